What follows belongs to an exercise in optimizing a design on an open flow for small area and a short achievable clock period; a production flow would make more cautious choices. At most, simulation tests tie the RTL to the original design; equivalence was not proved. The runs stand in the order in which they began. Some may have run side by side, so a run need not build on the results above it, and the first need not be the original design. The series may have gaps, and a smaller design here may also do less where the tests do not look. No functional check of the RTL was part of runs 2 to 7, 11 to 13 and 20. Power and IR drop assume default switching activity.

File: flow/design.v
package lc3b_types;
    typedef logic [16-1:0] lc3b_word;
    typedef logic [3-1:0] lc3b_reg;
    typedef enum logic [3:0] {
        op_br   = 4'b0000,
        op_add  = 4'b0001,
        op_ldb  = 4'b0010,
        op_stb  = 4'b0011,
        op_jsr  = 4'b0100,
        op_and  = 4'b0101,
        op_ldr  = 4'b0110,
        op_str  = 4'b0111,
        op_rti  = 4'b1000,
        op_not  = 4'b1001,
        op_ldi  = 4'b1010,
        op_sti  = 4'b1011,
        op_jmp  = 4'b1100,
        op_shf  = 4'b1101,
        op_lea  = 4'b1110,
        op_trap = 4'b1111
    } lc3b_opcode;
    typedef enum logic [2:0] {
        alu_add,
        alu_and,
        alu_not,
        alu_passa,
        alu_passb
    } lc3b_aluop;
    typedef struct packed {
        lc3b_opcode opcode;
        lc3b_aluop  aluop;
        logic       addr1mux_sel;
        logic [1:0] addr2mux_sel;
        logic       addr3mux_sel;
        logic       lshf;
        logic       br_op;
        logic       jsr_op;
        logic       trap_op;
        logic       jmp_op;
        logic       uncond_op;
        logic       sr2mux_sel;
        logic       storemux_sel;
        logic [1:0] wbmux_sel;
        logic       dest_mux_sel;
        logic       load_reg;
        logic       load_cc;
        logic       dcacheR;
        logic       dcacheW;
        logic       dcache_enable;
        logic       d_mem_byte_sel;
        logic       alu_result_mux_sel;
        logic       stb_op;
        logic       ldi_op;
        logic       ldb_op;
        lc3b_word   pc;
    } lc3b_control_word;
    typedef struct packed {
        lc3b_control_word ctrl;
        lc3b_word         ir;
        lc3b_word         sr1_val;
        lc3b_word         sr2_val;
        lc3b_reg          dest;
    } idex_t;
    typedef struct packed {
        logic       reg_we;
        lc3b_reg    dest;
        lc3b_word   value;
        logic [2:0] cc;
        logic       mem_rd;
        logic       mem_wr;
        logic       mem_byte;
        lc3b_word   mem_addr;
        lc3b_word   mem_wdata;
        logic       redirect;
        lc3b_word   target;
    } retire_t;
endpackage
module control_rom
(
    input  lc3b_types::lc3b_opcode        opcode,
    input  logic                          ir11,
    input  logic                          ir5,
    input  lc3b_types::lc3b_word          pc,
    output lc3b_types::lc3b_control_word ctrl
);
    always_comb
    begin
        ctrl.opcode = opcode;
        ctrl.aluop = lc3b_types::alu_passa;
        ctrl.addr1mux_sel = 1'b0;
        ctrl.addr2mux_sel = 2'b00;
        ctrl.addr3mux_sel = 1'b0;
        ctrl.lshf = 1'b0;
        ctrl.br_op = 1'b0;
        ctrl.jsr_op = 1'b0;
        ctrl.trap_op = 1'b0;
        ctrl.jmp_op = 1'b0;
        ctrl.uncond_op = 1'b0;
        ctrl.sr2mux_sel = 1'b0;
        ctrl.storemux_sel = 1'b0;
        ctrl.wbmux_sel = 2'b00;
        ctrl.dest_mux_sel = 1'b0;
        ctrl.load_reg = 1'b0;
        ctrl.load_cc = 1'b0;
        ctrl.dcacheR = 1'b0;
        ctrl.dcacheW = 1'b0;
        ctrl.dcache_enable = 1'b0;
        ctrl.d_mem_byte_sel = 1'b0;
        ctrl.alu_result_mux_sel = 1'b0;
        ctrl.stb_op = 1'b0;
        ctrl.ldi_op = 1'b0;
        ctrl.ldb_op = 1'b0;
        ctrl.pc = pc;
        case (opcode)
            lc3b_types::op_add, lc3b_types::op_and, lc3b_types::op_not:
            begin
                ctrl.aluop = (opcode == lc3b_types::op_add) ? lc3b_types::alu_add :
                             (opcode == lc3b_types::op_and) ? lc3b_types::alu_and : lc3b_types::alu_not;
                ctrl.load_reg = 1'b1;
                ctrl.load_cc = 1'b1;
                ctrl.wbmux_sel = 2'b11;
                ctrl.sr2mux_sel = ir5 && (opcode != lc3b_types::op_not);
            end
            lc3b_types::op_shf:
            begin
                ctrl.alu_result_mux_sel = 1'b1;
                ctrl.load_reg = 1'b1;
                ctrl.load_cc = 1'b1;
                ctrl.wbmux_sel = 2'b11;
            end
            lc3b_types::op_ldr, lc3b_types::op_ldb, lc3b_types::op_ldi:
            begin
                ctrl.addr1mux_sel = 1'b1;
                ctrl.addr2mux_sel = 2'b01;
                ctrl.lshf = (opcode != lc3b_types::op_ldb);
                ctrl.wbmux_sel = 2'b01;
                ctrl.load_reg = 1'b1;
                ctrl.load_cc = 1'b1;
                ctrl.dcacheR = 1'b1;
                ctrl.dcache_enable = 1'b1;
                ctrl.d_mem_byte_sel = (opcode == lc3b_types::op_ldb);
                ctrl.ldb_op = (opcode == lc3b_types::op_ldb);
                ctrl.ldi_op = (opcode == lc3b_types::op_ldi);
            end
            lc3b_types::op_str, lc3b_types::op_stb, lc3b_types::op_sti:
            begin
                ctrl.addr1mux_sel = 1'b1;
                ctrl.addr2mux_sel = 2'b01;
                ctrl.lshf = (opcode != lc3b_types::op_stb);
                ctrl.storemux_sel = 1'b1;
                ctrl.aluop = lc3b_types::alu_passb;
                ctrl.dcacheW = 1'b1;
                ctrl.dcache_enable = 1'b1;
                ctrl.d_mem_byte_sel = (opcode == lc3b_types::op_stb);
                ctrl.stb_op = (opcode == lc3b_types::op_stb);
            end
            lc3b_types::op_br:
            begin
                ctrl.addr2mux_sel = 2'b10;
                ctrl.lshf = 1'b1;
                ctrl.br_op = 1'b1;
            end
            lc3b_types::op_lea:
            begin
                ctrl.addr2mux_sel = 2'b10;
                ctrl.lshf = 1'b1;
                ctrl.load_reg = 1'b1;
                ctrl.load_cc = 1'b1;
            end
            lc3b_types::op_jmp:
            begin
                ctrl.addr1mux_sel = 1'b1;
                ctrl.jmp_op = 1'b1;
                ctrl.uncond_op = 1'b1;
            end
            lc3b_types::op_jsr:
            begin
                ctrl.jsr_op = 1'b1;
                ctrl.uncond_op = 1'b1;
                ctrl.dest_mux_sel = 1'b1;
                ctrl.load_reg = 1'b1;
                ctrl.wbmux_sel = 2'b10;
                if (ir11)
                begin
                    ctrl.addr2mux_sel = 2'b11;
                    ctrl.lshf = 1'b1;
                end
                else
                begin
                    ctrl.addr1mux_sel = 1'b1;
                    ctrl.jmp_op = 1'b1;
                end
            end
            lc3b_types::op_trap:
            begin
                ctrl.trap_op = 1'b1;
                ctrl.addr3mux_sel = 1'b1;
                ctrl.dest_mux_sel = 1'b1;
                ctrl.load_reg = 1'b1;
                ctrl.wbmux_sel = 2'b10;
                ctrl.dcacheR = 1'b1;
                ctrl.dcache_enable = 1'b1;
            end
            default:
            begin
                ctrl = '0;
            end
        endcase
    end
endmodule
module regfile
(
    input  logic                 clk,
    input  logic                 rst_n,
    input  lc3b_types::lc3b_reg  sr1,
    input  lc3b_types::lc3b_reg  sr2,
    output lc3b_types::lc3b_word sr1_out,
    output lc3b_types::lc3b_word sr2_out,
    input  logic                 we,
    input  lc3b_types::lc3b_reg  dest,
    input  lc3b_types::lc3b_word wdata
);
    lc3b_types::lc3b_word regs [8];
    always_ff @(posedge clk or negedge rst_n)
    begin
        if (!rst_n)
        begin
            for (int i = 0; i < 8; i++)
                regs[i] <= '0;
        end
        else if (we)
        begin
            regs[dest] <= wdata;
        end
    end
    assign sr1_out = (we && (dest == sr1)) ? wdata : regs[sr1];
    assign sr2_out = (we && (dest == sr2)) ? wdata : regs[sr2];
endmodule
module stage_reg #(
    parameter int WIDTH = 1
)
(
    input  logic             clk,
    input  logic             rst_n,
    input  logic             in_valid,
    input  logic [WIDTH-1:0] in_data,
    output logic             out_valid,
    output logic [WIDTH-1:0] out_data
);
    always_ff @(posedge clk or negedge rst_n)
    begin
        if (!rst_n)
        begin
            out_valid <= 1'b0;
            out_data <= '0;
        end
        else
        begin
            out_valid <= in_valid;
            if (in_valid)
                out_data <= in_data;
        end
    end
endmodule
module lc3b_alu
(
    input  lc3b_types::lc3b_aluop aluop,
    input  lc3b_types::lc3b_word  a,
    input  lc3b_types::lc3b_word  b,
    input  logic                  shf_en,
    input  logic [1:0]            shf_ctl,
    input  logic [3:0]            shf_amt,
    output lc3b_types::lc3b_word  f
);
    always_comb
    begin
        if (shf_en)
        begin
            if (!shf_ctl[0])
                f = a << shf_amt;
            else if (shf_ctl[1])
                f = lc3b_types::lc3b_word'($signed(a) >>> shf_amt);
            else
                f = a >> shf_amt;
        end
        else
        begin
            case (aluop)
                lc3b_types::alu_add:   f = a + b;
                lc3b_types::alu_and:   f = a & b;
                lc3b_types::alu_not:   f = ~a;
                lc3b_types::alu_passb: f = b;
                default:   f = a;
            endcase
        end
    end
endmodule
module exec_stage
(
    input  logic                   clk,
    input  logic                   rst_n,
    input  logic                   valid,
    input  lc3b_types::idex_t   idex,
    output logic                   rf_we,
    output lc3b_types::lc3b_reg    rf_dest,
    output lc3b_types::lc3b_word   rf_wdata,
    output lc3b_types::retire_t retire_next
);
    lc3b_types::lc3b_control_word ctrl;
    lc3b_types::lc3b_word         ir;
    lc3b_types::lc3b_word         pc_plus2;
    lc3b_types::lc3b_word         alu_b;
    lc3b_types::lc3b_word         alu_f;
    lc3b_types::lc3b_word         base1;
    lc3b_types::lc3b_word         offset;
    lc3b_types::lc3b_word         addr;
    logic [2:0]       cc_q;
    logic [2:0]       cc_new;
    logic             wb_ok;
    logic             cc_load;
    logic             br_match;
    assign ctrl = idex.ctrl;
    assign ir = idex.ir;
    assign pc_plus2 = ctrl.pc + lc3b_types::lc3b_word'(2);
    assign alu_b = ctrl.sr2mux_sel ? {{11{ir[4]}}, ir[4:0]} : idex.sr2_val;
    lc3b_alu alu_i (
        .aluop   (ctrl.aluop),
        .a       (idex.sr1_val),
        .b       (alu_b),
        .shf_en  (ctrl.alu_result_mux_sel),
        .shf_ctl (ir[5:4]),
        .shf_amt (ir[3:0]),
        .f       (alu_f)
    );
    assign base1 = ctrl.addr1mux_sel ? idex.sr1_val : pc_plus2;
    always_comb
    begin
        case (ctrl.addr2mux_sel)
            2'b01:   offset = {{10{ir[5]}}, ir[5:0]};
            2'b10:   offset = {{7{ir[8]}}, ir[8:0]};
            2'b11:   offset = {{5{ir[10]}}, ir[10:0]};
            default: offset = '0;
        endcase
        if (ctrl.lshf)
            offset = offset << 1;
    end
    assign addr = ctrl.addr3mux_sel ? {7'b0, ir[7:0], 1'b0} : base1 + offset;
    assign wb_ok = valid && !ctrl.dcacheR;
    assign rf_we = wb_ok && ctrl.load_reg;
    assign rf_dest = idex.dest;
    always_comb
    begin
        case (ctrl.wbmux_sel)
            2'b11:   rf_wdata = alu_f;
            2'b10:   rf_wdata = pc_plus2;
            default: rf_wdata = addr;
        endcase
    end
    assign cc_load = wb_ok && ctrl.load_cc;
    assign cc_new = {rf_wdata[15], rf_wdata == '0, !rf_wdata[15] && (rf_wdata != '0)};
    always_ff @(posedge clk or negedge rst_n)
    begin
        if (!rst_n)
            cc_q <= 3'b010;
        else if (cc_load)
            cc_q <= cc_new;
    end
    assign br_match = |(ir[11:9] & cc_q);
    always_comb
    begin
        retire_next.reg_we = rf_we;
        retire_next.dest = rf_dest;
        retire_next.value = rf_wdata;
        retire_next.cc = cc_load ? cc_new : cc_q;
        retire_next.mem_rd = valid && ctrl.dcache_enable && ctrl.dcacheR;
        retire_next.mem_wr = valid && ctrl.dcache_enable && ctrl.dcacheW;
        retire_next.mem_byte = valid && ctrl.dcache_enable && ctrl.d_mem_byte_sel;
        retire_next.mem_addr = addr;
        retire_next.mem_wdata = ctrl.stb_op ? {alu_f[7:0], alu_f[7:0]} : alu_f;
        retire_next.redirect = valid && (ctrl.uncond_op || (ctrl.br_op && br_match));
        retire_next.target = addr;
    end
endmodule
module lc3b_decode_exec
(
    input  logic                   clk,
    input  logic                   rst_n,
    input  logic                   instr_valid,
    input  lc3b_types::lc3b_word   instr,
    input  lc3b_types::lc3b_word   pc,
    output logic                   retire_valid,
    output logic                   retire_reg_we,
    output logic [2:0]             retire_dest,
    output logic [15:0]            retire_value,
    output logic [2:0]             retire_cc,
    output logic                   retire_mem_rd,
    output logic                   retire_mem_wr,
    output logic                   retire_mem_byte,
    output logic [15:0]            retire_mem_addr,
    output logic [15:0]            retire_mem_wdata,
    output logic                   retire_redirect,
    output logic [15:0]            retire_target
);
    lc3b_types::lc3b_control_word ctrl;
    lc3b_types::lc3b_reg          sr2_idx;
    lc3b_types::lc3b_reg          dest;
    lc3b_types::lc3b_word         sr1_out;
    lc3b_types::lc3b_word         sr2_out;
    lc3b_types::idex_t            idex_d;
    lc3b_types::idex_t            idex_q;
    logic             idex_valid;
    logic             rf_we;
    lc3b_types::lc3b_reg          rf_dest;
    lc3b_types::lc3b_word         rf_wdata;
    lc3b_types::retire_t          retire_next;
    lc3b_types::retire_t          retire;
    control_rom control_rom_i (
        .opcode (lc3b_types::lc3b_opcode'(instr[15:12])),
        .ir11   (instr[11]),
        .ir5    (instr[5]),
        .pc     (pc),
        .ctrl   (ctrl)
    );
    assign sr2_idx = ctrl.storemux_sel ? instr[11:9] : instr[2:0];
    assign dest = ctrl.dest_mux_sel ? lc3b_types::lc3b_reg'(7) : instr[11:9];
    regfile regfile_i (
        .clk     (clk),
        .rst_n   (rst_n),
        .sr1     (instr[8:6]),
        .sr2     (sr2_idx),
        .sr1_out (sr1_out),
        .sr2_out (sr2_out),
        .we      (rf_we),
        .dest    (rf_dest),
        .wdata   (rf_wdata)
    );
    always_comb
    begin
        idex_d.ctrl = ctrl;
        idex_d.ir = instr;
        idex_d.sr1_val = sr1_out;
        idex_d.sr2_val = sr2_out;
        idex_d.dest = dest;
    end
    stage_reg #(.WIDTH($bits(idex_q))) idex_reg_i (
        .clk       (clk),
        .rst_n     (rst_n),
        .in_valid  (instr_valid),
        .in_data   (idex_d),
        .out_valid (idex_valid),
        .out_data  (idex_q)
    );
    exec_stage exec_stage_i (
        .clk         (clk),
        .rst_n       (rst_n),
        .valid       (idex_valid),
        .idex        (idex_q),
        .rf_we       (rf_we),
        .rf_dest     (rf_dest),
        .rf_wdata    (rf_wdata),
        .retire_next (retire_next)
    );
    stage_reg #(.WIDTH($bits(retire))) retire_reg_i (
        .clk       (clk),
        .rst_n     (rst_n),
        .in_valid  (idex_valid),
        .in_data   (retire_next),
        .out_valid (retire_valid),
        .out_data  (retire)
    );
    assign retire_reg_we = retire.reg_we;
    assign retire_dest = retire.dest;
    assign retire_value = retire.value;
    assign retire_cc = retire.cc;
    assign retire_mem_rd = retire.mem_rd;
    assign retire_mem_wr = retire.mem_wr;
    assign retire_mem_byte = retire.mem_byte;
    assign retire_mem_addr = retire.mem_addr;
    assign retire_mem_wdata = retire.mem_wdata;
    assign retire_redirect = retire.redirect;
    assign retire_target = retire.target;
endmodule
File: flow/run.sh
#!/bin/bash
# synth_recipe.tcl (not shown) runs the flow's synth.tcl, then flattens the netlist and writes it again
# the make line also repeats each setting of config.mk as NAME=value (left out here)
make -C /OpenROAD-flow-scripts/flow DESIGN_CONFIG=/design/flow/config.mk WORK_HOME=/design/flow/orfs CLKGATE_MAP_FILE= SYNTH_SCRIPT=/design/flow/synth_recipe.tcl finish
File: flow/config.mk
export PLATFORM = sky130hd
export DESIGN_NAME = lc3b_decode_exec
export DESIGN_NICKNAME = lc3b_decode_exec
export VERILOG_FILES = /design/flow/design.v
export SDC_FILE = /design/flow/constraint.sdc
export NUM_CORES = 4
export LEC_CHECK = 0
export CAP_MARGIN = 20
export CORE_MARGIN = 2
export CORE_UTILIZATION = 40
export SLEW_MARGIN = 20
File: flow/constraint.sdc
create_clock -name core_clock -period 5.0 [get_ports {clk}]
set_input_delay 1.0000 -clock core_clock [delete_from_list [all_inputs] [get_ports {clk}]]
set_output_delay 1.0000 -clock core_clock [all_outputs]
set_load 0.01 [all_outputs]
==> run notes, run 1 <==
* GRT Resource Usage Total at 0.272
* Count of H-tree levels built during CTS at 1
* DIE AREA at 46400 um^2
* Worst Path Buf+Inv at 1
* Async SR Flop Fraction at 1.00
* Max clock buf depth at 3
* Final setup TNS at 0 ns
* Biggest cell delay along the critical path at 0.61 ns
* R2R setup slack at 0.69 ns
* Clock transition at the register clock pins on the worst setup and hold paths after CTS at 0.06 ns
* Category of the worst setup path launch point: register
* Library cell contributing the largest single delay on the critical path: a22oi_1
* Clock tree from TritonCTS: built
* Maximum vdd ir drop at 0.355 mV
* Worst skew pair latency at 0.59 ns
* Levels on crit path at 15
* Fill cells at 4264
* Number of I/O pins at 111
* CP startpoint: idex_reg_i.out_data[90]$_DFFE_PN0P_
* Starting utilization of the core area at 0.405
* Cell family with the largest share of critical-path delay: compound AO/OA/AOI/OAI gates
* Reported max-cap violation count at 0
* Count of final hold-check violations at 0
* Clock Tree Root: clkbuf_16
* Time the final worst path needs with I/O delays and setup at 4.31 ns
* Drt pass-1 iters at 5
* Detail Route Antenna Nets at 0
* Critical R2R Launch: idex_reg_i.out_data[90]$_DFFE_PN0P_
* Unrepaired setup endpoints after global routing: false
* Number of DRC markers in iteration 0 at 1740
* Routed via count divided by cell count at 6.07
* Total congestion overflow after global routing at 0
* Post-CTS setup buffer count at 0
* DIE WIDTH at 215 um
* Cells traversed along the worst timing path: nor2_1 -> nor3b_1 -> ha_1 -> inv_1 -> fa_1 -> nor2b_1 -> o2111ai_1 -> nand3_1 -> a221oi_1 -> o21ai_0 -> xor2_1 -> a22oi_1 -> and2_1 -> and4_1 -> o21ai_1
* Leakage power at 8.75 nW
* Slew headroom at 0.313
* Net total in the final layout at 2133
* Post-synthesis to final-layout area growth at 15.6%
* Fraction of the core area covered by cells at the end of the flow at 0.468
* Worst setup path endpoint: retire_reg_i.out_data[52]$_DFFE_PN0P_
* Number of setup violations in the final report at 0
* Post-Route WL at 63.6 mm
* Area contributors post-synth: dfrtp_1 38%, nand2_1 6.5%, mux2_2 6.5%
* Finished Cell Area at 20700 um^2
* Buffers added on ports at 110
* Count of antenna diodes in the layout at 0
* Routability congestion estimate at 0.938
* First-pass GRT wire length at 98.1 mm
* Largest net degree at the start of global routing at 93
* Max Clock Skew at 0.0180 ns
* Required arrival time at the worst endpoint at 5.46 ns
* Cell count after synthesis at 2019
* Area of the placeable core at 44200 um^2
* Data arrival time at the worst-slack endpoint at 4.78 ns
* Fin cells at 2680
* Number of enable flip-flop cells after synthesis at 0
* Vias in the first global route at 15600
* Status: complete, no violations
* Leading register cell type out of synthesis: dfrtp_1
* Fin crit share at 0.863
* Placement Rows at 77
* Crit Path Class: reg -> reg
* Yosys top cell area share at 0.385
* CTS resizes at 0
* Total area of sequential cells at 6910 um^2
* Via count at 16300
* Total area of multi-input combinational cells at 10000 um^2
* Fin. max-slew vios at 0
* Worst hold path type: in -> async
* Hold slack final at 0.383 ns
* Crit Reg-Reg Endpoint: retire_reg_i.out_data[52]$_DFFE_PN0P_
* Inst Count DP at 2624
* Sequential area share after synthesis at 0.386
* Endpoint type of the worst setup path: register
* Most used cells in the layout excluding fill and tap cells: 310 x nand2_1, 273 x dfrtp_1, 220 x o21ai_0
* HPWL reported at the end of detailed placement at 46.2 mm
* Least-Margin Pin Slew at 1.03 ns
* Number of sinks on the clock net at 276
* Total CTS buffers at 30
* Leading area contributor after synthesis: dfrtp_1
* Fraction of layout cells with a size suffix above 1 at 0.143
* Total of flip-flops plus latches after synthesis at 276
* Syn Std Cell Area at 17900 um^2
* Fmax achieved at 232 MHz
* Wire length per cell after detailed routing at 23.7 um
* Total DRC errors in the routed layout at 0
* Antenna violations before repair at 0
* Post-synthesis cell type count at 81
* Critical path fanouts, max at 14
* Hold buffer count at CTS at 0
* Synth Area per Inst at 8.86 um^2
* R2R depth at 15
* Die extent in y at 215 um
* Most frequent standard cell in the layout excluding fill and tap cells: nand2_1
* Synthesized Nets at 2088
* Power density over the cells at 544 nW/um^2
* Number of warnings printed during yosys synthesis at 8
* Placed inst area at 19600 um^2
worst reg2reg max path, stage by stage (launching register included):
cell       delay [ns]
dfrtp_1          0.52
nor2_1           0.45
nor3b_1          0.13
ha_1             0.23
inv_1            0.08
fa_1             0.18
nor2b_1          0.07
o2111ai_1        0.30
nand3_1          0.16
a221oi_1         0.48
o21ai_0          0.27
xor2_1           0.22
a22oi_1          0.61
and2_1           0.24
and4_1           0.19
o21ai_1          0.07
synthesized netlist by cell type, types with 31 or more instances:
library cell and count:
clkbuf_1 122, o21ai_0 220, nand2_1 310, mux2_2 103, inv_1 75, ha_1 32
mux2i_1 40, nor2_1 115, nand3_1 43, dfrtp_1 275, a22oi_1 31, a21oi_1 122
mux4_2 41
metrics by stage:
step                      setup slack [ns]  total power, mW
after global placement               0.827             8.74
after CTS                            0.776             11.2
after floorplan                      0.965             6.75
final                                0.686             11.3
after detailed placement             0.745             8.79
after global routing                 0.296             11.9
where the power goes:
part	switching [mW]	total, mW	internal, mW
clock network	0.977	2.38	1.40
registers	1.00	4.02	3.02
logic	2.65	4.85	2.20
total	4.63	11.3	6.62
sequential cells by signal, indices dropped and copies added, names as in the netlist:
signal	flops
idex_reg_i.out_valid	1
retire_reg_i.out_data	59
retire_reg_i.out_valid	1
idex_reg_i.out_data	84
regfile_i.regs	128
exec_stage_i.cc_q	3
kinds of logic after synthesis:
logic type | share of synthesized area
adder cells (fa/ha/maj) | 0.0257
flip-flops | 0.386
XOR/XNOR | 0.0186
AND/OR/NAND/NOR | 0.157
buffers and inverters | 0.0566
multiplexers | 0.143
AO/OA/AOI/OAI | 0.212
worst min-delay path by stage:
stage | start | to | slack (ns) | depth (start not counted)
2_1_floorplan | idex_reg_i.out_valid$_DFF_PN0_ | retire_reg_i.out_valid$_DFF_PN0_ | 0.39 | 0
3_3_place_gp | retire_reg_i.out_data[74]$_DFFE_PN0P_ | retire_reg_i.out_data[74]$_DFFE_PN0P_ | 0.47 | 1
3_5_place_dp | retire_reg_i.out_data[74]$_DFFE_PN0P_ | retire_reg_i.out_data[74]$_DFFE_PN0P_ | 0.47 | 1
4_1_cts | rst_n | retire_reg_i.out_data[40]$_DFFE_PN0P_ | 0.40 | 1
5_1_grt | rst_n | retire_reg_i.out_data[48]$_DFFE_PN0P_ | 0.42 | 1
6_report | rst_n | retire_reg_i.out_data[48]$_DFFE_PN0P_ | 0.38 | 1
metal layers:
layer | GRT usage | wire [um] | vias to the layer above
met5 | 0 | 0 | -
met4 | 0.0931 | 2320 | 0
met3 | 0.0351 | 4140 | 157
met2 | 0.436 | 29200 | 731
met1 | 0.379 | 28000 | 7985
li1 | - | - | 7384
final cells by class:
class                   instances  area share
multi-input cells            1496       0.484
flip-flops and latches        276       0.334
repair buffers                182      0.0809
clock buffers                  38      0.0407
well taps                     592      0.0358
inverters                      78      0.0142
clock inverters                18      0.0107
==> run 2: changes to the inputs <==
==> flow/design.v (replaced) <==
package lc3b_types;
    typedef logic [16-1:0] lc3b_word;
    typedef logic [3-1:0] lc3b_reg;
    typedef enum logic [3:0] {
        op_br   = 4'b0000,
        op_add  = 4'b0001,
        op_ldb  = 4'b0010,
        op_stb  = 4'b0011,
        op_jsr  = 4'b0100,
        op_and  = 4'b0101,
        op_ldr  = 4'b0110,
        op_str  = 4'b0111,
        op_rti  = 4'b1000,
        op_not  = 4'b1001,
        op_ldi  = 4'b1010,
        op_sti  = 4'b1011,
        op_jmp  = 4'b1100,
        op_shf  = 4'b1101,
        op_lea  = 4'b1110,
        op_trap = 4'b1111
    } lc3b_opcode;
    typedef enum logic [2:0] {
        alu_add,
        alu_and,
        alu_not,
        alu_passa,
        alu_passb
    } lc3b_aluop;
    typedef struct packed {
        lc3b_opcode opcode;
        lc3b_aluop  aluop;
        logic       addr1mux_sel;
        logic [1:0] addr2mux_sel;
        logic       addr3mux_sel;
        logic       lshf;
        logic       br_op;
        logic       jsr_op;
        logic       trap_op;
        logic       jmp_op;
        logic       uncond_op;
        logic       sr2mux_sel;
        logic       storemux_sel;
        logic [1:0] wbmux_sel;
        logic       dest_mux_sel;
        logic       load_reg;
        logic       load_cc;
        logic       dcacheR;
        logic       dcacheW;
        logic       dcache_enable;
        logic       d_mem_byte_sel;
        logic       alu_result_mux_sel;
        logic       stb_op;
        logic       ldi_op;
        logic       ldb_op;
        lc3b_word   pc;
    } lc3b_control_word;
    typedef struct packed {
        lc3b_control_word ctrl;
        lc3b_word         ir;
        lc3b_word         sr1_val;
        lc3b_word         sr2_val;
        lc3b_reg          dest;
    } idex_t;
    typedef struct packed {
        logic       reg_we;
        lc3b_reg    dest;
        lc3b_word   value;
        logic [2:0] cc;
        logic       mem_rd;
        logic       mem_wr;
        logic       mem_byte;
        lc3b_word   mem_addr;
        lc3b_word   mem_wdata;
        logic       redirect;
        lc3b_word   target;
    } retire_t;
endpackage
module lc3b_decode_exec
(
    input  logic                   clk,
    input  logic                   rst_n,
    input  logic                   instr_valid,
    input  lc3b_types::lc3b_word   instr,
    input  lc3b_types::lc3b_word   pc,
    output logic                   retire_valid,
    output logic                   retire_reg_we,
    output logic [2:0]             retire_dest,
    output logic [15:0]            retire_value,
    output logic [2:0]             retire_cc,
    output logic                   retire_mem_rd,
    output logic                   retire_mem_wr,
    output logic                   retire_mem_byte,
    output logic [15:0]            retire_mem_addr,
    output logic [15:0]            retire_mem_wdata,
    output logic                   retire_redirect,
    output logic [15:0]            retire_target
);
    logic        ex_valid;
    logic [15:0] ir;
    logic [15:0] pc2;
    logic [7:0]  sel_a;      
    logic        byp_a;      
    logic [7:0]  sel_b;      
    logic        byp_b;
    logic        use_pc;     
    logic        r_valid;
    logic        r_we, r_rd, r_wr, r_byte, r_redirect;
    logic [2:0]  r_dest;
    logic [15:0] r_value;
    logic [15:0] r_target;
    logic [2:0]  cc_old;
    logic        cc_pend;
    logic [15:0] rf [8];
    logic [7:0]  rf_ok;
    logic [7:0] wsel;
    always_comb
        for (int i = 0; i < 8; i++)
            wsel[i] = r_we && r_dest == i;
    always_ff @(posedge clk)
        for (int i = 0; i < 8; i++)
            if (wsel[i])
                rf[i] <= r_value;
    always_ff @(posedge clk or negedge rst_n)
        if (!rst_n)
            rf_ok <= '0;
        else
            rf_ok <= rf_ok | wsel;
    logic [3:0] d_op;
    logic       d_st, d_use_a, d_use_b, d_use_pc;
    logic [2:0] d_idx_b;
    logic [7:0] ok_next;
    logic       x_we;
    logic [2:0] x_dest;
    assign d_op = instr[15:12];
    assign d_st = (d_op[1:0] == 2'b11) && (d_op[3:2] != 2'b11);
    assign d_use_a = !(d_op == 4'b0000 || d_op == 4'b1000 || d_op == 4'b1110 ||
                       d_op == 4'b1111 || (d_op == 4'b0100 && instr[11]));
    assign d_use_b = d_st || ((d_op == 4'b0001 || d_op == 4'b0101) && !instr[5]);
    assign d_idx_b = d_st ? instr[11:9] : instr[2:0];
    assign d_use_pc = d_op == 4'b0000 || d_op == 4'b1110 || (d_op == 4'b0100 && instr[11]);
    assign ok_next = rf_ok | wsel;
    always_ff @(posedge clk or negedge rst_n)
        if (!rst_n)
            ex_valid <= 1'b0;
        else
            ex_valid <= instr_valid;
    always_ff @(posedge clk)
    begin
        ir <= instr;
        pc2 <= {pc[15:1] + 15'd1, pc[0]};
        use_pc <= d_use_pc;
        byp_a <= d_use_a && x_we && x_dest == instr[8:6];
        byp_b <= d_use_b && x_we && x_dest == d_idx_b;
        for (int i = 0; i < 8; i++)
        begin
            sel_a[i] <= d_use_a && ok_next[i] && instr[8:6] == i &&
                        !(x_we && x_dest == instr[8:6]);
            sel_b[i] <= d_use_b && ok_next[i] && d_idx_b == i &&
                        !(x_we && x_dest == d_idx_b);
        end
    end
    logic [3:0] op;
    assign op = ir[15:12];
    logic is_br, is_add, is_ldb, is_stb, is_jsr, is_and, is_ldr, is_str;
    logic is_not, is_ldi, is_sti, is_jmp, is_shf, is_lea, is_trap;
    assign is_br   = op == 4'b0000;
    assign is_add  = op == 4'b0001;
    assign is_ldb  = op == 4'b0010;
    assign is_stb  = op == 4'b0011;
    assign is_jsr  = op == 4'b0100;
    assign is_and  = op == 4'b0101;
    assign is_ldr  = op == 4'b0110;
    assign is_str  = op == 4'b0111;
    assign is_not  = op == 4'b1001;
    assign is_ldi  = op == 4'b1010;
    assign is_sti  = op == 4'b1011;
    assign is_jmp  = op == 4'b1100;
    assign is_shf  = op == 4'b1101;
    assign is_lea  = op == 4'b1110;
    assign is_trap = op == 4'b1111;
    logic is_ld, is_st, is_byte, ld_cc, wr;
    assign is_ld   = is_ldr | is_ldi | is_ldb;
    assign is_st   = is_str | is_sti | is_stb;
    assign is_byte = is_ldb | is_stb;
    assign ld_cc   = is_add | is_and | is_not | is_shf | is_lea;
    assign wr      = ld_cc | is_jsr;
    assign x_we = ex_valid && wr;
    assign x_dest = is_jsr ? 3'd7 : ir[11:9];
    logic [15:0] a, b;
    always_comb
    begin
        a = {16{byp_a}} & r_value;
        b = {16{byp_b}} & r_value;
        for (int i = 0; i < 8; i++)
        begin
            a = a | ({16{sel_a[i]}} & rf[i]);
            b = b | ({16{sel_b[i]}} & rf[i]);
        end
    end
    logic [15:0] opb;
    assign opb = b | ({16{ir[5] & (is_add | is_and)}} & {{11{ir[4]}}, ir[4:0]});
    logic [15:0] base, off, sum;
    assign base = a | ({16{use_pc}} & pc2);
    always_comb
    begin
        if (is_add)
            off = opb;
        else if (is_ld | is_st)
            off = is_byte ? {{10{ir[5]}}, ir[5:0]} : {{9{ir[5]}}, ir[5:0], 1'b0};
        else if (is_jsr)
            off = ir[11] ? {{4{ir[10]}}, ir[10:0], 1'b0} : 16'd0;
        else if (is_br | is_lea)
            off = {{6{ir[8]}}, ir[8:0], 1'b0};
        else
            off = 16'd0;
    end
    assign sum = base + off;
    logic [15:0] shf;
    always_comb
    begin
        if (!ir[4])
            shf = a << ir[3:0];
        else if (ir[5])
            shf = 16'($signed(a) >>> ir[3:0]);
        else
            shf = a >> ir[3:0];
    end
    logic [15:0] value, target;
    always_comb
    begin
        if (is_and)
            value = a & opb;
        else if (is_not)
            value = ~a;
        else if (is_shf)
            value = shf;
        else if (is_jsr | is_trap)
            value = pc2;
        else if (is_st)
            value = is_byte ? {b[7:0], b[7:0]} : b;
        else
            value = sum;
    end
    assign target = is_trap ? {7'b0, ir[7:0], 1'b0} : sum;
    logic [2:0] cc_cur;
    assign cc_cur = cc_pend ? {r_value[15], r_value == 16'd0, !r_value[15] && (r_value != 16'd0)}
                            : cc_old;
    always_ff @(posedge clk or negedge rst_n)
    begin
        if (!rst_n)
        begin
            r_valid <= 1'b0;
            r_we <= 1'b0;
            cc_old <= 3'b010;
            cc_pend <= 1'b0;
        end
        else
        begin
            r_valid <= ex_valid;
            r_we <= x_we;
            cc_old <= cc_cur;
            cc_pend <= ex_valid & ld_cc;
        end
    end
    always_ff @(posedge clk)
    begin
        r_rd <= is_ld | is_trap;
        r_wr <= is_st;
        r_byte <= is_byte;
        r_redirect <= is_jmp | is_jsr | (is_br & |(ir[11:9] & cc_cur));
        r_dest <= (is_jsr | is_trap) ? 3'd7 : ir[11:9];
        r_value <= value;
        r_target <= target;
    end
    assign retire_valid = r_valid;
    assign retire_reg_we = r_we;
    assign retire_dest = r_dest;
    assign retire_value = r_value;
    assign retire_cc = cc_cur;
    assign retire_mem_rd = r_rd;
    assign retire_mem_wr = r_wr;
    assign retire_mem_byte = r_byte;
    assign retire_mem_addr = r_target;
    assign retire_mem_wdata = r_value;
    assign retire_redirect = r_redirect;
    assign retire_target = r_target;
endmodule
==> run notes, run 2 <==
* Endpoint type of the worst setup path: register (unchanged)
* Starting utilization of the core area at 0.404 (was 0.405)
* Fin. max-slew vios at 0 (unchanged)
* Fmax achieved at 234 MHz (was 232 MHz)
* Power density over the cells at 394 nW/um^2 (was 544 nW/um^2)
* Antenna violations before repair at 2 (was 0)
* Post-synthesis cell type count at 79 (was 81)
* First-pass GRT wire length at 70.3 mm (was 98.1 mm)
* Routed via count divided by cell count at 6.50 (was 6.07)
* Post-synthesis simple-gate area fraction at 0.152 (was 0.157)
* Library cell contributing the largest single delay on the critical path: dfxtp_1 (was a22oi_1)
* Clock Tree Root: clkbuf_16 (unchanged)
* Number of enable flip-flop cells after synthesis at 128 (was 0)
* Cells traversed along the worst timing path: nand2_1 -> buf_4 -> inv_1 -> nor2_1 -> a21oi_1 -> o22ai_1 -> ha_1 -> nor2b_1 -> o31a_1 -> o21ai_0 -> nand3_1 -> a31oi_1 -> mux2i_1 -> a21oi_1 -> or3_1 (was nor2_1 -> nor3b_1 -> ha_1 -> inv_1 -> fa_1 -> nor2b_1 -> o2111ai_1 -> nand3_1 -> a221oi_1 -> o21ai_0 -> xor2_1 -> a22oi_1 -> and2_1 -> and4_1 -> o21ai_1)
* Worst skew pair latency at 0.55 ns (was 0.59 ns)
* Data arrival time at the worst-slack endpoint at 4.69 ns (was 4.78 ns)
* Slew headroom at 0.240 (was 0.313)
* Clock tree from TritonCTS: built (unchanged)
* Yosys top cell area share at 0.304 (was 0.385)
* Max Clock Skew at 0.0147 ns (was 0.0180 ns)
* DIE WIDTH at 182 um (was 215 um)
* Most frequent cell after synthesis: edfxtp_1 (was nand2_1)
* Fill cells at 2911 (was 4264)
* Worst hold path type: reg -> reg (was in -> async)
* Buffers added on ports at 110 (unchanged)
* Worst setup timing slack at the placement stage at 0.790 ns (was 0.745 ns)
* Top Metal Used: met5 (was met4)
* Compound-Gate Fraction of Synth Area at 0.234 (was 0.212)
* Total of flip-flops plus latches after synthesis at 233 (was 276)
* Cell count after synthesis at 1290 (was 2019)
* Area of the placeable core at 31300 um^2 (was 44200 um^2)
* Leading register cell type out of synthesis: edfxtp_1 (was dfrtp_1)
* Count of final hold-check violations at 0 (unchanged)
* Least-Margin Pin Slew at 1.14 ns (was 1.03 ns)
* Required arrival time at the worst endpoint at 5.43 ns (was 5.46 ns)
* Critical path fanouts, max at 17 (was 14)
* HPWL reported at the end of detailed placement at 34.4 mm (was 46.2 mm)
* Category of the worst setup path launch point: register (unchanged)
* Maximum vdd ir drop at 0.279 mV (was 0.355 mV)
* Main combinational cell family by area after synthesis: compound AO/OA/AOI/OAI gates (unchanged)
* Xor and xnor area share after synthesis at 0.0194 (was 0.0186)
* Final setup TNS at 0 ns (unchanged)
* Multiplexer share of the synthesized area at 0.0392 (was 0.143)
* Routability congestion estimate at 1.03 (was 0.938)
* Number of I/O pins at 111 (unchanged)
* Number of warnings printed during yosys synthesis at 2 (was 8)
* Post-CTS setup buffer count at 0 (unchanged)
* Adder-Cell Fraction of Synth Area at 0.0174 (was 0.0257)
* Die extent in y at 182 um (was 215 um)
* Unrepaired setup endpoints after global routing: false (unchanged)
* Drt pass-1 iters at 6 (was 5)
* Clock transition at the register clock pins on the worst setup and hold paths after CTS at 0.06 ns (about the same)
* Number of sinks on the clock net at 233 (was 276)
* Total congestion overflow after global routing at 0 (unchanged)
* Setup slack of the critical path after layout at 0.733 ns (was 0.686 ns)
* Number of setup violations in the final report at 0 (unchanged)
* Fin crit share at 0.853 (was 0.863)
* Placement Rows at 65 (was 77)
* Most frequent standard cell in the layout excluding fill and tap cells: edfxtp_1 (was nand2_1)
* Total CTS buffers at 26 (was 30)
* Vias in the first global route at 11200 (was 15600)
* GRT Resource Usage Total at 0.283 (was 0.272)
* Flip-flop count of the largest register, all copies and words added at 128 (unchanged)
* Number of DRC markers in iteration 0 at 1882 (was 1740)
* Synth Area per Inst at 9.81 um^2 (was 8.86 um^2)
* Hold slack final at 0.406 ns (was 0.383 ns)
* Crit Path Class: reg -> reg (unchanged)
* Biggest cell delay along the critical path at 0.71 ns (was 0.61 ns)
* Post-synthesis to final-layout area growth at 17.7% (was 15.6%)
* CTS resizes at 0 (unchanged)
* Total DRC errors in the routed layout at 0 (unchanged)
* Status: complete, no violations (unchanged)
* DIE AREA at 33100 um^2 (was 46400 um^2)
* Fraction of layout cells with a size suffix above 1 at 0.0926 (was 0.143)
* Most instantiated cells after synthesis: 128 x edfxtp_1, 119 x nand2_1, 110 x nor2_1 (was 310 x nand2_1, 275 x dfrtp_1, 220 x o21ai_0)
* Crit-path most repeated cell: a21oi_1
* Synthesized Nets at 1342 (was 2088)
* Detail Route Antenna Nets at 0 (unchanged)
* Leakage power at 5.47 nW (was 8.75 nW)
* Count of H-tree levels built during CTS at 1 (unchanged)
* Via count at 11600 (was 16300)
* Most used cells in the layout excluding fill and tap cells: 128 x edfxtp_1, 119 x nand2_1, 110 x clkdlybuf4s50_1 (was 310 x nand2_1, 273 x dfrtp_1, 220 x o21ai_0)
* Syn Std Cell Area at 12600 um^2 (was 17900 um^2)
* Sequential area share after synthesis at 0.476 (was 0.386)
* Async SR Flop Fraction at 0.0644 (was 1.00)
* Total area of sequential cells at 6020 um^2 (was 6910 um^2)
* Leading area contributor after synthesis: edfxtp_1 (was dfrtp_1)
* Hold buffer count at CTS at 0 (unchanged)
* Length of routed met3 wiring at 5.83 mm (was 4.14 mm)
* Wire length per cell after detailed routing at 26.7 um (was 23.7 um)
* Area contributors post-synth: edfxtp_1 30%, dfxtp_1 14%, a22oi_1 4.4% (was dfrtp_1 38%, nand2_1 6.5%, mux2_2 6.5%)
* Time the final worst path needs with I/O delays and setup at 4.27 ns (was 4.31 ns)
* Met2 wire len at 19.8 mm (was 29.2 mm)
* Net total in the final layout at 1415 (was 2133)
* Post-Route WL at 47.7 mm (was 63.6 mm)
* Largest net degree at the start of global routing at 32 (was 93)
* Largest Register: rf (was regfile_i.regs)
* Met1 wire length at 19.5 mm (was 28.0 mm)
* Total area of multi-input combinational cells at 5860 um^2 (was 10000 um^2)
* Reported max-cap violation count at 0 (unchanged)
* Max clock buf depth at 3 (unchanged)
[run 2: cell count changes after synthesis, sizes merged, moves of 41 or more]
cell | previous run | this run
mux2 | 110 | 7
a22oi | 31 | 74
a21oi | 122 | 81
dfxtp | 0 | 90
nand2 | 310 | 120
o21ai | 226 | 52
dfrtp | 275 | 14
inv | 76 | 30
clkbuf | 122 | 57
edfxtp | 0 | 128
[run 2: final timing paths]
kind,endpoint,depth (start not counted),slack (ns),from
max reg2reg,r_value[14]$_DFF_P_,15,0.73,ir[13]$_DFF_P_
min,r_valid$_DFF_PN0_,0,0.41,ex_valid$_DFF_PN0_
min in group asynchronous,cc_old[0]$_DFF_PN0_,1,0.89,rst_n
max,r_value[14]$_DFF_P_,15,0.73,ir[13]$_DFF_P_
min reg2reg,r_valid$_DFF_PN0_,0,0.41,ex_valid$_DFF_PN0_
max in group asynchronous,rf_ok[1]$_DFF_PN0_,1,3.65,rst_n
[run 2: layout make-up]
cell class	count	area share
inverters	33	0.00832
diodes	1	0.000168
flip-flops and latches	233	0.404
multi-input cells	906	0.394
well taps	402	0.0338
clock buffers	31	0.0464
repair buffers	163	0.101
clock inverters	17	0.0128
[run 2: routing by layer]
layer / global-route usage / up-vias
met5: 0 / -
met4: 0.127 / 2
met3: 0.0812 / 169
met2: 0.412 / 832
met1: 0.392 / 5506
li1: - / 5096
[run 2: power breakdown]
part / switching, mW / total [mW] / leakage [nW] / internal, mW
Combinational: 0.799 / 1.43 / 2.96 / 0.636
Clock: 0.810 / 1.96 / 0.425 / 1.15
Sequential: 0.232 / 2.47 / 2.08 / 2.24
Total: 1.84 / 5.87 / 5.47 / 4.03
[run 2: critical path: cells and delay by family, from the launching register on]
kind	cells	cell delay [ns]
compound gates	6	1.27
fa+ha+maj	1	0.40
buf+inv	2	0.59
flops	1	0.71
mux	1	0.23
simple gates	5	0.95
[run 2: cells by family (layout without fill, tap and decap cells)]
| kind of cell | count (synthesis) | in the layout |
|---|---|---|
| fa+ha+maj | 17 | 17 |
| compound gates | 418 | 418 |
| other cells | 0 | 1 |
| xor+xnor | 28 | 28 |
| simple gates | 406 | 406 |
| buf+inv | 151 | 244 |
| flops | 233 | 233 |
| mux | 37 | 37 |
[run 2: per-stage QoR]
step,util,power [mW],area (um^2),instances
floorplan,-,3.25,12600,1290
global placement,0.447,3.90,14000,1737
detailed placement,0.447,3.91,14000,1737
CTS,0.476,5.87,14900,1785
global route,0.476,6.09,14900,1785
finish,0.476,5.87,14900,1786
==> run 3: changes to the inputs <==
--- a/flow/design.v
+++ b/flow/design.v
@@ -104,4 +104,6 @@
     logic        byp_b;
     logic        use_pc;     
+    logic        c_st;       
+    logic        i5, i6w, i6b, i9, i11;   
     logic        r_valid;
     logic        r_we, r_rd, r_wr, r_byte, r_redirect;
@@ -150,4 +152,10 @@
         pc2 <= {pc[15:1] + 15'd1, pc[0]};
         use_pc <= d_use_pc;
+        c_st <= d_st;
+        i5  <= (d_op == 4'b0001 || d_op == 4'b0101) && instr[5];
+        i6w <= (d_op == 4'b0110 || d_op == 4'b1010 || d_op == 4'b0111 || d_op == 4'b1011);
+        i6b <= (d_op == 4'b0010 || d_op == 4'b0011);
+        i9  <= d_op == 4'b0000 || d_op == 4'b1110;
+        i11 <= d_op == 4'b0100 && instr[11];
         byp_a <= d_use_a && x_we && x_dest == instr[8:6];
         byp_b <= d_use_b && x_we && x_dest == d_idx_b;
@@ -198,37 +206,29 @@
         end
     end
-    logic [15:0] opb;
-    assign opb = b | ({16{ir[5] & (is_add | is_and)}} & {{11{ir[4]}}, ir[4:0]});
-    logic [15:0] base, off, sum;
+    logic [15:0] imm, y;
+    assign imm = ({16{i5}}  & {{11{ir[4]}}, ir[4:0]}) |
+                 ({16{i6b}} & {{10{ir[5]}}, ir[5:0]}) |
+                 ({16{i6w}} & {{9{ir[5]}}, ir[5:0], 1'b0}) |
+                 ({16{i9}}  & {{6{ir[8]}}, ir[8:0], 1'b0}) |
+                 ({16{i11}} & {{4{ir[10]}}, ir[10:0], 1'b0});
+    assign y = ({16{!c_st}} & b) | imm;
+    logic [15:0] base, sum;
     assign base = a | ({16{use_pc}} & pc2);
-    always_comb
-    begin
-        if (is_add)
-            off = opb;
-        else if (is_ld | is_st)
-            off = is_byte ? {{10{ir[5]}}, ir[5:0]} : {{9{ir[5]}}, ir[5:0], 1'b0};
-        else if (is_jsr)
-            off = ir[11] ? {{4{ir[10]}}, ir[10:0], 1'b0} : 16'd0;
-        else if (is_br | is_lea)
-            off = {{6{ir[8]}}, ir[8:0], 1'b0};
-        else
-            off = 16'd0;
-    end
-    assign sum = base + off;
-    logic [15:0] shf;
-    always_comb
-    begin
-        if (!ir[4])
-            shf = a << ir[3:0];
-        else if (ir[5])
-            shf = 16'($signed(a) >>> ir[3:0]);
-        else
-            shf = a >> ir[3:0];
-    end
+    assign sum = base + y;
+    logic        shl;
+    logic [15:0] sh_in, sh_out, shf;
+    assign shl = !ir[4];
+    always_comb
+        for (int i = 0; i < 16; i++)
+            sh_in[i] = shl ? a[15 - i] : a[i];
+    assign sh_out = 16'($signed({ir[5] & ir[4] & a[15], sh_in}) >>> ir[3:0]);
+    always_comb
+        for (int i = 0; i < 16; i++)
+            shf[i] = shl ? sh_out[15 - i] : sh_out[i];
     logic [15:0] value, target;
     always_comb
     begin
         if (is_and)
-            value = a & opb;
+            value = a & y;
         else if (is_not)
             value = ~a;
--- a/flow/config.mk
+++ b/flow/config.mk
@@ -9,3 +9,4 @@
 export CORE_MARGIN = 2
 export CORE_UTILIZATION = 40
+export SETUP_SLACK_MARGIN = 1.5
 export SLEW_MARGIN = 20
==> run notes, run 3 <==
* Post-synthesis to final-layout area growth at 27.5% (was 17.7%)
* Post-synthesis cell type count at 70 (was 79)
* DIE WIDTH at 178 um (was 182 um)
* Cell count after synthesis at 1214 (was 1290)
* Crit Path Class: reg -> reg (unchanged)
* Most instantiated cells after synthesis: 128 x edfxtp_1, 116 x nand2_1, 96 x dfxtp_1 (was 128 x edfxtp_1, 119 x nand2_1, 110 x nor2_1)
* Synth Area per Inst at 10.0 um^2 (was 9.81 um^2)
* Leading area contributor after synthesis: edfxtp_1 (unchanged)
* Worst hold path type: reg -> reg (unchanged)
* Fin. max-slew vios at 0 (unchanged)
* Routed via count divided by cell count at 6.44 (was 6.50)
* Total of flip-flops plus latches after synthesis at 239 (was 233)
* Number of setup violations in the final report at 0 (unchanged)
* Detail Route Antenna Nets at 0 (unchanged)
* Fraction of layout cells with a size suffix above 1 at 0.194 (was 0.0926)
* Total CTS buffers at 26 (unchanged)
* Library cell contributing the largest single delay on the critical path: dfxtp_4 (was dfxtp_1)
* Endpoint type of the worst setup path: register (unchanged)
* Area contributors post-synth: edfxtp_1 32%, dfxtp_1 16%, a22oi_1 5.3% (was edfxtp_1 30%, dfxtp_1 14%, a22oi_1 4.4%)
* Wire length per cell after detailed routing at 26.5 um (was 26.7 um)
* Required arrival time at the worst endpoint at 5.47 ns (was 5.43 ns)
* Data arrival time at the worst-slack endpoint at 4.12 ns (was 4.69 ns)
* Synthesized Nets at 1266 (was 1342)
* Routability congestion estimate at 0.988 (was 1.03)
* Antenna violations before repair at 1 (was 2)
* Drt pass-1 iters at 6 (unchanged)
* Leakage power at 5.83 nW (was 5.47 nW)
* Worst hold path stage count at 0 (unchanged)
* Count of H-tree levels built during CTS at 1 (unchanged)
* Time the final worst path needs with I/O delays and setup at 3.64 ns (was 4.27 ns)
* Fmax achieved at 275 MHz (was 234 MHz)
* Total congestion overflow after global routing at 0 (unchanged)
* Crit Reg-Reg Endpoint: r_value[14]$_DFF_P_ (unchanged)
* Maximum vdd ir drop at 0.251 mV (was 0.279 mV)
* Buffers added on ports at 110 (unchanged)
* Most frequent standard cell in the layout excluding fill and tap cells: edfxtp_1 (unchanged)
* Max Clock Skew at 0.0338 ns (was 0.0147 ns)
* Placed inst area at 13500 um^2 (was 14000 um^2)
* Net total in the final layout at 1405 (was 1415)
* Worst Path Buf+Inv at 3 (was 2)
* GRT Resource Usage Total at 0.287 (was 0.283)
* Power density over the cells at 396 nW/um^2 (was 394 nW/um^2)
* Number of I/O pins at 111 (unchanged)
* Syn Std Cell Area at 12200 um^2 (was 12600 um^2)
* Total DRC errors in the routed layout at 0 (unchanged)
* Die extent in y at 178 um (was 182 um)
* Flip-flop count of the largest register, all copies and words added at 128 (unchanged)
* Sequential area share after synthesis at 0.505 (was 0.476)
* Largest Register: rf (unchanged)
* Biggest cell delay along the critical path at 0.39 ns (was 0.71 ns)
* Largest net degree at the start of global routing at 30 (was 32)
* Yosys top cell area share at 0.316 (was 0.304)
* Number of DRC markers in iteration 0 at 1870 (was 1882)
* Via count at 11400 (was 11600)
* Number of warnings printed during yosys synthesis at 2 (unchanged)
* First-pass GRT wire length at 67.6 mm (was 70.3 mm)
* Most frequent cell after synthesis: edfxtp_1 (unchanged)
* Number of sinks on the clock net at 239 (was 233)
* Worst skew pair latency at 0.58 ns (was 0.55 ns)
* Min-delay src: ex_valid$_DFF_PN0_ (unchanged)
* Clock tree from TritonCTS: built (unchanged)
* Starting utilization of the core area at 0.408 (was 0.404)
* Clock transition at the register clock pins on the worst setup and hold paths after CTS at 0.07 ns (was 0.06 ns)
* Leading register cell type out of synthesis: edfxtp_1 (unchanged)
* Finished Cell Area at 15500 um^2 (was 14900 um^2)
* Least-Margin Pin Slew at 1.25 ns (was 1.14 ns)
* Post-Route WL at 46.8 mm (was 47.7 mm)
* Cells traversed along the worst timing path: buf_8 -> buf_4 -> a22oi_1 -> nand3_1 -> or2_4 -> a21o_1 -> inv_1 -> fa_2 -> nor2b_4 -> o31a_1 -> o211ai_1 -> a311oi_2 -> a31oi_1 -> xor2_1 -> o21ai_1 -> o211a_1 (was nand2_1 -> buf_4 -> inv_1 -> nor2_1 -> a21oi_1 -> o22ai_1 -> ha_1 -> nor2b_1 -> o31a_1 -> o21ai_0 -> nand3_1 -> a31oi_1 -> mux2i_1 -> a21oi_1 -> or3_1)
* Critical path fanouts, max at 7 (was 17)
* Clock Tree Root: clkbuf_16 (unchanged)
* Max clock buf depth at 3 (unchanged)
* Final setup TNS at 0 ns (unchanged)
* Critical R2R Launch: sel_a[4]$_DFF_P_ (was ir[13]$_DFF_P_)
* Async SR Flop Fraction at 0.0628 (was 0.0644)
* Count of antenna diodes in the layout at 0 (was 1)
* Vias in the first global route at 10600 (was 11200)
* Count of final hold-check violations at 0 (unchanged)
* Most used cells in the layout excluding fill and tap cells: 128 x edfxtp_1, 114 x nand2_1, 109 x clkdlybuf4s50_1 (was 128 x edfxtp_1, 119 x nand2_1, 110 x clkdlybuf4s50_1)
* DIE AREA at 31800 um^2 (was 33100 um^2)
* Unrepaired setup endpoints after global routing: true (was false)
* Area of the placeable core at 29800 um^2 (was 31300 um^2)
* Cell family with the largest share of critical-path delay: compound AO/OA/AOI/OAI gates (unchanged)
* Category of the worst setup path launch point: register (unchanged)
* Reported max-cap violation count at 0 (unchanged)
* R2R setup slack at 1.36 ns (was 0.73 ns)
* Slew headroom at 0.165 (was 0.240)
* Hold buffer count at CTS at 0 (unchanged)
* Status: complete, no violations (unchanged)
* Placement Rows at 63 (was 65)
* Fin crit share at 0.728 (was 0.853)
* R2R depth at 16 (was 15)
* Number of enable flip-flop cells after synthesis at 128 (unchanged)
* Fill cells at 2714 (was 2911)
* Total Power Consumption at 6.14 mW (was 5.87 mW)
* HPWL reported at the end of detailed placement at 32.2 mm (was 34.4 mm)
* Endpoint of the worst hold-timing path: r_valid$_DFF_PN0_ (unchanged)
## run 3: how the worst max path moves through the flow
stage / startpoint / endpoint / slack, ns / cells past startpoint
final: sel_a[4]$_DFF_P_ / r_value[14]$_DFF_P_ / 1.36 / 16
after global placement: sel_b[1]$_DFF_P_ / r_value[8]$_DFF_P_ / 0.84 / 14
after global routing: sel_a[4]$_DFF_P_ / r_value[15]$_DFF_P_ / 1.23 / 16
after detailed placement: sel_b[5]$_DFF_P_ / r_value[15]$_DFF_P_ / 0.75 / 13
after floorplan: sel_a[4]$_DFF_P_ / r_value[8]$_DFF_P_ / 1.58 / 15
after CTS: sel_a[4]$_DFF_P_ / r_value[8]$_DFF_P_ / 1.43 / 14
## run 3: where the power goes
group / switching (mW) / internal [mW] / leakage [nW]
Clock: 0.826 / 1.04 / 0.413
Combinational: 0.869 / 0.814 / 3.27
Sequential: 0.273 / 2.32 / 2.15
Total: 1.97 / 4.18 / 5.83
## run 3: timing repair
action | CTS | global route
endpoints found under the setup margin | 25 | 30
resized for setup | 87 | 71
pin swaps | 32 | 43
cloned | 0 | 1
setup buffers | 49 | 24
## run 3: stage by stage
| step | hold slack, ns | setup WS [ns] | instances | utilization |
|---|---|---|---|---|
| 2_1_floorplan | 0.368 | 1.58 | 1214 | - |
| 3_3_place_gp | 0.382 | 0.841 | 1640 | 0.452 |
| 3_5_place_dp | 0.401 | 0.748 | 1641 | 0.452 |
| 4_1_cts | 0.415 | 1.43 | 1738 | 0.503 |
| 5_1_grt | 0.432 | 1.23 | 1763 | 0.520 |
| 6_report | 0.414 | 1.36 | 1763 | 0.520 |
## run 3: cell type report
class	count	area, um^2	share of cell area
Inverter	41	154	0.00993
Sequential cell	239	6210	0.401
Clock inverter	18	141	0.00912
Timing Repair Buffer	217	2000	0.129
Clock buffer	30	687	0.0443
Multi-Input combinational cell	828	5820	0.375
Tap cell	390	488	0.0315
## run 3: logic make-up (layout without fill, tap and decap cells)
group,count (synthesis),after routing,share of synthesized area
AO/OA/AOI/OAI,374,374,0.224
multiplexers,25,25,0.0278
buffers and inverters,147,306,0.0567
AND/OR/NAND/NOR,382,382,0.147
flip-flops,239,239,0.505
adder cells (fa/ha/maj),17,17,0.0181
XOR/XNOR,30,30,0.0216
## run 3: per-layer routing
layer | vias to the layer above | global-route usage | routed length, um
met2 | 827 | 0.419 | 20000
li1 | 4912 | - | -
met5 | - | 0 | 9
met4 | 2 | 0.119 | 2040
met1 | 5470 | 0.406 | 19100
met3 | 150 | 0.0718 | 5530
==> run 4: changes to the inputs <==
--- a/flow/config.mk
+++ b/flow/config.mk
@@ -9,4 +9,3 @@
 export CORE_MARGIN = 2
 export CORE_UTILIZATION = 40
-export SETUP_SLACK_MARGIN = 1.5
 export SLEW_MARGIN = 20
==> run notes, run 4 <==
* Biggest cell delay along the critical path at 0.97 ns (was 0.39 ns)
* Most used cells in the layout excluding fill and tap cells: 128 x edfxtp_1, 116 x nand2_1, 110 x clkdlybuf4s50_1 (was 128 x edfxtp_1, 114 x nand2_1, 109 x clkdlybuf4s50_1)
* Via count at 10800 (was 11400)
* Count of H-tree levels built during CTS at 1 (unchanged)
* DIE AREA at 31800 um^2 (unchanged)
* Most instantiated cells after synthesis: 128 x edfxtp_1, 116 x nand2_1, 96 x dfxtp_1 (unchanged)
* Count of antenna diodes in the layout at 0 (unchanged)
* Post-synthesis simple-gate area fraction at 0.147 (unchanged)
* Worst skew pair latency at 0.57 ns (was 0.58 ns)
* Clock tree from TritonCTS: built (unchanged)
* Synth Area per Inst at 10.0 um^2 (unchanged)
* Number of enable flip-flop cells after synthesis at 128 (unchanged)
* Buffers added on ports at 110 (unchanged)
* Yosys top cell area share at 0.316 (unchanged)
* Detail Route Antenna Nets at 0 (unchanged)
* Number of sinks on the clock net at 239 (unchanged)
* Routability congestion estimate at 0.988 (unchanged)
* Leakage power at 5.33 nW (was 5.83 nW)
* Inst Count DP at 1641 (unchanged)
* Data arrival time at the worst-slack endpoint at 4.91 ns (was 4.12 ns)
* Leading register cell type out of synthesis: edfxtp_1 (unchanged)
* Post-Route WL at 45.0 mm (was 46.8 mm)
* Slew headroom at 0.185 (was 0.165)
* Total congestion overflow after global routing at 0 (unchanged)
* Cells traversed along the worst timing path: a222oi_1 -> nand3_1 -> a22o_1 -> ha_1 -> inv_1 -> fa_1 -> nor2b_1 -> o31a_1 -> o211ai_1 -> a311oi_1 -> a31oi_1 -> xor2_1 -> o21ai_0 -> o211a_1 (was buf_8 -> buf_4 -> a22oi_1 -> nand3_1 -> or2_4 -> a21o_1 -> inv_1 -> fa_2 -> nor2b_4 -> o31a_1 -> o211ai_1 -> a311oi_2 -> a31oi_1 -> xor2_1 -> o21ai_1 -> o211a_1)
* Starting utilization of the core area at 0.408 (unchanged)
* Maximum vdd ir drop at 0.241 mV (was 0.251 mV)
* Leading area contributor after synthesis: edfxtp_1 (unchanged)
* Largest Register: rf (unchanged)
* Vias in the first global route at 10300 (was 10600)
* Compound-Gate Fraction of Synth Area at 0.224 (unchanged)
* Flip-flop count of the largest register, all copies and words added at 128 (unchanged)
* Async SR Flop Fraction at 0.0628 (unchanged)
* Clock Tree Root: clkbuf_16 (unchanged)
* Number of I/O pins at 111 (unchanged)
* Met3 track demand over resource at 0.0682 (was 0.0718)
* Cell count after synthesis at 1214 (unchanged)
* First-pass GRT wire length at 65.9 mm (was 67.6 mm)
* Adder-Cell Fraction of Synth Area at 0.0181 (unchanged)
* Worst setup timing slack at the placement stage at 0.748 ns (unchanged)
* Endpoint type of the worst setup path: register (unchanged)
* Unrepaired setup endpoints after global routing: false (was true)
* Total CTS buffers at 26 (unchanged)
* Total DRC errors in the routed layout at 0 (unchanged)
* Wire length per cell after detailed routing at 26.6 um (was 26.5 um)
* Max clock buf depth at 3 (unchanged)
* Clock transition at the register clock pins on the worst setup and hold paths after CTS at 0.07 ns (about the same)
* Post-synthesis cell type count at 70 (unchanged)
* Area of the placeable core at 29800 um^2 (unchanged)
* Number of warnings printed during yosys synthesis at 2 (unchanged)
* Fin crit share at 0.877 (was 0.728)
* DIE WIDTH at 178 um (unchanged)
* Main combinational cell family by area after synthesis: compound AO/OA/AOI/OAI gates (unchanged)
* Worst hold path type: reg -> reg (unchanged)
* Routed via count divided by cell count at 6.42 (was 6.44)
* Fmax achieved at 228 MHz (was 275 MHz)
* Syn Std Cell Area at 12200 um^2 (unchanged)
* Critical path fanouts, max at 16 (was 7)
* Total of flip-flops plus latches after synthesis at 239 (unchanged)
* Drt pass-1 iters at 6 (unchanged)
* Crit Path Class: reg -> reg (unchanged)
* CTS resizes at 0 (was 87)
* R2R setup slack at 0.62 ns (was 1.36 ns)
* Max Clock Skew at 0.0297 ns (was 0.0338 ns)
* Fin. max-slew vios at 0 (unchanged)
* Post-CTS setup buffer count at 0 (was 49)
* Final setup TNS at 0 ns (unchanged)
* Die extent in y at 178 um (unchanged)
* Power density over the cells at 413 nW/um^2 (was 396 nW/um^2)
* Most frequent standard cell in the layout excluding fill and tap cells: edfxtp_1 (unchanged)
* Post-synthesis to final-layout area growth at 17.6% (was 27.5%)
* Multiplexer share of the synthesized area at 0.0278 (unchanged)
* Most Used Layer, Global Route: met2 (unchanged)
* HPWL reported at the end of detailed placement at 32.2 mm (unchanged)
* Fin cells at 1689 (was 1763)
* Area contributors post-synth: edfxtp_1 32%, dfxtp_1 16%, a22oi_1 5.3% (unchanged)
* Sequential area share after synthesis at 0.505 (unchanged)
* Reported max-cap violation count at 0 (unchanged)
* Category of the worst setup path launch point: register (unchanged)
* Most frequent cell after synthesis: edfxtp_1 (unchanged)
* Number of setup violations in the final report at 0 (unchanged)
* Required arrival time at the worst endpoint at 5.52 ns (was 5.47 ns)
* Library cell contributing the largest single delay on the critical path: dfxtp_1 (was dfxtp_4)
* Hold buffer count at CTS at 0 (unchanged)
* Count of final hold-check violations at 0 (unchanged)
* Fraction of layout cells with a size suffix above 1 at 0.0778 (was 0.194)
* Grt met2 use at 0.404 (was 0.419)
* Hold slack final at 0.412 ns (was 0.414 ns)
* Net total in the final layout at 1331 (was 1405)
* Number of DRC markers in iteration 0 at 1656 (was 1870)
* Status: complete, no violations (unchanged)
* Antenna violations before repair at 1 (unchanged)
* Placement Rows at 63 (unchanged)
* GRT Resource Usage Total at 0.281 (was 0.287)
* Least-Margin Pin Slew at 1.22 ns (was 1.25 ns)
* Largest net degree at the start of global routing at 30 (unchanged)
* Xor and xnor area share after synthesis at 0.0216 (unchanged)
* Synthesized Nets at 1266 (unchanged)
* Met1 routing resource usage after global routing at 0.403 (was 0.406)
* Time the final worst path needs with I/O delays and setup at 4.38 ns (was 3.64 ns)
* Setup slack of the critical path after layout at 0.617 ns (was 1.36 ns)
==> run 4: cell count changes in the layout (fill, tap and decap cells not counted), moves of 7 or more <==
| cell | previous run | this run |
|---|---|---|
| a221oi_1 | 10 | 17 |
| dfxtp_4 | 15 | 0 |
| buf_6 | 16 | 0 |
| dfxtp_1 | 68 | 96 |
| dfxtp_2 | 13 | 0 |
| o21ai_1 | 10 | 0 |
| nand3_2 | 7 | 0 |
| nand3_1 | 51 | 58 |
| o21ai_0 | 40 | 53 |
| buf_4 | 87 | 33 |
==> run 4: report_power, final <==
group,internal [mW],leakage [nW],total [mW],switching [mW]
sequential,2.32,2.13,2.58,0.265
clock,1.04,0.413,1.86,0.820
combinational,0.677,2.78,1.47,0.789
==> run 4: cell families (layout without fill, tap and decap cells) <==
| family | after synthesis | count (layout) |
|---|---|---|
| AOI/OAI and AO/OA | 374 | 374 |
| xor gates and xnor gates | 30 | 30 |
| adders and majority gates | 17 | 17 |
| buffers and inverters | 147 | 232 |
| DFF | 239 | 239 |
| muxes | 25 | 25 |
| and+or+nand+nor | 382 | 382 |
==> run 4: metal layers <==
metal | vias to the layer above | share of wire
li1 | 4763 | -
met3 | 111 | 0.12
met1 | 5245 | 0.42
met5 | - | 0.00020
met4 | 2 | 0.042
met2 | 724 | 0.42
==> run 4: cell type report <==
cell class	instances	area [um^2]
Fill cell	2820	15500
Timing Repair Buffer	143	1350
Clock inverter	18	141
Clock buffer	30	687
Inverter	41	154
Multi-Input combinational cell	828	5340
Sequential cell	239	6140
Tap cell	390	488
==> run 4: worst paths after layout <==
| check | start | endpoint | cells after the start |
|---|---|---|---|
| setup / recovery | sel_b[0]$_DFF_P_ | r_value[14]$_DFF_P_ | 14 |
| hold / removal | ex_valid$_DFF_PN0_ | r_valid$_DFF_PN0_ | 0 |
| setup reg to reg | sel_b[0]$_DFF_P_ | r_value[14]$_DFF_P_ | 14 |
| hold reg to reg | ex_valid$_DFF_PN0_ | r_valid$_DFF_PN0_ | 0 |
| max in group asynchronous | rst_n | cc_pend$_DFF_PN0_ | 1 |
| min in group asynchronous | rst_n | r_we$_DFF_PN0_ | 1 |
==> run 4: stage by stage <==
step | instance area, um^2 | total power, mW | utilization
3_3_place_gp | 13500 | 4.06 | 0.452
5_1_grt | 14300 | 6.15 | 0.480
3_5_place_dp | 13500 | 4.06 | 0.452
2_1_floorplan | 12200 | 3.36 | -
6_report | 14300 | 5.91 | 0.480
4_1_cts | 14300 | 5.91 | 0.480
==> run 4: worst max-delay path, delay by kind of cell (launching register included) <==
family                   cells  cell delay (ns)
XOR/XNOR                     1             0.19
flip-flops                   1             0.97
AND/OR/NAND/NOR              2             0.48
AO/OA/AOI/OAI                8             1.94
adder cells (fa/ha/maj)      2             0.69
buffers and inverters        1             0.08
==> run 5: changes to the inputs <==
==> flow/flow/run.sh (new file) <==
#!/bin/bash
# standard layout, with the port buffers made from the smallest buffer
cp standard.sh standard_sh.txt
export BUFFER_PORTS_ARGS="-buffer_cell sky130_fd_sc_hd__buf_1"
bash standard.sh > standard.log 2>&1
==> flow/standard.sh (new file) <==
#!/bin/bash
# synth_recipe.tcl (not shown) runs the flow's synth.tcl, then flattens the netlist and writes it again
# the make line also repeats each setting of config.mk as NAME=value (left out here)
make -C /OpenROAD-flow-scripts/flow DESIGN_CONFIG=/design/flow/config.mk WORK_HOME=/design/flow/orfs CLKGATE_MAP_FILE= SYNTH_SCRIPT=/design/flow/synth_recipe.tcl "${@:-finish}"
--- a/flow/config.mk
+++ b/flow/config.mk
@@ -9,3 +9,4 @@
 export CORE_MARGIN = 2
 export CORE_UTILIZATION = 40
+export SETUP_SLACK_MARGIN = 1.5
 export SLEW_MARGIN = 20
removed: flow/run.sh
==> run notes, run 5 <==
* Number of I/O pins at 111 (unchanged)
* Flip-flop count of the largest register, all copies and words added at 128 (unchanged)
* Number of enable flip-flop cells after synthesis at 128 (unchanged)
* Number of warnings printed during yosys synthesis at 2 (unchanged)
* Setup slack of the critical path after layout at 1.40 ns (was 0.617 ns)
* Fin. max-slew vios at 0 (unchanged)
* Worst hold path type: reg -> reg (unchanged)
* Fin crit share at 0.720 (was 0.877)
* Hold buffer count at CTS at 0 (unchanged)
* Routed via count divided by cell count at 6.41 (was 6.42)
* Number of sinks on the clock net at 239 (unchanged)
* GRT Resource Usage Total at 0.277 (was 0.281)
* Post-synthesis cell type count at 70 (unchanged)
* Reported max-cap violation count at 0 (unchanged)
* Antenna violations before repair at 0 (was 1)
* CP startpoint: sel_a[4]$_DFF_P_ (was sel_b[0]$_DFF_P_)
* Buffers added on ports at 110 (unchanged)
* Data arrival time at the worst-slack endpoint at 4.05 ns (was 4.91 ns)
* Number of setup violations in the final report at 0 (unchanged)
* Critical R2R Launch: sel_a[4]$_DFF_P_ (was sel_b[0]$_DFF_P_)
* R2R setup slack at 1.40 ns (was 0.62 ns)
* Required arrival time at the worst endpoint at 5.45 ns (was 5.52 ns)
* Clock transition at the register clock pins on the worst setup and hold paths after CTS at 0.06 ns (was 0.07 ns)
* Yosys top cell area share at 0.316 (unchanged)
* Slew headroom at 0.231 (was 0.185)
* Leading area contributor after synthesis: edfxtp_1 (unchanged)
* Total CTS buffers at 27 (was 26)
* Most frequent cell after synthesis: edfxtp_1 (unchanged)
* Count of H-tree levels built during CTS at 1 (unchanged)
* R2R depth at 14 (unchanged)
* Clock tree from TritonCTS: built (unchanged)
* Clock Tree Root: clkbuf_16 (unchanged)
* Post-synthesis to final-layout area growth at 19.1% (was 17.6%)
* Category of the worst setup path launch point: register (unchanged)
* Count of final hold-check violations at 0 (unchanged)
* Largest net degree at the start of global routing at 35 (was 30)
* Crit Path Class: reg -> reg (unchanged)
* Leakage power at 5.43 nW (was 5.33 nW)
* Unrepaired setup endpoints after global routing: true (was false)
* Status: complete, no violations (unchanged)
* Most instantiated cells after synthesis: 128 x edfxtp_1, 116 x nand2_1, 96 x dfxtp_1 (unchanged)
* Cell count after synthesis at 1214 (unchanged)
* Least-Margin Pin Slew at 1.15 ns (was 1.22 ns)
* Inst Count DP at 1635 (was 1641)
* Library cell contributing the largest single delay on the critical path: dfxtp_4 (was dfxtp_1)
* Starting utilization of the core area at 0.408 (unchanged)
* Async SR Flop Fraction at 0.0628 (unchanged)
* Most used cells in the layout excluding fill and tap cells: 128 x edfxtp_1, 116 x nand2_1, 110 x buf_1 (was 128 x edfxtp_1, 116 x nand2_1, 110 x clkdlybuf4s50_1)
* Cells traversed along the worst timing path: a222oi_1 -> buf_4 -> inv_1 -> or2_2 -> a21o_1 -> ha_1 -> nor2b_2 -> o31a_1 -> o31ai_2 -> xor2_1 -> o211ai_1 -> a31oi_2 -> o311ai_1 -> o21a_1 (was a222oi_1 -> nand3_1 -> a22o_1 -> ha_1 -> inv_1 -> fa_1 -> nor2b_1 -> o31a_1 -> o211ai_1 -> a311oi_1 -> a31oi_1 -> xor2_1 -> o21ai_0 -> o211a_1)
* Fmax achieved at 278 MHz (was 228 MHz)
* Crit Reg-Reg Endpoint: r_value[8]$_DFF_P_ (was r_value[14]$_DFF_P_)
* Most frequent standard cell in the layout excluding fill and tap cells: edfxtp_1 (unchanged)
* Max clock buf depth at 3 (unchanged)
* Worst skew pair latency at 0.56 ns (was 0.57 ns)
* Final setup TNS at 0 ns (unchanged)
* Wire length per cell after detailed routing at 26.0 um (was 26.6 um)
* Area of the placeable core at 29800 um^2 (unchanged)
* Total DRC errors in the routed layout at 0 (unchanged)
* Worst setup path endpoint: r_value[8]$_DFF_P_ (was r_value[14]$_DFF_P_)
* Detail Route Antenna Nets at 0 (unchanged)
* Vias in the first global route at 10000 (was 10300)
* Post-Route WL at 45.2 mm (was 45.0 mm)
* Biggest cell delay along the critical path at 0.43 ns (was 0.97 ns)
* Count of antenna diodes in the layout at 0 (unchanged)
* Synth Area per Inst at 10.0 um^2 (unchanged)
* Endpoint type of the worst setup path: register (unchanged)
* Total Power Consumption at 6.10 mW (was 5.91 mW)
* Total congestion overflow after global routing at 0 (unchanged)
* Fill cells at 2788 (was 2820)
* Power density over the cells at 421 nW/um^2 (was 413 nW/um^2)
* Routability congestion estimate at 1.03 (was 0.988)
* Maximum vdd ir drop at 0.228 mV (was 0.241 mV)
* Die extent in y at 178 um (unchanged)
* Worst setup timing slack at the placement stage at 0.900 ns (was 0.748 ns)
* Time the final worst path needs with I/O delays and setup at 3.60 ns (was 4.38 ns)
* HPWL reported at the end of detailed placement at 31.4 mm (was 32.2 mm)
* Fraction of the core area covered by cells at the end of the flow at 0.486 (was 0.480)
* Placement Rows at 63 (unchanged)
* Fin cells at 1739 (was 1689)
* Leading register cell type out of synthesis: edfxtp_1 (unchanged)
* Via count at 11200 (was 10800)
* Sequential area share after synthesis at 0.505 (unchanged)
* Syn Std Cell Area at 12200 um^2 (unchanged)
* Area contributors post-synth: edfxtp_1 32%, dfxtp_1 16%, a22oi_1 5.3% (unchanged)
* Synthesized Nets at 1266 (unchanged)
* Max Clock Skew at 0.0141 ns (was 0.0297 ns)
* Net total in the final layout at 1380 (was 1331)
* Total of flip-flops plus latches after synthesis at 239 (unchanged)
* First-pass GRT wire length at 65.1 mm (was 65.9 mm)
* Drt pass-1 iters at 6 (unchanged)
* DIE WIDTH at 178 um (unchanged)
* Number of DRC markers in iteration 0 at 1539 (was 1656)
* Largest Register: rf (unchanged)
* Fraction of layout cells with a size suffix above 1 at 0.159 (was 0.0778)
* Critical path fanouts, max at 16 (unchanged)
* DIE AREA at 31800 um^2 (unchanged)
run 5: cell count changes in the layout (fill, tap and decap cells not counted), sizes merged, moves of 3 or more:
cell / change
clkinvlp: +3
buf: +158
bufinv: +5
clkinv: -10
clkdlybuf4s50: -110
run 5: how the worst min path moves through the flow:
| stage | start | to | depth (start not counted) |
|---|---|---|---|
| after CTS | ex_valid$_DFF_PN0_ | r_valid$_DFF_PN0_ | 0 |
| after global routing | ex_valid$_DFF_PN0_ | r_valid$_DFF_PN0_ | 0 |
| after global placement | ex_valid$_DFF_PN0_ | r_valid$_DFF_PN0_ | 0 |
| final | ex_valid$_DFF_PN0_ | r_valid$_DFF_PN0_ | 0 |
| after floorplan | ex_valid$_DFF_PN0_ | r_valid$_DFF_PN0_ | 0 |
| after detailed placement | ex_valid$_DFF_PN0_ | r_valid$_DFF_PN0_ | 0 |
run 5: kinds of logic after synthesis:
family / Yosys count / share of synthesized area
adders and majority gates: 17 / 0.0181
muxes: 25 / 0.0278
DFF: 239 / 0.505
AOI/OAI and AO/OA: 374 / 0.224
and+or+nand+nor: 382 / 0.147
xor gates and xnor gates: 30 / 0.0216
buffers and inverters: 147 / 0.0567
run 5: cell type report:
type,count,area (um^2),share of cell area
clock buffers,32,716,0.0494
clock inverters,18,263,0.0181
inverters,41,154,0.0106
repair buffers,191,1030,0.0713
multi-input cells,828,5620,0.388
well taps,390,488,0.0337
flip-flops and latches,239,6210,0.429
run 5: through the flow:
stage	cell area (um^2)	hold WS (ns)
after floorplan	12200	0.368
after global placement	12700	0.399
after detailed placement	12700	0.396
after CTS	14100	0.415
after global routing	14500	0.428
final	14500	0.412
run 5: what timing repair did:
action | 4_1_cts | 5_1_grt
setup endpoints to repair | 21 | 21
resized for setup | 52 | 40
pin swaps | 20 | 22
endpoints found under the hold margin | 0 | 0
setup buffers | 30 | 24
run 5: worst max-delay path: cells and delay by family, from the launching register on:
family / cells / cell delay [ns]
compound gates: 8 / 1.72
simple gates: 2 / 0.52
flops: 1 / 0.43
fa+ha+maj: 1 / 0.35
xor+xnor: 1 / 0.25
buf+inv: 2 / 0.21
run 5: power by group:
part	switching [mW]	total, mW	internal [mW]
logic	0.841	1.36	0.515
clock network	0.833	2.17	1.34
registers	0.260	2.58	2.32
run 5: routing by layer:
metal,GRT usage,part of all wire,vias up,wire (um)
li1,-,-,4868,-
met1,0.401,0.41,5384,18400
met2,0.405,0.43,777,19400
met3,0.0650,0.12,123,5600
met4,0.0979,0.039,0,1740
met5,0,0,-,0
==> run 6: changes to the inputs <==
==> flow/run.sh (new file) <==
#!/bin/bash
# synth_recipe.tcl (not shown) runs the flow's synth.tcl, then flattens the netlist and writes it again
# the make line also repeats each setting of config.mk as NAME=value (left out here)
make -C /OpenROAD-flow-scripts/flow DESIGN_CONFIG=/design/flow/config.mk WORK_HOME=/design/flow/orfs CLKGATE_MAP_FILE= SYNTH_SCRIPT=/design/flow/synth_recipe.tcl finish
--- a/flow/config.mk
+++ b/flow/config.mk
@@ -8,5 +8,5 @@
 export CAP_MARGIN = 20
 export CORE_MARGIN = 2
-export CORE_UTILIZATION = 40
-export SETUP_SLACK_MARGIN = 1.5
+export CORE_UTILIZATION = 55
+export SETUP_SLACK_MARGIN = 2.2
 export SLEW_MARGIN = 20
removed: flow/flow/run.sh
removed: flow/standard.sh
==> run notes, run 6 <==
* Status: complete, no violations (unchanged)
* Routed via count divided by cell count at 7.00 (was 6.41)
* Detail Route Antenna Nets at 0 (unchanged)
* Worst Path Buf+Inv at 3 (was 2)
* Biggest cell delay along the critical path at 0.38 ns (was 0.43 ns)
* Most frequent cell after synthesis: edfxtp_1 (unchanged)
* Endpoint type of the worst setup path: register (unchanged)
* Fraction of layout cells with a size suffix above 1 at 0.224 (was 0.159)
* Sw Pwr at 2.00 mW (was 1.93 mW)
* Worst hold path stage count at 0 (unchanged)
* HPWL reported at the end of detailed placement at 30.7 mm (was 31.4 mm)
* Net total in the final layout at 1422 (was 1380)
* Clock Tree Root: clkbuf_16 (unchanged)
* Number of sinks on the clock net at 239 (unchanged)
* Number of I/O pins at 111 (unchanged)
* Syn Std Cell Area at 12200 um^2 (unchanged)
* Data arrival time at the worst-slack endpoint at 4.05 ns (about the same)
* Critical R2R Launch: sel_b[1]$_DFF_P_ (was sel_a[4]$_DFF_P_)
* Leading area contributor after synthesis: edfxtp_1 (unchanged)
* Starting utilization of the core area at 0.559 (was 0.408)
* Levels on crit path at 16 (was 14)
* Power Internal at 4.43 mW (was 4.17 mW)
* Finished Cell Area at 15600 um^2 (was 14500 um^2)
* Most frequent standard cell in the layout excluding fill and tap cells: edfxtp_1 (unchanged)
* Number of setup violations in the final report at 0 (unchanged)
* Cell count after synthesis at 1214 (unchanged)
* Via count at 11700 (was 11200)
* Slew headroom at 0.352 (was 0.231)
* Total CTS buffers at 26 (was 27)
* Crit Reg-Reg Endpoint: r_value[14]$_DFF_P_ (was r_value[8]$_DFF_P_)
* Category of the worst setup path launch point: register (unchanged)
* Yosys top cell area share at 0.316 (unchanged)
* Power density over the cells at 412 nW/um^2 (was 421 nW/um^2)
* Wire length per cell after detailed routing at 27.6 um (was 26.0 um)
* Total Power Consumption at 6.44 mW (was 6.10 mW)
* Number of DRC markers in iteration 0 at 1807 (was 1539)
* GRT Resource Usage Total at 0.381 (was 0.277)
* Async SR Flop Fraction at 0.0628 (unchanged)
* Worst hold path type: reg -> reg (unchanged)
* Most instantiated cells after synthesis: 128 x edfxtp_1, 116 x nand2_1, 96 x dfxtp_1 (unchanged)
* CP startpoint: sel_b[1]$_DFF_P_ (was sel_a[4]$_DFF_P_)
* Required arrival time at the worst endpoint at 5.43 ns (was 5.45 ns)
* Total of flip-flops plus latches after synthesis at 239 (unchanged)
* Clock transition at the register clock pins on the worst setup and hold paths after CTS at 0.06 ns (about the same)
* Count of final hold-check violations at 0 (unchanged)
* Cells traversed along the worst timing path: a222oi_1 -> nand3_1 -> a221o_1 -> a222oi_1 -> buf_4 -> buf_4 -> fa_2 -> nor2b_2 -> o31a_1 -> o211ai_1 -> buf_4 -> a311oi_2 -> a31oi_1 -> xor2_1 -> o21ai_1 -> o211a_1 (was a222oi_1 -> buf_4 -> inv_1 -> or2_2 -> a21o_1 -> ha_1 -> nor2b_2 -> o31a_1 -> o31ai_2 -> xor2_1 -> o211ai_1 -> a31oi_2 -> o311ai_1 -> o21a_1)
* Switching Fraction at 0.311 (was 0.317)
* Placed inst area at 13400 um^2 (was 12700 um^2)
* Clock tree from TritonCTS: built (unchanged)
* Flip-flop count of the largest register, all copies and words added at 128 (unchanged)
* Unrepaired setup endpoints after global routing: true (unchanged)
* Max Clock Skew at 0.0181 ns (was 0.0141 ns)
* Least-Margin Pin Slew at 0.972 ns (was 1.15 ns)
* Final setup TNS at 0 ns (unchanged)
* Number of enable flip-flop cells after synthesis at 128 (unchanged)
* Reported max-cap violation count at 0 (unchanged)
* Antenna violations before repair at 0 (unchanged)
* Synth Area per Inst at 10.0 um^2 (unchanged)
* Maximum vdd ir drop at 0.298 mV (was 0.228 mV)
* Critical path fanouts, max at 6 (was 16)
* Synthesized Nets at 1266 (unchanged)
* Post-Route WL at 46.1 mm (was 45.2 mm)
* Count of H-tree levels built during CTS at 1 (unchanged)
* R2R setup slack at 1.38 ns (was 1.40 ns)
* Min-delay src: ex_valid$_DFF_PN0_ (unchanged)
* Routability congestion estimate at 1.04 (was 1.03)
* Area of the placeable core at 21800 um^2 (was 29800 um^2)
* Clock Power Share at 0.305 (was 0.356)
* Cell family with the largest share of critical-path delay: compound AO/OA/AOI/OAI gates (unchanged)
* Most used cells in the layout excluding fill and tap cells: 128 x edfxtp_1, 113 x nand2_1, 108 x buf_4 (was 128 x edfxtp_1, 116 x nand2_1, 110 x buf_1)
* Largest net degree at the start of global routing at 37 (was 35)
* Largest Register: rf (unchanged)
* Crit-path most repeated cell: buf_4
* Post-synthesis to final-layout area growth at 28.4% (was 19.1%)
* Number of warnings printed during yosys synthesis at 2 (unchanged)
* Library cell contributing the largest single delay on the critical path: dfxtp_4 (unchanged)
* Total DRC errors in the routed layout at 0 (unchanged)
* Gate power share at 0.300 (was 0.222)
* Post-synthesis cell type count at 70 (unchanged)
* Fmax achieved at 276 MHz (was 278 MHz)
* Endpoint of the worst hold-timing path: r_valid$_DFF_PN0_ (unchanged)
* Fin crit share at 0.724 (was 0.720)
* Buffers added on ports at 110 (unchanged)
* Max clock buf depth at 3 (unchanged)
* Time the final worst path needs with I/O delays and setup at 3.62 ns (was 3.60 ns)
* Leakage power at 6.00 nW (was 5.43 nW)
* DIE WIDTH at 153 um (was 178 um)
* Area contributors post-synth: edfxtp_1 32%, dfxtp_1 16%, a22oi_1 5.3% (unchanged)
* R2R depth at 16 (was 14)
* Total congestion overflow after global routing at 0 (unchanged)
* Die extent in y at 153 um (was 178 um)
* Fin. max-slew vios at 0 (unchanged)
* Drt pass-1 iters at 10 (was 6)
* First-pass GRT wire length at 67.9 mm (was 65.1 mm)
* Sequential area share after synthesis at 0.505 (unchanged)
* Count of antenna diodes in the layout at 0 (unchanged)
* Crit Path Class: reg -> reg (unchanged)
* Power share of the sequential group at 0.396 (was 0.422)
* Hold buffer count at CTS at 0 (unchanged)
* DIE AREA at 23300 um^2 (was 31800 um^2)
* Vias in the first global route at 10900 (was 10000)
* Leading register cell type out of synthesis: edfxtp_1 (unchanged)
* Placement Rows at 54 (was 63)
* Worst skew pair latency at 0.54 ns (was 0.56 ns)
-- run 6: cell counts after synthesis --
Identical to the previous run, type by type.
-- run 6: metal layers --
| metal | vias up | track usage | part of all wire | wire length [um] |
|---|---|---|---|---|
| met4 | 0 | 0.161 | 0.051 | 2330 |
| met1 | 5451 | 0.544 | 0.37 | 17200 |
| met2 | 1093 | 0.546 | 0.42 | 19200 |
| met5 | - | 0 | 0 | 0 |
| li1 | 4959 | - | - | - |
| met3 | 179 | 0.109 | 0.16 | 7370 |
-- run 6: worst reg2reg max path, cell delays in order (launching register included) --
cell and delay [ns]:
dfxtp_4 0.38, a222oi_1 0.33, nand3_1 0.12, a221o_1 0.38, a222oi_1 0.29, buf_4 0.18, buf_4 0.10, fa_2 0.20
nor2b_2 0.05, o31a_1 0.32, o211ai_1 0.20, buf_4 0.18, a311oi_2 0.11, a31oi_1 0.21, xor2_1 0.22, o21ai_1 0.08
o211a_1 0.15
-- run 6: cells by family after synthesis --
family,share of synthesized area
compound gates,0.224
xor+xnor,0.0216
fa+ha+maj,0.0181
buf+inv,0.0567
flops,0.505
mux,0.0278
simple gates,0.147
-- run 6: worst max path at each step --
| stage | slack (ns) | to |
|---|---|---|
| 5_1_grt | 1.21 | r_value[13]$_DFF_P_ |
| 3_3_place_gp | 0.97 | r_value[10]$_DFF_P_ |
| 2_1_floorplan | 1.88 | r_value[8]$_DFF_P_ |
| 3_5_place_dp | 1.02 | r_value[14]$_DFF_P_ |
| 4_1_cts | 1.49 | r_value[3]$_DFF_P_ |
| 6_report | 1.38 | r_value[14]$_DFF_P_ |
-- run 6: power groups by stage --
stage / Sequential [mW] / Combinational, mW / Clock [mW]
floorplan: 2.54 / 0.845 / 0
global placement: 2.61 / 1.44 / 0
detailed placement: 2.62 / 1.44 / 0
CTS: 2.53 / 1.81 / 1.97
global route: 2.56 / 2.02 / 2.06
finish: 2.55 / 1.93 / 1.96
-- run 6: stage by stage --
stage	utilization	hold WS [ns]	std cells	setup slack [ns]
final	0.718	0.402	1670	1.38
after global routing	0.718	0.427	1670	1.21
after CTS	0.705	0.403	1655	1.49
after detailed placement	0.615	0.388	1525	1.02
after global placement	0.614	0.392	1523	0.974
after floorplan	-	0.368	1214	1.88
-- run 6: what timing repair did --
action,4_1_cts,5_1_grt
endpoints found under the hold margin,0,0
gates resized for setup,163,42
pin swaps,55,40
setup buffers,82,15
endpoints found under the setup margin,65,49
gates cloned,0,0
-- run 6: final cells by class --
type	count	area [um^2]
Clock inverter	18	206
Tap cell	280	350
Inverter	41	158
Timing Repair Buffer	234	2100
Fill cell	1577	6140
Sequential cell	239	6250
Multi-Input combinational cell	828	5880
Clock buffer	30	666
==> run 7: changes to the inputs <==
==> flow/flow/run.sh (new file) <==
#!/bin/bash
# standard layout, with the port buffers made from the smallest buffer
cp standard.sh standard_sh.txt
export BUFFER_PORTS_ARGS="-buffer_cell sky130_fd_sc_hd__buf_1"
bash standard.sh > standard.log 2>&1
==> flow/standard.sh (new file) <==
#!/bin/bash
# synth_recipe.tcl (not shown) runs the flow's synth.tcl, then flattens the netlist and writes it again
# the make line also repeats each setting of config.mk as NAME=value (left out here)
make -C /OpenROAD-flow-scripts/flow DESIGN_CONFIG=/design/flow/config.mk WORK_HOME=/design/flow/orfs CLKGATE_MAP_FILE= SYNTH_SCRIPT=/design/flow/synth_recipe.tcl "${@:-finish}"
--- a/flow/config.mk
+++ b/flow/config.mk
@@ -9,4 +9,5 @@
 export CORE_MARGIN = 2
 export CORE_UTILIZATION = 55
-export SETUP_SLACK_MARGIN = 2.2
+export CTS_BUF_LIST = sky130_fd_sc_hd__clkbuf_8
+export SETUP_SLACK_MARGIN = 1.5
 export SLEW_MARGIN = 20
removed: flow/run.sh
==> run notes, run 7 <==
* Status: complete, no violations (unchanged)
* Category of the worst setup path launch point: register (unchanged)
* Worst skew pair latency at 0.56 ns (was 0.54 ns)
* Hold buffer count at CTS at 0 (unchanged)
* Final setup TNS at 0 ns (unchanged)
* GRT Resource Usage Total at 0.364 (was 0.381)
* Count of final hold-check violations at 0 (unchanged)
* Post-Route WL at 44.2 mm (was 46.1 mm)
* Sequential area share after synthesis at 0.505 (unchanged)
* Power density over the cells at 398 nW/um^2 (was 412 nW/um^2)
* Antenna violations before repair at 0 (unchanged)
* Data arrival time at the worst-slack endpoint at 3.98 ns (was 4.05 ns)
* Total CTS buffers at 40 (was 26)
* Drt pass-1 iters at 9 (was 10)
* Net total in the final layout at 1398 (was 1422)
* Least-Margin Pin Slew at 1.33 ns (was 0.972 ns)
* Worst setup timing slack at the placement stage at 0.911 ns (was 1.02 ns)
* Placement Rows at 54 (unchanged)
* Fmax achieved at 282 MHz (was 276 MHz)
* CP startpoint: rf[1][1]$_DFFE_PP_ (was sel_b[1]$_DFF_P_)
* Number of enable flip-flop cells after synthesis at 128 (unchanged)
* Starting utilization of the core area at 0.559 (unchanged)
* Flip-flop count of the largest register, all copies and words added at 128 (unchanged)
* Slew headroom at 0.115 (was 0.352)
* Time the final worst path needs with I/O delays and setup at 3.55 ns (was 3.62 ns)
* Max Clock Skew at 0.0326 ns (was 0.0181 ns)
* Fin cells at 1656 (was 1670)
* Total DRC errors in the routed layout at 0 (unchanged)
* Synthesized Nets at 1266 (unchanged)
* Worst setup path endpoint: r_value[5]$_DFF_P_ (was r_value[14]$_DFF_P_)
* Critical path fanouts, max at 2 (was 6)
* Critical R2R Launch: rf[1][1]$_DFFE_PP_ (was sel_b[1]$_DFF_P_)
* R2R depth at 16 (unchanged)
* DIE WIDTH at 153 um (unchanged)
* Fraction of the core area covered by cells at the end of the flow at 0.656 (was 0.718)
* Crit Path Class: reg -> reg (unchanged)
* Fin crit share at 0.710 (was 0.724)
* DIE AREA at 23300 um^2 (unchanged)
* Most frequent standard cell in the layout excluding fill and tap cells: edfxtp_1 (unchanged)
* Leading register cell type out of synthesis: edfxtp_1 (unchanged)
* Buffers added on ports at 110 (unchanged)
* Unrepaired setup endpoints after global routing: true (unchanged)
* Die extent in y at 153 um (unchanged)
* Most instantiated cells after synthesis: 128 x edfxtp_1, 116 x nand2_1, 96 x dfxtp_1 (unchanged)
* Largest net degree at the start of global routing at 28 (was 37)
* Crit Reg-Reg Endpoint: r_value[5]$_DFF_P_ (was r_value[14]$_DFF_P_)
* Area of the placeable core at 21800 um^2 (unchanged)
* Post-synthesis cell type count at 70 (unchanged)
* Fin. max-slew vios at 0 (unchanged)
* Count of H-tree levels built during CTS at 2 (was 1)
* Total of flip-flops plus latches after synthesis at 239 (unchanged)
* Maximum vdd ir drop at 0.335 mV (was 0.298 mV)
* R2R setup slack at 1.45 ns (was 1.38 ns)
* Number of DRC markers in iteration 0 at 1890 (was 1807)
* Number of setup violations in the final report at 0 (unchanged)
* Synth Area per Inst at 10.0 um^2 (unchanged)
* First-pass GRT wire length at 64.7 mm (was 67.9 mm)
* Yosys top cell area share at 0.316 (unchanged)
* Clock Tree Root: clkbuf_8 (was clkbuf_16)
* Total congestion overflow after global routing at 0 (unchanged)
* Max clock buf depth at 3 (unchanged)
* HPWL reported at the end of detailed placement at 30.7 mm (about the same)
* Wire length per cell after detailed routing at 26.7 um (was 27.6 um)
* Required arrival time at the worst endpoint at 5.43 ns (about the same)
* Endpoint type of the worst setup path: register (unchanged)
* Fill cells at 1828 (was 1577)
* Number of sinks on the clock net at 239 (unchanged)
* Leakage power at 5.44 nW (was 6.00 nW)
* Routability congestion estimate at 1.03 (was 1.04)
* Clock transition at the register clock pins on the worst setup and hold paths after CTS at 0.06 ns (about the same)
* Clock tree from TritonCTS: built (unchanged)
* Syn Std Cell Area at 12200 um^2 (unchanged)
* Most frequent cell after synthesis: edfxtp_1 (unchanged)
* Number of I/O pins at 111 (unchanged)
* Detail Route Antenna Nets at 0 (unchanged)
* Count of antenna diodes in the layout at 0 (unchanged)
* Cell count after synthesis at 1214 (unchanged)
* Most used cells in the layout excluding fill and tap cells: 128 x edfxtp_1, 115 x nand2_1, 110 x buf_1 (was 128 x edfxtp_1, 113 x nand2_1, 108 x buf_4)
* Via count at 11400 (was 11700)
* Fraction of layout cells with a size suffix above 1 at 0.176 (was 0.224)
* Area contributors post-synth: edfxtp_1 32%, dfxtp_1 16%, a22oi_1 5.3% (unchanged)
* Vias in the first global route at 10300 (was 10900)
* Post-synthesis to final-layout area growth at 17.5% (was 28.4%)
* Worst hold path type: reg -> reg (unchanged)
* Leading area contributor after synthesis: edfxtp_1 (unchanged)
* Routed via count divided by cell count at 6.90 (was 7.00)
* Largest Register: rf (unchanged)
* Setup slack of the critical path after layout at 1.45 ns (was 1.38 ns)
* Async SR Flop Fraction at 0.0628 (unchanged)
* Inst Count DP at 1525 (unchanged)
* Number of warnings printed during yosys synthesis at 2 (unchanged)
* Reported max-cap violation count at 0 (unchanged)
run 7: cell type report:
class / instances / area, um^2 / area share
clock inverters: 27 / 164 / 0.0115
multi-input cells: 828 / 5720 / 0.400
clock buffers: 45 / 619 / 0.0434
inverters: 41 / 154 / 0.0108
well taps: 280 / 350 / 0.0245
flip-flops and latches: 239 / 6220 / 0.435
repair buffers: 196 / 1060 / 0.0744
run 7: timing repair:
action                     in CTS  in global routing
resized for setup              59                 54
setup endpoints to repair      21                 21
pin swaps                      23                 54
cloned                          0                  0
setup buffers                  34                 25
run 7: worst min path at each step:
stage	cells past startpoint	slack, ns	endpoint	start
after global placement	0	0.40	r_valid$_DFF_PN0_	ex_valid$_DFF_PN0_
final	0	0.42	r_valid$_DFF_PN0_	ex_valid$_DFF_PN0_
after floorplan	0	0.37	r_valid$_DFF_PN0_	ex_valid$_DFF_PN0_
after global routing	0	0.44	r_valid$_DFF_PN0_	ex_valid$_DFF_PN0_
after detailed placement	0	0.41	r_valid$_DFF_PN0_	ex_valid$_DFF_PN0_
after CTS	0	0.42	r_valid$_DFF_PN0_	ex_valid$_DFF_PN0_
run 7: worst max-delay path, stage by stage, from the launching register on:
cell	delay, ns
edfxtp_1	0.39
a222oi_1	0.38
nand3_1	0.13
a221o_1	0.36
a222oi_1	0.24
buf_4	0.18
inv_1	0.07
ha_4	0.23
a211oi_4	0.30
buf_4	0.16
o21bai_1	0.07
a21oi_1	0.16
xor2_1	0.25
nor2_1	0.07
o22ai_1	0.12
o221ai_1	0.15
a21o_1	0.18
run 7: where the power goes:
group	internal, mW	switching (mW)
clock network	0.887	0.812
registers	2.32	0.239
logic	0.552	0.873
run 7: per-stage QoR:
stage / hold slack (ns) / cell area, um^2 / power [mW]
floorplan: 0.368 / 12200 / 3.36
detailed placement: 0.410 / 12600 / 3.79
global placement: 0.399 / 12600 / 3.79
CTS: 0.422 / 13800 / 5.52
global route: 0.439 / 14300 / 5.89
finish: 0.416 / 14300 / 5.68
run 7: kinds of logic (layout without fill, tap and decap cells):
| group | count (synthesis) | after routing | share of synthesized area |
|---|---|---|---|
| simple gates | 382 | 382 | 0.147 |
| compound gates | 374 | 374 | 0.224 |
| flops | 239 | 239 | 0.505 |
| buf+inv | 147 | 309 | 0.0567 |
| xor+xnor | 30 | 30 | 0.0216 |
| mux | 25 | 25 | 0.0278 |
| fa+ha+maj | 17 | 17 | 0.0181 |
run 7: routing by layer:
layer  vias to the layer above  part of all wire  track usage
met4                         0             0.043        0.115
met1                      5363              0.39        0.528
met3                       144              0.14       0.0978
met2                      1015              0.42        0.535
met5                         -                 0            0
li1                       4897                 -            -
==> run 8: changes to the inputs <==
--- a/flow/design.v
+++ b/flow/design.v
@@ -100,19 +100,24 @@
     logic [15:0] pc2;
     logic [7:0]  sel_a;      
-    logic        byp_a;      
+    logic        byps_a;     
+    logic        bypo_a;     
     logic [7:0]  sel_b;      
-    logic        byp_b;
+    logic        byps_b;
+    logic        bypo_b;
     logic        use_pc;     
     logic        c_st;       
-    logic        i5, i6w, i6b, i9, i11;   
+    logic        i5, i6w, i6b, i8t, i9, i11;   
     logic        r_valid;
     logic        r_we, r_rd, r_wr, r_byte, r_redirect;
     logic [2:0]  r_dest;
-    logic [15:0] r_value;
-    logic [15:0] r_target;
+    logic        r_vsel;     
+    logic [15:0] r_sum;
+    logic [15:0] r_oth;
     logic [2:0]  cc_old;
     logic        cc_pend;
     logic [15:0] rf [8];
     logic [7:0]  rf_ok;
+    logic [15:0] r_value;
+    assign r_value = r_vsel ? r_sum : r_oth;
     logic [7:0] wsel;
     always_comb
@@ -131,6 +136,7 @@
     logic       d_st, d_use_a, d_use_b, d_use_pc;
     logic [2:0] d_idx_b;
+    logic       d_hit_a, d_hit_b;
     logic [7:0] ok_next;
-    logic       x_we;
+    logic       x_we, x_vsel;
     logic [2:0] x_dest;
     assign d_op = instr[15:12];
@@ -142,4 +148,6 @@
     assign d_use_pc = d_op == 4'b0000 || d_op == 4'b1110 || (d_op == 4'b0100 && instr[11]);
     assign ok_next = rf_ok | wsel;
+    assign d_hit_a = x_we && x_dest == instr[8:6];
+    assign d_hit_b = x_we && x_dest == d_idx_b;
     always_ff @(posedge clk or negedge rst_n)
         if (!rst_n)
@@ -156,14 +164,15 @@
         i6w <= (d_op == 4'b0110 || d_op == 4'b1010 || d_op == 4'b0111 || d_op == 4'b1011);
         i6b <= (d_op == 4'b0010 || d_op == 4'b0011);
+        i8t <= d_op == 4'b1111;
         i9  <= d_op == 4'b0000 || d_op == 4'b1110;
         i11 <= d_op == 4'b0100 && instr[11];
-        byp_a <= d_use_a && x_we && x_dest == instr[8:6];
-        byp_b <= d_use_b && x_we && x_dest == d_idx_b;
-        for (int i = 0; i < 8; i++)
-        begin
-            sel_a[i] <= d_use_a && ok_next[i] && instr[8:6] == i &&
-                        !(x_we && x_dest == instr[8:6]);
-            sel_b[i] <= d_use_b && ok_next[i] && d_idx_b == i &&
-                        !(x_we && x_dest == d_idx_b);
+        byps_a <= d_use_a && d_hit_a && x_vsel;
+        bypo_a <= d_use_a && d_hit_a && !x_vsel;
+        byps_b <= d_use_b && d_hit_b && x_vsel;
+        bypo_b <= d_use_b && d_hit_b && !x_vsel;
+        for (int i = 0; i < 8; i++)
+        begin
+            sel_a[i] <= d_use_a && ok_next[i] && instr[8:6] == i && !d_hit_a;
+            sel_b[i] <= d_use_b && ok_next[i] && d_idx_b == i && !d_hit_b;
         end
     end
@@ -195,9 +204,10 @@
     assign x_we = ex_valid && wr;
     assign x_dest = is_jsr ? 3'd7 : ir[11:9];
-    logic [15:0] a, b;
-    always_comb
-    begin
-        a = {16{byp_a}} & r_value;
-        b = {16{byp_b}} & r_value;
+    assign x_vsel = is_add | is_ld | is_lea;
+    logic [15:0] a, b, base, imm, y;
+    always_comb
+    begin
+        a = ({16{byps_a}} & r_sum) | ({16{bypo_a}} & r_oth);
+        b = ({16{byps_b}} & r_sum) | ({16{bypo_b}} & r_oth);
         for (int i = 0; i < 8; i++)
         begin
@@ -206,13 +216,13 @@
         end
     end
-    logic [15:0] imm, y;
+    assign base = a | ({16{use_pc}} & pc2);
     assign imm = ({16{i5}}  & {{11{ir[4]}}, ir[4:0]}) |
                  ({16{i6b}} & {{10{ir[5]}}, ir[5:0]}) |
                  ({16{i6w}} & {{9{ir[5]}}, ir[5:0], 1'b0}) |
+                 ({16{i8t}} & {7'b0, ir[7:0], 1'b0}) |
                  ({16{i9}}  & {{6{ir[8]}}, ir[8:0], 1'b0}) |
                  ({16{i11}} & {{4{ir[10]}}, ir[10:0], 1'b0});
     assign y = ({16{!c_st}} & b) | imm;
-    logic [15:0] base, sum;
-    assign base = a | ({16{use_pc}} & pc2);
+    logic [15:0] sum;
     assign sum = base + y;
     logic        shl;
@@ -226,24 +236,23 @@
         for (int i = 0; i < 16; i++)
             shf[i] = shl ? sh_out[15 - i] : sh_out[i];
-    logic [15:0] value, target;
+    logic [15:0] other;
     always_comb
     begin
         if (is_and)
-            value = a & y;
+            other = a & y;
         else if (is_not)
-            value = ~a;
+            other = ~a;
         else if (is_shf)
-            value = shf;
-        else if (is_jsr | is_trap)
-            value = pc2;
+            other = shf;
         else if (is_st)
-            value = is_byte ? {b[7:0], b[7:0]} : b;
-        else
-            value = sum;
-    end
-    assign target = is_trap ? {7'b0, ir[7:0], 1'b0} : sum;
+            other = is_byte ? {b[7:0], b[7:0]} : b;
+        else
+            other = pc2;
+    end
+    function automatic logic [2:0] nzp(input logic [15:0] v);
+        nzp = {v[15], v == 16'd0, !v[15] && (v != 16'd0)};
+    endfunction
     logic [2:0] cc_cur;
-    assign cc_cur = cc_pend ? {r_value[15], r_value == 16'd0, !r_value[15] && (r_value != 16'd0)}
-                            : cc_old;
+    assign cc_cur = !cc_pend ? cc_old : r_vsel ? nzp(r_sum) : nzp(r_oth);
     always_ff @(posedge clk or negedge rst_n)
     begin
@@ -270,6 +279,7 @@
         r_redirect <= is_jmp | is_jsr | (is_br & |(ir[11:9] & cc_cur));
         r_dest <= (is_jsr | is_trap) ? 3'd7 : ir[11:9];
-        r_value <= value;
-        r_target <= target;
+        r_vsel <= x_vsel;
+        r_sum <= sum;
+        r_oth <= other;
     end
     assign retire_valid = r_valid;
@@ -281,7 +291,7 @@
     assign retire_mem_wr = r_wr;
     assign retire_mem_byte = r_byte;
-    assign retire_mem_addr = r_target;
-    assign retire_mem_wdata = r_value;
+    assign retire_mem_addr = r_sum;
+    assign retire_mem_wdata = r_oth;
     assign retire_redirect = r_redirect;
-    assign retire_target = r_target;
+    assign retire_target = r_sum;
 endmodule
==> run notes, run 8 <==
* Status: complete, no violations (unchanged)
* Number of I/O pins at 111 (unchanged)
* Max clock buf depth at 3 (unchanged)
* Worst Path Buf+Inv at 1 (was 3)
* HPWL reported at the end of detailed placement at 35.2 mm (was 30.7 mm)
* Most frequent cell after synthesis: edfxtp_1 (unchanged)
* Largest Register: rf (unchanged)
* Biggest cell delay along the critical path at 0.73 ns (was 0.39 ns)
* Least-Margin Pin Slew at 1.07 ns (was 1.33 ns)
* Routed via count divided by cell count at 7.04 (was 6.90)
* Leakage power at 5.20 nW (was 5.44 nW)
* Library cell contributing the largest single delay on the critical path: dfxtp_1 (was edfxtp_1)
* Async SR Flop Fraction at 0.0617 (was 0.0628)
* Total DRC errors in the routed layout at 0 (unchanged)
* Most frequent standard cell in the layout excluding fill and tap cells: edfxtp_1 (unchanged)
* Count of antenna diodes in the layout at 0 (unchanged)
* Starting utilization of the core area at 0.559 (about the same)
* Fraction of layout cells with a size suffix above 1 at 0.142 (was 0.176)
* Leading area contributor after synthesis: edfxtp_1 (unchanged)
* Number of DRC markers in iteration 0 at 1746 (was 1890)
* Final setup TNS at 0 ns (unchanged)
* Placed inst area at 13100 um^2 (was 12600 um^2)
* Clock Tree Root: clkbuf_8 (unchanged)
* Worst hold path type: reg -> reg (unchanged)
* Fin. max-slew vios at 0 (unchanged)
* Clock Power Share at 0.317 (was 0.299)
* Sw Pwr at 1.92 mW (about the same)
* Number of enable flip-flop cells after synthesis at 128 (unchanged)
* Wire length per cell after detailed routing at 29.9 um (was 26.7 um)
* Max Clock Skew at 0.0315 ns (was 0.0326 ns)
* Reported max-cap violation count at 0 (unchanged)
* Antenna violations before repair at 1 (was 0)
* Clock tree from TritonCTS: built (unchanged)
* Switching Fraction at 0.345 (was 0.339)
* Total CTS buffers at 40 (unchanged)
* Total Power Consumption at 5.57 mW (was 5.68 mW)
* Detail Route Antenna Nets at 0 (unchanged)
* Cell count after synthesis at 1225 (was 1214)
* Area contributors post-synth: edfxtp_1 30%, dfxtp_1 16%, a22oi_1 6.6% (was edfxtp_1 32%, dfxtp_1 16%, a22oi_1 5.3%)
* Total congestion overflow after global routing at 0 (unchanged)
* Fin crit share at 0.694 (was 0.710)
* Syn Std Cell Area at 12600 um^2 (was 12200 um^2)
* Endpoint type of the worst setup path: register (unchanged)
* Most instantiated cells after synthesis: 128 x edfxtp_1, 111 x a22oi_1, 110 x nand2_1 (was 128 x edfxtp_1, 116 x nand2_1, 96 x dfxtp_1)
* Fmax achieved at 288 MHz (was 282 MHz)
* Power share of the sequential group at 0.477 (was 0.450)
* DIE AREA at 24200 um^2 (was 23300 um^2)
* Data arrival time at the worst-slack endpoint at 3.96 ns (was 3.98 ns)
* Hold buffer count at CTS at 0 (unchanged)
* Time the final worst path needs with I/O delays and setup at 3.47 ns (was 3.55 ns)
* Power Internal at 3.64 mW (was 3.76 mW)
* Net total in the final layout at 1365 (was 1398)
* Drt pass-1 iters at 8 (was 9)
* Via count at 11500 (was 11400)
* Fin cells at 1630 (was 1656)
* Hold slack final at 0.415 ns (was 0.416 ns)
* Post-Route WL at 48.8 mm (was 44.2 mm)
* Count of final hold-check violations at 0 (unchanged)
* Number of sinks on the clock net at 243 (was 239)
* Leading register cell type out of synthesis: edfxtp_1 (unchanged)
* Yosys top cell area share at 0.304 (was 0.316)
* Crit Path Class: reg -> reg (unchanged)
* Vias in the first global route at 10700 (was 10300)
* Number of setup violations in the final report at 0 (unchanged)
* GRT Resource Usage Total at 0.400 (was 0.364)
* Flip-flop count of the largest register, all copies and words added at 128 (unchanged)
* Gate power share at 0.206 (was 0.251)
* Unrepaired setup endpoints after global routing: true (unchanged)
* DIE WIDTH at 156 um (was 153 um)
* Area of the placeable core at 22600 um^2 (was 21800 um^2)
* Sequential area share after synthesis at 0.492 (was 0.505)
* First-pass GRT wire length at 70.0 mm (was 64.7 mm)
* Maximum vdd ir drop at 0.287 mV (was 0.335 mV)
* Slew headroom at 0.284 (was 0.115)
* Count of H-tree levels built during CTS at 2 (unchanged)
* Worst skew pair latency at 0.58 ns (was 0.56 ns)
* Most used cells in the layout excluding fill and tap cells: 128 x edfxtp_1, 111 x a22oi_1, 110 x nand2_1, 110 x buf_1, 85 x nor2_1 (was 128 x edfxtp_1, 115 x nand2_1, 110 x buf_1)
* Routability congestion estimate at 1.05 (was 1.03)
* Placement Rows at 55 (was 54)
* Buffers added on ports at 110 (unchanged)
* Category of the worst setup path launch point: register (unchanged)
* Finished Cell Area at 14000 um^2 (was 14300 um^2)
* Synthesized Nets at 1277 (was 1266)
* Number of warnings printed during yosys synthesis at 2 (unchanged)
* Die extent in y at 156 um (was 153 um)
* Critical path fanouts, max at 15 (was 2)
* Post-synthesis cell type count at 75 (was 70)
* Cells traversed along the worst timing path: nor2_1 -> nand2_1 -> clkinvlp_4 -> a211oi_1 -> a21o_1 -> a22oi_1 -> o21ai_0 -> a211o_1 (was a222oi_1 -> nand3_1 -> a221o_1 -> a222oi_1 -> buf_4 -> inv_1 -> ha_4 -> a211oi_4 -> buf_4 -> o21bai_1 -> a21oi_1 -> xor2_1 -> nor2_1 -> o22ai_1 -> o221ai_1 -> a21o_1)
* Required arrival time at the worst endpoint at 5.49 ns (was 5.43 ns)
* Clock transition at the register clock pins on the worst setup and hold paths after CTS at 0.06 ns (about the same)
* Synth Area per Inst at 10.3 um^2 (was 10.0 um^2)
* Largest net degree at the start of global routing at 29 (was 28)
* Cell family with the largest share of critical-path delay: compound AO/OA/AOI/OAI gates (unchanged)
* Power density over the cells at 397 nW/um^2 (was 398 nW/um^2)
* Inst Count DP at 1550 (was 1525)
* Total of flip-flops plus latches after synthesis at 243 (was 239)
* Post-synthesis to final-layout area growth at 11.0% (was 17.5%)
[run 8: changes by cell type after synthesis, sizes merged, moves of 7 or more]
cell and delta:
a221oi +12, a222oi -29, a22o +20, a22oi +43, clkbuf -11, inv -7
mux2 +15, nand2 -7, o22ai -12
[run 8: layer usage]
metal | GRT usage | part of all wire
met5 | 0 | 0
met4 | 0.208 | 0.056
met3 | 0.106 | 0.13
met2 | 0.576 | 0.42
met1 | 0.554 | 0.39
[run 8: cells by family (layout without fill, tap and decap cells)]
logic type      count (synthesis)  in the layout  share of synthesized area
compound gates                376            376                      0.224
fa+ha+maj                      17             17                     0.0174
mux                            46             46                     0.0458
buf+inv                       126            246                     0.0531
simple gates                  389            389                      0.148
flops                         243            243                      0.492
xor+xnor                       28             28                     0.0194
[run 8: worst register-to-register path, stage by stage, from the launching register on]
cell and delay, ns:
dfxtp_1 0.73, nor2_1 0.17, nand2_1 0.52, clkinvlp_4 0.48, a211oi_1 0.58, a21o_1 0.17
a22oi_1 0.06, o21ai_0 0.53, a211o_1 0.17
[run 8: area by class of cell]
cell class | instances | area (um^2)
fillers | 1884 | 8600
flip-flops and latches | 243 | 6250
multi-input cells | 856 | 5850
repair buffers | 139 | 634
clock buffers | 45 | 619
well taps | 285 | 357
clock inverters | 29 | 194
inverters | 33 | 128
[run 8: power by group through the flow]
stage	logic, mW	clock network, mW	registers, mW
floorplan	0.775	0	2.49
global placement	1.08	0	2.66
detailed placement	1.08	0	2.65
CTS	1.09	1.78	2.62
global route	1.23	1.87	2.65
finish	1.14	1.76	2.66
[run 8: stage by stage]
step / util / setup slack (ns)
detailed placement: 0.577 / 1.33
global placement: 0.577 / 1.43
floorplan: - / 1.83
global route: 0.620 / 1.47
finish: 0.620 / 1.53
CTS: 0.614 / 1.45
[run 8: worst paths after layout]
kind                                     from                  end  slack (ns)  depth (start not counted)
max                            ir[14]$_DFF_P_    r_oth[10]$_DFF_P_        1.53                          8
min                        ex_valid$_DFF_PN0_    r_valid$_DFF_PN0_        0.42                          0
max reg2reg                    ir[14]$_DFF_P_    r_oth[10]$_DFF_P_        1.53                          8
min reg2reg                ex_valid$_DFF_PN0_    r_valid$_DFF_PN0_        0.42                          0
max in group asynchronous               rst_n  cc_old[2]$_DFF_PN0_        3.94                          1
min in group asynchronous               rst_n       r_we$_DFF_PN0_        0.52                          1
[run 8: what timing repair did]
action / in CTS / in global routing
endpoints found under the setup margin: 6 / 10
resized for setup: 10 / 31
setup buffers: 1 / 5
pin swaps: 1 / 5
==> run 9: changes to the inputs <==
--- a/flow/config.mk
+++ b/flow/config.mk
@@ -10,4 +10,6 @@
 export CORE_UTILIZATION = 55
 export CTS_BUF_LIST = sky130_fd_sc_hd__clkbuf_8
-export SETUP_SLACK_MARGIN = 1.5
+export CTS_CLUSTER_DIAMETER = 60
+export CTS_CLUSTER_SIZE = 14
+export SETUP_SLACK_MARGIN = 2.0
 export SLEW_MARGIN = 20
==> run notes, run 9 <==
* Synthesized Nets at 1277 (unchanged)
* Placement Rows at 55 (unchanged)
* Worst skew pair latency at 0.59 ns (was 0.58 ns)
* Sw Pwr at 1.89 mW (was 1.92 mW)
* Fraction of layout cells with a size suffix above 1 at 0.226 (was 0.142)
* Time the final worst path needs with I/O delays and setup at 3.19 ns (was 3.47 ns)
* Cell family with the largest share of critical-path delay: simple AND/OR/NAND/NOR gates (was compound AO/OA/AOI/OAI gates)
* Number of DRC markers in iteration 0 at 1872 (was 1746)
* Post-Route WL at 48.7 mm (was 48.8 mm)
* Leading area contributor after synthesis: edfxtp_1 (unchanged)
* Die extent in y at 156 um (unchanged)
* Wire length per cell after detailed routing at 29.4 um (was 29.9 um)
* Most instantiated cells after synthesis: 128 x edfxtp_1, 111 x a22oi_1, 110 x nand2_1 (unchanged)
* Clock tree from TritonCTS: built (unchanged)
* Via count at 11700 (was 11500)
* HPWL reported at the end of detailed placement at 33.9 mm (was 35.2 mm)
* Post-synthesis to final-layout area growth at 15.4% (was 11.0%)
* Count of H-tree levels built during CTS at 1 (was 2)
* Fin crit share at 0.637 (was 0.694)
* DIE WIDTH at 156 um (unchanged)
* Post-synthesis simple-gate area fraction at 0.148 (unchanged)
* Compound-Gate Fraction of Synth Area at 0.224 (unchanged)
* Vias in the first global route at 10800 (was 10700)
* Most frequent cell after synthesis: edfxtp_1 (unchanged)
* Total of flip-flops plus latches after synthesis at 243 (unchanged)
* Fin. max-slew vios at 0 (unchanged)
* Worst hold path type: reg -> reg (unchanged)
* Antenna violations before repair at 0 (was 1)
* Reported max-cap violation count at 0 (unchanged)
* Finished Cell Area at 14600 um^2 (was 14000 um^2)
* Power Internal at 3.32 mW (was 3.64 mW)
* Fmax achieved at 314 MHz (was 288 MHz)
* Yosys top cell area share at 0.304 (unchanged)
* Number of enable flip-flop cells after synthesis at 128 (unchanged)
* Maximum vdd ir drop at 0.282 mV (was 0.287 mV)
* Critical path fanouts, max at 2 (was 15)
* Status: complete, no violations (unchanged)
* Detail Route Antenna Nets at 0 (unchanged)
* Number of sinks on the clock net at 243 (unchanged)
* Leakage power at 5.40 nW (was 5.20 nW)
* Area of the placeable core at 22600 um^2 (unchanged)
* Synth Area per Inst at 10.3 um^2 (unchanged)
* Clock Tree Root: clkbuf_8 (unchanged)
* Multiplexer share of the synthesized area at 0.0458 (unchanged)
* Category of the worst setup path launch point: register (unchanged)
* Fin cells at 1655 (was 1630)
* Hold buffer count at CTS at 0 (unchanged)
* Biggest cell delay along the critical path at 0.38 ns (was 0.73 ns)
* Endpoint type of the worst setup path: output port (was register)
* Clock transition at the register clock pins on the worst setup and hold paths after CTS at 0.09 ns (was 0.06 ns)
* Leading register cell type out of synthesis: edfxtp_1 (unchanged)
* Total Power Consumption at 5.21 mW (was 5.57 mW)
* Final setup TNS at 0 ns (unchanged)
* Main combinational cell family by area after synthesis: compound AO/OA/AOI/OAI gates (unchanged)
* Routed via count divided by cell count at 7.04 (about the same)
* Cell count after synthesis at 1225 (unchanged)
* Most used cells in the layout excluding fill and tap cells: 128 x edfxtp_1, 110 x nand2_1, 109 x buf_1 (was 128 x edfxtp_1, 111 x a22oi_1, 110 x nand2_1, 110 x buf_1, 85 x nor2_1)
* Post-synthesis cell type count at 75 (unchanged)
* Flip-flop count of the largest register, all copies and words added at 128 (unchanged)
* Library cell contributing the largest single delay on the critical path: dfxtp_4 (was dfxtp_1)
* Gate power share at 0.252 (was 0.206)
* Routability congestion estimate at 1.06 (was 1.05)
* Crit Path Class: reg -> out (was reg -> reg)
* Largest net degree at the start of global routing at 34 (was 29)
* Count of final hold-check violations at 0 (unchanged)
* First-pass GRT wire length at 70.3 mm (was 70.0 mm)
* Async SR Flop Fraction at 0.0617 (unchanged)
* Power density over the cells at 357 nW/um^2 (was 397 nW/um^2)
* Number of setup violations in the final report at 0 (unchanged)
* Drt pass-1 iters at 9 (was 8)
* Required arrival time at the worst endpoint at 4.00 ns (was 5.49 ns)
* Placed inst area at 13000 um^2 (was 13100 um^2)
* Unrepaired setup endpoints after global routing: true (unchanged)
* Total CTS buffers at 25 (was 40)
* Adder-Cell Fraction of Synth Area at 0.0174 (unchanged)
* Total congestion overflow after global routing at 0 (unchanged)
* DIE AREA at 24200 um^2 (unchanged)
* Net total in the final layout at 1403 (was 1365)
* Buffers added on ports at 110 (unchanged)
* Clock Power Share at 0.241 (was 0.317)
* GRT Resource Usage Total at 0.395 (was 0.400)
* Area contributors post-synth: edfxtp_1 30%, dfxtp_1 16%, a22oi_1 6.6% (unchanged)
* Slew headroom at 0.379 (was 0.284)
* Switching Fraction at 0.363 (was 0.345)
* Sequential area share after synthesis at 0.492 (unchanged)
* Inst Count DP at 1541 (was 1550)
* Xor and xnor area share after synthesis at 0.0194 (unchanged)
* Number of I/O pins at 111 (unchanged)
* Worst Path Buf+Inv at 1 (unchanged)
* Syn Std Cell Area at 12600 um^2 (unchanged)
* Max Clock Skew at 0.0303 ns (was 0.0315 ns)
* Most frequent standard cell in the layout excluding fill and tap cells: edfxtp_1 (unchanged)
* Cells traversed along the worst timing path: nor4_4 -> nand4_1 -> mux2_4 -> a21oi_4 -> buf_6 (was nor2_1 -> nand2_1 -> clkinvlp_4 -> a211oi_1 -> a21o_1 -> a22oi_1 -> o21ai_0 -> a211o_1)
* Power share of the sequential group at 0.508 (was 0.477)
* Starting utilization of the core area at 0.559 (unchanged)
* Least-Margin Pin Slew at 0.931 ns (was 1.07 ns)
* Total DRC errors in the routed layout at 0 (unchanged)
* Count of antenna diodes in the layout at 0 (unchanged)
* Largest Register: rf (unchanged)
* Max clock buf depth at 3 (unchanged)
* Number of warnings printed during yosys synthesis at 2 (unchanged)
* Data arrival time at the worst-slack endpoint at 2.19 ns (was 3.96 ns)
[run 9: cell counts after synthesis]
Identical to the previous run, type by type.
[run 9: cells by family after synthesis]
kind of cell	count (synthesis)
DFF	243
muxes	46
buffers and inverters	126
and+or+nand+nor	389
AOI/OAI and AO/OA	376
adders and majority gates	17
xor gates and xnor gates	28
[run 9: area by class of cell]
type	count	area, um^2
well taps	285	357
multi-input cells	856	6180
inverters	33	135
fillers	1859	8040
flip-flops and latches	243	6350
clock buffers	26	358
repair buffers	192	1080
clock inverters	20	135
[run 9: what timing repair did]
action	4_1_cts	5_1_grt
pin swaps	25	24
gates resized for setup	120	53
endpoints found under the setup margin	40	19
cloned	0	0
setup buffers	49	18
[run 9: metal layers]
layer | track usage | routed length, um | part of all wire | vias up
met2 | 0.575 | 20400 | 0.42 | 1008
met1 | 0.559 | 18700 | 0.38 | 5501
met3 | 0.0900 | 6590 | 0.14 | 187
met4 | 0.193 | 2980 | 0.061 | 0
li1 | - | - | - | 4960
met5 | 0 | 0 | 0 | -
[run 9: power groups by stage]
stage	clock (mW)	combinational (mW)	sequential (mW)
6_report	1.25	1.31	2.64
2_1_floorplan	0	0.781	2.49
4_1_cts	1.27	1.20	2.62
3_5_place_dp	0	1.07	2.66
3_3_place_gp	0	1.07	2.67
5_1_grt	1.35	1.39	2.64
[run 9: worst paths after layout]
| path | startpoint | end | slack, ns | cells after the start |
|---|---|---|---|---|
| worst min-delay path | ex_valid$_DFF_PN0_ | r_valid$_DFF_PN0_ | 0.42 | 0 |
| worst max register to register | rf[1][3]$_DFFE_PP_ | r_sum[15]$_DFF_P_ | 1.89 | 13 |
| max in group asynchronous | rst_n | rf_ok[6]$_DFF_PN0_ | 3.96 | 1 |
| worst min register to register | ex_valid$_DFF_PN0_ | r_valid$_DFF_PN0_ | 0.42 | 0 |
| min in group asynchronous | rst_n | r_we$_DFF_PN0_ | 0.50 | 1 |
| worst max-delay path | r_oth[11]$_DFF_P_ | retire_cc[1] | 1.81 | 5 |
[run 9: through the flow]
step,util,setup WS [ns],hold slack (ns)
global placement,0.574,1.50,0.390
global route,0.645,1.75,0.432
finish,0.645,1.81,0.423
CTS,0.629,1.89,0.428
detailed placement,0.574,1.44,0.379
floorplan,-,2.00,0.367
==> run 10: changes to the inputs <==
--- a/flow/config.mk
+++ b/flow/config.mk
@@ -9,7 +9,7 @@
 export CORE_MARGIN = 2
 export CORE_UTILIZATION = 55
-export CTS_BUF_LIST = sky130_fd_sc_hd__clkbuf_8
-export CTS_CLUSTER_DIAMETER = 60
-export CTS_CLUSTER_SIZE = 14
-export SETUP_SLACK_MARGIN = 2.0
+export CTS_BUF_LIST = sky130_fd_sc_hd__clkbuf_16
+export CTS_CLUSTER_DIAMETER = 100
+export CTS_CLUSTER_SIZE = 24
+export SETUP_SLACK_MARGIN = 1.8
 export SLEW_MARGIN = 20
==> run notes, run 10 <==
* Number of I/O pins at 111 (unchanged)
* Worst skew pair latency at 0.53 ns (was 0.59 ns)
* Placement Rows at 55 (unchanged)
* Required arrival time at the worst endpoint at 4.00 ns (about the same)
* Status: complete, no violations (unchanged)
* Fin crit share at 0.652 (was 0.637)
* DIE WIDTH at 156 um (unchanged)
* Fmax achieved at 307 MHz (was 314 MHz)
* Total CTS buffers at 14 (was 25)
* Data arrival time at the worst-slack endpoint at 2.26 ns (was 2.19 ns)
* Clock tree from TritonCTS: built (unchanged)
* Time the final worst path needs with I/O delays and setup at 3.26 ns (was 3.19 ns)
* Net total in the final layout at 1369 (was 1403)
* Vias in the first global route at 10400 (was 10800)
* Drt pass-1 iters at 6 (was 9)
* Sequential area share after synthesis at 0.492 (unchanged)
* Endpoint type of the worst setup path: output port (unchanged)
* Total of flip-flops plus latches after synthesis at 243 (unchanged)
* Cell family with the largest share of critical-path delay: flip-flops (was simple AND/OR/NAND/NOR gates)
* GRT Resource Usage Total at 0.395 (about the same)
* Antenna violations before repair at 1 (was 0)
* Routed via count divided by cell count at 7.08 (was 7.04)
* Least-Margin Pin Slew at 1.08 ns (was 0.931 ns)
* Multiplexer share of the synthesized area at 0.0458 (unchanged)
* Clock Tree Root: clkbuf_16 (was clkbuf_8)
* Fill cells at 1881 (was 1859)
* Leading register cell type out of synthesis: edfxtp_1 (unchanged)
* Count of final hold-check violations at 0 (unchanged)
* Clock transition at the register clock pins on the worst setup and hold paths after CTS at 0.10 ns (was 0.09 ns)
* Most used cells in the layout excluding fill and tap cells: 128 x edfxtp_1, 110 x nand2_1, 110 x buf_1 (was 128 x edfxtp_1, 110 x nand2_1, 109 x buf_1)
* Main combinational cell family by area after synthesis: compound AO/OA/AOI/OAI gates (unchanged)
* Post-synthesis cell type count at 75 (unchanged)
* Detail Route Antenna Nets at 0 (unchanged)
* Post-synthesis simple-gate area fraction at 0.148 (unchanged)
* First-pass GRT wire length at 69.4 mm (was 70.3 mm)
* Total area of multi-input combinational cells at 6030 um^2 (was 6180 um^2)
* Reported max-cap violation count at 0 (unchanged)
* Worst hold path type: reg -> reg (unchanged)
* Hold buffer count at CTS at 0 (unchanged)
* Compound-Gate Fraction of Synth Area at 0.224 (unchanged)
* Fin. max-slew vios at 0 (unchanged)
* Total DRC errors in the routed layout at 0 (unchanged)
* Critical path fanouts, max at 6 (was 2)
* Number of sinks on the clock net at 243 (unchanged)
* Syn Std Cell Area at 12600 um^2 (unchanged)
* Count of antenna diodes in the layout at 0 (unchanged)
* Starting utilization of the core area at 0.559 (unchanged)
* Synthesized Nets at 1277 (unchanged)
* Placed inst area at 13100 um^2 (was 13000 um^2)
* Total congestion overflow after global routing at 0 (unchanged)
* Buffers added on ports at 110 (unchanged)
* Via count at 11400 (was 11700)
* Synth Area per Inst at 10.3 um^2 (unchanged)
* Category of the worst setup path launch point: register (unchanged)
* Biggest cell delay along the critical path at 0.53 ns (was 0.38 ns)
* Xor and xnor area share after synthesis at 0.0194 (unchanged)
* Worst Path Buf+Inv at 1 (unchanged)
* Most frequent cell after synthesis: edfxtp_1 (unchanged)
* Count of H-tree levels built during CTS at 1 (unchanged)
* Cells traversed along the worst timing path: nor4_4 -> nand4_1 -> mux2_2 -> a21oi_2 -> buf_1 (was nor4_4 -> nand4_1 -> mux2_4 -> a21oi_4 -> buf_6)
* Most frequent standard cell in the layout excluding fill and tap cells: edfxtp_1 (unchanged)
* Maximum vdd ir drop at 0.278 mV (was 0.282 mV)
* Library cell contributing the largest single delay on the critical path: dfxtp_1 (was dfxtp_4)
* Area contributors post-synth: edfxtp_1 30%, dfxtp_1 16%, a22oi_1 6.6% (unchanged)
* Finished Cell Area at 14100 um^2 (was 14600 um^2)
* Number of setup violations in the final report at 0 (unchanged)
* DIE AREA at 24200 um^2 (unchanged)
* Yosys top cell area share at 0.304 (unchanged)
* Number of DRC markers in iteration 0 at 1626 (was 1872)
* Crit Path Class: reg -> out (unchanged)
* Post-synthesis to final-layout area growth at 11.5% (was 15.4%)
* Wire length per cell after detailed routing at 30.1 um (was 29.4 um)
* Largest net degree at the start of global routing at 29 (was 34)
* Largest Register: rf (unchanged)
* Power density over the cells at 359 nW/um^2 (was 357 nW/um^2)
* Adder-Cell Fraction of Synth Area at 0.0174 (unchanged)
* Final setup TNS at 0 ns (unchanged)
* Area of the placeable core at 22600 um^2 (unchanged)
* Cell count after synthesis at 1225 (unchanged)
* Leakage power at 5.17 nW (was 5.40 nW)
* Unrepaired setup endpoints after global routing: true (unchanged)
* Fraction of the core area covered by cells at the end of the flow at 0.623 (was 0.645)
* Die extent in y at 156 um (unchanged)
* Slew headroom at 0.276 (was 0.379)
* Flip-flop count of the largest register, all copies and words added at 128 (unchanged)
* Post-Route WL at 48.5 mm (was 48.7 mm)
* HPWL reported at the end of detailed placement at 35.2 mm (was 33.9 mm)
* Number of enable flip-flop cells after synthesis at 128 (unchanged)
* Number of warnings printed during yosys synthesis at 2 (unchanged)
* Leading area contributor after synthesis: edfxtp_1 (unchanged)
* Total area of sequential cells at 6310 um^2 (was 6350 um^2)
* Most instantiated cells after synthesis: 128 x edfxtp_1, 111 x a22oi_1, 110 x nand2_1 (unchanged)
* Max clock buf depth at 3 (unchanged)
* Async SR Flop Fraction at 0.0617 (unchanged)
* Max Clock Skew at 0.0422 ns (was 0.0303 ns)
* Fraction of layout cells with a size suffix above 1 at 0.180 (was 0.226)
* Routability congestion estimate at 1.05 (was 1.06)
==> run 10: cell counts after synthesis <==
No cell type changed its count.
==> run 10: through the flow <==
| step | instances | setup slack, ns | hold WS, ns | power, mW |
|---|---|---|---|---|
| final | 1609 | 1.74 | 0.427 | 5.06 |
| after global routing | 1609 | 1.69 | 0.440 | 5.21 |
| after CTS | 1580 | 1.77 | 0.423 | 4.96 |
| after detailed placement | 1550 | 1.33 | 0.393 | 3.74 |
| after global placement | 1550 | 1.43 | 0.392 | 3.74 |
| after floorplan | 1225 | 1.83 | 0.367 | 3.26 |
==> run 10: report_power, final <==
group | total (mW) | leakage, nW | internal [mW] | switching, mW
Combinational | 1.20 | 2.77 | 0.438 | 0.762
Sequential | 2.66 | 2.18 | 2.30 | 0.359
Clock | 1.20 | 0.220 | 0.528 | 0.676
Total | 5.06 | 5.17 | 3.27 | 1.80
==> run 10: cells by family (layout without fill, tap and decap cells) <==
logic type	Yosys count	after routing
AO/OA/AOI/OAI	376	376
XOR/XNOR	28	28
adder cells (fa/ha/maj)	17	17
buffers and inverters	126	225
flip-flops	243	243
multiplexers	46	46
AND/OR/NAND/NOR	389	389
==> run 10: final timing paths <==
kind	from	end	slack (ns)	cells after the start
worst max-delay path	r_sum[4]$_DFF_P_	retire_cc[1]	1.74	5
worst min-delay path	ex_valid$_DFF_PN0_	r_valid$_DFF_PN0_	0.43	0
worst max register to register	sel_b[5]$_DFF_P_	r_sum[14]$_DFF_P_	1.77	16
worst min register to register	ex_valid$_DFF_PN0_	r_valid$_DFF_PN0_	0.43	0
max in group asynchronous	rst_n	rf_ok[5]$_DFF_PN0_	3.91	1
min in group asynchronous	rst_n	cc_old[2]$_DFF_PN0_	0.56	1
==> run 10: area by class of cell <==
class                      count  share of cell area
clock buffer                  14              0.0248
clock inverter                 9             0.00417
inverter                      33             0.00914
multi-input combinational    856               0.428
sequential                   243               0.447
tap                          285              0.0253
timing repair buffer         169              0.0616
==> run 10: what timing repair did <==
action / CTS / global route
resized for setup: 63 / 57
pin swaps: 8 / 25
endpoints found under the setup margin: 33 / 20
cloned: 0 / 0
setup buffers: 7 / 29
==> run 10: layer usage <==
metal / up-vias / GRT usage / wire [um]
met5: - / 0.0166 / 57
met4: 2 / 0.197 / 3140
met3: 167 / 0.0992 / 5750
met2: 868 / 0.579 / 20600
met1: 5467 / 0.545 / 19000
li1: 4882 / - / -
==> run 11: changes to the inputs <==
--- a/flow/design.v
+++ b/flow/design.v
@@ -108,4 +108,5 @@
     logic        c_st;       
     logic        i5, i6w, i6b, i8t, i9, i11;   
+    logic        o_and, o_not, o_shf, o_st, o_stb, o_pc;   
     logic        r_valid;
     logic        r_we, r_rd, r_wr, r_byte, r_redirect;
@@ -115,5 +116,6 @@
     logic [15:0] r_oth;
     logic [2:0]  cc_old;
-    logic        cc_pend;
+    logic        cc_psum;    
+    logic        cc_poth;    
     logic [15:0] rf [8];
     logic [7:0]  rf_ok;
@@ -167,4 +169,10 @@
         i9  <= d_op == 4'b0000 || d_op == 4'b1110;
         i11 <= d_op == 4'b0100 && instr[11];
+        o_and <= d_op == 4'b0101;
+        o_not <= d_op == 4'b1001;
+        o_shf <= d_op == 4'b1101;
+        o_st  <= d_op == 4'b0111 || d_op == 4'b1011;
+        o_stb <= d_op == 4'b0011;
+        o_pc  <= d_op == 4'b0100 || d_op == 4'b1111;
         byps_a <= d_use_a && d_hit_a && x_vsel;
         bypo_a <= d_use_a && d_hit_a && !x_vsel;
@@ -237,22 +245,17 @@
             shf[i] = shl ? sh_out[15 - i] : sh_out[i];
     logic [15:0] other;
-    always_comb
-    begin
-        if (is_and)
-            other = a & y;
-        else if (is_not)
-            other = ~a;
-        else if (is_shf)
-            other = shf;
-        else if (is_st)
-            other = is_byte ? {b[7:0], b[7:0]} : b;
-        else
-            other = pc2;
-    end
+    assign other = ({16{o_and}} & a & y) |
+                   ({16{o_not}} & ~a) |
+                   ({16{o_shf}} & shf) |
+                   ({16{o_st}} & b) |
+                   ({16{o_stb}} & {b[7:0], b[7:0]}) |
+                   ({16{o_pc}} & pc2);
     function automatic logic [2:0] nzp(input logic [15:0] v);
         nzp = {v[15], v == 16'd0, !v[15] && (v != 16'd0)};
     endfunction
     logic [2:0] cc_cur;
-    assign cc_cur = !cc_pend ? cc_old : r_vsel ? nzp(r_sum) : nzp(r_oth);
+    assign cc_cur = ({3{!cc_psum && !cc_poth}} & cc_old) |
+                    ({3{cc_psum}} & nzp(r_sum)) |
+                    ({3{cc_poth}} & nzp(r_oth));
     always_ff @(posedge clk or negedge rst_n)
     begin
@@ -262,5 +265,6 @@
             r_we <= 1'b0;
             cc_old <= 3'b010;
-            cc_pend <= 1'b0;
+            cc_psum <= 1'b0;
+            cc_poth <= 1'b0;
         end
         else
@@ -269,5 +273,6 @@
             r_we <= x_we;
             cc_old <= cc_cur;
-            cc_pend <= ex_valid & ld_cc;
+            cc_psum <= ex_valid & ld_cc & x_vsel;
+            cc_poth <= ex_valid & ld_cc & !x_vsel;
         end
     end
--- a/flow/config.mk
+++ b/flow/config.mk
@@ -12,4 +12,4 @@
 export CTS_CLUSTER_DIAMETER = 100
 export CTS_CLUSTER_SIZE = 24
-export SETUP_SLACK_MARGIN = 1.8
+export SETUP_SLACK_MARGIN = 2.0
 export SLEW_MARGIN = 20
==> run notes, run 11 <==
* Status: complete, no violations (unchanged)
* Total CTS buffers at 14 (unchanged)
* Vias in the first global route at 9896 (was 10400)
* Crit Reg-Reg Endpoint: r_sum[15]$_DFF_P_ (was r_sum[14]$_DFF_P_)
* Most instantiated cells after synthesis: 128 x edfxtp_1, 114 x a22oi_1, 106 x dfxtp_1 (was 128 x edfxtp_1, 111 x a22oi_1, 110 x nand2_1)
* Data arrival time at the worst-slack endpoint at 3.66 ns (was 2.26 ns)
* DIE WIDTH at 154 um (was 156 um)
* Net total in the final layout at 1337 (was 1369)
* Max clock buf depth at 3 (unchanged)
* Placement Rows at 55 (unchanged)
* Endpoint of the worst hold-timing path: r_valid$_DFF_PN0_ (unchanged)
* Critical path fanouts, max at 5 (was 6)
* Power density over the cells at 349 nW/um^2 (was 359 nW/um^2)
* Number of sinks on the clock net at 250 (was 243)
* Detail Route Antenna Nets at 0 (unchanged)
* Synthesized Nets at 1209 (was 1277)
* Leading register cell type out of synthesis: edfxtp_1 (unchanged)
* Post-synthesis to final-layout area growth at 15.8% (was 11.5%)
* Total of flip-flops plus latches after synthesis at 250 (was 243)
* Number of DRC markers in iteration 0 at 1869 (was 1626)
* Area of the placeable core at 22400 um^2 (was 22600 um^2)
* Worst hold path stage count at 0 (unchanged)
* Max Clock Skew at 0.0280 ns (was 0.0422 ns)
* Time the final worst path needs with I/O delays and setup at 3.21 ns (was 3.26 ns)
* Gate power share at 0.235 (was 0.237)
* R2R depth at 13 (was 16)
* Cell count after synthesis at 1157 (was 1225)
* R2R setup slack at 1.79 ns (was 1.77 ns)
* Reported max-cap violation count at 0 (unchanged)
* Fin. max-slew vios at 0 (unchanged)
* Yosys top cell area share at 0.309 (was 0.304)
* Endpoint type of the worst setup path: register (was output port)
* Starting utilization of the core area at 0.554 (was 0.559)
* Required arrival time at the worst endpoint at 5.46 ns (was 4.00 ns)
* Number of I/O pins at 111 (unchanged)
* Switching Fraction at 0.337 (was 0.355)
* Post-synthesis cell type count at 82 (was 75)
* First-pass GRT wire length at 64.7 mm (was 69.4 mm)
* Largest Register: rf (unchanged)
* Routed via count divided by cell count at 6.92 (was 7.08)
* Total congestion overflow after global routing at 0 (unchanged)
* Clock tree from TritonCTS: built (unchanged)
* Category of the worst setup path launch point: register (unchanged)
* Die extent in y at 154 um (was 156 um)
* Buffers added on ports at 110 (unchanged)
* Maximum vdd ir drop at 0.308 mV (was 0.278 mV)
* Area contributors post-synth: edfxtp_1 31%, dfxtp_1 17%, a22oi_1 6.9% (was edfxtp_1 30%, dfxtp_1 16%, a22oi_1 6.6%)
* Number of enable flip-flop cells after synthesis at 128 (unchanged)
* Fin crit share at 0.641 (was 0.652)
* Most frequent standard cell in the layout excluding fill and tap cells: edfxtp_1 (unchanged)
* Leading area contributor after synthesis: edfxtp_1 (unchanged)
* Syn Std Cell Area at 12400 um^2 (was 12600 um^2)
* DIE AREA at 23800 um^2 (was 24200 um^2)
* Crit Path Class: reg -> reg (was reg -> out)
* Most frequent cell after synthesis: edfxtp_1 (unchanged)
* HPWL reported at the end of detailed placement at 31.8 mm (was 35.2 mm)
* Total DRC errors in the routed layout at 0 (unchanged)
* Post-Route WL at 45.8 mm (was 48.5 mm)
* Synth Area per Inst at 10.7 um^2 (was 10.3 um^2)
* Worst hold path type: reg -> reg (unchanged)
* Worst skew pair latency at 0.53 ns (about the same)
* Least-Margin Pin Slew at 0.894 ns (was 1.08 ns)
* Async SR Flop Fraction at 0.0640 (was 0.0617)
* Sw Pwr at 1.69 mW (was 1.80 mW)
* Clock Power Share at 0.239 (was 0.238)
* Most used cells in the layout excluding fill and tap cells: 128 x edfxtp_1, 109 x a22oi_1, 108 x buf_1 (was 128 x edfxtp_1, 110 x nand2_1, 110 x buf_1)
* GRT Resource Usage Total at 0.370 (was 0.395)
* Count of final hold-check violations at 0 (unchanged)
* Sequential area share after synthesis at 0.512 (was 0.492)
* Final setup TNS at 0 ns (unchanged)
* Drt pass-1 iters at 6 (unchanged)
* Fraction of layout cells with a size suffix above 1 at 0.219 (was 0.180)
* Wire length per cell after detailed routing at 29.0 um (was 30.1 um)
* Number of warnings printed during yosys synthesis at 2 (unchanged)
* Critical R2R Launch: sel_b[6]$_DFF_P_ (was sel_b[5]$_DFF_P_)
* Flip-flop count of the largest register, all copies and words added at 128 (unchanged)
* Routability congestion estimate at 1.04 (was 1.05)
* Unrepaired setup endpoints after global routing: true (unchanged)
* Min-delay src: ex_valid$_DFF_PN0_ (unchanged)
* Power Internal at 3.32 mW (was 3.27 mW)
* Slew headroom at 0.404 (was 0.276)
* Via count at 10900 (was 11400)
* Power share of the sequential group at 0.526 (about the same)
* Fraction of the core area covered by cells at the end of the flow at 0.641 (was 0.623)
* Count of H-tree levels built during CTS at 1 (unchanged)
* Number of setup violations in the final report at 0 (unchanged)
* Fmax achieved at 312 MHz (was 307 MHz)
* Leakage power at 5.24 nW (was 5.17 nW)
* Antenna violations before repair at 1 (unchanged)
* Clock transition at the register clock pins on the worst setup and hold paths after CTS at 0.10 ns (about the same)
* Largest net degree at the start of global routing at 26 (was 29)
* Clock Tree Root: clkbuf_16 (unchanged)
## run 11: changes by cell type in the layout (fill, tap and decap cells not counted), moves of 13 or more
cell,previous run,this run
buf_4,56,76
dfxtp_4,15,32
nand2_1,110,93
a21oi_1,37,22
o221ai_1,5,19
a22oi_2,21,8
## run 11: power groups by stage
stage / sequential, mW / clock [mW] / combinational (mW)
4_1_cts: 2.62 / 1.20 / 1.07
5_1_grt: 2.64 / 1.28 / 1.26
6_report: 2.64 / 1.20 / 1.18
3_5_place_dp: 2.67 / 0 / 0.981
3_3_place_gp: 2.67 / 0 / 0.982
2_1_floorplan: 2.51 / 0 / 0.717
## run 11: cell families (layout without fill, tap and decap cells)
group,after synthesis,in the layout,synth area share
AOI/OAI and AO/OA,349,349,0.211
xor gates and xnor gates,31,31,0.0218
adders and majority gates,17,17,0.0177
buffers and inverters,111,247,0.0487
DFF,250,250,0.512
muxes,42,42,0.0472
other,0,1,0
and+or+nand+nor,357,357,0.141
## run 11: metrics by stage
step | hold slack (ns) | total power, mW | area, um^2 | std cells | setup WS (ns)
floorplan | 0.388 | 3.23 | 12500 | 1157 | 2.00
global placement | 0.410 | 3.65 | 12800 | 1481 | 1.27
detailed placement | 0.400 | 3.65 | 12800 | 1481 | 1.16
CTS | 0.431 | 4.89 | 13800 | 1543 | 1.85
global route | 0.457 | 5.18 | 14400 | 1578 | 1.76
finish | 0.441 | 5.02 | 14400 | 1579 | 1.79
## run 11: how the worst max path moves through the flow
stage | start | endpoint
floorplan | i11$_DFF_P_ | r_sum[14]$_DFF_P_
global placement | sel_b[4]$_DFF_P_ | r_sum[14]$_DFF_P_
detailed placement | sel_b[6]$_DFF_P_ | r_sum[14]$_DFF_P_
CTS | sel_b[6]$_DFF_P_ | r_sum[14]$_DFF_P_
global route | sel_b[6]$_DFF_P_ | r_sum[15]$_DFF_P_
finish | sel_b[6]$_DFF_P_ | r_sum[15]$_DFF_P_
## run 11: layout make-up
cell class | count | area (um^2)
Antenna cell | 1 | 2.50
Tap cell | 285 | 357
Clock inverter | 10 | 57.6
Sequential cell | 250 | 6500
Timing Repair Buffer | 196 | 1140
Inverter | 27 | 101
Clock buffer | 14 | 350
Multi-Input combinational cell | 796 | 5880
Fill cell | 1838 | 8040
## run 11: timing repair
item	4_1_cts	5_1_grt
setup buffers	38	35
resized for setup	111	69
hold buffers	0	0
pin swaps	22	37
endpoints found under the setup margin	42	20
## run 11: routing by layer
| layer | wire length, um | track usage | part of all wire |
|---|---|---|---|
| met5 | 0 | 0 | 0 |
| met2 | 19400 | 0.540 | 0.42 |
| met1 | 17900 | 0.522 | 0.39 |
| met4 | 2310 | 0.154 | 0.050 |
| met3 | 6210 | 0.104 | 0.14 |
## run 11: worst max-delay path, stage by stage (launching register included)
cell      delay (ns)
dfxtp_4         0.39
buf_12          0.14
a22o_1          0.21
a221oi_2        0.16
nand4_1         0.26
a221o_1         0.45
ha_4            0.29
and2_1          0.20
a31oi_2         0.31
a31oi_4         0.17
nand4_1         0.14
nand4b_1        0.13
a21oi_2         0.17
xnor2_1         0.13
==> run 12: changes to the inputs <==
--- a/flow/design.v
+++ b/flow/design.v
@@ -97,16 +97,12 @@
 );
     logic        ex_valid;
-    logic [15:0] ir;
-    logic [15:0] pc2;
-    logic [7:0]  sel_a;      
-    logic        byps_a;     
-    logic        bypo_a;     
-    logic [7:0]  sel_b;      
-    logic        byps_b;
-    logic        bypo_b;
-    logic        use_pc;     
-    logic        c_st;       
-    logic        i5, i6w, i6b, i8t, i9, i11;   
-    logic        o_and, o_not, o_shf, o_st, o_stb, o_pc;   
+    logic [3:0]  op;         
+    logic [2:0]  dr;         
+    logic [5:0]  sh;         
+    logic [15:0] a_q, y_q, b_q;
+    logic        bya_s, bya_o;   
+    logic        byy_s, byy_o;   
+    logic        byb_s, byb_o;   
+    logic        o_and, o_not, o_shf, o_b, o_stb;   
     logic        r_valid;
     logic        r_we, r_rd, r_wr, r_byte, r_redirect;
@@ -135,56 +131,4 @@
         else
             rf_ok <= rf_ok | wsel;
-    logic [3:0] d_op;
-    logic       d_st, d_use_a, d_use_b, d_use_pc;
-    logic [2:0] d_idx_b;
-    logic       d_hit_a, d_hit_b;
-    logic [7:0] ok_next;
-    logic       x_we, x_vsel;
-    logic [2:0] x_dest;
-    assign d_op = instr[15:12];
-    assign d_st = (d_op[1:0] == 2'b11) && (d_op[3:2] != 2'b11);
-    assign d_use_a = !(d_op == 4'b0000 || d_op == 4'b1000 || d_op == 4'b1110 ||
-                       d_op == 4'b1111 || (d_op == 4'b0100 && instr[11]));
-    assign d_use_b = d_st || ((d_op == 4'b0001 || d_op == 4'b0101) && !instr[5]);
-    assign d_idx_b = d_st ? instr[11:9] : instr[2:0];
-    assign d_use_pc = d_op == 4'b0000 || d_op == 4'b1110 || (d_op == 4'b0100 && instr[11]);
-    assign ok_next = rf_ok | wsel;
-    assign d_hit_a = x_we && x_dest == instr[8:6];
-    assign d_hit_b = x_we && x_dest == d_idx_b;
-    always_ff @(posedge clk or negedge rst_n)
-        if (!rst_n)
-            ex_valid <= 1'b0;
-        else
-            ex_valid <= instr_valid;
-    always_ff @(posedge clk)
-    begin
-        ir <= instr;
-        pc2 <= {pc[15:1] + 15'd1, pc[0]};
-        use_pc <= d_use_pc;
-        c_st <= d_st;
-        i5  <= (d_op == 4'b0001 || d_op == 4'b0101) && instr[5];
-        i6w <= (d_op == 4'b0110 || d_op == 4'b1010 || d_op == 4'b0111 || d_op == 4'b1011);
-        i6b <= (d_op == 4'b0010 || d_op == 4'b0011);
-        i8t <= d_op == 4'b1111;
-        i9  <= d_op == 4'b0000 || d_op == 4'b1110;
-        i11 <= d_op == 4'b0100 && instr[11];
-        o_and <= d_op == 4'b0101;
-        o_not <= d_op == 4'b1001;
-        o_shf <= d_op == 4'b1101;
-        o_st  <= d_op == 4'b0111 || d_op == 4'b1011;
-        o_stb <= d_op == 4'b0011;
-        o_pc  <= d_op == 4'b0100 || d_op == 4'b1111;
-        byps_a <= d_use_a && d_hit_a && x_vsel;
-        bypo_a <= d_use_a && d_hit_a && !x_vsel;
-        byps_b <= d_use_b && d_hit_b && x_vsel;
-        bypo_b <= d_use_b && d_hit_b && !x_vsel;
-        for (int i = 0; i < 8; i++)
-        begin
-            sel_a[i] <= d_use_a && ok_next[i] && instr[8:6] == i && !d_hit_a;
-            sel_b[i] <= d_use_b && ok_next[i] && d_idx_b == i && !d_hit_b;
-        end
-    end
-    logic [3:0] op;
-    assign op = ir[15:12];
     logic is_br, is_add, is_ldb, is_stb, is_jsr, is_and, is_ldr, is_str;
     logic is_not, is_ldi, is_sti, is_jmp, is_shf, is_lea, is_trap;
@@ -210,35 +154,91 @@
     assign ld_cc   = is_add | is_and | is_not | is_shf | is_lea;
     assign wr      = ld_cc | is_jsr;
+    logic       x_we, x_vsel;
+    logic [2:0] x_dest;
     assign x_we = ex_valid && wr;
-    assign x_dest = is_jsr ? 3'd7 : ir[11:9];
+    assign x_dest = is_jsr ? 3'd7 : dr;
     assign x_vsel = is_add | is_ld | is_lea;
-    logic [15:0] a, b, base, imm, y;
+    logic [3:0]  d_op;
+    logic        d_st, d_use_a, d_use_b, d_pcrel, d_yreg, d_bpc;
+    logic [2:0]  d_idx_a, d_idx_b;
+    logic [15:0] d_pc2;
+    assign d_op = instr[15:12];
+    assign d_st = (d_op[1:0] == 2'b11) && (d_op[3:2] != 2'b11);
+    assign d_use_a = !(d_op == 4'b0000 || d_op == 4'b1000 || d_op == 4'b1110 ||
+                       d_op == 4'b1111 || (d_op == 4'b0100 && instr[11]));
+    assign d_pcrel = d_op == 4'b0000 || d_op == 4'b1110 || (d_op == 4'b0100 && instr[11]);
+    assign d_yreg = (d_op == 4'b0001 || d_op == 4'b0101) && !instr[5];
+    assign d_use_b = d_st || d_yreg;
+    assign d_bpc = d_op == 4'b0100 || d_op == 4'b1111;
+    assign d_idx_a = instr[8:6];
+    assign d_idx_b = d_st ? instr[11:9] : instr[2:0];
+    assign d_pc2 = {pc[15:1] + 15'd1, pc[0]};
+    logic d_hit_a, d_hit_b, d_pend_a, d_pend_b;
+    assign d_hit_a = x_we && x_dest == d_idx_a;
+    assign d_hit_b = x_we && x_dest == d_idx_b;
+    assign d_pend_a = r_we && r_dest == d_idx_a;
+    assign d_pend_b = r_we && r_dest == d_idx_b;
+    logic [15:0] rd_a, rd_b;
     always_comb
     begin
-        a = ({16{byps_a}} & r_sum) | ({16{bypo_a}} & r_oth);
-        b = ({16{byps_b}} & r_sum) | ({16{bypo_b}} & r_oth);
+        rd_a = ({16{d_use_a && !d_hit_a && d_pend_a && r_vsel}} & r_sum) |
+               ({16{d_use_a && !d_hit_a && d_pend_a && !r_vsel}} & r_oth);
+        rd_b = ({16{d_use_b && !d_hit_b && d_pend_b && r_vsel}} & r_sum) |
+               ({16{d_use_b && !d_hit_b && d_pend_b && !r_vsel}} & r_oth);
         for (int i = 0; i < 8; i++)
         begin
-            a = a | ({16{sel_a[i]}} & rf[i]);
-            b = b | ({16{sel_b[i]}} & rf[i]);
+            rd_a = rd_a | ({16{d_use_a && !d_hit_a && !d_pend_a && rf_ok[i] && d_idx_a == i}} & rf[i]);
+            rd_b = rd_b | ({16{d_use_b && !d_hit_b && !d_pend_b && rf_ok[i] && d_idx_b == i}} & rf[i]);
         end
     end
-    assign base = a | ({16{use_pc}} & pc2);
-    assign imm = ({16{i5}}  & {{11{ir[4]}}, ir[4:0]}) |
-                 ({16{i6b}} & {{10{ir[5]}}, ir[5:0]}) |
-                 ({16{i6w}} & {{9{ir[5]}}, ir[5:0], 1'b0}) |
-                 ({16{i8t}} & {7'b0, ir[7:0], 1'b0}) |
-                 ({16{i9}}  & {{6{ir[8]}}, ir[8:0], 1'b0}) |
-                 ({16{i11}} & {{4{ir[10]}}, ir[10:0], 1'b0});
-    assign y = ({16{!c_st}} & b) | imm;
+    logic [15:0] d_imm;
+    always_comb
+        case (d_op)
+            4'b0001, 4'b0101: d_imm = instr[5] ? {{11{instr[4]}}, instr[4:0]} : 16'd0;
+            4'b0010, 4'b0011: d_imm = {{10{instr[5]}}, instr[5:0]};
+            4'b0110, 4'b0111, 4'b1010, 4'b1011: d_imm = {{9{instr[5]}}, instr[5:0], 1'b0};
+            4'b0000, 4'b1110: d_imm = {{6{instr[8]}}, instr[8:0], 1'b0};
+            4'b0100: d_imm = instr[11] ? {{4{instr[10]}}, instr[10:0], 1'b0} : 16'd0;
+            4'b1111: d_imm = {7'd0, instr[7:0], 1'b0};
+            default: d_imm = 16'd0;
+        endcase
+    always_ff @(posedge clk or negedge rst_n)
+        if (!rst_n)
+            ex_valid <= 1'b0;
+        else
+            ex_valid <= instr_valid;
+    always_ff @(posedge clk)
+    begin
+        op <= d_op;
+        dr <= instr[11:9];
+        sh <= instr[5:0];
+        a_q <= rd_a | ({16{d_pcrel}} & d_pc2);
+        y_q <= ({16{d_yreg}} & rd_b) | d_imm;
+        b_q <= rd_b | ({16{d_bpc}} & d_pc2);
+        bya_s <= d_use_a && d_hit_a && x_vsel;
+        bya_o <= d_use_a && d_hit_a && !x_vsel;
+        byy_s <= d_yreg && d_hit_b && x_vsel;
+        byy_o <= d_yreg && d_hit_b && !x_vsel;
+        byb_s <= d_st && d_hit_b && x_vsel;
+        byb_o <= d_st && d_hit_b && !x_vsel;
+        o_and <= d_op == 4'b0101;
+        o_not <= d_op == 4'b1001;
+        o_shf <= d_op == 4'b1101;
+        o_b   <= d_op == 4'b0111 || d_op == 4'b1011 || d_bpc;
+        o_stb <= d_op == 4'b0011;
+    end
+    logic [15:0] a, y, b;
+    assign a = a_q | ({16{bya_s}} & r_sum) | ({16{bya_o}} & r_oth);
+    assign y = y_q | ({16{byy_s}} & r_sum) | ({16{byy_o}} & r_oth);
+    assign b = b_q | ({16{byb_s}} & r_sum) | ({16{byb_o}} & r_oth);
     logic [15:0] sum;
-    assign sum = base + y;
+    assign sum = a + y;
     logic        shl;
     logic [15:0] sh_in, sh_out, shf;
-    assign shl = !ir[4];
+    assign shl = !sh[4];
     always_comb
         for (int i = 0; i < 16; i++)
             sh_in[i] = shl ? a[15 - i] : a[i];
-    assign sh_out = 16'($signed({ir[5] & ir[4] & a[15], sh_in}) >>> ir[3:0]);
+    assign sh_out = 16'($signed({sh[5] & sh[4] & a[15], sh_in}) >>> sh[3:0]);
     always_comb
         for (int i = 0; i < 16; i++)
@@ -248,7 +248,6 @@
                    ({16{o_not}} & ~a) |
                    ({16{o_shf}} & shf) |
-                   ({16{o_st}} & b) |
-                   ({16{o_stb}} & {b[7:0], b[7:0]}) |
-                   ({16{o_pc}} & pc2);
+                   ({16{o_b}} & b) |
+                   ({16{o_stb}} & {b[7:0], b[7:0]});
     function automatic logic [2:0] nzp(input logic [15:0] v);
         nzp = {v[15], v == 16'd0, !v[15] && (v != 16'd0)};
@@ -282,6 +281,6 @@
         r_wr <= is_st;
         r_byte <= is_byte;
-        r_redirect <= is_jmp | is_jsr | (is_br & |(ir[11:9] & cc_cur));
-        r_dest <= (is_jsr | is_trap) ? 3'd7 : ir[11:9];
+        r_redirect <= is_jmp | is_jsr | (is_br & |(dr & cc_cur));
+        r_dest <= (is_jsr | is_trap) ? 3'd7 : dr;
         r_vsel <= x_vsel;
         r_sum <= sum;
--- a/flow/config.mk
+++ b/flow/config.mk
@@ -12,4 +12,4 @@
 export CTS_CLUSTER_DIAMETER = 100
 export CTS_CLUSTER_SIZE = 24
-export SETUP_SLACK_MARGIN = 2.0
+export SETUP_SLACK_MARGIN = 1.8
 export SLEW_MARGIN = 20
==> run notes, run 12 <==
* Largest Register: rf (unchanged)
* Fraction of layout cells with a size suffix above 1 at 0.136 (was 0.219)
* Worst skew pair latency at 0.50 ns (was 0.53 ns)
* Critical path fanouts, max at 17 (was 5)
* Starting utilization of the core area at 0.556 (was 0.554)
* Flip-flop count of the largest register, all copies and words added at 128 (unchanged)
* Total congestion overflow after global routing at 0 (unchanged)
* Post-Route WL at 48.3 mm (was 45.8 mm)
* Vias in the first global route at 10800 (was 9896)
* Most instantiated cells after synthesis: 128 x edfxtp_1, 112 x dfxtp_1, 106 x nand2_1 (was 128 x edfxtp_1, 114 x a22oi_1, 106 x dfxtp_1)
* Drt pass-1 iters at 9 (was 6)
* Number of enable flip-flop cells after synthesis at 128 (unchanged)
* Count of H-tree levels built during CTS at 1 (unchanged)
* R2R depth at 12 (was 13)
* Number of I/O pins at 111 (unchanged)
* Min-delay src: ex_valid$_DFF_PN0_ (unchanged)
* Crit-path most repeated cell: buf_4 (was nand4_1)
* Crit Path Class: in -> reg (was reg -> reg)
* Buffers added on ports at 110 (unchanged)
* Syn Std Cell Area at 13400 um^2 (was 12400 um^2)
* Reported max-cap violation count at 0 (unchanged)
* Async SR Flop Fraction at 0.0625 (was 0.0640)
* Biggest cell delay along the critical path at 0.43 ns (was 0.45 ns)
* Yosys top cell area share at 0.286 (was 0.309)
* Net total in the final layout at 1388 (was 1337)
* Main combinational cell family by area after synthesis: compound AO/OA/AOI/OAI gates (unchanged)
* Most used cells in the layout excluding fill and tap cells: 128 x edfxtp_1, 105 x dfxtp_1, 103 x buf_1 (was 128 x edfxtp_1, 109 x a22oi_1, 108 x buf_1)
* First-pass GRT wire length at 70.0 mm (was 64.7 mm)
* Total CTS buffers at 15 (was 14)
* Category of the worst setup path launch point: input pin (was register)
* DIE WIDTH at 160 um (was 154 um)
* Clock Tree Root: clkbuf_16 (unchanged)
* Count of antenna diodes in the layout at 0 (was 1)
* Crit Reg-Reg Endpoint: r_sum[15]$_DFF_P_ (unchanged)
* Number of DRC markers in iteration 0 at 2232 (was 1869)
* Status: complete, no violations (unchanged)
* Max Clock Skew at 0.0224 ns (was 0.0280 ns)
* Least-Margin Pin Slew at 1.10 ns (was 0.894 ns)
* Unrepaired setup endpoints after global routing: true (unchanged)
* Routed via count divided by cell count at 7.17 (was 6.92)
* Placement Rows at 57 (was 55)
* Antenna violations before repair at 1 (unchanged)
* Data arrival time at the worst-slack endpoint at 3.52 ns (was 3.66 ns)
* Clock tree from TritonCTS: built (unchanged)
* Largest net degree at the start of global routing at 28 (was 26)
* Cell count after synthesis at 1277 (was 1157)
* Fill cells at 2087 (was 1838)
* Compound-Gate Fraction of Synth Area at 0.233 (was 0.211)
* Leading area contributor after synthesis: edfxtp_1 (unchanged)
* Synthesized Nets at 1329 (was 1209)
* Post-synthesis cell type count at 89 (was 82)
* Final setup TNS at 0 ns (unchanged)
* Number of warnings printed during yosys synthesis at 2 (unchanged)
* Synth Area per Inst at 10.5 um^2 (was 10.7 um^2)
* Adder-Cell Fraction of Synth Area at 0.0164 (was 0.0177)
* HPWL reported at the end of detailed placement at 35.6 mm (was 31.8 mm)
* Cells traversed along the worst timing path: clkbuf_2 -> buf_6 -> nor4b_2 -> buf_4 -> and2_1 -> or2_1 -> buf_4 -> and2_4 -> a221o_1 -> or4_4 -> a32oi_2 -> o21ai_0 (was buf_12 -> a22o_1 -> a221oi_2 -> nand4_1 -> a221o_1 -> ha_4 -> and2_1 -> a31oi_2 -> a31oi_4 -> nand4_1 -> nand4b_1 -> a21oi_2 -> xnor2_1)
* Wire length per cell after detailed routing at 29.0 um (about the same)
* Endpoint of the worst hold-timing path: r_valid$_DFF_PN0_ (unchanged)
* Xor and xnor area share after synthesis at 0.0196 (was 0.0218)
* Critical R2R Launch: bya_o$_DFF_P_ (was sel_b[6]$_DFF_P_)
* Routability congestion estimate at 0.986 (was 1.04)
* Worst hold path type: reg -> reg (unchanged)
* Total area of multi-input combinational cells at 6520 um^2 (was 5880 um^2)
* Clock transition at the register clock pins on the worst setup and hold paths after CTS at 0.10 ns (about the same)
* Endpoint type of the worst setup path: register (unchanged)
* Fmax achieved at 317 MHz (was 312 MHz)
* Most frequent cell after synthesis: edfxtp_1 (unchanged)
* Hold buffer count at CTS at 0 (unchanged)
* Hold slack final at 0.392 ns (was 0.441 ns)
* Maximum vdd ir drop at 0.332 mV (was 0.308 mV)
* Required arrival time at the worst endpoint at 5.37 ns (was 5.46 ns)
* Slew headroom at 0.264 (was 0.404)
* Number of setup violations in the final report at 0 (unchanged)
* Total DRC errors in the routed layout at 0 (unchanged)
* Library cell contributing the largest single delay on the critical path: or4_4 (was a221o_1)
* Count of final hold-check violations at 0 (unchanged)
* Die extent in y at 160 um (was 154 um)
* Leading register cell type out of synthesis: edfxtp_1 (unchanged)
* DIE AREA at 25700 um^2 (was 23800 um^2)
* GRT Resource Usage Total at 0.361 (was 0.370)
* Max clock buf depth at 3 (unchanged)
* Fin crit share at 0.630 (was 0.641)
* Via count at 12000 (was 10900)
* Fin. max-slew vios at 0 (unchanged)
* Time the final worst path needs with I/O delays and setup at 3.15 ns (was 3.21 ns)
* Post-synthesis simple-gate area fraction at 0.150 (was 0.141)
* Number of sinks on the clock net at 256 (was 250)
* Multiplexer share of the synthesized area at 0.0479 (was 0.0472)
* Leakage power at 5.23 nW (was 5.24 nW)
* Power density over the cells at 347 nW/um^2 (was 349 nW/um^2)
* Sequential area share after synthesis at 0.483 (was 0.512)
* Most frequent standard cell in the layout excluding fill and tap cells: edfxtp_1 (unchanged)
* Detail Route Antenna Nets at 0 (unchanged)
* Area contributors post-synth: edfxtp_1 29%, dfxtp_1 17%, nand2_1 3.0% (was edfxtp_1 31%, dfxtp_1 17%, a22oi_1 6.9%)
* Total area of sequential cells at 6510 um^2 (was 6500 um^2)
* Total of flip-flops plus latches after synthesis at 256 (was 250)
* Worst hold path stage count at 0 (unchanged)
* Post-synthesis to final-layout area growth at 9.63% (was 15.8%)
* Area of the placeable core at 24200 um^2 (was 22400 um^2)
* R2R setup slack at 1.87 ns (was 1.79 ns)
==> run 12: changes by cell type in the layout (fill, tap and decap cells not counted), sizes merged, moves of 12 or more <==
cell    change
a21oi      +18
buf        -53
a222oi     +27
a22oi      -70
nand4      +12
nor2       -15
o221ai     -13
a221o      +40
nand2      +13
o21ai      +12
a32oi      +14
==> run 12: worst max path at each step <==
| stage | from | end |
|---|---|---|
| 2_1_floorplan | instr[13] | y_q[15]$_DFF_P_ |
| 3_3_place_gp | instr[15] | y_q[15]$_DFF_P_ |
| 5_1_grt | bya_o$_DFF_P_ | r_sum[15]$_DFF_P_ |
| 6_report | instr[12] | y_q[2]$_DFF_P_ |
| 4_1_cts | bya_s$_DFF_P_ | r_oth[14]$_DFF_P_ |
| 3_5_place_dp | instr[15] | y_q[15]$_DFF_P_ |
==> run 12: cell type report <==
| class | instances | share of cell area |
|---|---|---|
| Multi-Input combinational cell | 880 | 0.443 |
| Sequential cell | 256 | 0.442 |
| Timing Repair Buffer | 144 | 0.0471 |
| Tap cell | 324 | 0.0275 |
| Clock buffer | 16 | 0.0272 |
| Inverter | 39 | 0.00994 |
| Clock inverter | 9 | 0.00391 |
==> run 12: per-stage QoR <==
stage               power, mW  cell area, um^2  cells  worst slack [ns]   util
floorplan                3.35            13400   1277              1.85      -
global placement         3.76            13900   1632             0.864  0.576
detailed placement       3.77            13900   1632             0.749  0.576
CTS                      5.04            14500   1660              1.80  0.599
global route             5.28            14700   1668              1.72  0.609
finish                   5.11            14700   1668              1.85  0.609
==> run 12: repair_timing <==
item                                    in CTS  in global routing
cloned                                       0                  1
endpoints found under the setup margin      58                 48
resized for setup                           33                 46
pin swaps                                    2                  9
setup buffers                                3                  7
endpoints found under the hold margin        0                  0
==> run 12: logic make-up after synthesis <==
group	count (synthesis)
adders and majority gates	17
and+or+nand+nor	395
AOI/OAI and AO/OA	396
DFF	256
buffers and inverters	142
muxes	41
xor gates and xnor gates	30
==> run 12: power by group <==
group | internal (mW) | switching, mW | total, mW
combinational | 0.422 | 0.735 | 1.16
sequential | 2.40 | 0.261 | 2.66
clock | 0.593 | 0.700 | 1.29
==> run 12: worst max-delay path, delay by kind of cell <==
family | cells | cell delay, ns
buf+inv | 4 | 0.72
compound gates | 3 | 0.62
simple gates | 5 | 1.20
==> run 12: metal layers <==
layer  part of all wire  global-route usage  vias to the layer above
li1                   -                   -                     5146
met1               0.39               0.504                     5731
met2               0.45               0.560                      916
met3               0.11              0.0579                      170
met4              0.048               0.161                        2
met5            0.00027                   0                        -
==> run 13: changes to the inputs <==
--- a/flow/config.mk
+++ b/flow/config.mk
@@ -12,4 +12,4 @@
 export CTS_CLUSTER_DIAMETER = 100
 export CTS_CLUSTER_SIZE = 24
-export SETUP_SLACK_MARGIN = 1.8
+export SETUP_SLACK_MARGIN = 2.2
 export SLEW_MARGIN = 20
==> run notes, run 13 <==
* Final setup TNS at 0 ns (unchanged)
* Area contributors post-synth: edfxtp_1 29%, dfxtp_1 17%, nand2_1 3.0% (unchanged)
* Most frequent cell after synthesis: edfxtp_1 (unchanged)
* Most frequent standard cell in the layout excluding fill and tap cells: edfxtp_1 (unchanged)
* Sw Pwr at 1.81 mW (was 1.70 mW)
* DIE WIDTH at 160 um (unchanged)
* Max clock buf depth at 3 (unchanged)
* Most used cells in the layout excluding fill and tap cells: 128 x edfxtp_1, 100 x nand2_1, 94 x buf_1 (was 128 x edfxtp_1, 105 x dfxtp_1, 103 x buf_1)
* Flip-flop count of the largest register, all copies and words added at 128 (unchanged)
* Total area of sequential cells at 6560 um^2 (was 6510 um^2)
* Status: complete, no violations (unchanged)
* Max Clock Skew at 0.0223 ns (was 0.0224 ns)
* Hold slack final at 0.393 ns (was 0.392 ns)
* Finished Cell Area at 16200 um^2 (was 14700 um^2)
* Fraction of layout cells with a size suffix above 1 at 0.258 (was 0.136)
* Time the final worst path needs with I/O delays and setup at 3.01 ns (was 3.15 ns)
* Total of flip-flops plus latches after synthesis at 256 (unchanged)
* Slew headroom at 0.343 (was 0.264)
* Unrepaired setup endpoints after global routing: true (unchanged)
* Starting utilization of the core area at 0.556 (unchanged)
* Total CTS buffers at 14 (was 15)
* DIE AREA at 25700 um^2 (unchanged)
* Setup slack of the critical path after layout at 1.99 ns (was 1.85 ns)
* HPWL reported at the end of detailed placement at 35.2 mm (was 35.6 mm)
* Post-synthesis cell type count at 89 (unchanged)
* Largest net degree at the start of global routing at 28 (unchanged)
* Leakage power at 5.80 nW (was 5.23 nW)
* Number of sinks on the clock net at 256 (unchanged)
* Number of I/O pins at 111 (unchanged)
* Maximum vdd ir drop at 0.374 mV (was 0.332 mV)
* Total congestion overflow after global routing at 0 (unchanged)
* Via count at 12800 (was 12000)
* Clock Power Share at 0.234 (was 0.253)
* Placement Rows at 57 (unchanged)
* Switching Fraction at 0.340 (was 0.332)
* Largest Register: rf (unchanged)
* Number of enable flip-flop cells after synthesis at 128 (unchanged)
* Power share of the sequential group at 0.508 (was 0.521)
* Vias in the first global route at 11500 (was 10800)
* Wire length per cell after detailed routing at 29.9 um (was 29.0 um)
* First-pass GRT wire length at 74.8 mm (was 70.0 mm)
* Count of H-tree levels built during CTS at 1 (unchanged)
* Count of final hold-check violations at 0 (unchanged)
* Gate power share at 0.258 (was 0.226)
* Antenna violations before repair at 1 (unchanged)
* GRT Resource Usage Total at 0.386 (was 0.361)
* Fill cells at 1899 (was 2087)
* Fin crit share at 0.602 (was 0.630)
* Data arrival time at the worst-slack endpoint at 3.41 ns (was 3.52 ns)
* Required arrival time at the worst endpoint at 5.40 ns (was 5.37 ns)
* Placed inst area at 14100 um^2 (was 13900 um^2)
* Die extent in y at 160 um (unchanged)
* Clock transition at the register clock pins on the worst setup and hold paths after CTS at 0.10 ns (about the same)
* Total area of multi-input combinational cells at 7190 um^2 (was 6520 um^2)
* Clock tree from TritonCTS: built (unchanged)
* Leading area contributor after synthesis: edfxtp_1 (unchanged)
* Most instantiated cells after synthesis: 128 x edfxtp_1, 112 x dfxtp_1, 106 x nand2_1 (unchanged)
* Worst skew pair latency at 0.52 ns (was 0.50 ns)
* Power density over the cells at 329 nW/um^2 (was 347 nW/um^2)
* Reported max-cap violation count at 0 (unchanged)
* Worst setup timing slack at the placement stage at 0.848 ns (was 0.749 ns)
* Total Power Consumption at 5.35 mW (was 5.11 mW)
* Crit Path Class: reg -> reg (was in -> reg)
* Post-Route WL at 52.2 mm (was 48.3 mm)
* Worst hold path type: reg -> reg (unchanged)
* Total DRC errors in the routed layout at 0 (unchanged)
* Fin. max-slew vios at 0 (unchanged)
* Sequential area share after synthesis at 0.483 (unchanged)
* Critical path fanouts, max at 8 (was 17)
* Least-Margin Pin Slew at 0.977 ns (was 1.10 ns)
* Power Internal at 3.53 mW (was 3.42 mW)
* Async SR Flop Fraction at 0.0625 (unchanged)
* Number of warnings printed during yosys synthesis at 2 (unchanged)
* Net total in the final layout at 1468 (was 1388)
* Synth Area per Inst at 10.5 um^2 (unchanged)
* Synthesized Nets at 1329 (unchanged)
* Detail Route Antenna Nets at 0 (unchanged)
* Number of DRC markers in iteration 0 at 2135 (was 2232)
* Buffers added on ports at 110 (unchanged)
* Clock Tree Root: clkbuf_16 (unchanged)
* Routed via count divided by cell count at 7.31 (was 7.17)
* Post-synthesis to final-layout area growth at 20.7% (was 9.63%)
* Category of the worst setup path launch point: register (was input pin)
* Routability congestion estimate at 0.971 (was 0.986)
* Cell count after synthesis at 1277 (unchanged)
* Drt pass-1 iters at 9 (unchanged)
* Area of the placeable core at 24200 um^2 (unchanged)
* Syn Std Cell Area at 13400 um^2 (unchanged)
* Yosys top cell area share at 0.286 (unchanged)
* Fmax achieved at 332 MHz (was 317 MHz)
* Number of setup violations in the final report at 0 (unchanged)
* Endpoint type of the worst setup path: register (unchanged)
* Leading register cell type out of synthesis: edfxtp_1 (unchanged)
-- run 13: cell counts after synthesis --
Identical to the previous run, type by type.
-- run 13: logic make-up after synthesis --
family,after synthesis,synth area share
AOI/OAI and AO/OA,396,0.233
xor gates and xnor gates,30,0.0196
adders and majority gates,17,0.0164
buffers and inverters,142,0.0499
DFF,256,0.483
muxes,41,0.0479
and+or+nand+nor,395,0.150
-- run 13: area by class of cell --
cell class	count	share of cell area
diodes	1	0.000154
repair buffers	223	0.0928
inverters	39	0.00925
flip-flops and latches	256	0.404
clock inverters	9	0.00239
clock buffers	15	0.0231
well taps	324	0.0250
multi-input cells	882	0.443
-- run 13: through the flow --
stage,instances,util
floorplan,1277,-
global placement,1624,0.582
detailed placement,1624,0.582
CTS,1692,0.631
global route,1749,0.671
finish,1749,0.671
-- run 13: repair_timing --
item | in CTS | in global routing
cloned | 3 | 1
setup endpoints to repair | 93 | 70
pin swaps | 24 | 45
setup buffers | 41 | 55
resized for setup | 126 | 103
hold buffers | 0 | 0
hold endpoints to repair | 0 | 0
-- run 13: power by group through the flow --
stage | logic, mW | clock network (mW) | registers [mW]
after CTS | 1.18 | 1.26 | 2.68
after global routing | 1.46 | 1.34 | 2.72
after global placement | 1.08 | 0 | 2.70
after floorplan | 0.777 | 0 | 2.60
final | 1.38 | 1.25 | 2.71
after detailed placement | 1.08 | 0 | 2.70
-- run 13: path summary, 6_finish.rpt --
check / from / end / slack [ns] / cells past startpoint
worst max-delay path: bya_o$_DFF_P_ / r_oth[4]$_DFF_P_ / 1.99 / 11
worst min-delay path: ex_valid$_DFF_PN0_ / r_valid$_DFF_PN0_ / 0.39 / 0
worst max register to register: bya_o$_DFF_P_ / r_oth[4]$_DFF_P_ / 1.99 / 11
worst min register to register: ex_valid$_DFF_PN0_ / r_valid$_DFF_PN0_ / 0.39 / 0
max in group asynchronous: rst_n / cc_old[1]$_DFF_PN1_ / 4.21 / 1
min in group asynchronous: rst_n / r_we$_DFF_PN0_ / 0.43 / 1
-- run 13: metal layers --
metal / GRT usage / vias up / share of wire
met3: 0.0628 / 229 / 0.11
met1: 0.529 / 6152 / 0.38
met2: 0.595 / 1069 / 0.44
li1: - / 5328 / -
met5: 0 / - / 0
met4: 0.207 / 0 / 0.070
-- run 13: critical path: stages (launching register included) --
cell,delay [ns]
dfxtp_4,0.39
buf_12,0.16
buf_12,0.15
buf_6,0.13
a221o_2,0.43
mux4_2,0.53
mux4_2,0.55
and2_4,0.17
a21oi_2,0.11
nand2_1,0.08
o211ai_2,0.12
nand3_2,0.08
==> run 14: changes to the inputs <==
--- a/flow/design.v
+++ b/flow/design.v
@@ -97,12 +97,14 @@
 );
     logic        ex_valid;
-    logic [3:0]  op;         
-    logic [2:0]  dr;         
-    logic [5:0]  sh;         
-    logic [15:0] a_q, y_q, b_q;
-    logic        bya_s, bya_o;   
-    logic        byy_s, byy_o;   
-    logic        byb_s, byb_o;   
-    logic        o_and, o_not, o_shf, o_b, o_stb;   
+    logic [15:0] ir;
+    logic [15:0] pc2;
+    logic [7:0]  sel_a;      
+    logic        byp_a;      
+    logic [7:0]  sel_b;      
+    logic        byp_b;
+    logic        use_pc;     
+    logic        c_st;       
+    logic        i5, i6w, i6b, i8t, i9, i11;   
+    logic        o_and, o_not, o_shf, o_st, o_stb, o_pc;   
     logic        r_valid;
     logic        r_we, r_rd, r_wr, r_byte, r_redirect;
@@ -131,4 +133,54 @@
         else
             rf_ok <= rf_ok | wsel;
+    logic [3:0] d_op;
+    logic       d_st, d_use_a, d_use_b, d_use_pc;
+    logic [2:0] d_idx_b;
+    logic       d_hit_a, d_hit_b;
+    logic [7:0] ok_next;
+    logic       x_we, x_vsel;
+    logic [2:0] x_dest;
+    assign d_op = instr[15:12];
+    assign d_st = (d_op[1:0] == 2'b11) && (d_op[3:2] != 2'b11);
+    assign d_use_a = !(d_op == 4'b0000 || d_op == 4'b1000 || d_op == 4'b1110 ||
+                       d_op == 4'b1111 || (d_op == 4'b0100 && instr[11]));
+    assign d_use_b = d_st || ((d_op == 4'b0001 || d_op == 4'b0101) && !instr[5]);
+    assign d_idx_b = d_st ? instr[11:9] : instr[2:0];
+    assign d_use_pc = d_op == 4'b0000 || d_op == 4'b1110 || (d_op == 4'b0100 && instr[11]);
+    assign ok_next = rf_ok | wsel;
+    assign d_hit_a = x_we && x_dest == instr[8:6];
+    assign d_hit_b = x_we && x_dest == d_idx_b;
+    always_ff @(posedge clk or negedge rst_n)
+        if (!rst_n)
+            ex_valid <= 1'b0;
+        else
+            ex_valid <= instr_valid;
+    always_ff @(posedge clk)
+    begin
+        ir <= instr;
+        pc2 <= {pc[15:1] + 15'd1, pc[0]};
+        use_pc <= d_use_pc;
+        c_st <= d_st;
+        i5  <= (d_op == 4'b0001 || d_op == 4'b0101) && instr[5];
+        i6w <= (d_op == 4'b0110 || d_op == 4'b1010 || d_op == 4'b0111 || d_op == 4'b1011);
+        i6b <= (d_op == 4'b0010 || d_op == 4'b0011);
+        i8t <= d_op == 4'b1111;
+        i9  <= d_op == 4'b0000 || d_op == 4'b1110;
+        i11 <= d_op == 4'b0100 && instr[11];
+        o_and <= d_op == 4'b0101;
+        o_not <= d_op == 4'b1001;
+        o_shf <= d_op == 4'b1101;
+        o_st  <= d_op == 4'b0111 || d_op == 4'b1011;
+        o_stb <= d_op == 4'b0011;
+        o_pc  <= d_op == 4'b0100 || d_op == 4'b1111;
+        byp_a <= d_use_a && d_hit_a;
+        byp_b <= d_use_b && d_hit_b;
+        for (int i = 0; i < 8; i++)
+        begin
+            sel_a[i] <= d_use_a && ok_next[i] && instr[8:6] == i && !d_hit_a;
+            sel_b[i] <= d_use_b && ok_next[i] && d_idx_b == i && !d_hit_b;
+        end
+    end
+    logic [3:0] op;
+    assign op = ir[15:12];
     logic is_br, is_add, is_ldb, is_stb, is_jsr, is_and, is_ldr, is_str;
     logic is_not, is_ldi, is_sti, is_jmp, is_shf, is_lea, is_trap;
@@ -154,91 +206,35 @@
     assign ld_cc   = is_add | is_and | is_not | is_shf | is_lea;
     assign wr      = ld_cc | is_jsr;
-    logic       x_we, x_vsel;
-    logic [2:0] x_dest;
     assign x_we = ex_valid && wr;
-    assign x_dest = is_jsr ? 3'd7 : dr;
+    assign x_dest = is_jsr ? 3'd7 : ir[11:9];
     assign x_vsel = is_add | is_ld | is_lea;
-    logic [3:0]  d_op;
-    logic        d_st, d_use_a, d_use_b, d_pcrel, d_yreg, d_bpc;
-    logic [2:0]  d_idx_a, d_idx_b;
-    logic [15:0] d_pc2;
-    assign d_op = instr[15:12];
-    assign d_st = (d_op[1:0] == 2'b11) && (d_op[3:2] != 2'b11);
-    assign d_use_a = !(d_op == 4'b0000 || d_op == 4'b1000 || d_op == 4'b1110 ||
-                       d_op == 4'b1111 || (d_op == 4'b0100 && instr[11]));
-    assign d_pcrel = d_op == 4'b0000 || d_op == 4'b1110 || (d_op == 4'b0100 && instr[11]);
-    assign d_yreg = (d_op == 4'b0001 || d_op == 4'b0101) && !instr[5];
-    assign d_use_b = d_st || d_yreg;
-    assign d_bpc = d_op == 4'b0100 || d_op == 4'b1111;
-    assign d_idx_a = instr[8:6];
-    assign d_idx_b = d_st ? instr[11:9] : instr[2:0];
-    assign d_pc2 = {pc[15:1] + 15'd1, pc[0]};
-    logic d_hit_a, d_hit_b, d_pend_a, d_pend_b;
-    assign d_hit_a = x_we && x_dest == d_idx_a;
-    assign d_hit_b = x_we && x_dest == d_idx_b;
-    assign d_pend_a = r_we && r_dest == d_idx_a;
-    assign d_pend_b = r_we && r_dest == d_idx_b;
-    logic [15:0] rd_a, rd_b;
-    always_comb
-    begin
-        rd_a = ({16{d_use_a && !d_hit_a && d_pend_a && r_vsel}} & r_sum) |
-               ({16{d_use_a && !d_hit_a && d_pend_a && !r_vsel}} & r_oth);
-        rd_b = ({16{d_use_b && !d_hit_b && d_pend_b && r_vsel}} & r_sum) |
-               ({16{d_use_b && !d_hit_b && d_pend_b && !r_vsel}} & r_oth);
-        for (int i = 0; i < 8; i++)
-        begin
-            rd_a = rd_a | ({16{d_use_a && !d_hit_a && !d_pend_a && rf_ok[i] && d_idx_a == i}} & rf[i]);
-            rd_b = rd_b | ({16{d_use_b && !d_hit_b && !d_pend_b && rf_ok[i] && d_idx_b == i}} & rf[i]);
-        end
-    end
-    logic [15:0] d_imm;
-    always_comb
-        case (d_op)
-            4'b0001, 4'b0101: d_imm = instr[5] ? {{11{instr[4]}}, instr[4:0]} : 16'd0;
-            4'b0010, 4'b0011: d_imm = {{10{instr[5]}}, instr[5:0]};
-            4'b0110, 4'b0111, 4'b1010, 4'b1011: d_imm = {{9{instr[5]}}, instr[5:0], 1'b0};
-            4'b0000, 4'b1110: d_imm = {{6{instr[8]}}, instr[8:0], 1'b0};
-            4'b0100: d_imm = instr[11] ? {{4{instr[10]}}, instr[10:0], 1'b0} : 16'd0;
-            4'b1111: d_imm = {7'd0, instr[7:0], 1'b0};
-            default: d_imm = 16'd0;
-        endcase
-    always_ff @(posedge clk or negedge rst_n)
-        if (!rst_n)
-            ex_valid <= 1'b0;
-        else
-            ex_valid <= instr_valid;
-    always_ff @(posedge clk)
-    begin
-        op <= d_op;
-        dr <= instr[11:9];
-        sh <= instr[5:0];
-        a_q <= rd_a | ({16{d_pcrel}} & d_pc2);
-        y_q <= ({16{d_yreg}} & rd_b) | d_imm;
-        b_q <= rd_b | ({16{d_bpc}} & d_pc2);
-        bya_s <= d_use_a && d_hit_a && x_vsel;
-        bya_o <= d_use_a && d_hit_a && !x_vsel;
-        byy_s <= d_yreg && d_hit_b && x_vsel;
-        byy_o <= d_yreg && d_hit_b && !x_vsel;
-        byb_s <= d_st && d_hit_b && x_vsel;
-        byb_o <= d_st && d_hit_b && !x_vsel;
-        o_and <= d_op == 4'b0101;
-        o_not <= d_op == 4'b1001;
-        o_shf <= d_op == 4'b1101;
-        o_b   <= d_op == 4'b0111 || d_op == 4'b1011 || d_bpc;
-        o_stb <= d_op == 4'b0011;
-    end
-    logic [15:0] a, y, b;
-    assign a = a_q | ({16{bya_s}} & r_sum) | ({16{bya_o}} & r_oth);
-    assign y = y_q | ({16{byy_s}} & r_sum) | ({16{byy_o}} & r_oth);
-    assign b = b_q | ({16{byb_s}} & r_sum) | ({16{byb_o}} & r_oth);
+    logic [15:0] a, b, base, imm, y;
+    always_comb
+    begin
+        a = {16{byp_a}} & r_value;
+        b = {16{byp_b}} & r_value;
+        for (int i = 0; i < 8; i++)
+        begin
+            a = a | ({16{sel_a[i]}} & rf[i]);
+            b = b | ({16{sel_b[i]}} & rf[i]);
+        end
+    end
+    assign base = a | ({16{use_pc}} & pc2);
+    assign imm = ({16{i5}}  & {{11{ir[4]}}, ir[4:0]}) |
+                 ({16{i6b}} & {{10{ir[5]}}, ir[5:0]}) |
+                 ({16{i6w}} & {{9{ir[5]}}, ir[5:0], 1'b0}) |
+                 ({16{i8t}} & {7'b0, ir[7:0], 1'b0}) |
+                 ({16{i9}}  & {{6{ir[8]}}, ir[8:0], 1'b0}) |
+                 ({16{i11}} & {{4{ir[10]}}, ir[10:0], 1'b0});
+    assign y = ({16{!c_st}} & b) | imm;
     logic [15:0] sum;
-    assign sum = a + y;
+    assign sum = base + y;
     logic        shl;
     logic [15:0] sh_in, sh_out, shf;
-    assign shl = !sh[4];
+    assign shl = !ir[4];
     always_comb
         for (int i = 0; i < 16; i++)
             sh_in[i] = shl ? a[15 - i] : a[i];
-    assign sh_out = 16'($signed({sh[5] & sh[4] & a[15], sh_in}) >>> sh[3:0]);
+    assign sh_out = 16'($signed({ir[5] & ir[4] & a[15], sh_in}) >>> ir[3:0]);
     always_comb
         for (int i = 0; i < 16; i++)
@@ -248,6 +244,7 @@
                    ({16{o_not}} & ~a) |
                    ({16{o_shf}} & shf) |
-                   ({16{o_b}} & b) |
-                   ({16{o_stb}} & {b[7:0], b[7:0]});
+                   ({16{o_st}} & b) |
+                   ({16{o_stb}} & {b[7:0], b[7:0]}) |
+                   ({16{o_pc}} & pc2);
     function automatic logic [2:0] nzp(input logic [15:0] v);
         nzp = {v[15], v == 16'd0, !v[15] && (v != 16'd0)};
@@ -281,6 +278,6 @@
         r_wr <= is_st;
         r_byte <= is_byte;
-        r_redirect <= is_jmp | is_jsr | (is_br & |(dr & cc_cur));
-        r_dest <= (is_jsr | is_trap) ? 3'd7 : dr;
+        r_redirect <= is_jmp | is_jsr | (is_br & |(ir[11:9] & cc_cur));
+        r_dest <= (is_jsr | is_trap) ? 3'd7 : ir[11:9];
         r_vsel <= x_vsel;
         r_sum <= sum;
--- a/flow/config.mk
+++ b/flow/config.mk
@@ -12,4 +12,4 @@
 export CTS_CLUSTER_DIAMETER = 100
 export CTS_CLUSTER_SIZE = 24
-export SETUP_SLACK_MARGIN = 2.2
+export SETUP_SLACK_MARGIN = 1.8
 export SLEW_MARGIN = 20
==> run notes, run 14 <==
* Status: complete, no violations (unchanged)
* Placed inst area at 12500 um^2 (was 14100 um^2)
* Worst hold path type: reg -> reg (unchanged)
* Max clock buf depth at 3 (unchanged)
* Async SR Flop Fraction at 0.0645 (was 0.0625)
* Endpoint of the worst hold-timing path: r_valid$_DFF_PN0_ (unchanged)
* Area of the placeable core at 21800 um^2 (was 24200 um^2)
* Worst setup timing slack at the placement stage at 1.17 ns (was 0.848 ns)
* Power density over the cells at 368 nW/um^2 (was 329 nW/um^2)
* Setup slack of the critical path after layout at 1.85 ns (was 1.99 ns)
* Count of H-tree levels built during CTS at 1 (unchanged)
* Most used cells in the layout excluding fill and tap cells: 128 x edfxtp_1, 110 x buf_1, 108 x nand2_1 (was 128 x edfxtp_1, 100 x nand2_1, 94 x buf_1)
* Total of flip-flops plus latches after synthesis at 248 (was 256)
* Largest net degree at the start of global routing at 33 (was 28)
* Fin. max-slew vios at 0 (unchanged)
* Most frequent cell after synthesis: edfxtp_1 (unchanged)
* Least-Margin Pin Slew at 0.874 ns (was 0.977 ns)
* Flip-flop count of the largest register, all copies and words added at 128 (unchanged)
* R2R depth at 13 (was 11)
* Reported max-cap violation count at 0 (unchanged)
* Worst skew pair latency at 0.49 ns (was 0.52 ns)
* Routed via count divided by cell count at 6.83 (was 7.31)
* Sw Pwr at 1.59 mW (was 1.81 mW)
* Synth Area per Inst at 11.0 um^2 (was 10.5 um^2)
* Vias in the first global route at 9374 (was 11500)
* Switching Fraction at 0.325 (was 0.340)
* Buffers added on ports at 110 (unchanged)
* Fin crit share at 0.630 (was 0.602)
* Number of setup violations in the final report at 0 (unchanged)
* Yosys top cell area share at 0.316 (was 0.286)
* Syn Std Cell Area at 12200 um^2 (was 13400 um^2)
* Unrepaired setup endpoints after global routing: true (unchanged)
* Leakage power at 4.73 nW (was 5.80 nW)
* Clock transition at the register clock pins on the worst setup and hold paths after CTS at 0.10 ns (about the same)
* Post-Route WL at 40.4 mm (was 52.2 mm)
* Gate power share at 0.231 (was 0.258)
* GRT Resource Usage Total at 0.336 (was 0.386)
* Maximum vdd ir drop at 0.343 mV (was 0.374 mV)
* Total DRC errors in the routed layout at 0 (unchanged)
* Clock tree from TritonCTS: built (unchanged)
* Area contributors post-synth: edfxtp_1 32%, dfxtp_1 17%, a22oi_1 4.5% (was edfxtp_1 29%, dfxtp_1 17%, nand2_1 3.0%)
* Critical path fanouts, max at 9 (was 8)
* Cell count after synthesis at 1108 (was 1277)
* Wire length per cell after detailed routing at 27.7 um (was 29.9 um)
* Leading area contributor after synthesis: edfxtp_1 (unchanged)
* Max Clock Skew at 0.0269 ns (was 0.0223 ns)
* Net total in the final layout at 1226 (was 1468)
* Category of the worst setup path launch point: register (unchanged)
* Number of enable flip-flop cells after synthesis at 128 (unchanged)
* Die extent in y at 153 um (was 160 um)
* Number of warnings printed during yosys synthesis at 2 (unchanged)
* Count of final hold-check violations at 0 (unchanged)
* Antenna violations before repair at 0 (was 1)
* R2R setup slack at 1.85 ns (was 1.99 ns)
* Hold buffer count at CTS at 0 (unchanged)
* Fill cells at 1824 (was 1899)
* Sequential area share after synthesis at 0.520 (was 0.483)
* Most frequent standard cell in the layout excluding fill and tap cells: edfxtp_1 (unchanged)
* Total CTS buffers at 14 (unchanged)
* Detail Route Antenna Nets at 0 (unchanged)
* Total congestion overflow after global routing at 0 (unchanged)
* Routability congestion estimate at 0.982 (was 0.971)
* Crit Reg-Reg Endpoint: r_sum[15]$_DFF_P_ (was r_oth[4]$_DFF_P_)
* Most instantiated cells after synthesis: 128 x edfxtp_1, 108 x nand2_1, 104 x dfxtp_1 (was 128 x edfxtp_1, 112 x dfxtp_1, 106 x nand2_1)
* Time the final worst path needs with I/O delays and setup at 3.15 ns (was 3.01 ns)
* Final setup TNS at 0 ns (unchanged)
* Critical R2R Launch: sel_b[1]$_DFF_P_ (was bya_o$_DFF_P_)
* HPWL reported at the end of detailed placement at 29.0 mm (was 35.2 mm)
* Starting utilization of the core area at 0.559 (was 0.556)
* Clock Tree Root: clkbuf_16 (unchanged)
* Min-delay src: ex_valid$_DFF_PN0_ (unchanged)
* DIE AREA at 23300 um^2 (was 25700 um^2)
* Drt pass-1 iters at 6 (was 9)
* Via count at 9978 (was 12800)
* Post-synthesis cell type count at 75 (was 89)
* Post-synthesis to final-layout area growth at 9.68% (was 20.7%)
* Slew headroom at 0.417 (was 0.343)
* Crit Path Class: reg -> reg (unchanged)
* Clock Power Share at 0.247 (was 0.234)
* Count of antenna diodes in the layout at 0 (was 1)
* Data arrival time at the worst-slack endpoint at 3.54 ns (was 3.41 ns)
* Worst hold path stage count at 0 (unchanged)
* Placement Rows at 54 (was 57)
* Endpoint type of the worst setup path: register (unchanged)
* DIE WIDTH at 153 um (was 160 um)
* Required arrival time at the worst endpoint at 5.38 ns (was 5.40 ns)
* Leading register cell type out of synthesis: edfxtp_1 (unchanged)
* Number of I/O pins at 111 (unchanged)
* Number of DRC markers in iteration 0 at 1415 (was 2135)
* Synthesized Nets at 1160 (was 1329)
* Largest Register: rf (unchanged)
* Finished Cell Area at 13300 um^2 (was 16200 um^2)
* First-pass GRT wire length at 59.4 mm (was 74.8 mm)
* Number of sinks on the clock net at 248 (was 256)
* Fraction of layout cells with a size suffix above 1 at 0.146 (was 0.258)
* Power share of the sequential group at 0.522 (was 0.508)
* Power Internal at 3.31 mW (was 3.53 mW)
* Fmax achieved at 317 MHz (was 332 MHz)
run 14: cell count changes after synthesis, moves of 10 or more:
cell      change
a221o_1      -34
a222oi_1     -26
a22oi_1      +25
a32oi_1      -14
buf_2        -10
clkbuf_1     -11
mux2i_1      +12
nand3_1      -38
nor3_1       -11
o21ai_0      -14
run 14: final cells by class:
class	count	area, um^2	area share
sequential	248	6380	0.478
multi-input combinational	735	5380	0.404
timing repair buffer	147	706	0.0529
clock buffer	15	375	0.0281
tap	280	350	0.0263
inverter	28	105	0.00788
clock inverter	8	42.5	0.00319
run 14: worst max path at each step:
stage / startpoint / cells after the start / end
2_1_floorplan: r_vsel$_DFF_P_ / 17 / r_sum[14]$_DFF_P_
3_3_place_gp: sel_b[0]$_DFF_P_ / 15 / r_sum[14]$_DFF_P_
3_5_place_dp: sel_a[1]$_DFF_P_ / 15 / r_sum[14]$_DFF_P_
4_1_cts: r_vsel$_DFF_P_ / 11 / r_sum[14]$_DFF_P_
5_1_grt: r_vsel$_DFF_P_ / 13 / r_sum[14]$_DFF_P_
6_report: sel_b[1]$_DFF_P_ / 13 / r_sum[15]$_DFF_P_
run 14: kinds of logic (layout without fill, tap and decap cells):
kind of cell,Yosys count,in the layout,share of synthesized area
buffers and inverters,125,198,0.0542
adders and majority gates,17,17,0.0181
xor gates and xnor gates,31,31,0.0223
DFF,248,248,0.520
and+or+nand+nor,328,328,0.136
muxes,59,59,0.0693
AOI/OAI and AO/OA,300,300,0.180
run 14: power by group through the flow:
stage	clock (mW)	sequential, mW	combinational, mW
floorplan	0	2.48	0.755
global route	1.29	2.56	1.21
CTS	1.23	2.55	1.06
global placement	0	2.60	1.03
finish	1.21	2.56	1.13
detailed placement	0	2.60	1.04
run 14: timing repair:
action / CTS / global route
endpoints found under the setup margin: 27 / 28
setup buffers: 5 / 15
pin swaps: 5 / 13
resized for setup: 40 / 47
cloned: 0 / 0
run 14: metrics by stage:
stage / utilization / std cells / power (mW) / hold slack (ns)
4_1_cts: 0.600 / 1446 / 4.84 / 0.430
3_3_place_gp: 0.576 / 1418 / 3.63 / 0.403
3_5_place_dp: 0.576 / 1418 / 3.63 / 0.405
5_1_grt: 0.613 / 1461 / 5.07 / 0.441
2_1_floorplan: - / 1108 / 3.24 / 0.373
6_report: 0.613 / 1461 / 4.90 / 0.434
run 14: critical path, stage by stage (launching register included):
cell and delay [ns]:
dfxtp_2 0.42, buf_4 0.21, a22oi_1 0.17, nand4_1 0.17, a21oi_2 0.35, o21ai_0 0.26, ha_1 0.44, and3_1 0.17
o211ai_1 0.12, a31oi_2 0.29, nand4_1 0.12, nand4b_1 0.13, a21oi_2 0.08, xnor2_1 0.11
run 14: routing by layer:
metal | part of all wire | global-route usage | vias up
met1 | 0.39 | 0.451 | 4815
met2 | 0.46 | 0.548 | 662
li1 | - | - | 4345
met3 | 0.092 | 0.0552 | 156
met4 | 0.059 | 0.138 | 0
met5 | 0 | 0 | -
==> run 15: changes to the inputs <==
--- a/flow/config.mk
+++ b/flow/config.mk
@@ -12,4 +12,5 @@
 export CTS_CLUSTER_DIAMETER = 100
 export CTS_CLUSTER_SIZE = 24
+export PLACE_DENSITY = 0.75
 export SETUP_SLACK_MARGIN = 1.8
 export SLEW_MARGIN = 20
==> run notes, run 15 <==
* Count of antenna diodes in the layout at 0 (unchanged)
* Vias in the first global route at 9387 (was 9374)
* Die extent in y at 153 um (unchanged)
* Maximum vdd ir drop at 0.260 mV (was 0.343 mV)
* Largest net degree at the start of global routing at 33 (unchanged)
* Worst hold path type: reg -> reg (unchanged)
* Fraction of the core area covered by cells at the end of the flow at 0.627 (was 0.613)
* Most used cells in the layout excluding fill and tap cells: 128 x edfxtp_1, 110 x buf_1, 108 x nand2_1 (unchanged)
* Number of DRC markers in iteration 0 at 1409 (was 1415)
* Wire length per cell after detailed routing at 26.4 um (was 27.7 um)
* Total congestion overflow after global routing at 0 (unchanged)
* Hold slack final at 0.429 ns (was 0.434 ns)
* Area contributors post-synth: edfxtp_1 32%, dfxtp_1 17%, a22oi_1 4.5% (unchanged)
* Total DRC errors in the routed layout at 0 (unchanged)
* Final setup TNS at 0 ns (unchanged)
* R2R setup slack at 1.85 ns (about the same)
* Most instantiated cells after synthesis: 128 x edfxtp_1, 108 x nand2_1, 104 x dfxtp_1 (unchanged)
* Post-synthesis simple-gate area fraction at 0.136 (unchanged)
* Max Clock Skew at 0.0261 ns (was 0.0269 ns)
* Placement Rows at 54 (unchanged)
* Count of H-tree levels built during CTS at 1 (unchanged)
* Number of enable flip-flop cells after synthesis at 128 (unchanged)
* Least-Margin Pin Slew at 0.855 ns (was 0.874 ns)
* Post-synthesis cell type count at 75 (unchanged)
* Via count at 10200 (was 9978)
* Endpoint of the worst hold-timing path: r_valid$_DFF_PN0_ (unchanged)
* Biggest cell delay along the critical path at 0.43 ns (was 0.44 ns)
* Unrepaired setup endpoints after global routing: false (was true)
* Worst Path Buf+Inv at 3 (was 1)
* Crit Path Class: reg -> reg (unchanged)
* Cell family with the largest share of critical-path delay: simple AND/OR/NAND/NOR gates (was compound AO/OA/AOI/OAI gates)
* Number of I/O pins at 111 (unchanged)
* Leakage power at 4.87 nW (was 4.73 nW)
* Number of setup violations in the final report at 0 (unchanged)
* Adder-Cell Fraction of Synth Area at 0.0181 (unchanged)
* Detail Route Antenna Nets at 0 (unchanged)
* Clock Tree Root: clkbuf_16 (unchanged)
* Area of the placeable core at 21800 um^2 (unchanged)
* Xor and xnor area share after synthesis at 0.0223 (unchanged)
* Crit Reg-Reg Endpoint: r_sum[15]$_DFF_P_ (unchanged)
* Routability congestion estimate at 1.04 (was 0.982)
* CP startpoint: r_vsel$_DFF_P_ (was sel_b[1]$_DFF_P_)
* Library cell contributing the largest single delay on the critical path: and3_1 (was ha_1)
* Drt pass-1 iters at 8 (was 6)
* Time the final worst path needs with I/O delays and setup at 3.15 ns (about the same)
* Total of flip-flops plus latches after synthesis at 248 (unchanged)
* Post-Route WL at 39.2 mm (was 40.4 mm)
* Most frequent standard cell in the layout excluding fill and tap cells: edfxtp_1 (unchanged)
* Fin. max-slew vios at 0 (unchanged)
* Largest Register: rf (unchanged)
* Main combinational cell family by area after synthesis: compound AO/OA/AOI/OAI gates (unchanged)
* Most frequent cell after synthesis: edfxtp_1 (unchanged)
* Synth Area per Inst at 11.0 um^2 (unchanged)
* Cells traversed along the worst timing path: buf_12 -> mux2_4 -> buf_4 -> nand2_1 -> and3_1 -> nand2_1 -> ha_4 -> and3_1 -> o211ai_1 -> buf_4 -> a31oi_4 -> nand4_1 -> nand4b_1 -> a21oi_2 -> xnor2_1 (was buf_4 -> a22oi_1 -> nand4_1 -> a21oi_2 -> o21ai_0 -> ha_1 -> and3_1 -> o211ai_1 -> a31oi_2 -> nand4_1 -> nand4b_1 -> a21oi_2 -> xnor2_1)
* Worst hold path stage count at 0 (unchanged)
* Status: complete, no violations (unchanged)
* Number of warnings printed during yosys synthesis at 2 (unchanged)
* Cell count after synthesis at 1108 (unchanged)
* Starting utilization of the core area at 0.559 (unchanged)
* Slew headroom at 0.430 (was 0.417)
* Critical R2R Launch: r_vsel$_DFF_P_ (was sel_b[1]$_DFF_P_)
* Fin crit share at 0.631 (was 0.630)
* Number of sinks on the clock net at 248 (unchanged)
* Clock transition at the register clock pins on the worst setup and hold paths after CTS at 0.09 ns (was 0.10 ns)
* Power density over the cells at 363 nW/um^2 (was 368 nW/um^2)
* Buffers added on ports at 110 (unchanged)
* Async SR Flop Fraction at 0.0645 (unchanged)
* Sequential area share after synthesis at 0.520 (unchanged)
* Leading register cell type out of synthesis: edfxtp_1 (unchanged)
* Compound-Gate Fraction of Synth Area at 0.180 (unchanged)
* Antenna violations before repair at 0 (unchanged)
* Total CTS buffers at 14 (unchanged)
* Net total in the final layout at 1249 (was 1226)
* Post-synthesis to final-layout area growth at 12.2% (was 9.68%)
* Multiplexer share of the synthesized area at 0.0693 (unchanged)
* Fmax achieved at 317 MHz (about the same)
* R2R depth at 15 (was 13)
* Leading area contributor after synthesis: edfxtp_1 (unchanged)
* Reported max-cap violation count at 0 (unchanged)
* Yosys top cell area share at 0.316 (unchanged)
* Synthesized Nets at 1160 (unchanged)
* Clock tree from TritonCTS: built (unchanged)
* Data arrival time at the worst-slack endpoint at 3.54 ns (about the same)
* Critical path fanouts, max at 11 (was 9)
* Max clock buf depth at 3 (unchanged)
* Required arrival time at the worst endpoint at 5.38 ns (about the same)
* Hold buffer count at CTS at 0 (unchanged)
* Syn Std Cell Area at 12200 um^2 (unchanged)
* Category of the worst setup path launch point: register (unchanged)
* Flip-flop count of the largest register, all copies and words added at 128 (unchanged)
* Worst skew pair latency at 0.51 ns (was 0.49 ns)
* Endpoint type of the worst setup path: register (unchanged)
* Count of final hold-check violations at 0 (unchanged)
* Routed via count divided by cell count at 6.86 (was 6.83)
* First-pass GRT wire length at 58.1 mm (was 59.4 mm)
* Min-delay src: ex_valid$_DFF_PN0_ (unchanged)
* Fraction of layout cells with a size suffix above 1 at 0.168 (was 0.146)
* DIE AREA at 23300 um^2 (unchanged)
* Fill cells at 1727 (was 1824)
* HPWL reported at the end of detailed placement at 27.4 mm (was 29.0 mm)
* DIE WIDTH at 153 um (unchanged)
* GRT Resource Usage Total at 0.325 (was 0.336)
==> run 15: layer usage <==
metal  up-vias  track usage  share of wire
li1       4388            -              -
met1      4842        0.439           0.37
met2       802        0.505           0.44
met5         -            0              0
met3       156       0.0668           0.13
met4         0        0.152          0.058
==> run 15: worst reg2reg max path, cell delays in order, from the launching register on <==
cell and delay (ns):
dfxtp_4 0.40, buf_12 0.15, mux2_4 0.34, buf_4 0.15
nand2_1 0.05, and3_1 0.43, nand2_1 0.17, ha_4 0.32
and3_1 0.15, o211ai_1 0.08, buf_4 0.15, a31oi_4 0.20
nand4_1 0.12, nand4b_1 0.12, a21oi_2 0.07, xnor2_1 0.12
==> run 15: cells by family after synthesis <==
kind of cell,count (synthesis)
flops,248
compound gates,300
fa+ha+maj,17
simple gates,328
mux,59
buf+inv,125
xor+xnor,31
==> run 15: through the flow <==
stage	setup WS (ns)	power (mW)	std cells	cell area, um^2
3_5_place_dp	1.17	3.63	1416	12500
6_report	1.85	4.95	1485	13600
4_1_cts	1.77	4.83	1451	13100
2_1_floorplan	1.85	3.24	1108	12200
5_1_grt	1.78	5.11	1485	13600
3_3_place_gp	1.26	3.62	1416	12500
==> run 15: worst max-delay path by stage <==
stage	to	slack (ns)	cells after the start
floorplan	r_sum[14]$_DFF_P_	1.85	17
global placement	sel_b[2]$_DFF_P_	1.26	9
detailed placement	sel_b[2]$_DFF_P_	1.17	9
CTS	r_oth[9]$_DFF_P_	1.77	10
global route	r_sum[15]$_DFF_P_	1.78	14
finish	r_sum[15]$_DFF_P_	1.85	15
==> run 15: area by class of cell <==
| cell class | count | area [um^2] | area share |
|---|---|---|---|
| Clock buffer | 14 | 350 | 0.0257 |
| Clock inverter | 10 | 63.8 | 0.00468 |
| Inverter | 28 | 105 | 0.00771 |
| Multi-Input combinational cell | 735 | 5500 | 0.403 |
| Sequential cell | 248 | 6380 | 0.468 |
| Tap cell | 280 | 350 | 0.0257 |
| Timing Repair Buffer | 170 | 888 | 0.0651 |
==> run 15: what timing repair did <==
action | 4_1_cts | 5_1_grt
pin swaps | 10 | 16
setup buffers | 11 | 34
endpoints found under the setup margin | 22 | 24
resized for setup | 54 | 52
==> run 15: power breakdown <==
group,internal (mW),switching [mW]
sequential,2.33,0.231
clock,0.529,0.669
combinational,0.470,0.731
==> run 16: changes to the inputs <==
--- a/flow/config.mk
+++ b/flow/config.mk
@@ -12,5 +12,4 @@
 export CTS_CLUSTER_DIAMETER = 100
 export CTS_CLUSTER_SIZE = 24
-export PLACE_DENSITY = 0.75
-export SETUP_SLACK_MARGIN = 1.8
+export SETUP_SLACK_MARGIN = 2.1
 export SLEW_MARGIN = 20
==> run notes, run 16 <==
* Largest Register: rf (unchanged)
* Post-Route WL at 41.5 mm (was 39.2 mm)
* Number of I/O pins at 111 (unchanged)
* Net total in the final layout at 1280 (was 1249)
* Count of final hold-check violations at 0 (unchanged)
* Worst skew pair latency at 0.51 ns (about the same)
* Total of flip-flops plus latches after synthesis at 248 (unchanged)
* Max Clock Skew at 0.0274 ns (was 0.0261 ns)
* Post-synthesis cell type count at 75 (unchanged)
* Fmax achieved at 337 MHz (was 317 MHz)
* Fraction of layout cells with a size suffix above 1 at 0.236 (was 0.168)
* Total CTS buffers at 14 (unchanged)
* Clock tree from TritonCTS: built (unchanged)
* Cell count after synthesis at 1108 (unchanged)
* Category of the worst setup path launch point: register (unchanged)
* Number of sinks on the clock net at 248 (unchanged)
* Cells traversed along the worst timing path: buf_6 -> a22o_1 -> a221oi_1 -> and3_4 -> nand2_1 -> ha_2 -> o21ai_1 -> nor2_1 -> o211ai_1 -> a31oi_2 -> nand4_1 -> nand4b_1 -> a21oi_2 -> xnor2_1 (was buf_12 -> mux2_4 -> buf_4 -> nand2_1 -> and3_1 -> nand2_1 -> ha_4 -> and3_1 -> o211ai_1 -> buf_4 -> a31oi_4 -> nand4_1 -> nand4b_1 -> a21oi_2 -> xnor2_1)
* Most used cells in the layout excluding fill and tap cells: 128 x edfxtp_1, 106 x buf_1, 104 x nand2_1 (was 128 x edfxtp_1, 110 x buf_1, 108 x nand2_1)
* Area contributors post-synth: edfxtp_1 32%, dfxtp_1 17%, a22oi_1 4.5% (unchanged)
* Cell family with the largest share of critical-path delay: compound AO/OA/AOI/OAI gates (was simple AND/OR/NAND/NOR gates)
* Vias in the first global route at 9528 (was 9387)
* R2R setup slack at 2.04 ns (was 1.85 ns)
* Finished Cell Area at 14200 um^2 (was 13600 um^2)
* Multiplexer share of the synthesized area at 0.0693 (unchanged)
* Status: complete, no violations (unchanged)
* Critical R2R Launch: sel_a[4]$_DFF_P_ (was r_vsel$_DFF_P_)
* Clock transition at the register clock pins on the worst setup and hold paths after CTS at 0.10 ns (was 0.09 ns)
* Sequential area share after synthesis at 0.520 (unchanged)
* Syn Std Cell Area at 12200 um^2 (unchanged)
* Count of H-tree levels built during CTS at 1 (unchanged)
* Buffers added on ports at 110 (unchanged)
* Flip-flop count of the largest register, all copies and words added at 128 (unchanged)
* HPWL reported at the end of detailed placement at 28.4 mm (was 27.4 mm)
* Main combinational cell family by area after synthesis: compound AO/OA/AOI/OAI gates (unchanged)
* Most instantiated cells after synthesis: 128 x edfxtp_1, 108 x nand2_1, 104 x dfxtp_1 (unchanged)
* Endpoint type of the worst setup path: register (unchanged)
* Critical path fanouts, max at 12 (was 11)
* Post-synthesis to final-layout area growth at 17.1% (was 12.2%)
* Compound-Gate Fraction of Synth Area at 0.180 (unchanged)
* Slew headroom at 0.368 (was 0.430)
* Yosys top cell area share at 0.316 (unchanged)
* Reported max-cap violation count at 0 (unchanged)
* Drt pass-1 iters at 7 (was 8)
* Setup slack of the critical path after layout at 2.04 ns (was 1.85 ns)
* Leading register cell type out of synthesis: edfxtp_1 (unchanged)
* Clock Tree Root: clkbuf_16 (unchanged)
* Area of the placeable core at 21800 um^2 (unchanged)
* Crit Path Class: reg -> reg (unchanged)
* Wire length per cell after detailed routing at 27.3 um (was 26.4 um)
* Routed via count divided by cell count at 6.76 (was 6.86)
* Total DRC errors in the routed layout at 0 (unchanged)
* Detail Route Antenna Nets at 0 (unchanged)
* Async SR Flop Fraction at 0.0645 (unchanged)
* Fin crit share at 0.593 (was 0.631)
* Adder-Cell Fraction of Synth Area at 0.0181 (unchanged)
* Count of antenna diodes in the layout at 0 (unchanged)
* Placement Rows at 54 (unchanged)
* Placed inst area at 12500 um^2 (about the same)
* First-pass GRT wire length at 60.4 mm (was 58.1 mm)
* Largest net degree at the start of global routing at 33 (unchanged)
* Most frequent standard cell in the layout excluding fill and tap cells: edfxtp_1 (unchanged)
* DIE WIDTH at 153 um (unchanged)
* Total Power Consumption at 5.06 mW (was 4.95 mW)
* Routability congestion estimate at 0.994 (was 1.04)
* Worst Path Buf+Inv at 1 (was 3)
* GRT Resource Usage Total at 0.342 (was 0.325)
* Worst setup timing slack at the placement stage at 1.28 ns (was 1.17 ns)
* Leakage power at 5.13 nW (was 4.87 nW)
* Number of enable flip-flop cells after synthesis at 128 (unchanged)
* DIE AREA at 23300 um^2 (unchanged)
* Fraction of the core area covered by cells at the end of the flow at 0.654 (was 0.627)
* Final setup TNS at 0 ns (unchanged)
* Power density over the cells at 356 nW/um^2 (was 363 nW/um^2)
* Data arrival time at the worst-slack endpoint at 3.37 ns (was 3.54 ns)
* Least-Margin Pin Slew at 0.948 ns (was 0.855 ns)
* Antenna violations before repair at 0 (unchanged)
* Fin cells at 1516 (was 1485)
* Fin. max-slew vios at 0 (unchanged)
* Worst hold path type: reg -> reg (unchanged)
* Post-synthesis simple-gate area fraction at 0.136 (unchanged)
* Biggest cell delay along the critical path at 0.38 ns (was 0.43 ns)
* Number of warnings printed during yosys synthesis at 2 (unchanged)
* Starting utilization of the core area at 0.559 (unchanged)
* Time the final worst path needs with I/O delays and setup at 2.96 ns (was 3.15 ns)
* Fill cells at 1699 (was 1727)
* Library cell contributing the largest single delay on the critical path: dfxtp_4 (was and3_1)
* Min-delay src: ex_valid$_DFF_PN0_ (unchanged)
* Xor and xnor area share after synthesis at 0.0223 (unchanged)
* Required arrival time at the worst endpoint at 5.41 ns (was 5.38 ns)
* Synth Area per Inst at 11.0 um^2 (unchanged)
* Leading area contributor after synthesis: edfxtp_1 (unchanged)
* Total congestion overflow after global routing at 0 (unchanged)
* Die extent in y at 153 um (unchanged)
* R2R depth at 14 (was 15)
* Endpoint of the worst hold-timing path: r_valid$_DFF_PN0_ (unchanged)
* Maximum vdd ir drop at 0.224 mV (was 0.260 mV)
* Number of setup violations in the final report at 0 (unchanged)
* Max clock buf depth at 3 (unchanged)
* Unrepaired setup endpoints after global routing: true (was false)
* Most frequent cell after synthesis: edfxtp_1 (unchanged)
* Crit Reg-Reg Endpoint: r_sum[15]$_DFF_P_ (unchanged)
* Inst Count DP at 1413 (was 1416)
* Hold slack final at 0.436 ns (was 0.429 ns)
* Worst hold path stage count at 0 (unchanged)
* Via count at 10300 (was 10200)
* Synthesized Nets at 1160 (unchanged)
* Number of DRC markers in iteration 0 at 1346 (was 1409)
-- run 16: worst max-delay path by stage --
stage                                   from                 to  slack, ns  depth (start not counted)
final                       sel_a[4]$_DFF_P_  r_sum[15]$_DFF_P_       2.04                         14
after global routing        sel_a[4]$_DFF_P_  r_sum[15]$_DFF_P_       1.86                         14
after CTS                 rf[0][8]$_DFFE_PP_  r_sum[15]$_DFF_P_       2.06                         12
after detailed placement      r_vsel$_DFF_P_  r_sum[15]$_DFF_P_       1.28                         11
after global placement             instr[13]   sel_b[2]$_DFF_P_       1.27                          8
after floorplan                   i9$_DFF_P_  r_sum[14]$_DFF_P_       2.09                         14
-- run 16: cell type report --
type                    instances  area, um^2  area share
clock inverters                10        62.6     0.00439
inverters                      28         105     0.00738
repair buffers                201        1150      0.0806
multi-input cells             735        5780       0.406
well taps                     280         350      0.0246
flip-flops and latches        248        6440       0.452
clock buffers                  14         350      0.0246
-- run 16: routing by layer --
metal	share of wire	vias up	GRT usage
li1	-	4452	-
met1	0.38	4935	0.459
met2	0.46	716	0.544
met3	0.10	151	0.0646
met4	0.060	0	0.157
met5	0	-	0
-- run 16: cells by family after synthesis --
| group | Yosys count |
|---|---|
| AND/OR/NAND/NOR | 328 |
| AO/OA/AOI/OAI | 300 |
| flip-flops | 248 |
| buffers and inverters | 125 |
| multiplexers | 59 |
| XOR/XNOR | 31 |
| adder cells (fa/ha/maj) | 17 |
-- run 16: what timing repair did --
item,4_1_cts,5_1_grt
setup buffers,46,32
gates resized for setup,135,59
setup endpoints to repair,54,28
pin swaps,24,37
hold buffers,0,0
-- run 16: where the power goes --
| group | switching [mW] | total, mW | internal (mW) |
|---|---|---|---|
| Clock | 0.664 | 1.19 | 0.528 |
| Combinational | 0.750 | 1.29 | 0.539 |
| Sequential | 0.252 | 2.58 | 2.33 |
==> run 17: changes to the inputs <==
--- a/flow/config.mk
+++ b/flow/config.mk
@@ -8,8 +8,9 @@
 export CAP_MARGIN = 20
 export CORE_MARGIN = 2
-export CORE_UTILIZATION = 55
+export CORE_UTILIZATION = 65
 export CTS_BUF_LIST = sky130_fd_sc_hd__clkbuf_16
 export CTS_CLUSTER_DIAMETER = 100
 export CTS_CLUSTER_SIZE = 24
-export SETUP_SLACK_MARGIN = 2.1
+export PLACE_DENSITY = 0.8
+export SETUP_SLACK_MARGIN = 1.8
 export SLEW_MARGIN = 20
==> run notes, run 17 <==
* Worst skew pair latency at 0.49 ns (was 0.51 ns)
* Data arrival time at the worst-slack endpoint at 2.20 ns (was 3.37 ns)
* Yosys top cell area share at 0.316 (unchanged)
* Max Clock Skew at 0.0139 ns (was 0.0274 ns)
* Sequential area share after synthesis at 0.520 (unchanged)
* Fin crit share at 0.640 (was 0.593)
* Worst hold path type: reg -> reg (unchanged)
* Endpoint type of the worst setup path: output port (was register)
* Number of DRC markers in iteration 0 at 1701 (was 1346)
* Cell count after synthesis at 1108 (unchanged)
* Total DRC errors in the routed layout at 0 (unchanged)
* Power density over the cells at 366 nW/um^2 (was 356 nW/um^2)
* Count of antenna diodes in the layout at 0 (unchanged)
* DIE WIDTH at 141 um (was 153 um)
* Clock tree from TritonCTS: built (unchanged)
* GRT Resource Usage Total at 0.379 (was 0.342)
* Routed via count divided by cell count at 7.25 (was 6.76)
* Cells traversed along the worst timing path: nor4_2 -> and4_2 -> a22oi_1 -> o21ai_0 -> buf_1 (was buf_6 -> a22o_1 -> a221oi_1 -> and3_4 -> nand2_1 -> ha_2 -> o21ai_1 -> nor2_1 -> o211ai_1 -> a31oi_2 -> nand4_1 -> nand4b_1 -> a21oi_2 -> xnor2_1)
* Post-Route WL at 38.9 mm (was 41.5 mm)
* Most frequent standard cell in the layout excluding fill and tap cells: edfxtp_1 (unchanged)
* Number of warnings printed during yosys synthesis at 2 (unchanged)
* Min-delay src: ex_valid$_DFF_PN0_ (unchanged)
* Critical path fanouts, max at 3 (was 12)
* Async SR Flop Fraction at 0.0645 (unchanged)
* Status: complete, no violations (unchanged)
* HPWL reported at the end of detailed placement at 27.2 mm (was 28.4 mm)
* Net total in the final layout at 1230 (was 1280)
* Starting utilization of the core area at 0.657 (was 0.559)
* Syn Std Cell Area at 12200 um^2 (unchanged)
* Leading area contributor after synthesis: edfxtp_1 (unchanged)
* Reported max-cap violation count at 0 (unchanged)
* Count of H-tree levels built during CTS at 1 (unchanged)
* Time the final worst path needs with I/O delays and setup at 3.20 ns (was 2.96 ns)
* Largest net degree at the start of global routing at 34 (was 33)
* Buffers added on ports at 110 (unchanged)
* Fmax achieved at 312 MHz (was 337 MHz)
* Crit Path Class: reg -> out (was reg -> reg)
* CP startpoint: r_oth[13]$_DFF_P_ (was sel_a[4]$_DFF_P_)
* Synth Area per Inst at 11.0 um^2 (unchanged)
* Antenna violations before repair at 0 (unchanged)
* Area of the placeable core at 18500 um^2 (was 21800 um^2)
* Worst setup timing slack at the placement stage at 0.988 ns (was 1.28 ns)
* Detail Route Antenna Nets at 0 (unchanged)
* Final setup TNS at 0 ns (unchanged)
* Total CTS buffers at 14 (unchanged)
* Flip-flop count of the largest register, all copies and words added at 128 (unchanged)
* Slew headroom at 0.415 (was 0.368)
* Total Power Consumption at 4.90 mW (was 5.06 mW)
* Largest Register: rf (unchanged)
* Leading register cell type out of synthesis: edfxtp_1 (unchanged)
* Required arrival time at the worst endpoint at 4.00 ns (was 5.41 ns)
* Number of I/O pins at 111 (unchanged)
* Placement Rows at 50 (was 54)
* Maximum vdd ir drop at 0.291 mV (was 0.224 mV)
* Clock transition at the register clock pins on the worst setup and hold paths after CTS at 0.09 ns (was 0.10 ns)
* Area contributors post-synth: edfxtp_1 32%, dfxtp_1 17%, a22oi_1 4.5% (unchanged)
* Post-synthesis cell type count at 75 (unchanged)
* Finished Cell Area at 13400 um^2 (was 14200 um^2)
* Total congestion overflow after global routing at 0 (unchanged)
* Most instantiated cells after synthesis: 128 x edfxtp_1, 108 x nand2_1, 104 x dfxtp_1 (unchanged)
* Critical R2R Launch: sel_a[3]$_DFF_P_ (was sel_a[4]$_DFF_P_)
* Total of flip-flops plus latches after synthesis at 248 (unchanged)
* Synthesized Nets at 1160 (unchanged)
* Unrepaired setup endpoints after global routing: true (unchanged)
* Number of enable flip-flop cells after synthesis at 128 (unchanged)
* Number of sinks on the clock net at 248 (unchanged)
* Most used cells in the layout excluding fill and tap cells: 128 x edfxtp_1, 110 x buf_1, 108 x nand2_1 (was 128 x edfxtp_1, 106 x buf_1, 104 x nand2_1)
* Biggest cell delay along the critical path at 0.45 ns (was 0.38 ns)
* Least-Margin Pin Slew at 0.877 ns (was 0.948 ns)
* Post-synthesis to final-layout area growth at 9.95% (was 17.1%)
* Clock Tree Root: clkbuf_16 (unchanged)
* Category of the worst setup path launch point: register (unchanged)
* Fraction of layout cells with a size suffix above 1 at 0.156 (was 0.236)
* Wire length per cell after detailed routing at 27.4 um (was 27.3 um)
* Setup slack of the critical path after layout at 1.80 ns (was 2.04 ns)
* Placed inst area at 12500 um^2 (about the same)
* Routability congestion estimate at 1.06 (was 0.994)
* First-pass GRT wire length at 56.8 mm (was 60.4 mm)
* Number of setup violations in the final report at 0 (unchanged)
* Max clock buf depth at 3 (unchanged)
* Most frequent cell after synthesis: edfxtp_1 (unchanged)
* Library cell contributing the largest single delay on the critical path: and4_2 (was dfxtp_4)
* Die extent in y at 141 um (was 153 um)
* Count of final hold-check violations at 0 (unchanged)
* Drt pass-1 iters at 8 (was 7)
* Leakage power at 4.78 nW (was 5.13 nW)
* DIE AREA at 19800 um^2 (was 23300 um^2)
* Fin. max-slew vios at 0 (unchanged)
* Vias in the first global route at 9364 (was 9528)
* Via count at 10300 (about the same)
## run 17: per-layer routing
metal  wire length, um  share of wire  track usage  vias to the layer above
li1                  -              -            -                     4368
met1             13900           0.36        0.502                     4781
met2             17300           0.45        0.598                      936
met3              5060           0.13       0.0819                      207
met4              2620          0.067        0.190                        0
met5                 0              0            0                        -
## run 17: cell families after synthesis
family	after synthesis	share of synthesized area
simple gates	328	0.136
mux	59	0.0693
xor+xnor	31	0.0223
fa+ha+maj	17	0.0181
buf+inv	125	0.0542
compound gates	300	0.180
flops	248	0.520
## run 17: worst max-delay path: cells and delay by family, from the launching register on
family          cells  cell delay [ns]
compound gates      2             0.26
buf+inv             1             0.19
flops               1             0.39
simple gates        2             0.89
## run 17: power by group
| part | switching, mW | internal, mW |
|---|---|---|
| Combinational | 0.729 | 0.434 |
| Sequential | 0.219 | 2.33 |
| Clock | 0.635 | 0.552 |
| Total | 1.58 | 3.31 |
## run 17: area by class of cell
class / instances / area (um^2)
Sequential cell: 248 / 6380
Multi-Input combinational cell: 735 / 5440
Fill cell: 1277 / 5150
Timing Repair Buffer: 151 / 733
Clock buffer: 15 / 375
Tap cell: 234 / 293
Inverter: 28 / 105
Clock inverter: 9 / 43.8
## run 17: worst paths after layout
path,endpoint,slack [ns],cells after the start
min in group asynchronous,rf_ok[6]$_DFF_PN0_,0.60,1
worst max register to register,r_sum[14]$_DFF_P_,1.82,13
worst max-delay path,retire_cc[1],1.80,5
worst min-delay path,r_valid$_DFF_PN0_,0.45,0
worst min register to register,r_valid$_DFF_PN0_,0.45,0
max in group asynchronous,cc_poth$_DFF_PN0_,3.86,1
## run 17: stage by stage
stage / utilization / hold slack, ns / instances
floorplan: - / 0.373 / 1108
global route: 0.722 / 0.475 / 1420
finish: 0.722 / 0.455 / 1420
CTS: 0.703 / 0.451 / 1405
global placement: 0.675 / 0.411 / 1379
detailed placement: 0.675 / 0.415 / 1379
## run 17: timing repair
item,in CTS,in global routing
cloned,0,1
setup buffers,2,14
pin swaps,4,19
gates resized for setup,29,76
endpoints found under the setup margin,33,23
hold buffers,0,0
==> run 18: changes to the inputs <==
--- a/flow/config.mk
+++ b/flow/config.mk
@@ -8,9 +8,8 @@
 export CAP_MARGIN = 20
 export CORE_MARGIN = 2
-export CORE_UTILIZATION = 65
+export CORE_UTILIZATION = 55
 export CTS_BUF_LIST = sky130_fd_sc_hd__clkbuf_16
 export CTS_CLUSTER_DIAMETER = 100
 export CTS_CLUSTER_SIZE = 24
-export PLACE_DENSITY = 0.8
-export SETUP_SLACK_MARGIN = 1.8
+export SETUP_SLACK_MARGIN = 2.0
 export SLEW_MARGIN = 20
==> run notes, run 18 <==
* Wire length per cell after detailed routing at 27.4 um (about the same)
* Grt met2 use at 0.535 (was 0.598)
* Most Used Layer, Global Route: met2 (unchanged)
* Area of the placeable core at 21800 um^2 (was 18500 um^2)
* Antenna violations before repair at 0 (unchanged)
* Drt pass-1 iters at 8 (unchanged)
* Total of flip-flops plus latches after synthesis at 248 (unchanged)
* Number of sinks on the clock net at 248 (unchanged)
* Total CTS buffers at 14 (unchanged)
* Post-synthesis to final-layout area growth at 18.0% (was 9.95%)
* Most frequent cell after synthesis: edfxtp_1 (unchanged)
* Multiplexer share of the synthesized area at 0.0693 (unchanged)
* Fin crit share at 0.607 (was 0.640)
* Fmax achieved at 330 MHz (was 312 MHz)
* Routability congestion estimate at 0.977 (was 1.06)
* Count of antenna diodes in the layout at 0 (unchanged)
* Sequential area share after synthesis at 0.520 (unchanged)
* R2R depth at 13 (unchanged)
* Largest Register: rf (unchanged)
* Number of DRC markers in iteration 0 at 1381 (was 1701)
* Max Clock Skew at 0.0253 ns (was 0.0139 ns)
* Starting utilization of the core area at 0.559 (was 0.657)
* Total congestion overflow after global routing at 0 (unchanged)
* CP startpoint: r_vsel$_DFF_P_ (was r_oth[13]$_DFF_P_)
* Most used cells in the layout excluding fill and tap cells: 128 x edfxtp_1, 110 x buf_1, 105 x nand2_1 (was 128 x edfxtp_1, 110 x buf_1, 108 x nand2_1)
* Crit Path Class: reg -> reg (was reg -> out)
* Most frequent standard cell in the layout excluding fill and tap cells: edfxtp_1 (unchanged)
* Count of final hold-check violations at 0 (unchanged)
* Biggest cell delay along the critical path at 0.42 ns (was 0.45 ns)
* Time the final worst path needs with I/O delays and setup at 3.03 ns (was 3.20 ns)
* Met3 track demand over resource at 0.0555 (was 0.0819)
* First-pass GRT wire length at 60.7 mm (was 56.8 mm)
* DIE AREA at 23300 um^2 (was 19800 um^2)
* Fraction of layout cells with a size suffix above 1 at 0.247 (was 0.156)
* Synthesized Nets at 1160 (unchanged)
* Main combinational cell family by area after synthesis: compound AO/OA/AOI/OAI gates (unchanged)
* Cells traversed along the worst timing path: buf_6 -> buf_6 -> mux2_4 -> a21oi_4 -> o211ai_1 -> ha_4 -> or3_4 -> o211ai_1 -> a31oi_2 -> nand4_1 -> nand4b_1 -> a21oi_2 -> xnor2_1 (was nor4_2 -> and4_2 -> a22oi_1 -> o21ai_0 -> buf_1)
* Number of warnings printed during yosys synthesis at 2 (unchanged)
* Reported max-cap violation count at 0 (unchanged)
* Total Power Consumption at 5.07 mW (was 4.90 mW)
* Number of enable flip-flop cells after synthesis at 128 (unchanged)
* Clock tree from TritonCTS: built (unchanged)
* Levels on crit path at 13 (was 5)
* Final setup TNS at 0 ns (unchanged)
* Flip-flop count of the largest register, all copies and words added at 128 (unchanged)
* Category of the worst setup path launch point: register (unchanged)
* HPWL reported at the end of detailed placement at 28.3 mm (was 27.2 mm)
* Number of I/O pins at 111 (unchanged)
* Placement Rows at 54 (was 50)
* Crit Reg-Reg Endpoint: r_sum[15]$_DFF_P_ (was r_sum[14]$_DFF_P_)
* Maximum vdd ir drop at 0.267 mV (was 0.291 mV)
* Required arrival time at the worst endpoint at 5.44 ns (was 4.00 ns)
* Slew headroom at 0.375 (was 0.415)
* Post-Route WL at 41.8 mm (was 38.9 mm)
* Routed via count divided by cell count at 6.82 (was 7.25)
* Data arrival time at the worst-slack endpoint at 3.47 ns (was 2.20 ns)
* Leading register cell type out of synthesis: edfxtp_1 (unchanged)
* Leading area contributor after synthesis: edfxtp_1 (unchanged)
* Post-synthesis simple-gate area fraction at 0.136 (unchanged)
* Met1 routing resource usage after global routing at 0.477 (was 0.502)
* Worst setup path endpoint: r_sum[15]$_DFF_P_ (was retire_cc[1])
* Xor and xnor area share after synthesis at 0.0223 (unchanged)
* Net total in the final layout at 1290 (was 1230)
* DIE WIDTH at 153 um (was 141 um)
* Library cell contributing the largest single delay on the critical path: dfxtp_4 (was and4_2)
* Unrepaired setup endpoints after global routing: true (unchanged)
* Buffers added on ports at 110 (unchanged)
* Critical path fanouts, max at 6 (was 3)
* Detail Route Antenna Nets at 0 (unchanged)
* Leakage power at 5.16 nW (was 4.78 nW)
* Compound-Gate Fraction of Synth Area at 0.180 (unchanged)
* Die extent in y at 153 um (was 141 um)
* Yosys top cell area share at 0.316 (unchanged)
* Synth Area per Inst at 11.0 um^2 (unchanged)
* Hold buffer count at CTS at 0 (unchanged)
* Critical R2R Launch: r_vsel$_DFF_P_ (was sel_a[3]$_DFF_P_)
* Fin. max-slew vios at 0 (unchanged)
* Adder-Cell Fraction of Synth Area at 0.0181 (unchanged)
* Most instantiated cells after synthesis: 128 x edfxtp_1, 108 x nand2_1, 104 x dfxtp_1 (unchanged)
* Async SR Flop Fraction at 0.0645 (unchanged)
* Number of setup violations in the final report at 0 (unchanged)
* Total DRC errors in the routed layout at 0 (unchanged)
* Worst Path Buf+Inv at 2 (was 1)
* Cell family with the largest share of critical-path delay: compound AO/OA/AOI/OAI gates (was simple AND/OR/NAND/NOR gates)
* Area contributors post-synth: edfxtp_1 32%, dfxtp_1 17%, a22oi_1 4.5% (unchanged)
* R2R setup slack at 1.97 ns (was 1.82 ns)
* Largest net degree at the start of global routing at 33 (was 34)
* Vias in the first global route at 9659 (was 9364)
* Max clock buf depth at 3 (unchanged)
* Cell count after synthesis at 1108 (unchanged)
* GRT Resource Usage Total at 0.344 (was 0.379)
* Status: complete, no violations (unchanged)
* Least-Margin Pin Slew at 0.938 ns (was 0.877 ns)
* Clock Tree Root: clkbuf_16 (unchanged)
* Endpoint type of the worst setup path: register (was output port)
* Syn Std Cell Area at 12200 um^2 (unchanged)
* Clock transition at the register clock pins on the worst setup and hold paths after CTS at 0.09 ns (about the same)
* Count of H-tree levels built during CTS at 1 (unchanged)
* Post-synthesis cell type count at 75 (unchanged)
* Power density over the cells at 354 nW/um^2 (was 366 nW/um^2)
* Via count at 10400 (was 10300)
* Worst hold path type: reg -> reg (unchanged)
* Worst skew pair latency at 0.51 ns (was 0.49 ns)
==> run 18: cell counts after synthesis <==
Identical to the previous run, type by type.
==> run 18: worst reg2reg max path: stages (launching register included) <==
cell and delay (ns):
dfxtp_4 0.42, buf_6 0.15, buf_6 0.11, mux2_4 0.33, a21oi_4 0.20, o211ai_1 0.20
ha_4 0.24, or3_4 0.38, o211ai_1 0.27, a31oi_2 0.17, nand4_1 0.10, nand4b_1 0.12
a21oi_2 0.16, xnor2_1 0.12
==> run 18: timing repair <==
item,4_1_cts,5_1_grt
setup endpoints to repair,45,29
gates resized for setup,117,81
setup buffers,44,39
pin swaps,16,43
==> run 18: report_power, final <==
part	internal (mW)	switching, mW
logic	0.539	0.760
clock network	0.528	0.677
registers	2.33	0.237
==> run 18: cells by family after synthesis <==
| family | count (synthesis) |
|---|---|
| mux | 59 |
| buf+inv | 125 |
| fa+ha+maj | 17 |
| flops | 248 |
| simple gates | 328 |
| compound gates | 300 |
| xor+xnor | 31 |
==> run 18: area by class of cell <==
class                      instances  area, um^2
sequential                       248        6430
clock inverter                    10        62.6
inverter                          28         105
tap                              280         350
fill                            1754        7410
clock buffer                      14         350
multi-input combinational        735        5780
timing repair buffer             211        1270
==> run 18: worst min path at each step <==
stage | startpoint | end | cells after the start | slack (ns)
final | ex_valid$_DFF_PN0_ | r_valid$_DFF_PN0_ | 0 | 0.45
after global routing | ex_valid$_DFF_PN0_ | r_valid$_DFF_PN0_ | 0 | 0.45
after CTS | ex_valid$_DFF_PN0_ | r_valid$_DFF_PN0_ | 0 | 0.44
after detailed placement | ex_valid$_DFF_PN0_ | r_valid$_DFF_PN0_ | 0 | 0.42
after global placement | ex_valid$_DFF_PN0_ | r_valid$_DFF_PN0_ | 0 | 0.41
after floorplan | ex_valid$_DFF_PN0_ | r_valid$_DFF_PN0_ | 0 | 0.37
==> run 18: metal layers <==
layer | up-vias | wire length [um]
met5 | - | 0
met4 | 0 | 2700
met3 | 177 | 4190
met2 | 700 | 18500
met1 | 5055 | 16500
li1 | 4472 | -
==> run 18: stage by stage <==
stage          std cells  setup WS, ns  hold WS, ns  instance area [um^2]   util
3_3_place_gp        1419          1.18        0.411                 12500  0.576
2_1_floorplan       1108          1.96        0.373                 12200      -
5_1_grt             1526          1.83        0.454                 14300  0.659
3_5_place_dp        1419          1.06        0.416                 12500  0.577
4_1_cts             1487          1.92        0.444                 13700  0.628
6_report            1526          1.97        0.447                 14300  0.659
==> run 19: changes to the inputs <==
--- a/flow/config.mk
+++ b/flow/config.mk
@@ -6,4 +6,5 @@
 export NUM_CORES = 4
 export LEC_CHECK = 0
+export ABC_AREA = 1
 export CAP_MARGIN = 20
 export CORE_MARGIN = 2
@@ -12,4 +13,4 @@
 export CTS_CLUSTER_DIAMETER = 100
 export CTS_CLUSTER_SIZE = 24
-export SETUP_SLACK_MARGIN = 2.0
+export SETUP_SLACK_MARGIN = 1.6
 export SLEW_MARGIN = 20
==> run notes, run 19 <==
* Status: complete, no violations (unchanged)
* Number of I/O pins at 111 (unchanged)
* Worst hold path stage count at 0 (unchanged)
* Post-Route WL at 44.4 mm (was 41.8 mm)
* Fin. max-slew vios at 0 (unchanged)
* Drt pass-1 iters at 6 (was 8)
* Number of enable flip-flop cells after synthesis at 128 (unchanged)
* Fin crit share at 0.667 (was 0.607)
* Min-delay src: ex_valid$_DFF_PN0_ (unchanged)
* Power share of the sequential group at 0.508 (was 0.506)
* Wire length per cell after detailed routing at 22.5 um (was 27.4 um)
* Largest net degree at the start of global routing at 41 (was 33)
* Largest Register: rf (unchanged)
* Via count at 11700 (was 10400)
* Leading register cell type out of synthesis: edfxtp_1 (unchanged)
* Clock Power Share at 0.264 (was 0.238)
* Syn Std Cell Area at 12900 um^2 (was 12200 um^2)
* Fraction of layout cells with a size suffix above 1 at 0.0612 (was 0.247)
* Most frequent standard cell in the layout excluding fill and tap cells: nand2_1 (was edfxtp_1)
* DIE WIDTH at 157 um (was 153 um)
* Number of sinks on the clock net at 248 (unchanged)
* Total area of sequential cells at 6350 um^2 (was 6430 um^2)
* HPWL reported at the end of detailed placement at 31.8 mm (was 28.3 mm)
* Most used cells in the layout excluding fill and tap cells: 565 x nand2_1, 193 x nand3_1, 128 x edfxtp_1 (was 128 x edfxtp_1, 110 x buf_1, 105 x nand2_1)
* Unrepaired setup endpoints after global routing: false (was true)
* Clock tree from TritonCTS: built (unchanged)
* Routed via count divided by cell count at 5.94 (was 6.82)
* Yosys top cell area share at 0.297 (was 0.316)
* Number of warnings printed during yosys synthesis at 2 (unchanged)
* Most instantiated cells after synthesis: 565 x nand2_1, 193 x nand3_1, 128 x edfxtp_1 (was 128 x edfxtp_1, 108 x nand2_1, 104 x dfxtp_1)
* Vias in the first global route at 10700 (was 9659)
* Worst hold path type: reg -> reg (unchanged)
* Clock Tree Root: clkbuf_16 (unchanged)
* Fraction of the core area covered by cells at the end of the flow at 0.595 (was 0.659)
* Critical path fanouts, max at 4 (was 6)
* Required arrival time at the worst endpoint at 4.00 ns (was 5.44 ns)
* Antenna violations before repair at 0 (unchanged)
* Placed inst area at 13300 um^2 (was 12500 um^2)
* Total DRC errors in the routed layout at 0 (unchanged)
* Time the final worst path needs with I/O delays and setup at 3.34 ns (was 3.03 ns)
* Gate power share at 0.228 (was 0.256)
* Critical R2R Launch: ir[0]$_DFF_P_ (was r_vsel$_DFF_P_)
* CP startpoint: r_sum[15]$_DFF_P_ (was r_vsel$_DFF_P_)
* Sequential area share after synthesis at 0.490 (was 0.520)
* Synth Area per Inst at 8.15 um^2 (was 11.0 um^2)
* Max clock buf depth at 3 (unchanged)
* Area contributors post-synth: edfxtp_1 30%, nand2_1 16%, dfxtp_1 16% (was edfxtp_1 32%, dfxtp_1 17%, a22oi_1 4.5%)
* R2R depth at 13 (unchanged)
* Endpoint type of the worst setup path: output port (was register)
* R2R setup slack at 1.69 ns (was 1.97 ns)
* Routability congestion estimate at 1.00 (was 0.977)
* Total CTS buffers at 15 (was 14)
* Count of H-tree levels built during CTS at 1 (unchanged)
* Post-synthesis to final-layout area growth at 7.03% (was 18.0%)
* Leading area contributor after synthesis: edfxtp_1 (unchanged)
* Die extent in y at 157 um (was 153 um)
* Crit Path Class: reg -> out (was reg -> reg)
* Number of setup violations in the final report at 0 (unchanged)
* Number of DRC markers in iteration 0 at 1500 (was 1381)
* Clock transition at the register clock pins on the worst setup and hold paths after CTS at 0.10 ns (was 0.09 ns)
* DIE AREA at 24700 um^2 (was 23300 um^2)
* Reported max-cap violation count at 0 (unchanged)
* Net total in the final layout at 1694 (was 1290)
* Total of flip-flops plus latches after synthesis at 248 (unchanged)
* Final setup TNS at 0 ns (unchanged)
* Placement Rows at 56 (was 54)
* Slew headroom at 0.360 (was 0.375)
* Detail Route Antenna Nets at 0 (unchanged)
* Total congestion overflow after global routing at 0 (unchanged)
* Power density over the cells at 352 nW/um^2 (was 354 nW/um^2)
* Max Clock Skew at 0.0267 ns (was 0.0253 ns)
* Sw Pwr at 1.67 mW (about the same)
* Fmax achieved at 300 MHz (was 330 MHz)
* Total area of multi-input combinational cells at 5700 um^2 (was 5780 um^2)
* Cell count after synthesis at 1586 (was 1108)
* Hold buffer count at CTS at 0 (unchanged)
* Synthesized Nets at 1638 (was 1160)
* Power Internal at 3.20 mW (was 3.40 mW)
* First-pass GRT wire length at 65.0 mm (was 60.7 mm)
* Leakage power at 6.06 nW (was 5.16 nW)
* Category of the worst setup path launch point: register (unchanged)
* Worst skew pair latency at 0.51 ns (about the same)
* Area of the placeable core at 23300 um^2 (was 21800 um^2)
* Post-synthesis cell type count at 54 (was 75)
* Switching Fraction at 0.343 (was 0.330)
* Buffers added on ports at 110 (unchanged)
* Maximum vdd ir drop at 0.349 mV (was 0.267 mV)
* Flip-flop count of the largest register, all copies and words added at 128 (unchanged)
* Fill cells at 2183 (was 1754)
* Endpoint of the worst hold-timing path: r_valid$_DFF_PN0_ (unchanged)
* Finished Cell Area at 13800 um^2 (was 14300 um^2)
* Crit Reg-Reg Endpoint: r_sum[12]$_DFF_P_ (was r_sum[15]$_DFF_P_)
* Async SR Flop Fraction at 0.0645 (unchanged)
* Data arrival time at the worst-slack endpoint at 2.34 ns (was 3.47 ns)
* Count of antenna diodes in the layout at 0 (unchanged)
* Starting utilization of the core area at 0.556 (was 0.559)
* Least-Margin Pin Slew at 0.958 ns (was 0.938 ns)
* Hold slack final at 0.410 ns (was 0.447 ns)
* Most frequent cell after synthesis: nand2_1 (was edfxtp_1)
* GRT Resource Usage Total at 0.358 (was 0.344)
* Count of final hold-check violations at 0 (unchanged)
==> run 19: how the worst max path moves through the flow <==
stage	to	slack, ns	depth (start not counted)
final	retire_cc[1]	1.66	6
after global routing	r_sum[12]$_DFF_P_	1.58	17
after CTS	r_sum[12]$_DFF_P_	1.52	17
after detailed placement	r_sum[12]$_DFF_P_	1.08	17
after global placement	r_sum[12]$_DFF_P_	1.17	17
after floorplan	r_sum[12]$_DFF_P_	2.04	16
==> run 19: cell families (layout without fill, tap and decap cells) <==
logic type,after synthesis,count (layout),synth area share
XOR/XNOR,29,29,0.0197
buffers and inverters,193,258,0.0742
adder cells (fa/ha/maj),17,17,0.0170
flip-flops,248,248,0.490
AO/OA/AOI/OAI,146,146,0.0759
AND/OR/NAND/NOR,953,953,0.324
==> run 19: layout make-up <==
type,count,area share
Sequential cell,248,0.459
Multi-Input combinational cell,1145,0.412
Inverter,108,0.0297
Clock buffer,15,0.0271
Clock inverter,11,0.00579
Timing Repair Buffer,124,0.0374
Tap cell,319,0.0289
==> run 19: per-layer routing <==
layer,share of wire,wire length [um],track usage,vias to the layer above
li1,-,-,-,5422
met1,0.41,18000,0.494,5489
met2,0.44,19600,0.561,679
met3,0.11,4970,0.0713,102
met4,0.041,1810,0.131,0
met5,0,0,0,-
==> run 19: what timing repair did <==
item / 4_1_cts / 5_1_grt
pin swaps: 0 / 0
gates resized for setup: 12 / 13
setup buffers: 0 / 1
hold endpoints to repair: 0 / 0
setup endpoints to repair: 9 / 6
==> run 19: worst max-delay path, stage by stage (launching register included) <==
cell     delay, ns
dfxtp_1       0.44
inv_1         0.29
nand4_1       0.20
nor4_4        0.39
nand3_1       0.15
nand3_1       0.19
buf_1         0.17
==> run 19: stage by stage <==
stage,std cells,total power [mW],setup slack (ns)
6_report,1970,4.86,1.66
5_1_grt,1970,5.05,1.58
4_1_cts,1969,4.83,1.52
3_5_place_dp,1943,3.56,1.08
3_3_place_gp,1943,3.56,1.17
2_1_floorplan,1586,3.19,2.04
==> run 19: power by group through the flow <==
stage | Combinational, mW | Clock [mW] | Sequential, mW
global placement | 1.06 | 0 | 2.50
detailed placement | 1.06 | 0 | 2.51
global route | 1.21 | 1.36 | 2.49
CTS | 1.07 | 1.29 | 2.46
finish | 1.11 | 1.28 | 2.47
floorplan | 0.743 | 0 | 2.45
==> run 20: changes to the inputs <==
--- a/flow/design.v
+++ b/flow/design.v
@@ -100,7 +100,9 @@
     logic [15:0] pc2;
     logic [7:0]  sel_a;      
-    logic        byp_a;      
+    logic        byps_a;     
+    logic        bypo_a;     
     logic [7:0]  sel_b;      
-    logic        byp_b;
+    logic        byps_b;
+    logic        bypo_b;
     logic        use_pc;     
     logic        c_st;       
@@ -173,6 +175,8 @@
         o_stb <= d_op == 4'b0011;
         o_pc  <= d_op == 4'b0100 || d_op == 4'b1111;
-        byp_a <= d_use_a && d_hit_a;
-        byp_b <= d_use_b && d_hit_b;
+        byps_a <= d_use_a && d_hit_a && x_vsel;
+        bypo_a <= d_use_a && d_hit_a && !x_vsel;
+        byps_b <= d_use_b && d_hit_b && x_vsel;
+        bypo_b <= d_use_b && d_hit_b && !x_vsel;
         for (int i = 0; i < 8; i++)
         begin
@@ -212,6 +216,6 @@
     always_comb
     begin
-        a = {16{byp_a}} & r_value;
-        b = {16{byp_b}} & r_value;
+        a = ({16{byps_a}} & r_sum) | ({16{bypo_a}} & r_oth);
+        b = ({16{byps_b}} & r_sum) | ({16{bypo_b}} & r_oth);
         for (int i = 0; i < 8; i++)
         begin
--- a/flow/config.mk
+++ b/flow/config.mk
@@ -13,4 +13,4 @@
 export CTS_CLUSTER_DIAMETER = 100
 export CTS_CLUSTER_SIZE = 24
-export SETUP_SLACK_MARGIN = 1.6
+export SETUP_SLACK_MARGIN = 2.0
 export SLEW_MARGIN = 20
==> run notes, run 20 <==
* Placement Rows at 56 (unchanged)
* Total CTS buffers at 14 (was 15)
* Area contributors post-synth: edfxtp_1 29%, nand2_1 16%, dfxtp_1 16% (was edfxtp_1 30%, nand2_1 16%, dfxtp_1 16%)
* Count of antenna diodes in the layout at 0 (unchanged)
* Crit Reg-Reg Endpoint: r_sum[12]$_DFF_P_ (unchanged)
* Fraction of the core area covered by cells at the end of the flow at 0.613 (was 0.595)
* Clock tree from TritonCTS: built (unchanged)
* Buffers added on ports at 110 (unchanged)
* Most frequent cell after synthesis: nand2_1 (unchanged)
* Async SR Flop Fraction at 0.0640 (was 0.0645)
* Sw Pwr at 1.71 mW (was 1.67 mW)
* Vias in the first global route at 11300 (was 10700)
* Status: complete, no violations (unchanged)
* Routability congestion estimate at 1.03 (was 1.00)
* Least-Margin Pin Slew at 0.908 ns (was 0.958 ns)
* Clock Tree Root: clkbuf_16 (unchanged)
* Number of warnings printed during yosys synthesis at 2 (unchanged)
* Post-synthesis to final-layout area growth at 8.78% (was 7.03%)
* Fill cells at 2151 (was 2183)
* Antenna violations before repair at 0 (unchanged)
* Number of enable flip-flop cells after synthesis at 128 (unchanged)
* HPWL reported at the end of detailed placement at 34.1 mm (was 31.8 mm)
* Fmax achieved at 330 MHz (was 300 MHz)
* R2R depth at 16 (was 13)
* Power share of the sequential group at 0.519 (was 0.508)
* Leakage power at 6.26 nW (was 6.06 nW)
* Hold slack final at 0.417 ns (was 0.410 ns)
* Total DRC errors in the routed layout at 0 (unchanged)
* Number of setup violations in the final report at 0 (unchanged)
* Endpoint type of the worst setup path: output port (unchanged)
* DIE AREA at 25400 um^2 (was 24700 um^2)
* Hold buffer count at CTS at 0 (unchanged)
* Clock Power Share at 0.245 (was 0.264)
* Clock transition at the register clock pins on the worst setup and hold paths after CTS at 0.10 ns (about the same)
* Power Internal at 3.24 mW (was 3.20 mW)
* Net total in the final layout at 1765 (was 1694)
* Finished Cell Area at 14500 um^2 (was 13800 um^2)
* Slew headroom at 0.394 (was 0.360)
* Detail Route Antenna Nets at 0 (unchanged)
* Wire length per cell after detailed routing at 22.0 um (was 22.5 um)
* Fraction of layout cells with a size suffix above 1 at 0.119 (was 0.0612)
* Starting utilization of the core area at 0.563 (was 0.556)
* Reported max-cap violation count at 0 (unchanged)
* Largest net degree at the start of global routing at 41 (unchanged)
* Critical R2R Launch: byps_b$_DFF_P_ (was ir[0]$_DFF_P_)
* Most frequent standard cell in the layout excluding fill and tap cells: nand2_1 (unchanged)
* Die extent in y at 160 um (was 157 um)
* Sequential area share after synthesis at 0.479 (was 0.490)
* Fin. max-slew vios at 0 (unchanged)
* Worst hold path stage count at 0 (unchanged)
* Maximum vdd ir drop at 0.369 mV (was 0.349 mV)
* Endpoint of the worst hold-timing path: r_valid$_DFF_PN0_ (unchanged)
* Most instantiated cells after synthesis: 575 x nand2_1, 173 x nand3_1, 128 x edfxtp_1 (was 565 x nand2_1, 193 x nand3_1, 128 x edfxtp_1)
* Leading register cell type out of synthesis: edfxtp_1 (unchanged)
* Critical path fanouts, max at 4 (unchanged)
* Drt pass-1 iters at 6 (unchanged)
* Min-delay src: ex_valid$_DFF_PN0_ (unchanged)
* Count of H-tree levels built during CTS at 1 (unchanged)
* Max Clock Skew at 0.0207 ns (was 0.0267 ns)
* Total of flip-flops plus latches after synthesis at 250 (was 248)
* Required arrival time at the worst endpoint at 4.00 ns (about the same)
* Gate power share at 0.236 (was 0.228)
* Data arrival time at the worst-slack endpoint at 2.03 ns (was 2.34 ns)
* Count of final hold-check violations at 0 (unchanged)
* Unrepaired setup endpoints after global routing: true (was false)
* Switching Fraction at 0.346 (was 0.343)
* Most used cells in the layout excluding fill and tap cells: 575 x nand2_1, 172 x nand3_1, 128 x edfxtp_1 (was 565 x nand2_1, 193 x nand3_1, 128 x edfxtp_1)
* Via count at 12200 (was 11700)
* Worst skew pair latency at 0.51 ns (about the same)
* Area of the placeable core at 23600 um^2 (was 23300 um^2)
* GRT Resource Usage Total at 0.345 (was 0.358)
* DIE WIDTH at 160 um (was 157 um)
* Fin crit share at 0.606 (was 0.667)
* Leading area contributor after synthesis: edfxtp_1 (unchanged)
* Time the final worst path needs with I/O delays and setup at 3.03 ns (was 3.34 ns)
* Number of DRC markers in iteration 0 at 1508 (was 1500)
* Flip-flop count of the largest register, all copies and words added at 128 (unchanged)
* Largest Register: rf (unchanged)
* Yosys top cell area share at 0.289 (was 0.297)
* Synth Area per Inst at 8.09 um^2 (was 8.15 um^2)
* Placed inst area at 13700 um^2 (was 13300 um^2)
* R2R setup slack at 2.05 ns (was 1.69 ns)
* Routed via count divided by cell count at 6.00 (was 5.94)
* Max clock buf depth at 3 (unchanged)
* Syn Std Cell Area at 13300 um^2 (was 12900 um^2)
* Crit Path Class: reg -> out (unchanged)
* Total congestion overflow after global routing at 0 (unchanged)
* Cell count after synthesis at 1644 (was 1586)
* Post-synthesis cell type count at 48 (was 54)
* Synthesized Nets at 1696 (was 1638)
* Worst hold path type: reg -> reg (unchanged)
* Post-Route WL at 44.9 mm (was 44.4 mm)
* Number of I/O pins at 111 (unchanged)
* Power density over the cells at 343 nW/um^2 (was 352 nW/um^2)
* Category of the worst setup path launch point: register (unchanged)
* Final setup TNS at 0 ns (unchanged)
* First-pass GRT wire length at 67.0 mm (was 65.0 mm)
* Number of sinks on the clock net at 250 (was 248)
## run 20: cell types whose count changed after synthesis, sizes merged, moves of 7 or more
cell    change
a21oi       -7
clkbuf      +7
nand2      +38
o22ai      +16
a22o       -11
o21ai      +11
inv        +21
a221oi     -10
nor2        -8
a31oi       +7
nor3        +8
a211oi     +15
nand3      -15
and2       -14
## run 20: cell families after synthesis
| logic type | Yosys count | synth area share |
|---|---|---|
| AND/OR/NAND/NOR | 961 | 0.325 |
| adder cells (fa/ha/maj) | 17 | 0.0166 |
| buffers and inverters | 216 | 0.0768 |
| AO/OA/AOI/OAI | 169 | 0.0822 |
| XOR/XNOR | 31 | 0.0204 |
| flip-flops | 250 | 0.479 |
## run 20: per-stage QoR
step | total power [mW] | cells | worst slack [ns]
finish | 4.96 | 2040 | 1.97
CTS | 4.89 | 2037 | 1.89
global placement | 3.68 | 2007 | 1.63
global route | 5.15 | 2040 | 1.90
detailed placement | 3.68 | 2008 | 1.54
floorplan | 3.28 | 1644 | 2.05
## run 20: worst max-delay path, stage by stage (launching register included)
cell and delay (ns):
dfxtp_2 0.37, nor4_4 0.36, nand4_1 0.26, o211ai_1 0.34, buf_2 0.19
## run 20: cell type report
class / count / area, um^2 / area share
flip-flops and latches: 250 / 6430 / 0.444
repair buffers: 140 / 641 / 0.0443
clock buffers: 14 / 350 / 0.0242
repair inverters: 1 / 5.00 / 0.000346
inverters: 128 / 492 / 0.0340
clock inverters: 10 / 61.3 / 0.00424
well taps: 319 / 399 / 0.0276
multi-input cells: 1178 / 6090 / 0.421
## run 20: per-layer routing
metal / wire length (um) / vias up / GRT usage
met1: 18200 / 5753 / 0.481
met4: 1860 / 0 / 0.122
met2: 20600 / 752 / 0.558
li1: - / 5625 / -
met3: 4220 / 108 / 0.0440
met5: 0 / - / 0
## run 20: worst max path at each step
stage                     startpoint                end  cells past startpoint
floorplan           sel_b[6]$_DFF_P_  r_sum[12]$_DFF_P_                     16
global placement    sel_b[7]$_DFF_P_  r_sum[12]$_DFF_P_                     16
detailed placement  sel_b[7]$_DFF_P_  r_sum[12]$_DFF_P_                     16
CTS                 sel_b[4]$_DFF_P_  r_sum[12]$_DFF_P_                     16
global route        r_sum[0]$_DFF_P_  r_sum[12]$_DFF_P_                     16
finish              r_oth[9]$_DFF_P_       retire_cc[1]                      4
## run 20: timing repair
item | in CTS | in global routing
setup buffers | 4 | 3
gates cloned | 1 | 0
pin swaps | 4 | 8
gates resized for setup | 43 | 45
setup endpoints to repair | 25 | 15
## run 20: power groups by stage
stage / logic (mW) / registers [mW] / clock network [mW]
4_1_cts: 1.10 / 2.56 / 1.23
6_report: 1.17 / 2.57 / 1.22
2_1_floorplan: 0.768 / 2.51 / 0
3_3_place_gp: 1.08 / 2.59 / 0
3_5_place_dp: 1.08 / 2.60 / 0
5_1_grt: 1.27 / 2.58 / 1.30
==> run 21: changes to the inputs <==
--- a/flow/design.v
+++ b/flow/design.v
@@ -100,9 +100,7 @@
     logic [15:0] pc2;
     logic [7:0]  sel_a;      
-    logic        byps_a;     
-    logic        bypo_a;     
+    logic        byp_a;      
     logic [7:0]  sel_b;      
-    logic        byps_b;
-    logic        bypo_b;
+    logic        byp_b;
     logic        use_pc;     
     logic        c_st;       
@@ -175,8 +173,6 @@
         o_stb <= d_op == 4'b0011;
         o_pc  <= d_op == 4'b0100 || d_op == 4'b1111;
-        byps_a <= d_use_a && d_hit_a && x_vsel;
-        bypo_a <= d_use_a && d_hit_a && !x_vsel;
-        byps_b <= d_use_b && d_hit_b && x_vsel;
-        bypo_b <= d_use_b && d_hit_b && !x_vsel;
+        byp_a <= d_use_a && d_hit_a;
+        byp_b <= d_use_b && d_hit_b;
         for (int i = 0; i < 8; i++)
         begin
@@ -216,6 +212,6 @@
     always_comb
     begin
-        a = ({16{byps_a}} & r_sum) | ({16{bypo_a}} & r_oth);
-        b = ({16{byps_b}} & r_sum) | ({16{bypo_b}} & r_oth);
+        a = {16{byp_a}} & r_value;
+        b = {16{byp_b}} & r_value;
         for (int i = 0; i < 8; i++)
         begin
==> run notes, run 21 <==
* Status: complete, no violations (unchanged)
* Synth Area per Inst at 8.15 um^2 (was 8.09 um^2)
* Critical R2R Launch: r_vsel$_DFF_P_ (was byps_b$_DFF_P_)
* Synthesized Nets at 1638 (was 1696)
* Fmax achieved at 333 MHz (was 330 MHz)
* Max Clock Skew at 0.0283 ns (was 0.0207 ns)
* Maximum vdd ir drop at 0.350 mV (was 0.369 mV)
* Routed via count divided by cell count at 5.98 (was 6.00)
* Sequential area share after synthesis at 0.490 (was 0.479)
* Unrepaired setup endpoints after global routing: true (unchanged)
* R2R setup slack at 2.08 ns (was 2.05 ns)
* Worst hold path stage count at 0 (unchanged)
* Largest Register: rf (unchanged)
* Clock Tree Root: clkbuf_16 (unchanged)
* Number of sinks on the clock net at 248 (was 250)
* Endpoint type of the worst setup path: output port (unchanged)
* First-pass GRT wire length at 65.3 mm (was 67.0 mm)
* Power density over the cells at 349 nW/um^2 (was 343 nW/um^2)
* Count of antenna diodes in the layout at 0 (unchanged)
* Number of enable flip-flop cells after synthesis at 128 (unchanged)
* DIE AREA at 24700 um^2 (was 25400 um^2)
* Flip-flop count of the largest register, all copies and words added at 128 (unchanged)
* Post-Route WL at 44.8 mm (was 44.9 mm)
* Total DRC errors in the routed layout at 0 (unchanged)
* Routability congestion estimate at 1.00 (was 1.03)
* Net total in the final layout at 1711 (was 1765)
* Critical path fanouts, max at 3 (was 4)
* Required arrival time at the worst endpoint at 4.00 ns (about the same)
* Crit Path Class: reg -> out (unchanged)
* Most instantiated cells after synthesis: 565 x nand2_1, 193 x nand3_1, 128 x edfxtp_1 (was 575 x nand2_1, 173 x nand3_1, 128 x edfxtp_1)
* Count of final hold-check violations at 0 (unchanged)
* Yosys top cell area share at 0.297 (was 0.289)
* Fin. max-slew vios at 0 (unchanged)
* Total of flip-flops plus latches after synthesis at 248 (was 250)
* Largest net degree at the start of global routing at 41 (unchanged)
* R2R depth at 17 (was 16)
* Final setup TNS at 0 ns (unchanged)
* Slew headroom at 0.393 (was 0.394)
* Leakage power at 6.20 nW (was 6.26 nW)
* Hold buffer count at CTS at 0 (unchanged)
* Drt pass-1 iters at 6 (unchanged)
* Fill cells at 2161 (was 2151)
* Max clock buf depth at 3 (unchanged)
* Total area of sequential cells at 6380 um^2 (was 6430 um^2)
* Leading register cell type out of synthesis: edfxtp_1 (unchanged)
* Leading area contributor after synthesis: edfxtp_1 (unchanged)
* Most used cells in the layout excluding fill and tap cells: 564 x nand2_1, 189 x nand3_1, 128 x edfxtp_1 (was 575 x nand2_1, 172 x nand3_1, 128 x edfxtp_1)
* Total CTS buffers at 15 (was 14)
* Antenna violations before repair at 0 (unchanged)
* Time the final worst path needs with I/O delays and setup at 3.00 ns (was 3.03 ns)
* Min-delay src: ex_valid$_DFF_PN0_ (unchanged)
* Fraction of layout cells with a size suffix above 1 at 0.105 (was 0.119)
* Number of setup violations in the final report at 0 (unchanged)
* Vias in the first global route at 10800 (was 11300)
* GRT Resource Usage Total at 0.359 (was 0.345)
* Met2 wire len at 19.6 mm (was 20.6 mm)
* Post-synthesis to final-layout area growth at 9.77% (was 8.78%)
* Worst skew pair latency at 0.52 ns (was 0.51 ns)
* Most frequent cell after synthesis: nand2_1 (unchanged)
* Total congestion overflow after global routing at 0 (unchanged)
* Top Metal Used: met4 (unchanged)
* Area of the placeable core at 23300 um^2 (was 23600 um^2)
* Placement Rows at 56 (unchanged)
* Least-Margin Pin Slew at 0.911 ns (was 0.908 ns)
* Count of H-tree levels built during CTS at 1 (unchanged)
* Number of warnings printed during yosys synthesis at 2 (unchanged)
* Worst hold path type: reg -> reg (unchanged)
* Most frequent standard cell in the layout excluding fill and tap cells: nand2_1 (unchanged)
* Hold slack final at 0.409 ns (was 0.417 ns)
* Die extent in y at 157 um (was 160 um)
* Post-synthesis cell type count at 54 (was 48)
* Length of routed met3 wiring at 5.13 mm (was 4.22 mm)
* Number of DRC markers in iteration 0 at 1293 (was 1508)
* Category of the worst setup path launch point: register (unchanged)
* Total Power Consumption at 4.95 mW (was 4.96 mW)
* Clock transition at the register clock pins on the worst setup and hold paths after CTS at 0.09 ns (was 0.10 ns)
* Buffers added on ports at 110 (unchanged)
* Wire length per cell after detailed routing at 22.5 um (was 22.0 um)
* HPWL reported at the end of detailed placement at 31.8 mm (was 34.1 mm)
* Syn Std Cell Area at 12900 um^2 (was 13300 um^2)
* Number of I/O pins at 111 (unchanged)
* Async SR Flop Fraction at 0.0645 (was 0.0640)
* Crit Reg-Reg Endpoint: r_sum[12]$_DFF_P_ (unchanged)
* Total area of multi-input combinational cells at 5870 um^2 (was 6090 um^2)
* Reported max-cap violation count at 0 (unchanged)
* Via count at 11900 (was 12200)
* Cell count after synthesis at 1586 (was 1644)
* Endpoint of the worst hold-timing path: r_valid$_DFF_PN0_ (unchanged)
* Data arrival time at the worst-slack endpoint at 2.00 ns (was 2.03 ns)
* Met1 wire length at 18.1 mm (was 18.2 mm)
* Clock tree from TritonCTS: built (unchanged)
* Detail Route Antenna Nets at 0 (unchanged)
* Starting utilization of the core area at 0.556 (was 0.563)
* DIE WIDTH at 157 um (was 160 um)
* Area contributors post-synth: edfxtp_1 30%, nand2_1 16%, dfxtp_1 16% (was edfxtp_1 29%, nand2_1 16%, dfxtp_1 16%)
* Fin crit share at 0.600 (was 0.606)
==> run 21: logic make-up after synthesis <==
logic type               count (synthesis)  share of synthesized area
XOR/XNOR                                29                     0.0197
adder cells (fa/ha/maj)                 17                     0.0170
AND/OR/NAND/NOR                        953                      0.324
buffers and inverters                  193                     0.0742
flip-flops                             248                      0.490
AO/OA/AOI/OAI                          146                     0.0759
==> run 21: routing by layer <==
| layer | global-route usage | vias up |
|---|---|---|
| met1 | 0.490 | 5586 |
| met4 | 0.145 | 0 |
| met3 | 0.0793 | 106 |
| li1 | - | 5452 |
| met2 | 0.558 | 732 |
| met5 | 0 | - |
==> run 21: repair_timing <==
| action | 4_1_cts | 5_1_grt |
|---|---|---|
| setup buffers | 8 | 9 |
| setup endpoints to repair | 30 | 9 |
| pin swaps | 9 | 14 |
| cloned | 1 | 0 |
| resized for setup | 50 | 49 |
==> run 21: worst max path at each step <==
| stage | startpoint | to | cells after the start | slack (ns) |
|---|---|---|---|---|
| 3_5_place_dp | r_vsel$_DFF_P_ | r_sum[12]$_DFF_P_ | 17 | 1.08 |
| 3_3_place_gp | r_vsel$_DFF_P_ | r_sum[12]$_DFF_P_ | 17 | 1.17 |
| 5_1_grt | ir[2]$_DFF_P_ | r_oth[3]$_DFF_P_ | 9 | 1.99 |
| 2_1_floorplan | sel_b[5]$_DFF_P_ | r_sum[12]$_DFF_P_ | 16 | 2.04 |
| 4_1_cts | sel_b[2]$_DFF_P_ | r_sum[12]$_DFF_P_ | 14 | 2.00 |
| 6_report | r_oth[5]$_DFF_P_ | retire_cc[1] | 6 | 2.00 |
==> run 21: power by group <==
| group | internal (mW) | switching, mW | leakage [nW] | total (mW) |
|---|---|---|---|---|
| registers | 2.31 | 0.164 | 2.25 | 2.47 |
| logic | 0.366 | 0.827 | 3.71 | 1.19 |
| clock network | 0.575 | 0.705 | 0.248 | 1.28 |
==> run 21: cell type report <==
type	instances	share of cell area
inverters	108	0.0295
clock buffers	15	0.0265
repair inverters	1	0.000353
well taps	319	0.0281
flip-flops and latches	248	0.450
multi-input cells	1145	0.414
repair buffers	140	0.0466
clock inverters	11	0.00564
==> run 21: per-stage QoR <==
step	std cells	instance area (um^2)	util	setup WS (ns)
global placement	1943	13300	0.571	1.17
detailed placement	1943	13300	0.572	1.08
global route	1987	14200	0.610	1.99
floorplan	1586	12900	-	2.04
finish	1987	14200	0.610	2.00
CTS	1978	13900	0.599	2.00
==> run 21: worst max-delay path, stage by stage, from the launching register on <==
cell	delay, ns
dfxtp_1	0.36
inv_2	0.11
nand4_1	0.22
nor4_4	0.44
nand2_1	0.11
nand3_2	0.11
clkbuf_2	0.14
==> run 22: changes to the inputs <==
--- a/flow/config.mk
+++ b/flow/config.mk
@@ -13,4 +13,4 @@
 export CTS_CLUSTER_DIAMETER = 100
 export CTS_CLUSTER_SIZE = 24
-export SETUP_SLACK_MARGIN = 2.0
+export SETUP_SLACK_MARGIN = 2.2
 export SLEW_MARGIN = 20
==> run notes, run 22 <==
* Status: complete, no violations (unchanged)
* Count of final hold-check violations at 0 (unchanged)
* Most frequent standard cell in the layout excluding fill and tap cells: nand2_1 (unchanged)
* Maximum vdd ir drop at 0.255 mV (was 0.350 mV)
* Buffers added on ports at 110 (unchanged)
* Area contributors post-synth: edfxtp_1 30%, nand2_1 16%, dfxtp_1 16% (unchanged)
* Cell count after synthesis at 1586 (unchanged)
* Total area of multi-input combinational cells at 6080 um^2 (was 5870 um^2)
* Count of H-tree levels built during CTS at 1 (unchanged)
* Async SR Flop Fraction at 0.0645 (unchanged)
* Synthesized Nets at 1638 (unchanged)
* Via count at 11800 (was 11900)
* Clock transition at the register clock pins on the worst setup and hold paths after CTS at 0.10 ns (was 0.09 ns)
* Post-synthesis to final-layout area growth at 13.2% (was 9.77%)
* Unrepaired setup endpoints after global routing: true (unchanged)
* Syn Std Cell Area at 12900 um^2 (unchanged)
* Required arrival time at the worst endpoint at 4.00 ns (about the same)
* Routed via count divided by cell count at 5.86 (was 5.98)
* Post-Route WL at 44.5 mm (was 44.8 mm)
* Vias in the first global route at 10700 (was 10800)
* HPWL reported at the end of detailed placement at 31.4 mm (was 31.8 mm)
* Final setup TNS at 0 ns (unchanged)
* Number of enable flip-flop cells after synthesis at 128 (unchanged)
* Power density over the cells at 342 nW/um^2 (was 349 nW/um^2)
* Slew headroom at 0.403 (was 0.393)
* Total congestion overflow after global routing at 0 (unchanged)
* Total CTS buffers at 14 (was 15)
* Worst hold path type: reg -> reg (unchanged)
* Fin crit share at 0.600 (about the same)
* Number of warnings printed during yosys synthesis at 2 (unchanged)
* Routability congestion estimate at 0.998 (was 1.00)
* Crit Path Class: reg -> out (unchanged)
* Clock Tree Root: clkbuf_16 (unchanged)
* Fraction of layout cells with a size suffix above 1 at 0.149 (was 0.105)
* First-pass GRT wire length at 64.3 mm (was 65.3 mm)
* Placement Rows at 56 (unchanged)
* Total DRC errors in the routed layout at 0 (unchanged)
* Time the final worst path needs with I/O delays and setup at 3.00 ns (about the same)
* Number of DRC markers in iteration 0 at 1406 (was 1293)
* Largest net degree at the start of global routing at 41 (unchanged)
* Worst skew pair latency at 0.51 ns (was 0.52 ns)
* Leading area contributor after synthesis: edfxtp_1 (unchanged)
* DIE AREA at 24700 um^2 (unchanged)
* Most instantiated cells after synthesis: 565 x nand2_1, 193 x nand3_1, 128 x edfxtp_1 (unchanged)
* Leakage power at 6.42 nW (was 6.20 nW)
* Leading register cell type out of synthesis: edfxtp_1 (unchanged)
* Least-Margin Pin Slew at 0.895 ns (was 0.911 ns)
* Most frequent cell after synthesis: nand2_1 (unchanged)
* Number of setup violations in the final report at 0 (unchanged)
* Net total in the final layout at 1735 (was 1711)
* GRT Resource Usage Total at 0.354 (was 0.359)
* Most used cells in the layout excluding fill and tap cells: 554 x nand2_1, 182 x nand3_1, 128 x edfxtp_1 (was 564 x nand2_1, 189 x nand3_1, 128 x edfxtp_1)
* DIE WIDTH at 157 um (unchanged)
* Max clock buf depth at 3 (unchanged)
* Total area of sequential cells at 6410 um^2 (was 6380 um^2)
* Critical path fanouts, max at 3 (unchanged)
* Synth Area per Inst at 8.15 um^2 (unchanged)
* Total of flip-flops plus latches after synthesis at 248 (unchanged)
* Category of the worst setup path launch point: register (unchanged)
* Fmax achieved at 333 MHz (about the same)
* Starting utilization of the core area at 0.556 (unchanged)
* Total Power Consumption at 5.00 mW (was 4.95 mW)
* Yosys top cell area share at 0.297 (unchanged)
* Endpoint type of the worst setup path: output port (unchanged)
* Wire length per cell after detailed routing at 22.1 um (was 22.5 um)
* Data arrival time at the worst-slack endpoint at 2.00 ns (about the same)
* Sequential area share after synthesis at 0.490 (unchanged)
* Die extent in y at 157 um (unchanged)
* Fill cells at 2036 (was 2161)
* Number of I/O pins at 111 (unchanged)
* Detail Route Antenna Nets at 0 (unchanged)
* Area of the placeable core at 23300 um^2 (unchanged)
* Antenna violations before repair at 0 (unchanged)
* Post-synthesis cell type count at 54 (unchanged)
* Reported max-cap violation count at 0 (unchanged)
* Drt pass-1 iters at 5 (was 6)
* Max Clock Skew at 0.0233 ns (was 0.0283 ns)
* Flip-flop count of the largest register, all copies and words added at 128 (unchanged)
* Number of sinks on the clock net at 248 (unchanged)
* Count of antenna diodes in the layout at 0 (unchanged)
* Fin. max-slew vios at 0 (unchanged)
* Largest Register: rf (unchanged)
* Clock tree from TritonCTS: built (unchanged)
run 22: timing repair:
action | 4_1_cts | 5_1_grt
gates resized for setup | 90 | 87
hold buffers | 0 | 0
endpoints found under the setup margin | 31 | 14
pin swaps | 16 | 33
setup buffers | 20 | 20
cloned | 1 | 0
run 22: worst paths after layout:
| kind | start | to | slack (ns) | cells after the start |
|---|---|---|---|---|
| min in group asynchronous | rst_n | rf_ok[4]$_DFF_PN0_ | 0.58 | 1 |
| max in group asynchronous | rst_n | cc_psum$_DFF_PN0_ | 3.86 | 1 |
| worst min-delay path | ex_valid$_DFF_PN0_ | r_valid$_DFF_PN0_ | 0.41 | 0 |
| worst max register to register | sel_b[4]$_DFF_P_ | r_sum[13]$_DFF_P_ | 2.17 | 13 |
| worst min register to register | ex_valid$_DFF_PN0_ | r_valid$_DFF_PN0_ | 0.41 | 0 |
| worst max-delay path | r_oth[5]$_DFF_P_ | retire_cc[0] | 2.00 | 5 |
run 22: area by class of cell:
class / instances / area share
Multi-Input combinational cell: 1145 / 0.416
Timing Repair inverter: 1 / 0.000342
Inverter: 108 / 0.0290
Clock inverter: 8 / 0.00325
Clock buffer: 16 / 0.0274
Tap cell: 319 / 0.0273
Timing Repair Buffer: 165 / 0.0589
Sequential cell: 248 / 0.438
run 22: worst max-delay path: stages, from the launching register on:
cell,delay [ns]
dfxtp_4,0.37
inv_4,0.07
nand4_1,0.21
nor4_4,0.47
o211ai_1,0.20
buf_2,0.18
run 22: metrics by stage:
step	cells	util	cell area, um^2	hold slack (ns)	setup slack, ns
2_1_floorplan	1586	-	12900	0.368	2.21
3_3_place_gp	1945	0.572	13300	0.391	1.37
3_5_place_dp	1945	0.572	13300	0.379	1.29
4_1_cts	1990	0.609	14200	0.411	2.09
5_1_grt	2010	0.629	14600	0.441	2.00
6_report	2010	0.629	14600	0.406	2.00
run 22: layer usage:
metal  up-vias  track usage  part of all wire
li1       5494            -                 -
met1      5467        0.484              0.40
met2       706        0.526              0.43
met3       106       0.0922              0.12
met4         0        0.171             0.049
met5         -            0                 0
run 22: kinds of logic after synthesis:
| group | count (synthesis) | share of synthesized area |
|---|---|---|
| buf+inv | 193 | 0.0742 |
| simple gates | 953 | 0.324 |
| xor+xnor | 29 | 0.0197 |
| flops | 248 | 0.490 |
| compound gates | 146 | 0.0759 |
| fa+ha+maj | 17 | 0.0170 |
run 22: power by group:
| part | switching, mW | internal [mW] |
|---|---|---|
| clock | 0.673 | 0.587 |
| sequential | 0.158 | 2.31 |
| combinational | 0.858 | 0.419 |
| total | 1.69 | 3.31 |

-- afterwards: timing with drivers on the ports --
In the flow no input, the clock included, has a driving cell. The finished layouts below were timed again as built, in two steps. Step 1 assumes that a clkbuf_16 drives the clock port and a buf_2 every other input. Step 2 adds t to the input delays and takes it off the output delays; t is the mean of the earliest and latest rising clock arrival at the registers after step 1. Input paths then give back, and output paths get back, about the clock's delay inside the block. a / b / c = no drivers / after step 1 / after step 2; a / b = the first two.
run | shift t [ns] | setup WS [ns] | latest minus earliest clock arrival (ns)
run 1 | 0.634 | 0.686 / 0.686 / 0.661 | 0.018 / 0.018
run 2 | 0.593 | 0.733 / 0.733 / 0.733 | 0.017 / 0.017
run 3 | 0.609 | 1.358 / 1.358 / 1.094 | 0.034 / 0.034
run 4 | 0.609 | 0.617 / 0.617 / 0.617 | 0.030 / 0.030
run 5 | 0.607 | 1.398 / 1.398 / 1.212 | 0.015 / 0.015
run 6 | 0.587 | 1.380 / 1.380 / 1.380 | 0.019 / 0.020
run 7 | 0.591 | 1.450 / 1.450 / 1.352 | 0.032 / 0.033
run 8 | 0.607 | 1.532 / 1.522 / 1.532 | 0.032 / 0.031
run 9 | 0.620 | 1.813 / 1.768 / 1.617 | 0.031 / 0.030
run 10 | 0.553 | 1.739 / 1.690 / 1.602 | 0.043 / 0.043
run 11 | 0.564 | 1.793 / 1.793 / 1.601 | 0.029 / 0.028
run 12 | 0.538 | 1.850 / 1.851 / 1.338 | 0.023 / 0.023
run 13 | 0.554 | 1.992 / 1.992 / 1.632 | 0.023 / 0.023
run 14 | 0.530 | 1.848 / 1.823 / 1.512 | 0.029 / 0.028
run 15 | 0.548 | 1.846 / 1.802 / 1.592 | 0.027 / 0.027
run 16 | 0.551 | 2.035 / 2.035 / 1.757 | 0.028 / 0.028
run 17 | 0.524 | 1.798 / 1.756 / 1.459 | 0.014 / 0.014
run 18 | 0.544 | 1.966 / 1.966 / 1.615 | 0.027 / 0.027
run 19 | 0.550 | 1.663 / 1.613 / 1.688 | 0.027 / 0.027
run 20 | 0.552 | 1.971 / 1.921 / 2.049 | 0.024 / 0.024
run 21 | 0.552 | 1.999 / 1.950 / 2.078 | 0.029 / 0.029
run 22 | 0.551 | 1.999 / 1.949 / 2.151 | 0.024 / 0.024
After both steps setup and hold are still met in every run listed. The setup slack of run 12, which loses most, moves by +0.001 ns with the drivers and by -0.512 ns with both steps.
